This is an optimization exercise on Yosys and OpenROAD, whose aim is small area, not a production implementation. At most, simulation tests tie the RTL to the original design; equivalence was not proved. Order is by start time. A run may have started before the one above it ended, and the first run may already hold edits. The series may have gaps, and a smaller design here may also do less where the tests do not look. The RTL of runs 3 to 5 and 13 was laid out without a check of its function.

==> flow/design.v <==
package cst_pkg;
  localparam int LINE_W   = 16;
  localparam int START_W  = 24;
  localparam int LENGTH_W = 16;
  localparam int DEF_LINE_BITS   = 16;
  localparam int DEF_OFFSET_BITS = 24;
  localparam int DEF_LENGTH_BITS = 16;
  localparam int DEF_QUEUE_DEPTH = 4;
  localparam logic [3:0] KIND_EOF      = 4'd0;
  localparam logic [3:0] KIND_ERROR    = 4'd1;
  localparam logic [3:0] KIND_CONSTANT = 4'd2;
  localparam logic [3:0] KIND_IDENT    = 4'd3;
  localparam logic [3:0] KIND_LPAREN   = 4'd4;
  localparam logic [3:0] KIND_RPAREN   = 4'd5;
  localparam logic [3:0] KIND_LBRACE   = 4'd6;
  localparam logic [3:0] KIND_RBRACE   = 4'd7;
  localparam logic [3:0] KIND_LBRACKET = 4'd8;
  localparam logic [3:0] KIND_RBRACKET = 4'd9;
  localparam logic [3:0] KIND_SEMI     = 4'd10;
  localparam logic [3:0] KIND_TILDE    = 4'd11;
  localparam logic [3:0] KIND_MINUS    = 4'd12;
  localparam logic [3:0] KIND_INT      = 4'd13;
  localparam logic [3:0] KIND_VOID     = 4'd14;
  localparam logic [3:0] KIND_RETURN   = 4'd15;
  localparam logic [7:0] CH_TAB      = 8'h09;
  localparam logic [7:0] CH_LF       = 8'h0A;
  localparam logic [7:0] CH_CR       = 8'h0D;
  localparam logic [7:0] CH_SPACE    = 8'h20;
  localparam logic [7:0] CH_LPAREN   = 8'h28;
  localparam logic [7:0] CH_RPAREN   = 8'h29;
  localparam logic [7:0] CH_MINUS    = 8'h2D;
  localparam logic [7:0] CH_DOT      = 8'h2E;
  localparam logic [7:0] CH_SLASH    = 8'h2F;
  localparam logic [7:0] CH_SEMI     = 8'h3B;
  localparam logic [7:0] CH_LBRACKET = 8'h5B;
  localparam logic [7:0] CH_RBRACKET = 8'h5D;
  localparam logic [7:0] CH_LBRACE   = 8'h7B;
  localparam logic [7:0] CH_RBRACE   = 8'h7D;
  localparam logic [7:0] CH_TILDE    = 8'h7E;
  localparam logic [7:0] CH_I        = 8'h69;
  localparam logic [7:0] CH_V        = 8'h76;
  localparam logic [7:0] CH_R        = 8'h72;
  localparam logic [3:0] KW_NONE        = 4'd0;
  localparam logic [3:0] KW_INT_1       = 4'd1;
  localparam logic [3:0] KW_INT_DONE    = 4'd3;
  localparam logic [3:0] KW_VOID_1      = 4'd4;
  localparam logic [3:0] KW_VOID_DONE   = 4'd7;
  localparam logic [3:0] KW_RETURN_1    = 4'd8;
  localparam logic [3:0] KW_RETURN_DONE = 4'd13;
  localparam logic [15:0] KW_CONT = 16'h1F76;
  typedef struct packed {
    logic [7:0] source_byte;
    logic       end_of_source;
  } in_item_t;
  typedef struct packed {
    logic [3:0]          token_kind;
    logic [LINE_W-1:0]   token_line;
    logic [START_W-1:0]  token_start;
    logic [LENGTH_W-1:0] token_length;
    logic                last_of_run;
  } out_item_t;
  typedef struct packed {
    logic [3:0]          kind;
    logic [LINE_W-1:0]   line;
    logic [START_W-1:0]  start;
    logic [LENGTH_W-1:0] length;
  } token_t;
  typedef struct packed {
    logic [1:0]       last_idx;
    token_t           token2;
    token_t           token1;
    token_t           token0;
  } bundle_t;
endpackage
module cst_front #(
  parameter int LINE_BITS   = cst_pkg::DEF_LINE_BITS,
  parameter int OFFSET_BITS = cst_pkg::DEF_OFFSET_BITS,
  parameter int LENGTH_BITS = cst_pkg::DEF_LENGTH_BITS
) (
  input  logic               clk,
  input  logic               rst,
  input  logic               src_valid,
  output logic               src_ready,
  input  cst_pkg::in_item_t  src_item,
  input  logic               full,
  output logic               push,
  output cst_pkg::bundle_t   push_bundle
);
  localparam logic [2:0] MODE_IDLE     = 3'd0;
  localparam logic [2:0] MODE_IDENT    = 3'd1;
  localparam logic [2:0] MODE_NUMBER   = 3'd2;
  localparam logic [2:0] MODE_NUMDOT   = 3'd3;
  localparam logic [2:0] MODE_FRACTION = 3'd4;
  localparam logic [2:0] MODE_SLASH    = 3'd5;
  localparam logic [2:0] MODE_COMMENT  = 3'd6;
  localparam logic [LINE_BITS-1:0]   LINE_ONE = LINE_BITS'(1);
  localparam logic [OFFSET_BITS-1:0] OFF_ONE  = OFFSET_BITS'(1);
  localparam logic [LENGTH_BITS-1:0] LEN_ONE  = LENGTH_BITS'(1);
  localparam logic [LENGTH_BITS-1:0] LEN_ZERO = '0;
  logic [2:0]             mode, mode_next;
  logic [LINE_BITS-1:0]   line_count, line_next;
  logic [OFFSET_BITS-1:0] byte_offset, offset_next;
  logic [OFFSET_BITS-1:0] token_origin, origin_next;
  logic [LENGTH_BITS-1:0] token_count, count_next;
  logic [3:0]             kw_progress, kw_next;
  logic                   finished, finished_next;
  logic                   fire;
  logic [7:0]             c;
  logic [LINE_BITS-1:0]   line_inc;
  logic [OFFSET_BITS-1:0] offset_inc, prev_offset;
  logic [LENGTH_BITS-1:0] count_inc1, count_inc2;
  cst_pkg::token_t     f0, f1, t_tok;
  logic [1:0] fcount, fcnt_eff, n_tok;
  logic       do_flush, do_start, t_valid;
  function automatic logic [7:0] kw_expect(input logic [3:0] code);
    logic [7:0] e;
    case (code)
      4'd1:    e = 8'h6E;
      4'd2:    e = 8'h74;
      4'd4:    e = 8'h6F;
      4'd5:    e = 8'h69;
      4'd6:    e = 8'h64;
      4'd8:    e = 8'h65;
      4'd9:    e = 8'h74;
      4'd10:   e = 8'h75;
      4'd11:   e = 8'h72;
      4'd12:   e = 8'h6E;
      default: e = 8'h00;
    endcase
    kw_expect = e;
  endfunction
  function automatic logic is_letter(input logic [7:0] c);
    is_letter = (c >= 8'h61 && c <= 8'h7A) || (c >= 8'h41 && c <= 8'h5A) || c == 8'h5F;
  endfunction
  function automatic logic is_decimal(input logic [7:0] c);
    is_decimal = c >= 8'h30 && c <= 8'h39;
  endfunction
  function automatic logic is_punct(input logic [7:0] c);
    is_punct = c == cst_pkg::CH_LPAREN || c == cst_pkg::CH_RPAREN || c == cst_pkg::CH_LBRACE || c == cst_pkg::CH_RBRACE ||
           c == cst_pkg::CH_LBRACKET || c == cst_pkg::CH_RBRACKET || c == cst_pkg::CH_SEMI || c == cst_pkg::CH_TILDE ||
           c == cst_pkg::CH_MINUS;
  endfunction
  function automatic logic [3:0] punct_kind(input logic [7:0] c);
    logic [3:0] k;
    unique case (c)
      cst_pkg::CH_LPAREN:   k = cst_pkg::KIND_LPAREN;
      cst_pkg::CH_RPAREN:   k = cst_pkg::KIND_RPAREN;
      cst_pkg::CH_LBRACE:   k = cst_pkg::KIND_LBRACE;
      cst_pkg::CH_RBRACE:   k = cst_pkg::KIND_RBRACE;
      cst_pkg::CH_LBRACKET: k = cst_pkg::KIND_LBRACKET;
      cst_pkg::CH_RBRACKET: k = cst_pkg::KIND_RBRACKET;
      cst_pkg::CH_SEMI:     k = cst_pkg::KIND_SEMI;
      cst_pkg::CH_TILDE:    k = cst_pkg::KIND_TILDE;
      cst_pkg::CH_MINUS:    k = cst_pkg::KIND_MINUS;
      default:     k = cst_pkg::KIND_ERROR;
    endcase
    punct_kind = k;
  endfunction
  function automatic logic [3:0] kw_begin(input logic [7:0] c);
    logic [3:0] k;
    unique case (c)
      cst_pkg::CH_I:    k = cst_pkg::KW_INT_1;
      cst_pkg::CH_V:    k = cst_pkg::KW_VOID_1;
      cst_pkg::CH_R:    k = cst_pkg::KW_RETURN_1;
      default: k = cst_pkg::KW_NONE;
    endcase
    kw_begin = k;
  endfunction
  function automatic logic [3:0] kw_advance(input logic [3:0] code, input logic [7:0] c);
    if (cst_pkg::KW_CONT[code] && c == kw_expect(code)) kw_advance = code + 4'd1;
    else kw_advance = cst_pkg::KW_NONE;
  endfunction
  function automatic logic [3:0] ident_kind(input logic [3:0] code);
    logic [3:0] k;
    unique case (code)
      cst_pkg::KW_INT_DONE:    k = cst_pkg::KIND_INT;
      cst_pkg::KW_VOID_DONE:   k = cst_pkg::KIND_VOID;
      cst_pkg::KW_RETURN_DONE: k = cst_pkg::KIND_RETURN;
      default:        k = cst_pkg::KIND_IDENT;
    endcase
    ident_kind = k;
  endfunction
  function automatic cst_pkg::token_t mk(input logic [3:0] kind, input logic [LINE_BITS-1:0] ln,
                                input logic [OFFSET_BITS-1:0] st,
                                input logic [LENGTH_BITS-1:0] len);
    logic [31:0] lw, sw, nw;
    cst_pkg::token_t t;
    lw = 32'(ln);
    sw = 32'(st);
    nw = 32'(len);
    t.kind   = kind;
    t.line   = lw[cst_pkg::LINE_W-1:0];
    t.start  = sw[cst_pkg::START_W-1:0];
    t.length = nw[cst_pkg::LENGTH_W-1:0];
    mk = t;
  endfunction
  assign src_ready = !full;
  assign fire      = src_valid && src_ready;
  assign c         = src_item.source_byte;
  assign line_inc    = (line_count == '1) ? line_count : line_count + LINE_ONE;
  assign offset_inc  = (byte_offset == '1) ? byte_offset : byte_offset + OFF_ONE;
  assign prev_offset = (byte_offset != '0) ? byte_offset - OFF_ONE : '0;
  assign count_inc1  = (token_count == '1) ? token_count : token_count + LEN_ONE;
  assign count_inc2  = (count_inc1 == '1) ? count_inc1 : count_inc1 + LEN_ONE;
  always_comb begin
    f0     = mk(cst_pkg::KIND_CONSTANT, line_count, token_origin, token_count);
    f1     = mk(cst_pkg::KIND_ERROR, line_count, prev_offset, LEN_ONE);
    fcount = 2'd0;
    unique case (mode)
      MODE_IDENT: begin
        f0     = mk(ident_kind(kw_progress), line_count, token_origin, token_count);
        fcount = 2'd1;
      end
      MODE_NUMBER, MODE_FRACTION: fcount = 2'd1;
      MODE_NUMDOT:                fcount = 2'd2;
      MODE_SLASH: begin
        f0     = mk(cst_pkg::KIND_ERROR, line_count, token_origin, LEN_ONE);
        fcount = 2'd1;
      end
      default: fcount = 2'd0;
    endcase
  end
  always_comb begin
    mode_next     = mode;
    line_next     = line_count;
    offset_next   = byte_offset;
    origin_next   = token_origin;
    count_next    = token_count;
    kw_next       = kw_progress;
    finished_next = finished;
    do_flush      = 1'b0;
    do_start      = 1'b0;
    t_valid       = 1'b0;
    t_tok         = mk(cst_pkg::KIND_ERROR, line_count, byte_offset, LEN_ONE);
    if (fire) begin
      if (src_item.end_of_source) begin
        do_flush = !finished;
      end else if (!finished) begin
        offset_next = offset_inc;
        unique case (mode)
          MODE_IDENT: begin
            if (is_letter(c) || is_decimal(c)) begin
              count_next = count_inc1;
              kw_next    = kw_advance(kw_progress, c);
            end else begin
              do_flush = 1'b1;
              do_start = 1'b1;
            end
          end
          MODE_NUMBER: begin
            if (is_decimal(c)) begin
              count_next = count_inc1;
            end else if (c == cst_pkg::CH_DOT) begin
              mode_next = MODE_NUMDOT;
            end else begin
              do_flush = 1'b1;
              do_start = 1'b1;
            end
          end
          MODE_NUMDOT: begin
            if (is_decimal(c)) begin
              count_next = count_inc2;
              mode_next  = MODE_FRACTION;
            end else begin
              do_flush = 1'b1;
              do_start = 1'b1;
            end
          end
          MODE_FRACTION: begin
            if (is_decimal(c)) begin
              count_next = count_inc1;
            end else begin
              do_flush = 1'b1;
              do_start = 1'b1;
            end
          end
          MODE_SLASH: begin
            if (c == cst_pkg::CH_SLASH) begin
              mode_next = MODE_COMMENT;
            end else begin
              do_flush = 1'b1;
              do_start = 1'b1;
            end
          end
          MODE_COMMENT: begin
            if (c == cst_pkg::CH_LF) begin
              line_next = line_inc;
              mode_next = MODE_IDLE;
            end
          end
          default: do_start = 1'b1;
        endcase
      end
      if (do_flush) begin
        mode_next = MODE_IDLE;
        kw_next   = cst_pkg::KW_NONE;
      end
      if (do_start) begin
        mode_next = MODE_IDLE;
        priority if (c == cst_pkg::CH_SPACE || c == cst_pkg::CH_TAB || c == cst_pkg::CH_CR) begin
          mode_next = MODE_IDLE;
        end else if (c == cst_pkg::CH_LF) begin
          line_next = line_inc;
        end else if (c == cst_pkg::CH_SLASH) begin
          mode_next   = MODE_SLASH;
          origin_next = byte_offset;
        end else if (is_punct(c)) begin
          t_valid = 1'b1;
          t_tok   = mk(punct_kind(c), line_count, byte_offset, LEN_ONE);
        end else if (is_letter(c)) begin
          mode_next   = MODE_IDENT;
          origin_next = byte_offset;
          count_next  = LEN_ONE;
          kw_next     = kw_begin(c);
        end else if (is_decimal(c)) begin
          mode_next   = MODE_NUMBER;
          origin_next = byte_offset;
          count_next  = LEN_ONE;
        end else begin
          t_valid = 1'b1;
        end
      end
      if (src_item.end_of_source) begin
        t_valid       = 1'b1;
        t_tok         = mk(cst_pkg::KIND_EOF, line_count, byte_offset, LEN_ZERO);
        finished_next = 1'b1;
        mode_next     = MODE_IDLE;
      end
    end
  end
  assign fcnt_eff = do_flush ? fcount : 2'd0;
  assign n_tok    = fcnt_eff + {1'b0, t_valid};
  assign push     = fire && (n_tok != 2'd0);
  always_comb begin
    push_bundle.last_idx  = n_tok - 2'd1;
    push_bundle.token0 = (fcnt_eff != 2'd0) ? f0 : t_tok;
    push_bundle.token1 = (fcnt_eff == 2'd2) ? f1 : t_tok;
    push_bundle.token2 = t_tok;
  end
  always_ff @(posedge clk) begin
    if (rst) begin
      mode         <= MODE_IDLE;
      line_count   <= LINE_ONE;
      byte_offset  <= '0;
      token_origin <= '0;
      token_count  <= '0;
      kw_progress  <= cst_pkg::KW_NONE;
      finished     <= 1'b0;
    end else begin
      mode         <= mode_next;
      line_count   <= line_next;
      byte_offset  <= offset_next;
      token_origin <= origin_next;
      token_count  <= count_next;
      kw_progress  <= kw_next;
      finished     <= finished_next;
    end
  end
endmodule
module cst_queue #(
  parameter int DEPTH = cst_pkg::DEF_QUEUE_DEPTH
) (
  input  logic             clk,
  input  logic             rst,
  input  logic             push,
  input  cst_pkg::bundle_t push_bundle,
  output logic             full,
  input  logic             pop,
  output cst_pkg::bundle_t head,
  output logic             empty
);
  localparam int PTR_W = (DEPTH > 1) ? $clog2(DEPTH) : 1;
  localparam int CNT_W = $clog2(DEPTH + 1);
  localparam logic [PTR_W-1:0] PTR_LAST = PTR_W'(DEPTH - 1);
  localparam logic [PTR_W-1:0] PTR_ONE  = PTR_W'(1);
  localparam logic [CNT_W-1:0] CNT_FULL = CNT_W'(DEPTH);
  localparam logic [CNT_W-1:0] CNT_ONE  = CNT_W'(1);
  localparam int BUNDLE_W = 2 + 3 * (4 + cst_pkg::LINE_W + cst_pkg::START_W + cst_pkg::LENGTH_W);
  logic [BUNDLE_W-1:0] store [DEPTH];
  logic [PTR_W-1:0] wr_ptr, rd_ptr;
  logic [CNT_W-1:0] count;
  assign full  = (count == CNT_FULL);
  assign empty = (count == '0);
  assign head  = store[rd_ptr];
  always_ff @(posedge clk) begin
    if (push) begin
      store[wr_ptr] <= push_bundle;
    end
  end
  always_ff @(posedge clk) begin
    if (rst) begin
      wr_ptr <= '0;
      rd_ptr <= '0;
      count  <= '0;
    end else begin
      if (push) begin
        wr_ptr <= (wr_ptr == PTR_LAST) ? '0 : wr_ptr + PTR_ONE;
      end
      if (pop) begin
        rd_ptr <= (rd_ptr == PTR_LAST) ? '0 : rd_ptr + PTR_ONE;
      end
      unique case ({push, pop})
        2'b10:   count <= count + CNT_ONE;
        2'b01:   count <= count - CNT_ONE;
        default: count <= count;
      endcase
    end
  end
endmodule
module cst_back (
  input  logic               clk,
  input  logic               rst,
  input  cst_pkg::bundle_t   head,
  input  logic               empty,
  output logic               pop,
  output logic               tok_valid,
  input  logic               tok_ready,
  output cst_pkg::out_item_t tok_item
);
  logic [1:0] idx;
  cst_pkg::token_t     cur;
  logic       is_last;
  always_comb begin
    unique case (idx)
      2'd0:    cur = head.token0;
      2'd1:    cur = head.token1;
      default: cur = head.token2;
    endcase
  end
  assign is_last   = (idx == head.last_idx);
  assign tok_valid = !empty;
  assign pop       = tok_valid && tok_ready && is_last;
  always_comb begin
    tok_item.token_kind   = cur.kind;
    tok_item.token_line   = cur.line;
    tok_item.token_start  = cur.start;
    tok_item.token_length = cur.length;
    tok_item.last_of_run  = is_last;
  end
  always_ff @(posedge clk) begin
    if (rst) begin
      idx <= 2'd0;
    end else if (tok_valid && tok_ready) begin
      idx <= is_last ? 2'd0 : idx + 2'd1;
    end
  end
endmodule
module c_subset_token_scanner #(
  parameter int LINE_BITS   = cst_pkg::DEF_LINE_BITS,
  parameter int OFFSET_BITS = cst_pkg::DEF_OFFSET_BITS,
  parameter int LENGTH_BITS = cst_pkg::DEF_LENGTH_BITS,
  parameter int QUEUE_DEPTH = cst_pkg::DEF_QUEUE_DEPTH
) (
  input  logic               clk,
  input  logic               rst,
  input  logic               src_valid,
  output logic               src_ready,
  input  logic [8:0]         src_item,
  output logic               tok_valid,
  input  logic               tok_ready,
  output logic [60:0]        tok_item
);
  logic    push, pop, full, empty;
  cst_pkg::bundle_t push_bundle, head;
  cst_pkg::in_item_t         src_in;
  cst_pkg::out_item_t        tok_out;
  assign src_in   = cst_pkg::in_item_t'(src_item);
  assign tok_item = tok_out;
  cst_front #(
    .LINE_BITS  (LINE_BITS),
    .OFFSET_BITS(OFFSET_BITS),
    .LENGTH_BITS(LENGTH_BITS)
  ) u_front (
    .clk        (clk),
    .rst        (rst),
    .src_valid  (src_valid),
    .src_ready  (src_ready),
    .src_item   (src_in),
    .full       (full),
    .push       (push),
    .push_bundle(push_bundle)
  );
  cst_queue #(
    .DEPTH(QUEUE_DEPTH)
  ) u_queue (
    .clk        (clk),
    .rst        (rst),
    .push       (push),
    .push_bundle(push_bundle),
    .full       (full),
    .pop        (pop),
    .head       (head),
    .empty      (empty)
  );
  cst_back u_back (
    .clk      (clk),
    .rst      (rst),
    .head     (head),
    .empty    (empty),
    .pop      (pop),
    .tok_valid(tok_valid),
    .tok_ready(tok_ready),
    .tok_item (tok_out)
  );
endmodule
==> flow/run.sh <==
#!/bin/bash
# synth_recipe.tcl (not shown) runs the flow's synth.tcl, then flattens the netlist and writes it again
# the make line also repeats each setting of config.mk as NAME=value (left out here)
make -C /OpenROAD-flow-scripts/flow DESIGN_CONFIG=/design/flow/config.mk WORK_HOME=/design/flow/orfs CLKGATE_MAP_FILE= SYNTH_SCRIPT=/design/flow/synth_recipe.tcl finish
==> flow/config.mk <==
export PLATFORM = sky130hd
export DESIGN_NAME = c_subset_token_scanner
export DESIGN_NICKNAME = c_subset_token_scanner
export VERILOG_FILES = /design/flow/design.v
export SDC_FILE = /design/flow/constraint.sdc
export NUM_CORES = 4
export LEC_CHECK = 0
export CAP_MARGIN = 20
export CORE_MARGIN = 2
export CORE_UTILIZATION = 40
export SLEW_MARGIN = 20
==> flow/constraint.sdc <==
create_clock -name core_clock -period 8.0 [get_ports {clk}]
set_input_delay 1.6000 -clock core_clock [delete_from_list [all_inputs] [get_ports {clk}]]
set_output_delay 1.6000 -clock core_clock [all_outputs]
set_load 0.01 [all_outputs]
==> results of run 1 <==
-- worst min-delay path: stages, from the launching register on --
cell and delay (ns):
dfxtp_1 0.33, a21oi_1 0.06, nor2_1 0.07
-- Yosys cell counts (all sizes together) (4+ instances only) --
cell	instances	area (sq um)
nand3	39	195
o31ai	11	82.6
and2	42	263
a211oi	16	130
o32ai	6	52.6
a22oi	30	225
edfxtp	480	14400
nor4	19	125
or4	7	56.3
o22ai	7	43.8
nand2b	10	62.6
a31oi	15	93.8
a21o	13	97.6
clkbuf	93	350
and3	17	106
o21ai	78	390
mux2i	30	300
buf	41	219
mux4	120	2700
a41oi	6	60.1
xor2	35	307
a311oi	5	50.0
or3	25	156
nor3	41	205
nand2	154	578
o21a	4	30.0
a22o	6	52.6
xnor2	28	245
nand4	30	203
ha	21	263
inv	43	161
and4	6	55.1
dfxtp	105	2100
or2	6	37.5
mux2	23	259
a21oi	71	355
nor2b	9	63.8
a221oi	6	52.6
nor2	152	571
nor3b	6	45.0
-- state kept, by name, indices dropped and copies added (netlist names), 3 cells and up, named ones only --
register / flops
u_front.token_origin: 24
u_front.kw_progress: 4
u_queue.store: 480
u_front.mode: 3
u_queue.count: 3
u_front.line_count: 16
u_front.byte_offset: 24
u_front.token_count: 16
-- through the flow --
stage	cells	hold WS [ns]	area, sq um
after floorplan	1909	0.454	26300
after global placement	2741	0.455	28000
after detailed placement	2741	0.473	28000
after CTS	2855	0.491	30100
after global routing	2855	0.520	30100
final	2855	0.487	30100
-- worst max path at each step --
| stage | end | slack (ns) |
|---|---|---|
| floorplan | u_queue.store[3][0] | 0.37 |
| CTS | u_queue.store[3][13] | 1.62 |
| detailed placement | u_queue.store[3][4] | 0.97 |
| global route | u_queue.store[3][13] | 1.26 |
| finish | u_queue.store[3][13] | 1.58 |
| global placement | u_queue.store[3][15] | 1.11 |
-- routing by layer --
metal	vias to the layer above	part of all wire
li1	7430	-
met1	8230	0.43
met2	472	0.50
met3	91	0.052
met4	0	0.020
met5	-	0
-- cell families (layout without fill, tap and decap cells) --
| group | after synthesis | in the layout | synth area share |
|---|---|---|---|
| XOR/XNOR | 63 | 63 | 0.0210 |
| buffers and inverters | 177 | 268 | 0.0278 |
| flip-flops | 585 | 585 | 0.628 |
| AO/OA/AOI/OAI | 312 | 312 | 0.0799 |
| multiplexers | 173 | 173 | 0.124 |
| AND/OR/NAND/NOR | 577 | 577 | 0.108 |
| adder cells (fa/ha/maj) | 22 | 22 | 0.0108 |
-- final cells by class --
class,instances,area [sq um]
Multi-Input combinational cell,1147,9100
Timing Repair Buffer,111,1130
Clock inverter,40,533
Tap cell,855,1070
Fill cell,5697,34600
Clock buffer,74,1620
Inverter,43,161
Sequential cell,585,16500
-- cell usage in the layout, fill, tap and decap left out, types with 10 or more instances in the layout --
master / n
a211oi_1: 14
a21o_1: 13
a21oi_1: 71
a22oi_1: 30
a31oi_1: 14
and2_1: 38
and3_1: 17
buf_4: 28
bufinv_16: 11
clkbuf_16: 61
clkdlybuf4s50_1: 74
clkinv_2: 18
dfxtp_1: 103
edfxtp_1: 480
ha_1: 19
inv_1: 43
mux2_2: 23
mux2i_1: 30
mux4_2: 120
nand2_1: 154
nand2b_1: 10
nand3_1: 39
nand4_1: 29
nor2_1: 151
nor3_1: 40
nor4_1: 18
o21ai_0: 71
o31ai_1: 10
or3_1: 25
xnor2_1: 28
xor2_1: 35
==> flow_summary.ini, run 1 <==
[status]
status = no timing/DRC/antenna violations

[worst_setup_path]
critPathLaunchType = primary input
critPathTopFamily = simple AND/OR/NAND/NOR gates
crit_fanout = 42
arrival_ns = 6.73
reg2reg_depth = 13
worst_path_max_delay_cell = clkdlybuf4s50_1
path_cells = clkdlybuf4s50_1 -> o21ai_1 -> and2_1 -> buf_4 -> o32a_2 -> and3_1 -> nor4_1 -> and2b_1 -> a32o_1 -> ha_1 -> xor2_1 -> ha_1 -> nor2_1 -> and2_4 -> buf_4
r2r-start = u_front.mode[0]
reg2reg_slack_ns = 2.91
r2r-end = u_queue.store[3][13]
end_kind = flip-flop
cpPeakStageDelay_ns = 0.90
crit_type = in -> reg
critPathLaunch = src_item[2]
critPathRequiredTime_ns = 8.31
crit_cells = 15
crit_buf_inv = 3

[global_routing]
use_met1 = 0.243
grt_pass1_vias = 16400
grt-ovfl-total = 0
grt.busiest_layer = met2
use_met2 = 0.310
grt_antenna_before_repair = 0
grt_max_degree = 69
grt_util_all_layers = 0.182
met3_usage = 0.0278
grt_pass1_wl_mm = 95.7

[clock_tree]
clk_pin_slew_ns = 0.06
cts_repair_resize_count = 0
cts_tree = done
clockBufferDepth = 3
clkLatencyLatePin_ns = 0.63
clock_sinks = 585
cts-buffers-inserted = 60
post-cts-setup-buffers = 0
cts_hold_buf = 0
cts_root_buffer = clkbuf_16
ctsHtreeMaxLevel = 2

[floorplan]
ioPinCount = 76
initial_core_util = 0.406
die_w_um = 260
rows = 93
dieArea_sq_um = 67800
die_h_um = 260
core_sq_um = 64700

[timing]
worstMarginPinSlew_ns = 1.09
fin_ws_ns = 1.58
clock_skew_ns = 0.0163
finalHoldViolations = 0
setup-tns-final_ns = 0
final-max-slew-violation-count = 0
post-route-period-util = 0.802
rsz0062_at_grt = no
max_freq_mhz = 156
slew-limit-headroom = 0.275
min_period_ns = 6.42
setup_violations = 0

[placement]
hpwl_mm = 37.5
dp_slack_ns = 0.974
portBuffers = 75
globalplace.congestion = 0.879

[cells_and_area]
num-nets-final = 1983
synthToLayoutAreaGrowth_pct = 14.6
antenna-diode-count = 0
fin_util = 0.466
drive_above_1_share = 0.160

[detailed_routing]
dr.pass1.iters = 5
drc = 0
ant_nets = 0
wl_per_cell_um = 21.5
drt-total-wl_mm = 61.3
vias_per_cell = 5.68
vias = 16200
drt_iter0_markers = 1485

[yosys]
yosys_warnings = 3
async_flop_share = 0
ys_ff_latch = 585
synth.distinct_cells = 90
synth.cell_area_sq_um = 26300
synthFlopType = edfxtp_1
synth_edf_count = 480
avgSynthCellArea_sq_um = 13.8
synth_fp_nets = 1944
synth_seq_area_share = 0.628
synthCells = 1909

[hold_path]
hold_depth = 2
hold_path_startpoint = u_front.token_origin[14]
holdPathEnd = u_front.token_origin[14]
min-delay-path-class = reg -> reg

[job]
cap_viol_max_count = 0
Power of run 1 is not shown: the default activity estimate is doubtful for this run.
==> inputs of run 2 (changes only) <==
==> flow/design.v (replaced) <==
package cst_pkg;
  localparam int LINE_W   = 16;
  localparam int START_W  = 24;
  localparam int LENGTH_W = 16;
  localparam int ENTRY_W = 72;
  localparam logic [3:0] TK_NONE = 4'd2;
endpackage
module cst_front (
  input  logic        clk,
  input  logic        rst,
  input  logic        src_valid,
  input  logic [8:0]  src_item,
  input  logic        full,
  output logic        push,
  output logic [71:0] push_entry
);
  localparam logic [2:0] MODE_IDLE     = 3'd0;
  localparam logic [2:0] MODE_IDENT    = 3'd1;
  localparam logic [2:0] MODE_NUMBER   = 3'd2;
  localparam logic [2:0] MODE_NUMDOT   = 3'd3;
  localparam logic [2:0] MODE_FRACTION = 3'd4;
  localparam logic [2:0] MODE_SLASH    = 3'd5;
  localparam logic [2:0] MODE_COMMENT  = 3'd6;
  logic [2:0]  mode, mode_next;
  logic [15:0] line_count, line_next;
  logic [23:0] byte_offset, offset_next;
  logic [23:0] token_origin;
  logic [15:0] token_count, count_next;
  logic [3:0]  kw_progress, kw_next;
  logic        finished, finished_next;
  logic        fire, eos, active;
  logic [7:0]  c;
  logic        is_letter, is_digit, is_ws, is_lf, is_slash, is_dot, is_punct;
  logic [3:0]  pkind, kw_start, kw_adv;
  logic        do_flush, do_start, cont, line_adv;
  logic [1:0]  cnt_add;
  logic [16:0] count_sum;
  logic [16:0] line_sum;
  logic [24:0] offset_sum;
  logic [2:0]  fk;
  logic [3:0]  tk;
  logic        x;
  assign fire   = src_valid && !full;
  assign eos    = src_item[0];
  assign c      = src_item[8:1];
  assign active = fire && !eos && !finished;
  assign is_letter = (c >= 8'h61 && c <= 8'h7A) || (c >= 8'h41 && c <= 8'h5A) || c == 8'h5F;
  assign is_digit  = c >= 8'h30 && c <= 8'h39;
  assign is_ws     = c == 8'h20 || c == 8'h09 || c == 8'h0D;
  assign is_lf     = c == 8'h0A;
  assign is_slash  = c == 8'h2F;
  assign is_dot    = c == 8'h2E;
  always_comb begin
    is_punct = 1'b1;
    case (c)
      8'h28:   pkind = 4'd4;
      8'h29:   pkind = 4'd5;
      8'h7B:   pkind = 4'd6;
      8'h7D:   pkind = 4'd7;
      8'h5B:   pkind = 4'd8;
      8'h5D:   pkind = 4'd9;
      8'h3B:   pkind = 4'd10;
      8'h7E:   pkind = 4'd11;
      8'h2D:   pkind = 4'd12;
      default: begin pkind = 4'd1; is_punct = 1'b0; end
    endcase
  end
  always_comb begin
    case (c)
      8'h69:   kw_start = 4'd1;
      8'h76:   kw_start = 4'd4;
      8'h72:   kw_start = 4'd8;
      default: kw_start = 4'd0;
    endcase
  end
  always_comb begin
    kw_adv = 4'd0;
    case (kw_progress)
      4'd1:  if (c == 8'h6E) kw_adv = 4'd2;
      4'd2:  if (c == 8'h74) kw_adv = 4'd3;
      4'd4:  if (c == 8'h6F) kw_adv = 4'd5;
      4'd5:  if (c == 8'h69) kw_adv = 4'd6;
      4'd6:  if (c == 8'h64) kw_adv = 4'd7;
      4'd8:  if (c == 8'h65) kw_adv = 4'd9;
      4'd9:  if (c == 8'h74) kw_adv = 4'd10;
      4'd10: if (c == 8'h75) kw_adv = 4'd11;
      4'd11: if (c == 8'h72) kw_adv = 4'd12;
      4'd12: if (c == 8'h6E) kw_adv = 4'd13;
      default: kw_adv = 4'd0;
    endcase
  end
  always_comb begin
    cont    = 1'b0;
    cnt_add = 2'd1;
    case (mode)
      MODE_IDENT:    cont = is_letter || is_digit;
      MODE_NUMBER:   cont = is_digit || is_dot;
      MODE_NUMDOT:   begin cont = is_digit; cnt_add = 2'd2; end
      MODE_FRACTION: cont = is_digit;
      MODE_SLASH:    cont = is_slash;
      MODE_COMMENT:  cont = 1'b1;
      default:       cont = 1'b0;
    endcase
  end
  assign do_start = active && !cont;
  assign do_flush = (fire && eos && !finished) || do_start;
  assign count_sum  = {1'b0, token_count} + {15'd0, cnt_add};
  assign line_sum   = {1'b0, line_count} + 17'd1;
  assign offset_sum = {1'b0, byte_offset} + 25'd1;
  assign line_adv = active && is_lf && (mode == MODE_COMMENT || !cont);
  always_comb begin
    mode_next     = mode;
    count_next    = token_count;
    kw_next       = kw_progress;
    finished_next = finished;
    offset_next   = byte_offset;
    line_next     = line_count;
    if (line_adv) line_next = line_sum[16] ? line_count : line_sum[15:0];
    if (active) begin
      offset_next = offset_sum[24] ? byte_offset : offset_sum[23:0];
      if (cont) begin
        count_next = count_sum[16] ? 16'hFFFF : count_sum[15:0];
        kw_next    = kw_adv;
        case (mode)
          MODE_NUMBER:  if (is_dot) begin mode_next = MODE_NUMDOT; count_next = token_count; end
          MODE_NUMDOT:  mode_next = MODE_FRACTION;
          MODE_SLASH:   mode_next = MODE_COMMENT;
          MODE_COMMENT: if (is_lf) mode_next = MODE_IDLE;
          default:      mode_next = mode;
        endcase
      end else begin
        count_next = 16'd1;
        kw_next    = kw_start;
        if (is_slash)       mode_next = MODE_SLASH;
        else if (is_letter) mode_next = MODE_IDENT;
        else if (is_digit)  mode_next = MODE_NUMBER;
        else                mode_next = MODE_IDLE;
      end
    end
    if (fire && eos) begin
      finished_next = 1'b1;
      mode_next     = MODE_IDLE;
      kw_next       = 4'd0;
    end
  end
  always_comb begin
    fk = 3'd0;
    if (do_flush) begin
      case (mode)
        MODE_IDENT: begin
          case (kw_progress)
            4'd3:    fk = 3'd5;
            4'd7:    fk = 3'd6;
            4'd13:   fk = 3'd7;
            default: fk = 3'd3;
          endcase
        end
        MODE_NUMBER, MODE_FRACTION: fk = 3'd2;
        MODE_NUMDOT:                fk = 3'd4;
        MODE_SLASH:                 fk = 3'd1;
        default:                    fk = 3'd0;
      endcase
    end
  end
  always_comb begin
    tk = cst_pkg::TK_NONE;
    if (fire && eos)
      tk = 4'd0;
    else if (do_start && !(is_ws || is_lf || is_slash || is_letter || is_digit))
      tk = pkind;
  end
  assign x    = (fk == 3'd0) || (token_count == 16'hFFFF);
  assign push = fire && (fk != 3'd0 || tk != cst_pkg::TK_NONE);
  assign push_entry = {line_count, token_origin, byte_offset[23:16],
                       x ? byte_offset[15:0] : token_count, x, fk, tk};
  always_ff @(posedge clk) begin
    if (rst) begin
      mode        <= MODE_IDLE;
      line_count  <= 16'd1;
      byte_offset <= '0;
      token_count <= '0;
      kw_progress <= 4'd0;
      finished    <= 1'b0;
    end else begin
      mode        <= mode_next;
      line_count  <= line_next;
      byte_offset <= offset_next;
      token_count <= count_next;
      kw_progress <= kw_next;
      finished    <= finished_next;
    end
  end
  always_ff @(posedge clk) begin
    if (do_start) token_origin <= byte_offset;
  end
endmodule
module cst_queue (
  input  logic        clk,
  input  logic        rst,
  input  logic        push,
  input  logic [71:0] push_entry,
  output logic        full,
  input  logic        pop,
  output logic [71:0] head,
  output logic        empty
);
  logic [71:0] store [4];
  logic [1:0]  rd_ptr, wr_ptr;
  logic [2:0]  count;
  assign full   = count[2];
  assign empty  = (count == 3'd0);
  assign wr_ptr = rd_ptr + count[1:0];
  assign head   = store[rd_ptr];
  always_ff @(posedge clk) begin
    if (push) store[wr_ptr] <= push_entry;
  end
  always_ff @(posedge clk) begin
    if (rst) begin
      rd_ptr <= 2'd0;
      count  <= 3'd0;
    end else begin
      if (pop) rd_ptr <= rd_ptr + 2'd1;
      case ({push, pop})
        2'b10:   count <= count + 3'd1;
        2'b01:   count <= count - 3'd1;
        default: count <= count;
      endcase
    end
  end
endmodule
module cst_back (
  input  logic        clk,
  input  logic        rst,
  input  logic [71:0] head,
  input  logic        empty,
  output logic        pop,
  output logic        tok_valid,
  input  logic        tok_ready,
  output logic [60:0] tok_item
);
  logic [15:0] line;
  logic [23:0] a, d;
  logic        x;
  logic [2:0]  fk;
  logic [3:0]  tk;
  logic [1:0]  idx, fc, last_idx;
  logic        tv, is_last, sel_f0, sel_f1, numdot;
  logic [3:0]  kind, f0_kind;
  logic [23:0] p, q, off, start;
  logic [24:0] sum;
  logic [15:0] length;
  assign {line, a, d, x, fk, tk} = head;
  assign numdot   = (fk == 3'd4);
  assign fc       = {numdot, (fk != 3'd0) && !numdot};
  assign tv       = (tk != cst_pkg::TK_NONE);
  assign last_idx = fc + {1'b0, tv} - 2'd1;
  assign is_last  = (idx == last_idx);
  assign sel_f0   = (idx == 2'd0) && (fk != 3'd0);
  assign sel_f1   = (idx == 2'd1) && numdot;
  always_comb begin
    case (fk)
      3'd1:    f0_kind = 4'd1;
      3'd3:    f0_kind = 4'd3;
      3'd5:    f0_kind = 4'd13;
      3'd6:    f0_kind = 4'd14;
      3'd7:    f0_kind = 4'd15;
      default: f0_kind = 4'd2;
    endcase
  end
  assign p   = x ? d : a;
  assign q   = x ? 24'hFFFFFF : {8'd0, d[15:0]};
  assign sum = {1'b0, p} + {1'b0, q} + {24'd0, x ? !sel_f1 : numdot && !sel_f1};
  always_comb begin
    off = sum[23:0];
    if (!x) begin
      if (sum[24]) off = {23'h7FFFFF, !sel_f1};
      else if (sel_f1 && sum[23:0] == 24'hFFFFFF) off = 24'hFFFFFE;
    end
  end
  always_comb begin
    if (sel_f0) begin
      kind   = f0_kind;
      start  = a;
      length = (fk == 3'd1) ? 16'd1 : (x ? 16'hFFFF : d[15:0]);
    end else if (sel_f1) begin
      kind   = 4'd1;
      start  = off;
      length = 16'd1;
    end else begin
      kind   = tk;
      start  = off;
      length = (tk == 4'd0) ? 16'd0 : 16'd1;
    end
  end
  assign tok_valid = !empty;
  assign pop       = tok_valid && tok_ready && is_last;
  assign tok_item  = {kind, line, start, length, is_last};
  always_ff @(posedge clk) begin
    if (rst) begin
      idx <= 2'd0;
    end else if (tok_valid && tok_ready) begin
      idx <= is_last ? 2'd0 : idx + 2'd1;
    end
  end
endmodule
module c_subset_token_scanner (
  input  logic        clk,
  input  logic        rst,
  input  logic        src_valid,
  output logic        src_ready,
  input  logic [8:0]  src_item,
  output logic        tok_valid,
  input  logic        tok_ready,
  output logic [60:0] tok_item
);
  logic        push, pop, full, empty;
  logic [71:0] push_entry, head;
  assign src_ready = !full;
  cst_front u_front (
    .clk       (clk),
    .rst       (rst),
    .src_valid (src_valid),
    .src_item  (src_item),
    .full      (full),
    .push      (push),
    .push_entry(push_entry)
  );
  cst_queue u_queue (
    .clk       (clk),
    .rst       (rst),
    .push      (push),
    .push_entry(push_entry),
    .full      (full),
    .pop       (pop),
    .head      (head),
    .empty     (empty)
  );
  cst_back u_back (
    .clk      (clk),
    .rst      (rst),
    .head     (head),
    .empty    (empty),
    .pop      (pop),
    .tok_valid(tok_valid),
    .tok_ready(tok_ready),
    .tok_item (tok_item)
  );
endmodule
==> run 2 against run 1 <==
Compared with the run above:
- routed wire length is 32% lower
- non-clock buffer count is 16 lower
- design area is 31% lower
- worst hold slack worse by 0.00078 ns
- die area is 31% lower
- synthesized cell count is 28% lower
- count of clock-buffer cells in the layout is 21 lower
- sequential cell count is 200 lower
- final cell count is 28% lower
- critical path depth is 2 higher
- area after synthesis is 32% lower
- clock skew is 0.0067 ns higher
- still clean
==> flow_summary.ini, run 2 <==
[status]
status = no timing/DRC/antenna violations

[yosys]
synthFlopType = edfxtp_1
synthCells = 1372
ys_ff_latch = 385
synthTopCellsByArea = edfxtp_1 (52%), mux4_2 (9.0%), dfxtp_1 (8.1%)
yosys_warnings = 3
synth_seq_area_share = 0.602
avgSynthCellArea_sq_um = 13.1
yosys-top-cells-count = edfxtp_1 (312), nor2_1 (149), a21oi_1 (80), dfxtp_1 (73), mux4_2 (72)
synth.distinct_cells = 65
synth.cell_area_sq_um = 18000
synth_top_area_share = 0.521
synth_edf_count = 312
async_flop_share = 0
synth_fp_nets = 1421
synth_top_cell_by_area = edfxtp_1
synth_most_common_cell = edfxtp_1

[floorplan]
core_sq_um = 44300
die_w_um = 216
ioPinCount = 76
initial_core_util = 0.406
die_h_um = 216
dieArea_sq_um = 46700
rows = 77

[timing]
worstMarginPinSlew_ns = 1.05
slew-limit-headroom = 0.298
hold_slack_ns = 0.487
min_period_ns = 7.73
post-route-period-util = 0.966
clock_skew_ns = 0.0230
finalHoldViolations = 0
setup_violations = 0
final-max-slew-violation-count = 0
rsz0062_at_grt = no
max_freq_mhz = 129
setup-tns-final_ns = 0

[global_routing]
grt_util_all_layers = 0.179
grt_pass1_vias = 11400
grt_pass1_wl_mm = 65.4
grt_antenna_before_repair = 0
grt_max_degree = 73
grt-ovfl-total = 0

[cells_and_area]
finalInstanceArea_sq_um = 20700
fill_cells = 3940
fin_util = 0.466
antenna-diode-count = 0
num-nets-final = 1481
final_common_cell = edfxtp_1
largest-register = u_queue.store
most-common-layout-cells = edfxtp_1 (312), nor2_1 (146), a21oi_1 (79)
synthToLayoutAreaGrowth_pct = 14.9
drive_above_1_share = 0.149
reg.largest.list = u_queue.store (288), u_front.byte_offset (24), u_front.token_origin (24)
largest_reg_flops = 288

[clock_tree]
cts_repair_resize_count = 0
clkLatencyLatePin_ns = 0.54
cts-buffers-inserted = 38
clk_pin_slew_ns = 0.06
clockBufferDepth = 3
cts_tree = done
ctsHtreeMaxLevel = 2
cts_hold_buf = 0
post-cts-setup-buffers = 0
cts_root_buffer = clkbuf_16
clock_sinks = 385

[detailed_routing]
drt_iter0_markers = 979
dr.pass1.iters = 7
wl_per_cell_um = 20.4
ant_nets = 0
drt-total-wl_mm = 42.0
vias = 11400
drc = 0
vias_per_cell = 5.55

[job]
cap_viol_max_count = 0

[worst_setup_path]
arrival_ns = 6.13
critPathLaunchType = flip-flop
crit_type = reg -> out
critPathRequiredTime_ns = 6.40
crit_fanout = 11
end_kind = output pin

[placement]
portBuffers = 75
post_dp_cell_area_sq_um = 19400
globalplace.congestion = 0.913
hpwl_mm = 27.9

[hold_path]
min-delay-path-class = reg -> reg
[run 2: path summary, 6_finish.rpt]
| kind | from | depth (start not counted) | slack, ns | endpoint |
|---|---|---|---|---|
| min reg2reg | u_front.finished | 2 | 0.49 | u_front.finished |
| min | u_front.finished | 2 | 0.49 | u_front.finished |
| max reg2reg | flip-flop | 12 | 3.25 | u_queue.count[2] |
| max | flip-flop | 17 | 0.27 | tok_item[17] |
[run 2: area by class of cell]
cell class              count  area, sq um  area share
inverters                  27          101     0.00491
clock buffers              53         1090      0.0528
repair buffers             95          946      0.0458
flip-flops and latches    385        10800       0.525
well taps                 592          741      0.0359
clock inverters            17          143     0.00691
multi-input cells         885         6790       0.329
[run 2: kinds of logic (layout without fill, tap and decap cells)]
family,Yosys count,in the layout,synth area share
and+or+nand+nor,441,441,0.121
DFF,385,385,0.602
AOI/OAI and AO/OA,224,224,0.0774
muxes,119,119,0.119
buffers and inverters,102,192,0.0220
xor gates and xnor gates,65,65,0.0317
adders and majority gates,36,36,0.0267
[run 2: layer usage]
layer / routed length [um] / GRT usage / vias up
met3: 1870 / 0.0249 / 58
met4: 786 / 0.0438 / 0
li1: - / - / 5366
met2: 20400 / 0.302 / 249
met1: 18900 / 0.247 / 5726
met5: 0 / 0 / -
[run 2: worst max-delay path, stage by stage (launching register included)]
cell and delay (ns):
dfxtp_4 0.49, mux4_2 0.56, or2_2 0.37, nor2b_1 0.22
mux2i_1 0.28, fa_1 0.30, inv_1 0.07, fa_1 0.41
a211o_1 0.31, a211o_1 0.30, a21oi_1 0.30, xor2_1 0.18
a2111oi_0 0.42, o2111a_1 0.29, nand4_1 0.11, o31ai_1 0.25
a31oi_1 0.16, clkdlybuf4s50_1 0.55
[run 2: through the flow]
step | worst slack, ns | cells
detailed placement | 0.812 | 1984
CTS | 0.205 | 2054
floorplan | -2.05 | 1372
global placement | 0.889 | 1984
global route | 0.0172 | 2054
finish | 0.269 | 2054
Power of run 2 is not shown: the default activity estimate is doubtful for this run.
==> inputs of run 3 (changes only) <==
--- a/flow/design.v
+++ b/flow/design.v
@@ -2,7 +2,7 @@
   localparam int LINE_W   = 16;
   localparam int START_W  = 24;
   localparam int LENGTH_W = 16;
-  localparam int ENTRY_W = 72;
+  localparam int ENTRY_W = 71;
   localparam logic [3:0] TK_NONE = 4'd2;
 endpackage
 module cst_front (
@@ -12,7 +12,7 @@
   input  logic [8:0]  src_item,
   input  logic        full,
   output logic        push,
-  output logic [71:0] push_entry
+  output logic [70:0] push_entry
 );
   localparam logic [2:0] MODE_IDLE     = 3'd0;
   localparam logic [2:0] MODE_IDENT    = 3'd1;
@@ -23,23 +23,22 @@
   localparam logic [2:0] MODE_COMMENT  = 3'd6;
   logic [2:0]  mode, mode_next;
   logic [15:0] line_count, line_next;
-  logic [23:0] byte_offset, offset_next;
-  logic [23:0] token_origin;
-  logic [15:0] token_count, count_next;
+  logic [23:0] origin, origin_next;
+  logic [23:0] count, count_next;
   logic [3:0]  kw_progress, kw_next;
   logic        finished, finished_next;
   logic        fire, eos, active;
   logic [7:0]  c;
   logic        is_letter, is_digit, is_ws, is_lf, is_slash, is_dot, is_punct;
   logic [3:0]  pkind, kw_start, kw_adv;
-  logic        do_flush, do_start, cont, line_adv;
+  logic        do_flush, do_start, cont;
   logic [1:0]  cnt_add;
-  logic [16:0] count_sum;
+  logic [24:0] count_sum;
   logic [16:0] line_sum;
-  logic [24:0] offset_sum;
+  logic [25:0] offset_sum;
+  logic [23:0] offset;
   logic [2:0]  fk;
   logic [3:0]  tk;
-  logic        x;
   assign fire   = src_valid && !full;
   assign eos    = src_item[0];
   assign c      = src_item[8:1];
@@ -94,7 +93,7 @@
     cnt_add = 2'd1;
     case (mode)
       MODE_IDENT:    cont = is_letter || is_digit;
-      MODE_NUMBER:   cont = is_digit || is_dot;
+      MODE_NUMBER:   begin cont = is_digit || is_dot; cnt_add = {1'b0, !is_dot}; end
       MODE_NUMDOT:   begin cont = is_digit; cnt_add = 2'd2; end
       MODE_FRACTION: cont = is_digit;
       MODE_SLASH:    cont = is_slash;
@@ -104,33 +103,33 @@
   end
   assign do_start = active && !cont;
   assign do_flush = (fire && eos && !finished) || do_start;
-  assign count_sum  = {1'b0, token_count} + {15'd0, cnt_add};
+  assign offset_sum = {1'b0, origin, 1'b1} + {1'b0, count, mode == MODE_NUMDOT};
+  assign offset     = offset_sum[24:1] | {24{offset_sum[25]}};
+  assign count_sum  = {1'b0, count} + {23'd0, cnt_add};
   assign line_sum   = {1'b0, line_count} + 17'd1;
-  assign offset_sum = {1'b0, byte_offset} + 25'd1;
-  assign line_adv = active && is_lf && (mode == MODE_COMMENT || !cont);
   always_comb begin
     mode_next     = mode;
-    count_next    = token_count;
+    origin_next   = origin;
+    count_next    = count;
     kw_next       = kw_progress;
     finished_next = finished;
-    offset_next   = byte_offset;
     line_next     = line_count;
-    if (line_adv) line_next = line_sum[16] ? line_count : line_sum[15:0];
+    if (active && is_lf) line_next = line_sum[15:0] | {16{line_sum[16]}};
     if (active) begin
-      offset_next = offset_sum[24] ? byte_offset : offset_sum[23:0];
       if (cont) begin
-        count_next = count_sum[16] ? 16'hFFFF : count_sum[15:0];
+        count_next = count_sum[23:0] | {24{count_sum[24]}};
         kw_next    = kw_adv;
         case (mode)
-          MODE_NUMBER:  if (is_dot) begin mode_next = MODE_NUMDOT; count_next = token_count; end
+          MODE_NUMBER:  if (is_dot) mode_next = MODE_NUMDOT;
           MODE_NUMDOT:  mode_next = MODE_FRACTION;
           MODE_SLASH:   mode_next = MODE_COMMENT;
           MODE_COMMENT: if (is_lf) mode_next = MODE_IDLE;
           default:      mode_next = mode;
         endcase
       end else begin
-        count_next = 16'd1;
-        kw_next    = kw_start;
+        origin_next = offset;
+        count_next  = 24'd1;
+        kw_next     = kw_start;
         if (is_slash)       mode_next = MODE_SLASH;
         else if (is_letter) mode_next = MODE_IDENT;
         else if (is_digit)  mode_next = MODE_NUMBER;
@@ -138,6 +137,8 @@
       end
     end
     if (fire && eos) begin
+      origin_next   = offset;
+      count_next    = 24'd0;
       finished_next = 1'b1;
       mode_next     = MODE_IDLE;
       kw_next       = 4'd0;
@@ -169,42 +170,38 @@
     else if (do_start && !(is_ws || is_lf || is_slash || is_letter || is_digit))
       tk = pkind;
   end
-  assign x    = (fk == 3'd0) || (token_count == 16'hFFFF);
-  assign push = fire && (fk != 3'd0 || tk != cst_pkg::TK_NONE);
-  assign push_entry = {line_count, token_origin, byte_offset[23:16],
-                       x ? byte_offset[15:0] : token_count, x, fk, tk};
+  assign push       = fire && (fk != 3'd0 || tk != cst_pkg::TK_NONE);
+  assign push_entry = {line_count, origin, count, fk, tk};
   always_ff @(posedge clk) begin
     if (rst) begin
       mode        <= MODE_IDLE;
       line_count  <= 16'd1;
-      byte_offset <= '0;
-      token_count <= '0;
-      kw_progress <= 4'd0;
+      origin      <= '0;
+      count       <= '0;
       finished    <= 1'b0;
     end else begin
       mode        <= mode_next;
       line_count  <= line_next;
-      byte_offset <= offset_next;
-      token_count <= count_next;
-      kw_progress <= kw_next;
+      origin      <= origin_next;
+      count       <= count_next;
       finished    <= finished_next;
     end
   end
   always_ff @(posedge clk) begin
-    if (do_start) token_origin <= byte_offset;
+    kw_progress <= kw_next;
   end
 endmodule
 module cst_queue (
   input  logic        clk,
   input  logic        rst,
   input  logic        push,
-  input  logic [71:0] push_entry,
+  input  logic [70:0] push_entry,
   output logic        full,
   input  logic        pop,
-  output logic [71:0] head,
+  output logic [70:0] head,
   output logic        empty
 );
-  logic [71:0] store [4];
+  logic [70:0] store [4];
   logic [1:0]  rd_ptr, wr_ptr;
   logic [2:0]  count;
   assign full   = count[2];
@@ -231,7 +228,7 @@
 module cst_back (
   input  logic        clk,
   input  logic        rst,
-  input  logic [71:0] head,
+  input  logic [70:0] head,
   input  logic        empty,
   output logic        pop,
   output logic        tok_valid,
@@ -239,17 +236,16 @@
   output logic [60:0] tok_item
 );
   logic [15:0] line;
-  logic [23:0] a, d;
-  logic        x;
+  logic [23:0] o, n;
   logic [2:0]  fk;
   logic [3:0]  tk;
   logic [1:0]  idx, fc, last_idx;
-  logic        tv, is_last, sel_f0, sel_f1, numdot;
+  logic        tv, is_last, sel_f0, sel_f1, sel_t, numdot, n_big;
   logic [3:0]  kind, f0_kind;
-  logic [23:0] p, q, off, start;
-  logic [24:0] sum;
+  logic [23:0] start;
+  logic [25:0] sum;
   logic [15:0] length;
-  assign {line, a, d, x, fk, tk} = head;
+  assign {line, o, n, fk, tk} = head;
   assign numdot   = (fk == 3'd4);
   assign fc       = {numdot, (fk != 3'd0) && !numdot};
   assign tv       = (tk != cst_pkg::TK_NONE);
@@ -257,6 +253,7 @@
   assign is_last  = (idx == last_idx);
   assign sel_f0   = (idx == 2'd0) && (fk != 3'd0);
   assign sel_f1   = (idx == 2'd1) && numdot;
+  assign sel_t    = !sel_f0 && !sel_f1;
   always_comb begin
     case (fk)
       3'd1:    f0_kind = 4'd1;
@@ -267,29 +264,23 @@
       default: f0_kind = 4'd2;
     endcase
   end
-  assign p   = x ? d : a;
-  assign q   = x ? 24'hFFFFFF : {8'd0, d[15:0]};
-  assign sum = {1'b0, p} + {1'b0, q} + {24'd0, x ? !sel_f1 : numdot && !sel_f1};
+  assign sum = {1'b0, o, 1'b1} + {1'b0, n & {24{!sel_f0}}, numdot && sel_t};
   always_comb begin
-    off = sum[23:0];
-    if (!x) begin
-      if (sum[24]) off = {23'h7FFFFF, !sel_f1};
-      else if (sel_f1 && sum[23:0] == 24'hFFFFFF) off = 24'hFFFFFE;
-    end
+    start = sum[24:1];
+    if (sum[25]) start = {23'h7FFFFF, sel_t};
+    else if (sel_f1 && sum[24:1] == 24'hFFFFFF) start = 24'hFFFFFE;
   end
+  assign n_big = |n[23:16];
   always_comb begin
     if (sel_f0) begin
       kind   = f0_kind;
-      start  = a;
-      length = (fk == 3'd1) ? 16'd1 : (x ? 16'hFFFF : d[15:0]);
+      length = n[15:0] | {16{n_big}};
     end else if (sel_f1) begin
       kind   = 4'd1;
-      start  = off;
       length = 16'd1;
     end else begin
       kind   = tk;
-      start  = off;
-      length = (tk == 4'd0) ? 16'd0 : 16'd1;
+      length = {15'd0, tk != 4'd0};
     end
   end
   assign tok_valid = !empty;
@@ -314,7 +305,7 @@
   output logic [60:0] tok_item
 );
   logic        push, pop, full, empty;
-  logic [71:0] push_entry, head;
+  logic [70:0] push_entry, head;
   assign src_ready = !full;
   cst_front u_front (
     .clk       (clk),
==> flow/flow/run.sh (new file) <==
#!/bin/bash
set -euo pipefail
export BUFFER_PORTS_ARGS="-buffer_cell sky130_fd_sc_hd__buf_1"
export CTS_ARGS="-sink_clustering_enable -repair_clock_nets -dont_use_dummy_load -buf_list {sky130_fd_sc_hd__clkbuf_4 sky130_fd_sc_hd__clkbuf_8}"
bash standard.sh > standard_flow.log 2>&1
==> flow/standard.sh (new file) <==
#!/bin/bash
# synth_recipe.tcl (not shown) runs the flow's synth.tcl, then flattens the netlist and writes it again
# the make line also repeats each setting of config.mk as NAME=value (left out here)
make -C /OpenROAD-flow-scripts/flow DESIGN_CONFIG=/design/flow/config.mk WORK_HOME=/design/flow/orfs CLKGATE_MAP_FILE= SYNTH_SCRIPT=/design/flow/synth_recipe.tcl "${@:-finish}"
--- a/flow/config.mk
+++ b/flow/config.mk
@@ -8,4 +8,5 @@
 export CAP_MARGIN = 20
 export CORE_MARGIN = 2
 export CORE_UTILIZATION = 40
+export CTS_BUF_LIST = sky130_fd_sc_hd__clkbuf_4 sky130_fd_sc_hd__clkbuf_8
 export SLEW_MARGIN = 20
removed: flow/run.sh
==> run 3 against run 2 <==
Compared with the run above:
- sequential cell count decreased by 20
- register-to-register slack got worse by 0.21 ns
- still clean
- global-route usage increased by 0.55 points
- routed wire length increased by 1.0%
- critical endpoint unchanged
- die area shrank 1.3%
==> flow_summary.ini, run 3 <==
[status]
status = no timing/DRC/antenna violations

[hold_path]
hold_path_startpoint = u_front.origin[16]
holdPathEnd = u_queue.store[0][47]
hold_depth = 0
min-delay-path-class = reg -> reg

[timing]
post-route-period-util = 0.937
setup-tns-final_ns = 0
final-max-slew-violation-count = 0
setup_violations = 0
finalHoldViolations = 0
min_period_ns = 7.50
worstMarginPinSlew_ns = 1.10
max_freq_mhz = 133
slew-limit-headroom = 0.259
rsz0062_at_grt = no
hold_slack_ns = 0.480
clock_skew_ns = 0.0822

[yosys]
synth_top_cell_by_area = edfxtp_1
synth_adder_area_share = 0.0440
synth-simple-area-share = 0.132
synth_comb_area_leader = simple AND/OR/NAND/NOR gates
synth_seq_area_share = 0.572
yosys-top-cells-count = edfxtp_1 (284), nor2_1 (144), a21oi_1 (99), nand2_1 (93), dfxtp_1 (81)
synth_top_area_share = 0.481
synthFlopType = edfxtp_1
synth_mux_area_frac = 0.0918
synth-xor-area-share = 0.0301
avgSynthCellArea_sq_um = 12.4
synth.cell_area_sq_um = 17700
synthTopCellsByArea = edfxtp_1 (48%), dfxtp_1 (9.1%), mux4_2 (9.0%)
synth_most_common_cell = edfxtp_1
synth_fp_nets = 1505
synth.distinct_cells = 81
async_flop_share = 0
synth-compound-area-share = 0.107
yosys_warnings = 3
synth_edf_count = 284
ys_ff_latch = 365
synthCells = 1432

[floorplan]
core_sq_um = 44000
rows = 77
die_w_um = 215
ioPinCount = 76
initial_core_util = 0.403
dieArea_sq_um = 46100
die_h_um = 215

[worst_setup_path]
crit_type = reg -> out
critPathRequiredTime_ns = 6.40
critPathLaunchType = flip-flop
reg2reg_slack_ns = 3.04
crit_fanout = 18
critPathTopFamily = simple AND/OR/NAND/NOR gates
crit_buf_inv = 2
arrival_ns = 5.90
end_kind = output pin
path_cells = buf_4 -> mux4_2 -> o21ai_4 -> and2_1 -> ha_1 -> or4bb_1 -> or4b_4 -> a21o_1 -> a21oi_1 -> nor3_1 -> or4_1 -> or4b_1 -> nor4_2 -> nand4bb_1 -> a31o_1 -> buf_1
cpPeakStageDelay_ns = 0.64
r2r-end = u_queue.count[2]
worst_path_max_delay_cell = mux4_2
reg2reg_depth = 15

[cells_and_area]
layoutNonFillerInstCount = 2107
num-nets-final = 1589
largest_reg_flops = 284
synthToLayoutAreaGrowth_pct = 9.93
final_common_cell = edfxtp_1
most-common-layout-cells = edfxtp_1 (284), nor2_1 (144), a21oi_1 (99)
largest-register = u_queue.store
reg.largest.list = u_queue.store (284), u_front.count (24), u_front.origin (24)
drive_above_1_share = 0.115

[placement]
portBuffers = 75
dp_cells = 2051
hpwl_mm = 29.3
globalplace.congestion = 0.882

[clock_tree]
clock_sinks = 365
clockBufferDepth = 3
cts_tree = done
clkLatencyLatePin_ns = 0.62
cts_root_buffer = clkbuf_8
clk_pin_slew_ns = 0.06
cts-buffers-inserted = 55
post-cts-setup-buffers = 0
ctsHtreeMaxLevel = 2
cts_repair_resize_count = 0
cts_hold_buf = 0

[detailed_routing]
drc = 0
drt_iter0_markers = 919
vias = 11900
drt-total-wl_mm = 42.4
vias_per_cell = 5.66
ant_nets = 0
wl_per_cell_um = 20.1
dr.pass1.iters = 5

[global_routing]
grt-ovfl-total = 0
grt_pass1_wl_mm = 66.8
grt_max_degree = 72
grt_antenna_before_repair = 1
grt_pass1_vias = 11900
grt_util_all_layers = 0.185

[job]
cap_viol_max_count = 0
-- run 3: cell count changes in the layout (fill, tap and decap cells not counted), moves of 26 or more --
cell             delta
clkbuf_8           +51
mux2_2             -41
edfxtp_1           -28
nand2_1            +26
and2_1             +27
buf_1              +74
clkdlybuf4s50_1    -74
clkbuf_16          -40
-- run 3: area by class of cell --
class                      count  area (sq um)
inverter                      38           143
timing repair buffer          96           453
antenna                        1          2.50
multi-input combinational    960          7260
clock buffer                  55           757
fill                        4022         24500
sequential                   365         10200
tap                          592           741
-- run 3: logic make-up after synthesis --
kind of cell	Yosys count
AO/OA/AOI/OAI	295
multiplexers	74
flip-flops	365
AND/OR/NAND/NOR	470
adder cells (fa/ha/maj)	60
buffers and inverters	107
XOR/XNOR	61
-- run 3: metrics by stage --
step / cell area (sq um) / utilization / setup slack [ns]
after floorplan: 17800 / - / 0.690
after global placement: 18700 / 0.426 / 1.06
after detailed placement: 18700 / 0.426 / 0.959
after CTS: 19500 / 0.443 / 0.257
after global routing: 19500 / 0.443 / 0.0551
final: 19500 / 0.443 / 0.504
-- run 3: worst max path at each step --
stage / end / cells after the start / from
2_1_floorplan: tok_item[17] / 16 / flip-flop
3_3_place_gp: tok_item[17] / 16 / flip-flop
3_5_place_dp: tok_item[17] / 16 / flip-flop
4_1_cts: tok_item[17] / 16 / flip-flop
5_1_grt: tok_item[17] / 16 / flip-flop
6_report: tok_item[17] / 16 / flip-flop
-- run 3: layer usage --
metal / track usage / vias to the layer above / share of wire
met1: 0.253 / 5974 / 0.46
met5: 0 / - / 0
met3: 0.0330 / 64 / 0.050
met4: 0.0563 / 0 / 0.023
li1: - / 5607 / -
met2: 0.302 / 287 / 0.47
Power of run 3 is not shown: the default activity estimate is doubtful for this run.
==> inputs of run 4 (changes only) <==
==> flow/run.sh (new file) <==
#!/bin/bash
# synth_recipe.tcl (not shown) runs the flow's synth.tcl, then flattens the netlist and writes it again
# the make line also repeats each setting of config.mk as NAME=value (left out here)
make -C /OpenROAD-flow-scripts/flow DESIGN_CONFIG=/design/flow/config.mk WORK_HOME=/design/flow/orfs CLKGATE_MAP_FILE= SYNTH_SCRIPT=/design/flow/synth_recipe.tcl finish
removed: flow/flow/run.sh
removed: flow/standard.sh
==> run 4 against run 3 <==
Compared with the run above:
- still clean on timing, DRC and antenna
- routed wire length is 1.3% lower
- non-clock buffer count rose by 1
- sequential share of layout area decreased by 2.3 points
- utilization is 2.1 points higher
- sequential cell count stayed put
- die area unchanged
- setup slack lost 0.16 ns
- design area grew 4.7%
==> flow_summary.ini, run 4 <==
[placement]
hpwl_mm = 28.0
portBuffers = 75
globalplace.congestion = 0.898
dp_cells = 2050

[timing]
setup-tns-final_ns = 0
final-max-slew-violation-count = 0
rsz0062_at_grt = no
setup_violations = 0
worstMarginPinSlew_ns = 1.15
hold_slack_ns = 0.487
slew-limit-headroom = 0.224
max_freq_mhz = 131
min_period_ns = 7.65
finalHoldViolations = 0
clock_skew_ns = 0.0409
post-route-period-util = 0.957

[yosys]
synth_most_common_cell = edfxtp_1
synth.cell_area_sq_um = 17700
avgSynthCellArea_sq_um = 12.4
yosys-top-cells-count = edfxtp_1 (284), nor2_1 (144), a21oi_1 (99), nand2_1 (93), dfxtp_1 (81)
synthTopCellsByArea = edfxtp_1 (48%), dfxtp_1 (9.1%), mux4_2 (9.0%)
synth_fp_nets = 1505
ys_ff_latch = 365
synth_top_cell_by_area = edfxtp_1
synthCells = 1432
synth_edf_count = 284
synth_seq_area_share = 0.572
synth_top_area_share = 0.481
synth.distinct_cells = 81
async_flop_share = 0
yosys_warnings = 3
synthFlopType = edfxtp_1

[cells_and_area]
drive_above_1_share = 0.137
reg.largest.list = u_queue.store (284), u_front.count (24), u_front.origin (24)
synthToLayoutAreaGrowth_pct = 15.1
fin_util = 0.464
largest_reg_flops = 284
largest-register = u_queue.store
most-common-layout-cells = edfxtp_1 (284), nor2_1 (144), a21oi_1 (99)
layoutNonFillerInstCount = 2156
num-nets-final = 1590
final_common_cell = edfxtp_1

[global_routing]
grt_max_degree = 72
grt_pass1_vias = 11700
grt-ovfl-total = 0
grt_pass1_wl_mm = 66.2
grt_antenna_before_repair = 1
grt_util_all_layers = 0.182

[floorplan]
rows = 77
ioPinCount = 76
die_w_um = 215
initial_core_util = 0.403
die_h_um = 215
dieArea_sq_um = 46100
core_sq_um = 44000

[worst_setup_path]
end_kind = output pin
critPathRequiredTime_ns = 6.40
arrival_ns = 6.05
worst_path_max_delay_cell = mux4_2
cpPeakStageDelay_ns = 0.57
critPathLaunchType = flip-flop
path_cells = mux4_2 -> or2_4 -> o21ai_4 -> and2_1 -> ha_1 -> or4bb_1 -> or4b_4 -> a21o_1 -> a21oi_1 -> nor3_1 -> or4_1 -> or4b_1 -> nor4_2 -> nand4bb_1 -> a31o_1 -> clkdlybuf4s50_1
crit_fanout = 6
reg2reg_slack_ns = 3.65
crit_type = reg -> out

[clock_tree]
ctsHtreeMaxLevel = 2
clockBufferDepth = 3
clk_pin_slew_ns = 0.06
cts_tree = done
clkLatencyLatePin_ns = 0.63
cts_root_buffer = clkbuf_8
clock_sinks = 365
cts-buffers-inserted = 54

[hold_path]
hold_path_startpoint = u_queue.count[2]
min-delay-path-class = reg -> reg

[detailed_routing]
ant_nets = 0
wl_met1_mm = 19.5
top_layer = met4
drc = 0
wl_met3_mm = 2.05
dr.pass1.iters = 5
route.met2.wl_mm = 19.5
drt-total-wl_mm = 41.8
vias_per_cell = 5.56
wl_per_cell_um = 19.4
drt_iter0_markers = 910
vias = 12000

[job]
cap_viol_max_count = 0

[status]
status = no timing/DRC/antenna violations
run 4: changes by cell type in the layout (fill, tap and decap cells not counted), moves of 3 or more:
cell             change
buf_1               -74
clkbuf_4            +16
buf_4                -3
clkbuf_8             +4
clkdlybuf4s50_1     +74
clkinvlp_4           +3
clkinv_2             +8
clkinv_1            +11
run 4: final timing paths:
path	cells after the start	endpoint
setup / recovery	16	tok_item[17]
hold / removal	2	u_queue.count[2]
setup reg to reg	14	u_queue.count[2]
hold reg to reg	2	u_queue.count[2]
run 4: logic make-up (layout without fill, tap and decap cells):
kind of cell	Yosys count	after routing	synth area share
and+or+nand+nor	470	470	0.132
DFF	365	365	0.572
AOI/OAI and AO/OA	295	296	0.107
buffers and inverters	107	237	0.0233
muxes	74	74	0.0918
xor gates and xnor gates	61	61	0.0301
adders and majority gates	60	60	0.0440
other	0	1	0
run 4: metal layers:
metal  vias up  global-route usage
li1       5667                   -
met1      5902               0.259
met2       353               0.294
met3        66              0.0241
met4         0              0.0525
met5         -                   0
run 4: per-stage QoR:
stage               worst slack (ns)  cell area, sq um
CTS                           0.0789             20400
detailed placement             0.791             19200
finish                         0.347             20400
global placement               0.827             19200
global route                  0.0589             20400
floorplan                      0.690             17800
run 4: cell type report:
cell class              count  area [sq um]
repair buffers             97           956
clock buffers              75           932
clock inverters            27           208
fillers                  3971         23600
diodes                      1          2.50
flip-flops and latches    365         10200
multi-input cells         961          7290
inverters                  38           143
well taps                 592           741
run 4: repair_timing:
action | CTS | global route
setup buffers | 0 | 2
resized for setup | 0 | 9
hold buffers | 0 | 0
endpoints found under the setup margin | 0 | 18
run 4: worst max-delay path, delay by kind of cell (launching register included):
family	cells	cell delay, ns
flops	1	0.40
compound gates	4	0.81
fa+ha+maj	1	0.20
simple gates	9	2.96
buf+inv	1	0.47
mux	1	0.57
Power of run 4 is not shown: the default activity estimate is doubtful for this run.
==> inputs of run 5 (changes only) <==
--- a/flow/design.v
+++ b/flow/design.v
@@ -11,8 +11,9 @@
   input  logic        src_valid,
   input  logic [8:0]  src_item,
   input  logic        full,
+  output logic        fire,
   output logic        push,
-  output logic [70:0] push_entry
+  output logic [70:0] last_entry
 );
   localparam logic [2:0] MODE_IDLE     = 3'd0;
   localparam logic [2:0] MODE_IDENT    = 3'd1;
@@ -22,12 +23,17 @@
   localparam logic [2:0] MODE_SLASH    = 3'd5;
   localparam logic [2:0] MODE_COMMENT  = 3'd6;
   logic [2:0]  mode, mode_next;
-  logic [15:0] line_count, line_next;
-  logic [23:0] origin, origin_next;
-  logic [23:0] count, count_next;
   logic [3:0]  kw_progress, kw_next;
   logic        finished, finished_next;
-  logic        fire, eos, active;
+  logic [15:0] line_q;
+  logic [23:0] origin_q, count_q;
+  logic        op_line, op_load, op_dot;
+  logic [1:0]  op_add;
+  logic [2:0]  fk_q;
+  logic [3:0]  tk_q;
+  logic [15:0] line_cur;
+  logic [23:0] origin_cur, count_cur;
+  logic        eos, active;
   logic [7:0]  c;
   logic        is_letter, is_digit, is_ws, is_lf, is_slash, is_dot, is_punct;
   logic [3:0]  pkind, kw_start, kw_adv;
@@ -36,7 +42,6 @@
   logic [24:0] count_sum;
   logic [16:0] line_sum;
   logic [25:0] offset_sum;
-  logic [23:0] offset;
   logic [2:0]  fk;
   logic [3:0]  tk;
   assign fire   = src_valid && !full;
@@ -103,22 +108,13 @@
   end
   assign do_start = active && !cont;
   assign do_flush = (fire && eos && !finished) || do_start;
-  assign offset_sum = {1'b0, origin, 1'b1} + {1'b0, count, mode == MODE_NUMDOT};
-  assign offset     = offset_sum[24:1] | {24{offset_sum[25]}};
-  assign count_sum  = {1'b0, count} + {23'd0, cnt_add};
-  assign line_sum   = {1'b0, line_count} + 17'd1;
   always_comb begin
     mode_next     = mode;
-    origin_next   = origin;
-    count_next    = count;
     kw_next       = kw_progress;
     finished_next = finished;
-    line_next     = line_count;
-    if (active && is_lf) line_next = line_sum[15:0] | {16{line_sum[16]}};
     if (active) begin
       if (cont) begin
-        count_next = count_sum[23:0] | {24{count_sum[24]}};
-        kw_next    = kw_adv;
+        kw_next = kw_adv;
         case (mode)
           MODE_NUMBER:  if (is_dot) mode_next = MODE_NUMDOT;
           MODE_NUMDOT:  mode_next = MODE_FRACTION;
@@ -127,9 +123,7 @@
           default:      mode_next = mode;
         endcase
       end else begin
-        origin_next = offset;
-        count_next  = 24'd1;
-        kw_next     = kw_start;
+        kw_next = kw_start;
         if (is_slash)       mode_next = MODE_SLASH;
         else if (is_letter) mode_next = MODE_IDENT;
         else if (is_digit)  mode_next = MODE_NUMBER;
@@ -137,8 +131,6 @@
       end
     end
     if (fire && eos) begin
-      origin_next   = offset;
-      count_next    = 24'd0;
       finished_next = 1'b1;
       mode_next     = MODE_IDLE;
       kw_next       = 4'd0;
@@ -170,58 +162,82 @@
     else if (do_start && !(is_ws || is_lf || is_slash || is_letter || is_digit))
       tk = pkind;
   end
-  assign push       = fire && (fk != 3'd0 || tk != cst_pkg::TK_NONE);
-  assign push_entry = {line_count, origin, count, fk, tk};
+  assign push = fire && (fk != 3'd0 || tk != cst_pkg::TK_NONE);
+  assign offset_sum = {1'b0, origin_q, 1'b1} + {1'b0, count_q, op_dot};
+  assign count_sum  = {1'b0, count_q} + {23'd0, op_add};
+  assign line_sum   = {1'b0, line_q} + 17'd1;
+  assign line_cur   = op_line ? (line_sum[15:0] | {16{line_sum[16]}}) : line_q;
+  assign origin_cur = op_load ? (offset_sum[24:1] | {24{offset_sum[25]}}) : origin_q;
+  assign count_cur  = op_load ? {22'd0, op_add} : (count_sum[23:0] | {24{count_sum[24]}});
+  assign last_entry = {line_q, origin_q, count_q, fk_q, tk_q};
   always_ff @(posedge clk) begin
     if (rst) begin
-      mode        <= MODE_IDLE;
-      line_count  <= 16'd1;
-      origin      <= '0;
-      count       <= '0;
-      finished    <= 1'b0;
+      mode     <= MODE_IDLE;
+      finished <= 1'b0;
+      line_q   <= 16'd1;
+      origin_q <= '0;
+      count_q  <= '0;
+      op_line  <= 1'b0;
+      op_load  <= 1'b0;
+      op_add   <= 2'd0;
     end else begin
-      mode        <= mode_next;
-      line_count  <= line_next;
-      origin      <= origin_next;
-      count       <= count_next;
-      finished    <= finished_next;
+      mode     <= mode_next;
+      finished <= finished_next;
+      if (fire) begin
+        line_q   <= line_cur;
+        origin_q <= origin_cur;
+        count_q  <= count_cur;
+        op_line  <= active && is_lf;
+        op_load  <= do_flush;
+        op_add   <= (active && cont) ? cnt_add : {1'b0, do_start};
+      end
     end
   end
   always_ff @(posedge clk) begin
     kw_progress <= kw_next;
+    if (fire) begin
+      op_dot <= (mode == MODE_NUMDOT);
+      fk_q   <= fk;
+      tk_q   <= tk;
+    end
   end
 endmodule
 module cst_queue (
   input  logic        clk,
   input  logic        rst,
+  input  logic        fire,
   input  logic        push,
-  input  logic [70:0] push_entry,
+  input  logic [70:0] last_entry,
   output logic        full,
   input  logic        pop,
   output logic [70:0] head,
   output logic        empty
 );
-  logic [70:0] store [4];
-  logic [1:0]  rd_ptr, wr_ptr;
-  logic [2:0]  count;
-  assign full   = count[2];
-  assign empty  = (count == 3'd0);
-  assign wr_ptr = rd_ptr + count[1:0];
-  assign head   = store[rd_ptr];
+  logic [70:0] store [3];
+  logic [1:0]  rd_ptr, wr_ptr, count;
+  logic        last_held;      
+  logic        pop_last, pop_store, wr;
+  assign full      = (count == 2'd3) && last_held;
+  assign empty     = (count == 2'd0) && !last_held;
+  assign head      = (count == 2'd0) ? last_entry : store[rd_ptr];
+  assign pop_last  = pop && (count == 2'd0);
+  assign pop_store = pop && (count != 2'd0);
+  assign wr        = fire && last_held && !pop_last;
   always_ff @(posedge clk) begin
-    if (push) store[wr_ptr] <= push_entry;
+    if (wr) store[wr_ptr] <= last_entry;
   end
   always_ff @(posedge clk) begin
     if (rst) begin
-      rd_ptr <= 2'd0;
-      count  <= 3'd0;
+      rd_ptr    <= 2'd0;
+      wr_ptr    <= 2'd0;
+      count     <= 2'd0;
+      last_held <= 1'b0;
     end else begin
-      if (pop) rd_ptr <= rd_ptr + 2'd1;
-      case ({push, pop})
-        2'b10:   count <= count + 3'd1;
-        2'b01:   count <= count - 3'd1;
-        default: count <= count;
-      endcase
+      if (wr)        wr_ptr <= (wr_ptr == 2'd2) ? 2'd0 : wr_ptr + 2'd1;
+      if (pop_store) rd_ptr <= (rd_ptr == 2'd2) ? 2'd0 : rd_ptr + 2'd1;
+      count <= count + {1'b0, wr} - {1'b0, pop_store};
+      if (fire)          last_held <= push;
+      else if (pop_last) last_held <= 1'b0;
     end
   end
 endmodule
@@ -304,8 +320,8 @@
   input  logic        tok_ready,
   output logic [60:0] tok_item
 );
-  logic        push, pop, full, empty;
-  logic [70:0] push_entry, head;
+  logic        fire, push, pop, full, empty;
+  logic [70:0] last_entry, head;
   assign src_ready = !full;
   cst_front u_front (
     .clk       (clk),
@@ -313,14 +329,16 @@
     .src_valid (src_valid),
     .src_item  (src_item),
     .full      (full),
+    .fire      (fire),
     .push      (push),
-    .push_entry(push_entry)
+    .last_entry(last_entry)
   );
   cst_queue u_queue (
     .clk       (clk),
     .rst       (rst),
+    .fire      (fire),
     .push      (push),
-    .push_entry(push_entry),
+    .last_entry(last_entry),
     .full      (full),
     .pop       (pop),
     .head      (head),
==> flow/flow/run.sh (new file) <==
#!/bin/bash
set -euo pipefail
export BUFFER_PORTS_ARGS="-buffer_cell sky130_fd_sc_hd__buf_1"
export CTS_ARGS="-sink_clustering_enable -repair_clock_nets -dont_use_dummy_load -sink_clustering_size 20 -sink_clustering_max_diameter 60 -buf_list {sky130_fd_sc_hd__clkbuf_4 sky130_fd_sc_hd__clkbuf_8}"
bash standard.sh > standard_flow.log 2>&1
==> flow/standard.sh (new file) <==
#!/bin/bash
# synth_recipe.tcl (not shown) runs the flow's synth.tcl, then flattens the netlist and writes it again
# the make line also repeats each setting of config.mk as NAME=value (left out here)
make -C /OpenROAD-flow-scripts/flow DESIGN_CONFIG=/design/flow/config.mk WORK_HOME=/design/flow/orfs CLKGATE_MAP_FILE= SYNTH_SCRIPT=/design/flow/synth_recipe.tcl "${@:-finish}"
removed: flow/run.sh
==> run 5 against run 4 <==
Compared with the run above:
- still clean
- maximum frequency grew 5.9%
- setup slack gained 0.43 ns
- utilization shrank 3.0 points
- largest cell class unchanged
==> flow_summary.ini, run 5 <==
[cells_and_area]
num-nets-final = 1826
synthToLayoutAreaGrowth_pct = 6.50
drive_above_1_share = 0.0451
largest-register = u_queue.store
largest_reg_flops = 213
final_common_cell = nor2_1
reg.largest.list = u_queue.store (213), u_front.count_q (24), u_front.origin_q (24)
most-common-layout-cells = nor2_1 (245), edfxtp_1 (221), a21oi_1 (217)
antenna-diode-count = 0
fill_cells = 3957

[clock_tree]
cts-buffers-inserted = 26
cts_hold_buf = 0
clkLatencyLatePin_ns = 0.62
cts_repair_resize_count = 0
clk_pin_slew_ns = 0.10
clock_sinks = 308
cts_tree = done
clockBufferDepth = 3
post-cts-setup-buffers = 0
ctsHtreeMaxLevel = 1
cts_root_buffer = clkbuf_8

[yosys]
synth_top_cell_by_area = edfxtp_1
synth_edf_count = 221
synthCells = 1733
synthFlopType = edfxtp_1
yosys-top-cells-count = nor2_1 (246), edfxtp_1 (221), a21oi_1 (217), nand2_1 (171), dfxtp_1 (87)
avgSynthCellArea_sq_um = 9.64
async_flop_share = 0
synth.cell_area_sq_um = 16700
synth_fp_nets = 1805
ys_ff_latch = 308
synth_top_area_share = 0.397
yosys_warnings = 3
synth_seq_area_share = 0.501
synth_most_common_cell = nor2_1
synth.distinct_cells = 84
synthTopCellsByArea = edfxtp_1 (40%), dfxtp_1 (10%), a21oi_1 (6.5%)

[global_routing]
grt-ovfl-total = 0
grt_util_all_layers = 0.192
grt_antenna_before_repair = 0
grt_pass1_vias = 12000
grt_pass1_wl_mm = 67.1
grt_max_degree = 112

[floorplan]
die_w_um = 208
initial_core_util = 0.407
dieArea_sq_um = 43400
ioPinCount = 76
rows = 74
die_h_um = 208
core_sq_um = 41000

[timing]
post-route-period-util = 0.903
max_freq_mhz = 138
worstMarginPinSlew_ns = 1.14
rsz0062_at_grt = no
final-max-slew-violation-count = 0
slew-limit-headroom = 0.241
setup_violations = 0
finalHoldViolations = 0
min_period_ns = 7.23
setup-tns-final_ns = 0
clock_skew_ns = 0.114

[detailed_routing]
ant_nets = 0
drc = 0
drt-total-wl_mm = 42.8
vias_per_cell = 5.65
vias = 12900
dr.pass1.iters = 5
drt_iter0_markers = 817
wl_per_cell_um = 18.7

[placement]
portBuffers = 75
hpwl_mm = 29.2
globalplace.congestion = 0.896

[worst_setup_path]
crit_fanout = 59
crit_cells = 18
timing.critical_path.mode_cell = nand2_1
worst_path_max_delay_cell = buf_4
critPathLaunchType = flip-flop
path_cells = buf_4 -> o211ai_4 -> nand2_1 -> o21a_1 -> buf_4 -> nor2_1 -> ha_1 -> and4_1 -> nand2_1 -> a211oi_2 -> o31ai_1 -> nand2_1 -> mux2_2 -> nor4_2 -> nand4_1 -> o41ai_2 -> mux2i_1 -> buf_1
arrival_ns = 5.63
end_kind = output pin
crit_type = reg -> out
critPathTopFamily = compound AO/OA/AOI/OAI gates
reg2reg_depth = 18
crit_buf_inv = 3
critPathRequiredTime_ns = 6.40
cpPeakStageDelay_ns = 0.56

[status]
status = no timing/DRC/antenna violations

[hold_path]
min-delay-path-class = reg -> reg
hold_depth = 2

[job]
cap_viol_max_count = 0
## run 5: cell types whose count changed in the layout (fill, tap and decap cells not counted), sizes merged, moves of 43 or more
cell and delta:
edfxtp -63, nand2 +78, mux4 -71, mux2i +72
buf +69, o21ai +43, a21oi +117, nor2 +102
clkbuf -49, clkdlybuf4s50 -74
## run 5: cell type report
| cell class | count | area, sq um | share of cell area |
|---|---|---|---|
| sequential | 308 | 8390 | 0.471 |
| multi-input combinational | 1298 | 7850 | 0.441 |
| tap | 532 | 666 | 0.0374 |
| timing repair buffer | 92 | 435 | 0.0245 |
| clock buffer | 26 | 358 | 0.0201 |
| inverter | 28 | 106 | 0.00598 |
## run 5: tightest hold or removal path: cells and delay by family (launching register included)
family | cells | cell delay (ns)
AOI/OAI and AO/OA | 1 | 0.05
DFF | 1 | 0.32
and+or+nand+nor | 1 | 0.06
## run 5: path summary, 6_finish.rpt
path / slack (ns) / to / from
min: 0.47 / u_front.op_add[0] / u_front.op_add[0]
min reg2reg: 0.47 / u_front.op_add[0] / u_front.op_add[0]
max: 0.77 / tok_item[17] / flip-flop
max reg2reg: 3.19 / u_queue.store[1][26] / flip-flop
## run 5: stage by stage
step	hold WS (ns)	instance area, sq um	cells	utilization	setup slack, ns
2_1_floorplan	0.449	16700	1733	-	1.94
3_3_place_gp	0.465	17400	2257	0.425	1.40
3_5_place_dp	0.469	17400	2258	0.425	1.37
4_1_cts	0.477	17800	2284	0.434	0.718
5_1_grt	0.498	17800	2284	0.434	0.363
6_report	0.475	17800	2284	0.434	0.774
## run 5: routing by layer
layer	up-vias	global-route usage	part of all wire
met2	325	0.310	0.45
met1	6188	0.278	0.48
met3	44	0.0240	0.054
met4	0	0.0392	0.015
li1	6351	-	-
met5	-	0	0
## run 5: kinds of logic (layout without fill, tap and decap cells)
kind of cell	Yosys count	count (layout)	share of synthesized area
buf+inv	127	146	0.0314
simple gates	636	636	0.176
compound gates	464	464	0.166
flops	308	308	0.501
mux	81	81	0.0490
fa+ha+maj	59	59	0.0455
xor+xnor	58	58	0.0304
Power of run 5 is not shown: the default activity estimate is doubtful for this run.
==> inputs of run 6 (changes only) <==
--- a/flow/design.v
+++ b/flow/design.v
@@ -214,12 +214,19 @@
   output logic        empty
 );
   logic [70:0] store [3];
+  logic [70:0] src [4];
+  logic [1:0]  head_sel;
   logic [1:0]  rd_ptr, wr_ptr, count;
   logic        last_held;      
   logic        pop_last, pop_store, wr;
   assign full      = (count == 2'd3) && last_held;
   assign empty     = (count == 2'd0) && !last_held;
-  assign head      = (count == 2'd0) ? last_entry : store[rd_ptr];
+  assign src[0]    = store[0];
+  assign src[1]    = store[1];
+  assign src[2]    = store[2];
+  assign src[3]    = last_entry;
+  assign head_sel  = (count == 2'd0) ? 2'd3 : rd_ptr;
+  assign head      = src[head_sel];
   assign pop_last  = pop && (count == 2'd0);
   assign pop_store = pop && (count != 2'd0);
   assign wr        = fire && last_held && !pop_last;
==> flow/flow/run.sh (replaced) <==
#!/bin/bash
# Own layout flow: the standard flow with three changes.
#  1. After the standard synthesis, the combinational logic is mapped again
#     by ABC for area (remap.ys, area.abc); every register keeps the
#     instance, name and cell the standard synthesis gave it.
#  2. Port buffers are the smallest buffer cell.
#  3. Clock tree synthesis uses larger sink clusters and no dummy loads.
# Each tool's full output goes to a log file in this folder.
set -euo pipefail
HERE=$(pwd)
R=$HERE/orfs/results/$FLOW_PLATFORM/c_subset_token_scanner/base
LIB=$FLOW_HOME/platforms/$FLOW_PLATFORM/lib/sky130_fd_sc_hd__tt_025C_1v80.lib
YOSYS=$FLOW_HOME/../tools/install/yosys/bin/yosys
[[ -x $YOSYS ]] || YOSYS=yosys

bash standard.sh synth > 1_standard_synth.log 2>&1
cp "$R/1_2_yosys.v" "$HERE/1_2_yosys_standard.v"

python3 flow/mklibs.py "$LIB" "$HERE/comb.lib" "$HERE/abc.lib" > 2_mklibs.log 2>&1
sed -e "s#@LIB@#$LIB#; s#@COMB@#$HERE/comb.lib#; s#@ABCLIB@#$HERE/abc.lib#" \
    -e "s#@IN@#$HERE/1_2_yosys_standard.v#; s#@TOP@#$FLOW_TOP#" \
    -e "s#@SCRIPT@#$HERE/flow/area.abc#; s#@OUT@#$HERE/1_2_yosys_remapped.v#" \
    flow/remap.ys.in > remap.ys
"$YOSYS" -l 3_remap.log remap.ys > /dev/null 2>&1
cp "$HERE/1_2_yosys_remapped.v" "$R/1_2_yosys.v"
rm -f "$R/1_synth.odb" "$R/1_synth.sdc"

export BUFFER_PORTS_ARGS="-buffer_cell sky130_fd_sc_hd__buf_1"
export CTS_ARGS="-sink_clustering_enable -repair_clock_nets -dont_use_dummy_load -sink_clustering_size 20 -sink_clustering_max_diameter 60 -buf_list {sky130_fd_sc_hd__clkbuf_4 sky130_fd_sc_hd__clkbuf_8}"
bash standard.sh > 4_standard_layout.log 2>&1
==> flow/flow/area.abc (new file) <==
strash; dc2; dc2; &get -n; &dch -f; &nf -R 1000; &put
==> flow/flow/mklibs.py (new file) <==
#!/usr/bin/env python3
"""Write two cut-down copies of the platform liberty for remap.ys:
comb.lib - every combinational cell (no ff/latch/statetable), read as white boxes
abc.lib  - the cells ABC may map to: comb.lib less the platform's don't-use
           (lpflow, probe) cells and cells without a function."""
import re, sys
src, comb_out, abc_out = sys.argv[1:4]
t = open(src).read()
idx = [m.start() for m in re.finditer(r'\n\s*cell\s*\(', t)]
head = t[:idx[0]]
end = t.rindex('}')
cells = [t[idx[i]:(idx[i + 1] if i + 1 < len(idx) else end)] for i in range(len(idx))]
comb, abc = [], []
for c in cells:
    name = re.search(r'cell\s*\(\s*"?(\w+)', c).group(1)
    if re.search(r'\n\s*(ff|latch|statetable)\s*\(', c):
        continue
    comb.append(c)
    if 'lpflow' in name or 'probe' in name or not re.search(r'function\s*:', c):
        continue
    abc.append(c)
open(comb_out, 'w').write(head + ''.join(comb) + '\n}\n')
open(abc_out, 'w').write(head + ''.join(abc) + '\n}\n')
print(len(cells), 'cells;', len(comb), 'combinational;', len(abc), 'for ABC')
==> flow/flow/remap.ys.in (new file) <==
# Re-map the combinational logic of the standard synthesis netlist for area.
# Registers (and every other sequential cell) stay the cells and instances
# that the standard synthesis made; only the logic between them changes.
read_liberty -lib @LIB@
read_liberty -wb -overwrite @COMB@
read_verilog @IN@
hierarchy -top @TOP@
flatten -wb
opt -fast
abc -liberty @ABCLIB@ -script @SCRIPT@
opt_clean -purge
splitnets
opt_clean -purge
hilomap -singleton -hicell sky130_fd_sc_hd__conb_1 HI -locell sky130_fd_sc_hd__conb_1 LO
insbuf -buf sky130_fd_sc_hd__buf_4 A X
opt_clean -purge
stat -liberty @LIB@
write_verilog -noattr -noexpr -nohex -nodec @OUT@
--- a/flow/config.mk
+++ b/flow/config.mk
@@ -8,5 +8,4 @@
 export CAP_MARGIN = 20
 export CORE_MARGIN = 2
 export CORE_UTILIZATION = 40
-export CTS_BUF_LIST = sky130_fd_sc_hd__clkbuf_4 sky130_fd_sc_hd__clkbuf_8
 export SLEW_MARGIN = 20
==> run 6 against run 5 <==
Compared with the run above:
- still clean
- setup slack worse by 0.51 ns
- design area is 7.6% lower
- non-clock buffer count is 22 higher
- count of clock-buffer cells in the layout is 3 higher
==> flow_summary.ini, run 6 <==
[status]
status = no timing/DRC/antenna violations

[worst_setup_path]
r2r-start = u_front.count_q[1]
cpPeakStageDelay_ns = 0.62
crit_buf_inv = 3
timing.critical_path.mode_cell = or4_1
critPathLaunchType = flip-flop
crit_type = reg -> out
critPathRequiredTime_ns = 6.40
worst_path_max_delay_cell = or4_1
critPathLaunch = u_queue.count[1]
end_kind = output pin
crit_fanout = 16
path_cells = nor2_2 -> nor2_2 -> nand2_2 -> o221ai_2 -> clkinv_1 -> nor2_2 -> nor3_2 -> a21o_1 -> buf_6 -> or4_1 -> and3_1 -> nor4b_1 -> nor4b_1 -> nand3_1 -> or4_1 -> or4_1 -> or4_1 -> nor4_1 -> and3_2 -> o32ai_1 -> buf_1
arrival_ns = 6.13
critPathTopFamily = simple AND/OR/NAND/NOR gates

[floorplan]
die_h_um = 196
core_sq_um = 36400
ioPinCount = 76
rows = 70
dieArea_sq_um = 38300
initial_core_util = 0.404
die_w_um = 196

[global_routing]
grt-ovfl-total = 0
grt_antenna_before_repair = 0
grt_max_degree = 61
grt_util_all_layers = 0.210
grt_pass1_wl_mm = 63.6
grt_pass1_vias = 11400

[timing]
post-route-period-util = 0.967
hold_slack_ns = 0.467
slew-limit-headroom = 0.301
final-max-slew-violation-count = 0
clock_skew_ns = 0.0490
setup_violations = 0
min_period_ns = 7.73
worstMarginPinSlew_ns = 1.04
finalHoldViolations = 0
max_freq_mhz = 129

[cells_and_area]
final_common_cell = edfxtp_1
most-common-layout-cells = edfxtp_1 (221), nor2_1 (160), nand2_1 (156)
reg.largest.list = u_queue.store (213), u_front.count_q (24), u_front.origin_q (24)
finalInstanceArea_sq_um = 16400
fill_cells = 3484
synthToLayoutAreaGrowth_pct = 11.8
largest_reg_flops = 213
drive_above_1_share = 0.0629
largest-register = u_queue.store
fin_util = 0.451
antenna-diode-count = 0
num-nets-final = 1574

[yosys]
synth.cell_area_sq_um = 14700
avgSynthCellArea_sq_um = 10.4
synth_fp_nets = 1429
synthCells = 1416
yosys_warnings = 4

[clock_tree]
ctsHtreeMaxLevel = 1
clock_sinks = 306
clk_pin_slew_ns = 0.10
clockBufferDepth = 3
clkLatencyLatePin_ns = 0.60
cts-buffers-inserted = 29
cts_tree = done
cts_root_buffer = clkbuf_8

[detailed_routing]
drt_iter0_markers = 944
drc = 0
vias = 11800
ant_nets = 0
vias_per_cell = 5.84
drt-total-wl_mm = 40.9
wl_per_cell_um = 20.2
dr.pass1.iters = 5

[placement]
hpwl_mm = 27.4
portBuffers = 75
post_dp_cell_area_sq_um = 15900
globalplace.congestion = 0.879

[hold_path]
hold_path_startpoint = u_front.fk_q[0]
min-delay-path-class = reg -> reg

[job]
cap_viol_max_count = 0
run 6: worst paths after layout:
check	slack [ns]	end	cells after the start
worst max-delay path	0.27	tok_item[17]	21
worst min-delay path	0.47	u_queue.store[1][4]	0
worst max register to register	2.50	u_front.origin_q[10]	25
worst min register to register	0.47	u_queue.store[1][4]	0
run 6: per-layer routing:
layer / wire length (um) / part of all wire / up-vias / track usage
li1: - / - / 5704 / -
met1: 18700 / 0.46 / 5702 / 0.296
met2: 19000 / 0.47 / 359 / 0.346
met3: 2200 / 0.054 / 69 / 0.0210
met4: 996 / 0.024 / 0 / 0.0581
met5: 0 / 0 / - / 0
run 6: worst register-to-register path, stage by stage, from the launching register on:
cell,delay (ns)
dfxtp_1,0.51
xnor2_1,0.14
or3_1,0.42
a21oi_1,0.19
a21oi_1,0.09
o21ai_0,0.38
maj3_1,0.31
o21a_1,0.14
a21oi_1,0.07
nand2_1,0.10
o21ai_0,0.13
a21oi_1,0.39
nor2b_1,0.27
nor2_1,0.07
nand2_1,0.06
o211ai_1,0.22
o311a_1,0.40
nor2_1,0.10
a21oi_1,0.09
o211ai_1,0.26
o211ai_1,0.17
and3_1,0.24
nor2_1,0.15
a21oi_2,0.07
buf_4,0.26
a21oi_1,0.19
run 6: timing repair:
action,in CTS,in global routing
setup buffers,0,5
hold buffers,0,0
pin swaps,1,3
setup endpoints to repair,1,1
resized for setup,10,18
run 6: stage by stage:
stage | setup WS (ns) | std cells | TNS, ns
3_5_place_dp | 0.133 | 1993 | 0
4_1_cts | 0.00254 | 2022 | 0
2_1_floorplan | -0.00597 | 1416 | -0.00597
3_3_place_gp | 0.263 | 1993 | 0
5_1_grt | -0.0160 | 2027 | -0.0160
6_report | 0.267 | 2027 | 0
run 6: layout make-up:
class                   instances  area, sq um  area share
clock buffers                  29          399      0.0243
inverters                      26         97.6     0.00593
multi-input cells            1084         6440       0.392
flip-flops and latches        306         8340       0.507
well taps                     468          586      0.0356
repair buffers                114          583      0.0355
Power of run 6 is not shown: the default activity estimate is doubtful for this run.
==> inputs of run 7 (changes only) <==
--- a/flow/config.mk
+++ b/flow/config.mk
@@ -7,5 +7,6 @@
 export LEC_CHECK = 0
 export CAP_MARGIN = 20
 export CORE_MARGIN = 2
-export CORE_UTILIZATION = 40
+export CORE_UTILIZATION = 65
+export PLACE_DENSITY = 0.75
 export SLEW_MARGIN = 20
==> run 7 against run 6 <==
Compared with the run above:
- worst hold slack got worse by 0.0067 ns
- maximum frequency is essentially flat
- sequential cell count stayed put
- area after synthesis unchanged
- critical path type unchanged
- highest routed layer unchanged
==> flow_summary.ini, run 7 <==
[yosys]
synthCells = 1416
synth.cell_area_sq_um = 14700
yosys_warnings = 4
avgSynthCellArea_sq_um = 10.4
synth_fp_nets = 1429

[cells_and_area]
reg.largest.list = u_queue.store (213), u_front.count_q (24), u_front.origin_q (24)
finalInstanceArea_sq_um = 16200
largest_reg_flops = 213
fill_cells = 1711
most-common-layout-cells = edfxtp_1 (221), nor2_1 (161), nand2_1 (157)
layoutNonFillerInstCount = 1841
num-nets-final = 1571
antenna-diode-count = 0
synthToLayoutAreaGrowth_pct = 10.0
largest-register = u_queue.store
drive_above_1_share = 0.0623
final_common_cell = edfxtp_1

[clock_tree]
ctsHtreeMaxLevel = 1
cts_root_buffer = clkbuf_8
clk_pin_slew_ns = 0.08
cts_tree = done
clock_sinks = 306
clockBufferDepth = 3
cts-buffers-inserted = 25
clkLatencyLatePin_ns = 0.61

[placement]
dp_slack_ns = 0.166
hpwl_mm = 25.9
post_dp_cell_area_sq_um = 15700
dp_cells = 1809
portBuffers = 75
globalplace.congestion = 0.995

[floorplan]
dieArea_sq_um = 23800
die_h_um = 154
ioPinCount = 76
core_sq_um = 22400
die_w_um = 154
rows = 55
initial_core_util = 0.656

[timing]
final-max-slew-violation-count = 0
min_period_ns = 7.74
fin_ws_ns = 0.264
worstMarginPinSlew_ns = 1.10
finalHoldViolations = 0
setup_violations = 0
slew-limit-headroom = 0.266
setup-tns-final_ns = 0
post-route-period-util = 0.967
max_freq_mhz = 129
clock_skew_ns = 0.0745

[job]
cap_viol_max_count = 0

[worst_setup_path]
crit_fanout = 36
end_kind = output pin
arrival_ns = 6.14
critPathRequiredTime_ns = 6.40
critPathLaunchType = flip-flop
crit_type = reg -> out

[status]
status = no timing/DRC/antenna violations

[hold_path]
min-delay-path-class = reg -> reg

[global_routing]
grt_pass1_wl_mm = 60.6
grt_max_degree = 64
grt_pass1_vias = 11300
grt_antenna_before_repair = 0
grt-ovfl-total = 0
grt_util_all_layers = 0.322

[detailed_routing]
dr.pass1.iters = 6
ant_nets = 0
vias = 12200
vias_per_cell = 6.60
drt-total-wl_mm = 39.2
drt_iter0_markers = 965
wl_per_cell_um = 21.3
drc = 0
## run 7: cell count changes in the layout (fill, tap and decap cells not counted), moves of 2 or more
cell / before / now
dfxtp_1: 83 / 81
clkbuf_8: 29 / 25
nor2_2: 4 / 2
dfxtp_2: 2 / 4
## run 7: routing by layer
layer / GRT usage / wire length [um]
met1: 0.455 / 16300
met2: 0.531 / 18300
met3: 0.0370 / 3280
met5: 0 / 0
met4: 0.0979 / 1260
## run 7: path summary, 6_finish.rpt
check / from / to / slack (ns) / depth (start not counted)
worst min-delay path: u_queue.count[1] / u_queue.count[1] / 0.46 / 1
worst max-delay path: u_queue.count[0] / tok_item[17] / 0.26 / 18
worst min register to register: u_queue.count[1] / u_queue.count[1] / 0.46 / 1
worst max register to register: u_front.count_q[1] / u_front.origin_q[0] / 2.69 / 25
## run 7: layout make-up
type | count | area (sq um) | area share
flip-flops and latches | 306 | 8340 | 0.516
multi-input cells | 1084 | 6430 | 0.397
repair buffers | 115 | 607 | 0.0375
well taps | 285 | 357 | 0.0220
clock buffers | 25 | 344 | 0.0213
inverters | 26 | 97.6 | 0.00603
## run 7: stage by stage
step / utilization / hold WS [ns]
2_1_floorplan: - / 0.458
3_3_place_gp: 0.699 / 0.482
3_5_place_dp: 0.699 / 0.484
4_1_cts: 0.716 / 0.502
5_1_grt: 0.721 / 0.499
6_report: 0.721 / 0.461
## run 7: timing repair
action | 4_1_cts | 5_1_grt
hold buffers | 0 | 0
setup endpoints to repair | 1 | 1
pin swaps | 0 | 4
setup buffers | 0 | 7
resized for setup | 9 | 20
## run 7: critical path, cell delays in order (launching register included)
cell	delay (ns)
dfxtp_2	0.38
nor2_1	0.08
buf_4	0.18
a21oi_4	0.17
buf_6	0.30
buf_4	0.47
o221ai_1	0.27
or4_1	0.64
and3_1	0.24
nor4b_1	0.39
nor4b_1	0.28
nand3_1	0.16
or4_1	0.43
or4_1	0.40
or4_1	0.42
nor4_1	0.17
and3_1	0.27
o32ai_1	0.14
buf_1	0.17
Power of run 7 is not shown: the default activity estimate is doubtful for this run.
==> inputs of run 8 (changes only) <==
--- a/flow/design.v
+++ b/flow/design.v
@@ -16,18 +16,20 @@
   output logic [70:0] last_entry
 );
   localparam logic [2:0] MODE_IDLE     = 3'd0;
-  localparam logic [2:0] MODE_IDENT    = 3'd1;
-  localparam logic [2:0] MODE_NUMBER   = 3'd2;
-  localparam logic [2:0] MODE_NUMDOT   = 3'd3;
-  localparam logic [2:0] MODE_FRACTION = 3'd4;
-  localparam logic [2:0] MODE_SLASH    = 3'd5;
-  localparam logic [2:0] MODE_COMMENT  = 3'd6;
+  localparam logic [2:0] MODE_NUMBER   = 3'd1;
+  localparam logic [2:0] MODE_NUMDOT   = 3'd2;
+  localparam logic [2:0] MODE_FRACTION = 3'd3;
+  localparam logic [2:0] MODE_SLASH    = 3'd4;
+  localparam logic [2:0] MODE_COMMENT  = 3'd5;
+  localparam logic [2:0] MODE_IDENT    = 3'd7;
+  localparam logic [4:0] ST_FINISHED   = 5'd6;
+  logic [4:0]  st;
   logic [2:0]  mode, mode_next;
   logic [3:0]  kw_progress, kw_next;
   logic        finished, finished_next;
   logic [15:0] line_q;
   logic [23:0] origin_q, count_q;
-  logic        op_line, op_load, op_dot;
+  logic        op_line, op_load;
   logic [1:0]  op_add;
   logic [2:0]  fk_q;
   logic [3:0]  tk_q;
@@ -44,6 +46,9 @@
   logic [25:0] offset_sum;
   logic [2:0]  fk;
   logic [3:0]  tk;
+  assign mode        = st[4] ? MODE_IDENT : (st == ST_FINISHED ? MODE_IDLE : st[2:0]);
+  assign kw_progress = st[3:0];
+  assign finished    = (st == ST_FINISHED);
   assign fire   = src_valid && !full;
   assign eos    = src_item[0];
   assign c      = src_item[8:1];
@@ -163,7 +168,7 @@
       tk = pkind;
   end
   assign push = fire && (fk != 3'd0 || tk != cst_pkg::TK_NONE);
-  assign offset_sum = {1'b0, origin_q, 1'b1} + {1'b0, count_q, op_dot};
+  assign offset_sum = {1'b0, origin_q, 1'b1} + {1'b0, count_q, fk_q == 3'd4};
   assign count_sum  = {1'b0, count_q} + {23'd0, op_add};
   assign line_sum   = {1'b0, line_q} + 17'd1;
   assign line_cur   = op_line ? (line_sum[15:0] | {16{line_sum[16]}}) : line_q;
@@ -172,8 +177,7 @@
   assign last_entry = {line_q, origin_q, count_q, fk_q, tk_q};
   always_ff @(posedge clk) begin
     if (rst) begin
-      mode     <= MODE_IDLE;
-      finished <= 1'b0;
+      st       <= 5'd0;
       line_q   <= 16'd1;
       origin_q <= '0;
       count_q  <= '0;
@@ -181,8 +185,8 @@
       op_load  <= 1'b0;
       op_add   <= 2'd0;
     end else begin
-      mode     <= mode_next;
-      finished <= finished_next;
+      st       <= finished_next ? ST_FINISHED :
+                  (mode_next == MODE_IDENT) ? {1'b1, kw_next} : {2'b00, mode_next};
       if (fire) begin
         line_q   <= line_cur;
         origin_q <= origin_cur;
@@ -194,9 +198,7 @@
     end
   end
   always_ff @(posedge clk) begin
-    kw_progress <= kw_next;
     if (fire) begin
-      op_dot <= (mode == MODE_NUMDOT);
       fk_q   <= fk;
       tk_q   <= tk;
     end
@@ -214,34 +216,35 @@
   output logic        empty
 );
   logic [70:0] store [3];
-  logic [70:0] src [4];
-  logic [1:0]  head_sel;
-  logic [1:0]  rd_ptr, wr_ptr, count;
+  logic [2:0]  rd_oh, wr_oh;
+  logic [1:0]  count;
+  logic        none_stored;    
   logic        last_held;      
   logic        pop_last, pop_store, wr;
-  assign full      = (count == 2'd3) && last_held;
-  assign empty     = (count == 2'd0) && !last_held;
-  assign src[0]    = store[0];
-  assign src[1]    = store[1];
-  assign src[2]    = store[2];
-  assign src[3]    = last_entry;
-  assign head_sel  = (count == 2'd0) ? 2'd3 : rd_ptr;
-  assign head      = src[head_sel];
-  assign pop_last  = pop && (count == 2'd0);
-  assign pop_store = pop && (count != 2'd0);
-  assign wr        = fire && last_held && !pop_last;
+  assign none_stored = (count == 2'd0);
+  assign full        = (count == 2'd3) && last_held;
+  assign empty       = none_stored && !last_held;
+  assign head        = ({71{!none_stored && rd_oh[0]}} & store[0])
+                     | ({71{!none_stored && rd_oh[1]}} & store[1])
+                     | ({71{!none_stored && rd_oh[2]}} & store[2])
+                     | ({71{none_stored}} & last_entry);
+  assign pop_last    = pop && none_stored;
+  assign pop_store   = pop && !none_stored;
+  assign wr          = fire && last_held && !pop_last;
   always_ff @(posedge clk) begin
-    if (wr) store[wr_ptr] <= last_entry;
+    for (int i = 0; i < 3; i++) begin
+      if (wr && wr_oh[i]) store[i] <= last_entry;
+    end
   end
   always_ff @(posedge clk) begin
     if (rst) begin
-      rd_ptr    <= 2'd0;
-      wr_ptr    <= 2'd0;
+      rd_oh     <= 3'b001;
+      wr_oh     <= 3'b001;
       count     <= 2'd0;
       last_held <= 1'b0;
     end else begin
-      if (wr)        wr_ptr <= (wr_ptr == 2'd2) ? 2'd0 : wr_ptr + 2'd1;
-      if (pop_store) rd_ptr <= (rd_ptr == 2'd2) ? 2'd0 : rd_ptr + 2'd1;
+      if (wr)        wr_oh <= {wr_oh[1:0], wr_oh[2]};
+      if (pop_store) rd_oh <= {rd_oh[1:0], rd_oh[2]};
       count <= count + {1'b0, wr} - {1'b0, pop_store};
       if (fire)          last_held <= push;
       else if (pop_last) last_held <= 1'b0;
--- a/flow/flow/run.sh
+++ b/flow/flow/run.sh
@@ -27,4 +27,5 @@
 
 export BUFFER_PORTS_ARGS="-buffer_cell sky130_fd_sc_hd__buf_1"
 export CTS_ARGS="-sink_clustering_enable -repair_clock_nets -dont_use_dummy_load -sink_clustering_size 20 -sink_clustering_max_diameter 60 -buf_list {sky130_fd_sc_hd__clkbuf_4 sky130_fd_sc_hd__clkbuf_8}"
+export RECOVER_POWER=100
 bash standard.sh > 4_standard_layout.log 2>&1
==> flow/config.mk (replaced) <==
export PLATFORM = sky130hd
export DESIGN_NAME = c_subset_token_scanner
export DESIGN_NICKNAME = c_subset_token_scanner
export VERILOG_FILES = /design/flow/design.v
export SDC_FILE = /design/flow/constraint.sdc
export NUM_CORES = 4
export LEC_CHECK = 0
export CAP_MARGIN = 0
export CORE_MARGIN = 2
export CORE_UTILIZATION = 40
export SLEW_MARGIN = 0
==> run 8 against run 7 <==
Compared with the run above:
- the layout now fails its checks (capacitance limit, slew limit)
- maximum frequency fell by 0.43%
- worst hold slack improved by 0.018 ns
- highest routed layer unchanged
- non-clock buffer count fell by 9
- critical path depth rose by 2
- register-to-register slack got worse by 0.85 ns
- die area rose by 57%
- clock skew fell by 0.022 ns
- first-iteration DRC count fell by 1.6%
- final cell count rose by 6.7%
- synthesized cell count fell by 3.0%
==> flow_summary.ini, run 8 <==
[global_routing]
grt-ovfl-total = 0
grt_pass1_vias = 11000
grt_pass1_wl_mm = 62.3
grt_max_degree = 78
grt_util_all_layers = 0.207
grt_antenna_before_repair = 0

[worst_setup_path]
r2r-start = u_queue.count[1]
arrival_ns = 6.17
critPathLaunchType = flip-flop
end_kind = output pin
reg2reg_slack_ns = 1.84
crit_fanout = 17
crit_type = reg -> out
reg2reg_depth = 13
r2r-end = u_queue.store[0][43]
critPathRequiredTime_ns = 6.40

[clock_tree]
cts-buffers-inserted = 24
clock_sinks = 304
cts_hold_buf = 0
clk_pin_slew_ns = 0.12
cts_root_buffer = clkbuf_8
cts_tree = done
clockBufferDepth = 3
ctsHtreeMaxLevel = 1
clkLatencyLatePin_ns = 0.58

[cells_and_area]
drive_above_1_share = 0.0572
largest_reg_flops = 213
most-common-layout-cells = edfxtp_1 (220), nand2_1 (179), nor2_1 (146)
reg.largest.list = u_queue.store (213), u_front.count_q (24), u_front.origin_q (24)
layoutNonFillerInstCount = 1965
synthToLayoutAreaGrowth_pct = 11.2
num-nets-final = 1519
largest-register = u_queue.store
final_common_cell = edfxtp_1
antenna-diode-count = 0

[timing]
clock_skew_ns = 0.0526
slew-limit-headroom = -0.798
max_freq_mhz = 129
post-route-period-util = 0.971
fin_ws_ns = 0.231
hold_slack_ns = 0.478
setup_violations = 0
min_period_ns = 7.77
final-max-slew-violation-count = 59
finalHoldViolations = 0
worstMarginPinSlew_ns = 2.69
rsz0062_at_grt = yes

[detailed_routing]
ant_nets = 0
drc = 0
vias = 11700
wl_per_cell_um = 20.5
drt_iter0_markers = 950
dr.pass1.iters = 5
vias_per_cell = 5.93
drt-total-wl_mm = 40.3

[floorplan]
ioPinCount = 76
initial_core_util = 0.404
die_w_um = 193
die_h_um = 193
dieArea_sq_um = 37400
core_sq_um = 35500
rows = 69

[placement]
dp_slack_ns = 0.327
portBuffers = 75
hpwl_mm = 25.9
dp_cells = 1931
globalplace.congestion = 0.853

[hold_path]
holdPathEnd = u_queue.wr_oh[0]
min-delay-path-class = reg -> reg
hold_path_startpoint = u_queue.wr_oh[0]
hold_depth = 2

[yosys]
avgSynthCellArea_sq_um = 10.5
synth.cell_area_sq_um = 14400
yosys_warnings = 4
synth_fp_nets = 1386
synthCells = 1373

[status]
status = complete, but fails checks
so_faults = capacitance limit, slew limit

[job]
cap_viol_max_count = 2
run 8: cell types whose count changed in the layout (fill, tap and decap cells not counted), moves of 18 or more:
cell / delta
a222oi_1: +71
a21oi_1: +18
mux2i_1: -25
o22ai_1: -71
nand2_1: +22
run 8: metal layers:
layer | part of all wire | global-route usage
met4 | 0.015 | 0.0387
met1 | 0.44 | 0.282
met5 | 0 | 0
met3 | 0.055 | 0.0228
met2 | 0.49 | 0.358
run 8: cell type report:
cell class	count	area [sq um]
Timing Repair Buffer	106	536
Clock buffer	24	330
Multi-Input combinational cell	1042	6120
Tap cell	461	577
Fill cell	3394	19500
Inverter	28	105
Sequential cell	304	8290
run 8: per-stage QoR:
stage          setup TNS, ns  utilization  cell area [sq um]
2_1_floorplan              0            -              14400
3_3_place_gp               0        0.436              15500
3_5_place_dp               0        0.436              15500
4_1_cts                    0        0.446              15800
5_1_grt               -0.163        0.450              16000
6_report                   0        0.450              16000
run 8: worst max-delay path, cell delays in order, from the launching register on:
cell and delay (ns):
dfxtp_2 0.36, a222oi_1 0.40, nand2_1 0.09, nand2_1 0.10, o21a_1 0.18, nor3_2 0.07
or2_4 0.31, buf_4 0.20, o21a_1 0.23, nor2_1 0.28, nand2_1 0.11, o221a_1 0.28
xor2_1 0.20, or4_4 0.53, or4_1 0.43, or4_1 0.52, or3_1 0.32, or4_4 0.46
o41ai_4 0.22, mux2i_2 0.13, clkbuf_2 0.15
run 8: timing repair:
item | CTS | global route
setup buffers | 0 | 9
setup endpoints to repair | 23 | 23
cloned | 1 | 0
gates resized for setup | 6 | 20
pin swaps | 1 | 8
run 8: worst max path at each step:
stage	depth (start not counted)	end	slack, ns	start
after detailed placement	27	tok_item[17]	0.33	u_queue.count[0]
after global placement	27	tok_item[17]	0.42	u_queue.count[0]
final	20	tok_item[17]	0.23	u_queue.rd_oh[0]
after global routing	21	tok_item[17]	-0.06	u_queue.rd_oh[0]
after floorplan	20	tok_item[17]	0.09	u_queue.count[1]
after CTS	21	tok_item[17]	0.006	u_queue.store[0][4]
Power of run 8 is not shown: the default activity estimate is doubtful for this run.
==> inputs of run 9 (changes only) <==
--- a/flow/flow/run.sh
+++ b/flow/flow/run.sh
@@ -27,5 +27,4 @@
 
 export BUFFER_PORTS_ARGS="-buffer_cell sky130_fd_sc_hd__buf_1"
 export CTS_ARGS="-sink_clustering_enable -repair_clock_nets -dont_use_dummy_load -sink_clustering_size 20 -sink_clustering_max_diameter 60 -buf_list {sky130_fd_sc_hd__clkbuf_4 sky130_fd_sc_hd__clkbuf_8}"
-export RECOVER_POWER=100
 bash standard.sh > 4_standard_layout.log 2>&1
--- a/flow/config.mk
+++ b/flow/config.mk
@@ -5,7 +5,7 @@
 export SDC_FILE = /design/flow/constraint.sdc
 export NUM_CORES = 4
 export LEC_CHECK = 0
-export CAP_MARGIN = 0
+export CAP_MARGIN = 20
 export CORE_MARGIN = 2
 export CORE_UTILIZATION = 40
-export SLEW_MARGIN = 0
+export SLEW_MARGIN = 20
==> run 9 against run 8 <==
Compared with the run above:
- now clean on timing, DRC and antenna
- sequential cell count unchanged
- die area unchanged
- sequential share of layout area is 0.065 points lower
- synthesized cell count unchanged
- via count about the same
- global-route usage unchanged
- area after synthesis did not move
- routed wire length barely moved
- register-to-register slack hardly changed
- critical path depth unchanged
- setup slack better by 0.0023 ns
- critical endpoint unchanged
- largest cell class unchanged
==> flow_summary.ini, run 9 <==
[floorplan]
ioPinCount = 76
core_sq_um = 35500
rows = 69
die_w_um = 193
initial_core_util = 0.404
die_h_um = 193
dieArea_sq_um = 37400

[global_routing]
grt_pass1_vias = 11000
grt_max_degree = 78
grt_antenna_before_repair = 0
grt-ovfl-total = 0
grt_pass1_wl_mm = 62.3
grt_util_all_layers = 0.207

[timing]
min_period_ns = 7.77
fin_ws_ns = 0.233
rsz0062_at_grt = yes
max_freq_mhz = 129
final-max-slew-violation-count = 0
setup_violations = 0
clock_skew_ns = 0.0537
setup-tns-final_ns = 0
worstMarginPinSlew_ns = 0.950
slew-limit-headroom = 0.365
post-route-period-util = 0.971
finalHoldViolations = 0

[worst_setup_path]
crit_fanout = 17
critPathRequiredTime_ns = 6.40
crit_type = reg -> out
arrival_ns = 6.17
end_kind = output pin
critPathLaunchType = flip-flop

[status]
status = no timing/DRC/antenna violations

[cells_and_area]
largest-register = u_queue.store
reg.largest.list = u_queue.store (213), u_front.count_q (24), u_front.origin_q (24)
finalInstanceArea_sq_um = 16000
most-common-layout-cells = edfxtp_1 (220), nand2_1 (179), nor2_1 (145)
largest_reg_flops = 213
fin_util = 0.450
drive_above_1_share = 0.0605
num-nets-final = 1519
synthToLayoutAreaGrowth_pct = 11.4
final_common_cell = edfxtp_1
antenna-diode-count = 0

[clock_tree]
ctsHtreeMaxLevel = 1
cts_hold_buf = 0
clock_sinks = 304
cts_tree = done
cts-buffers-inserted = 24
clkLatencyLatePin_ns = 0.58
clk_pin_slew_ns = 0.12
cts_root_buffer = clkbuf_8
clockBufferDepth = 3

[placement]
post_dp_cell_area_sq_um = 15500
portBuffers = 75
hpwl_mm = 25.9
dp_slack_ns = 0.327
globalplace.congestion = 0.853

[detailed_routing]
wl_per_cell_um = 20.5
ant_nets = 0
drt-total-wl_mm = 40.2
vias = 11700
drc = 0
dr.pass1.iters = 6
vias_per_cell = 5.93
drt_iter0_markers = 982

[hold_path]
min-delay-path-class = reg -> reg

[yosys]
yosys_warnings = 4
synth.cell_area_sq_um = 14400
avgSynthCellArea_sq_um = 10.5
synthCells = 1373
synth_fp_nets = 1386

[job]
cap_viol_max_count = 0
-- run 9: changes by cell type in the layout (fill, tap and decap cells not counted), sizes merged --
cell,delta
clkbuf,-1
buf,+1
-- run 9: worst max-delay path: stages (launching register included) --
cell and delay (ns):
dfxtp_2 0.36, a222oi_1 0.40, nand2_1 0.09, nand2_1 0.10
o21a_1 0.18, nor3_2 0.07, or2_4 0.31, buf_4 0.20
o21a_1 0.22, nor2_1 0.28, nand2_1 0.11, o221a_1 0.28
xor2_1 0.20, or4_4 0.53, or4_1 0.43, or4_1 0.52
or3_1 0.32, or4_4 0.46, o41ai_4 0.22, mux2i_2 0.13
clkbuf_2 0.15
-- run 9: timing repair --
| item | CTS | global route |
|---|---|---|
| setup endpoints to repair | 23 | 23 |
| gates cloned | 1 | 0 |
| pin swaps | 1 | 8 |
| setup buffers | 0 | 9 |
| gates resized for setup | 6 | 20 |
-- run 9: routing by layer --
| metal | global-route usage | routed length (um) | vias up |
|---|---|---|---|
| met1 | 0.282 | 17800 | 5691 |
| met3 | 0.0228 | 2330 | 39 |
| met4 | 0.0387 | 621 | 0 |
| met2 | 0.358 | 19500 | 353 |
| met5 | 0 | 0 | - |
| li1 | - | - | 5569 |
-- run 9: layout make-up --
cell class	count	area, sq um
fillers	3391	19500
flip-flops and latches	304	8290
multi-input cells	1042	6140
well taps	461	577
repair buffers	106	539
clock buffers	24	330
inverters	28	105
-- run 9: final timing paths --
kind	cells past startpoint	start	endpoint	slack, ns
worst min-delay path	2	u_queue.wr_oh[2]	u_queue.wr_oh[2]	0.50
worst max-delay path	20	u_queue.rd_oh[0]	tok_item[17]	0.23
worst max register to register	28	u_front.fk_q[0]	u_front.origin_q[11]	1.85
worst min register to register	2	u_queue.wr_oh[2]	u_queue.wr_oh[2]	0.50
-- run 9: stage by stage --
| step | cells | hold WS [ns] |
|---|---|---|
| 2_1_floorplan | 1373 | 0.442 |
| 3_3_place_gp | 1931 | 0.471 |
| 3_5_place_dp | 1931 | 0.484 |
| 4_1_cts | 1956 | 0.508 |
| 5_1_grt | 1965 | 0.524 |
| 6_report | 1965 | 0.502 |
Power of run 9 is not shown: the default activity estimate is doubtful for this run.
==> inputs of run 10 (changes only) <==
--- a/flow/design.v
+++ b/flow/design.v
@@ -2,7 +2,7 @@
   localparam int LINE_W   = 16;
   localparam int START_W  = 24;
   localparam int LENGTH_W = 16;
-  localparam int ENTRY_W = 71;
+  localparam int ENTRY_W = 72;
   localparam logic [3:0] TK_NONE = 4'd2;
 endpackage
 module cst_front (
@@ -13,7 +13,7 @@
   input  logic        full,
   output logic        fire,
   output logic        push,
-  output logic [70:0] last_entry
+  output logic [71:0] last_entry
 );
   localparam logic [2:0] MODE_IDLE     = 3'd0;
   localparam logic [2:0] MODE_NUMBER   = 3'd1;
@@ -28,13 +28,15 @@
   logic [3:0]  kw_progress, kw_next;
   logic        finished, finished_next;
   logic [15:0] line_q;
-  logic [23:0] origin_q, count_q;
+  logic [23:0] origin_q;
+  logic [24:0] count_q;
   logic        op_line, op_load;
   logic [1:0]  op_add;
   logic [2:0]  fk_q;
   logic [3:0]  tk_q;
   logic [15:0] line_cur;
-  logic [23:0] origin_cur, count_cur;
+  logic [23:0] origin_cur;
+  logic [24:0] count_cur;
   logic        eos, active;
   logic [7:0]  c;
   logic        is_letter, is_digit, is_ws, is_lf, is_slash, is_dot, is_punct;
@@ -168,12 +170,12 @@
       tk = pkind;
   end
   assign push = fire && (fk != 3'd0 || tk != cst_pkg::TK_NONE);
-  assign offset_sum = {1'b0, origin_q, 1'b1} + {1'b0, count_q, fk_q == 3'd4};
-  assign count_sum  = {1'b0, count_q} + {23'd0, op_add};
+  assign offset_sum = {1'b0, origin_q, 1'b1} + {1'b0, count_q[23:0], fk_q == 3'd4};
+  assign count_sum  = {1'b0, count_q[23:0]} + {23'd0, op_add};
   assign line_sum   = {1'b0, line_q} + 17'd1;
   assign line_cur   = op_line ? (line_sum[15:0] | {16{line_sum[16]}}) : line_q;
-  assign origin_cur = op_load ? (offset_sum[24:1] | {24{offset_sum[25]}}) : origin_q;
-  assign count_cur  = op_load ? {22'd0, op_add} : (count_sum[23:0] | {24{count_sum[24]}});
+  assign origin_cur = op_load ? (offset_sum[24:1] | {24{offset_sum[25] | count_q[24]}}) : origin_q;
+  assign count_cur  = op_load ? {23'd0, op_add} : {count_q[24] | count_sum[24], count_sum[23:0]};
   assign last_entry = {line_q, origin_q, count_q, fk_q, tk_q};
   always_ff @(posedge clk) begin
     if (rst) begin
@@ -209,13 +211,13 @@
   input  logic        rst,
   input  logic        fire,
   input  logic        push,
-  input  logic [70:0] last_entry,
+  input  logic [71:0] last_entry,
   output logic        full,
   input  logic        pop,
-  output logic [70:0] head,
+  output logic [71:0] head,
   output logic        empty
 );
-  logic [70:0] store [3];
+  logic [71:0] store [3];
   logic [2:0]  rd_oh, wr_oh;
   logic [1:0]  count;
   logic        none_stored;    
@@ -224,10 +226,10 @@
   assign none_stored = (count == 2'd0);
   assign full        = (count == 2'd3) && last_held;
   assign empty       = none_stored && !last_held;
-  assign head        = ({71{!none_stored && rd_oh[0]}} & store[0])
-                     | ({71{!none_stored && rd_oh[1]}} & store[1])
-                     | ({71{!none_stored && rd_oh[2]}} & store[2])
-                     | ({71{none_stored}} & last_entry);
+  assign head        = ({72{!none_stored && rd_oh[0]}} & store[0])
+                     | ({72{!none_stored && rd_oh[1]}} & store[1])
+                     | ({72{!none_stored && rd_oh[2]}} & store[2])
+                     | ({72{none_stored}} & last_entry);
   assign pop_last    = pop && none_stored;
   assign pop_store   = pop && !none_stored;
   assign wr          = fire && last_held && !pop_last;
@@ -254,7 +256,7 @@
 module cst_back (
   input  logic        clk,
   input  logic        rst,
-  input  logic [70:0] head,
+  input  logic [71:0] head,
   input  logic        empty,
   output logic        pop,
   output logic        tok_valid,
@@ -262,7 +264,8 @@
   output logic [60:0] tok_item
 );
   logic [15:0] line;
-  logic [23:0] o, n;
+  logic [23:0] o;
+  logic [24:0] n;
   logic [2:0]  fk;
   logic [3:0]  tk;
   logic [1:0]  idx, fc, last_idx;
@@ -290,13 +293,13 @@
       default: f0_kind = 4'd2;
     endcase
   end
-  assign sum = {1'b0, o, 1'b1} + {1'b0, n & {24{!sel_f0}}, numdot && sel_t};
+  assign sum = {1'b0, o, 1'b1} + {1'b0, n[23:0] & {24{!sel_f0}}, numdot && sel_t};
   always_comb begin
     start = sum[24:1];
-    if (sum[25]) start = {23'h7FFFFF, sel_t};
+    if (sum[25] || (n[24] && !sel_f0)) start = {23'h7FFFFF, sel_t};
     else if (sel_f1 && sum[24:1] == 24'hFFFFFF) start = 24'hFFFFFE;
   end
-  assign n_big = |n[23:16];
+  assign n_big = |n[24:16];
   always_comb begin
     if (sel_f0) begin
       kind   = f0_kind;
@@ -331,7 +334,7 @@
   output logic [60:0] tok_item
 );
   logic        fire, push, pop, full, empty;
-  logic [70:0] last_entry, head;
+  logic [71:0] last_entry, head;
   assign src_ready = !full;
   cst_front u_front (
     .clk       (clk),
==> flow/flow/run.sh (replaced) <==
#!/bin/bash
# Own layout flow: the standard flow with three changes.
#  1. After the standard synthesis, the combinational logic is mapped again
#     by ABC for area (remap.ys): each ABC script in scripts.abc is tried and
#     the netlist with the smallest cell area is kept. Every register keeps
#     the instance, name and cell the standard synthesis gave it.
#  2. Port buffers are the smallest buffer cell.
#  3. Clock tree synthesis uses larger sink clusters and no dummy loads.
# Each tool's full output goes to a log file in this folder.
set -euo pipefail
HERE=$(pwd)
R=$HERE/orfs/results/$FLOW_PLATFORM/c_subset_token_scanner/base
LIB=$FLOW_HOME/platforms/$FLOW_PLATFORM/lib/sky130_fd_sc_hd__tt_025C_1v80.lib
YOSYS=$FLOW_HOME/../tools/install/yosys/bin/yosys
[[ -x $YOSYS ]] || YOSYS=yosys

bash standard.sh synth > 1_standard_synth.log 2>&1
cp "$R/1_2_yosys.v" "$HERE/1_2_yosys_standard.v"

python3 flow/mklibs.py "$LIB" "$HERE/comb.lib" "$HERE/abc.lib" > 2_mklibs.log 2>&1

best=""; best_area=""
i=0
while IFS= read -r script; do
  [[ -z "$script" ]] && continue
  i=$((i + 1))
  printf '%s\n' "$script" > "remap_$i.abc"
  sed -e "s#@LIB@#$LIB#; s#@COMB@#$HERE/comb.lib#; s#@ABCLIB@#$HERE/abc.lib#" \
      -e "s#@IN@#$HERE/1_2_yosys_standard.v#; s#@TOP@#$FLOW_TOP#" \
      -e "s#@SCRIPT@#$HERE/remap_$i.abc#; s#@OUT@#$HERE/1_2_yosys_remap_$i.v#" \
      flow/remap.ys.in > "remap_$i.ys"
  if "$YOSYS" -l "3_remap_$i.log" "remap_$i.ys" > /dev/null 2>&1; then
    area=$(grep "Chip area" "3_remap_$i.log" | tail -1 | awk '{print $NF}')
    echo "script $i: area $area: $script" >> 3_remap_summary.log
    if [[ -n "$area" ]] && { [[ -z "$best_area" ]] || python3 -c "import sys; sys.exit(0 if float('$area') < float('$best_area') else 1)"; }; then
      best=$i; best_area=$area
    fi
  else
    echo "script $i: failed: $script" >> 3_remap_summary.log
  fi
done < flow/scripts.abc
echo "kept script $best (area $best_area)" >> 3_remap_summary.log
cp "$HERE/1_2_yosys_remap_$best.v" "$R/1_2_yosys.v"
rm -f "$R/1_synth.odb" "$R/1_synth.sdc"

export BUFFER_PORTS_ARGS="-buffer_cell sky130_fd_sc_hd__buf_1"
export CTS_ARGS="-sink_clustering_enable -repair_clock_nets -dont_use_dummy_load -sink_clustering_size 12 -sink_clustering_max_diameter 40 -buf_list {sky130_fd_sc_hd__clkbuf_4}"
bash standard.sh > 4_standard_layout.log 2>&1
==> flow/flow/scripts.abc (new file) <==
strash; dc2; dc2; &get -n; &dch -f; &nf -R 1000; &put
strash; dc2; dc2; dc2; &get -n; &dch -f; &nf -R 1000; &put
strash; dc2; dc2; &get -n; &dch -f; &nf -R 1000; &put; strash; dc2; &get -n; &dch -f; &nf -R 1000; &put
strash; dc2; dc2; dch -f; amap
strash; dc2; &get -n; &st; &syn2; &dch -f; &nf -R 1000; &put
strash; ifraig; dc2; dc2; &get -n; &dch -f; &nf -R 1000; &put
removed: flow/flow/area.abc
==> run 10 against run 9 <==
Compared with the run above:
- worst hold slack worse by 0.031 ns
- critical path type unchanged
- global-route usage is 1.2 points lower
- die area shrank 1.3%
- non-clock buffer count increased by 17
- sequential share of layout area increased by 1.3 points
- design area shrank 1.0%
- setup slack lost 0.14 ns
- sequential cell count up 4
- clock skew is 0.036 ns higher
- highest routed layer unchanged
==> flow_summary.ini, run 10 <==
[status]
status = no timing/DRC/antenna violations

[worst_setup_path]
crit_fanout = 11
critPathTopFamily = simple AND/OR/NAND/NOR gates
reg2reg_depth = 28
reg2reg_slack_ns = 0.64
critPathLaunchType = flip-flop
end_kind = output pin
r2r-end = u_front.origin_q[7]
crit_cells = 27
r2r-start = u_front.fk_q[0]
worst_path_max_delay_cell = a222oi_1
cpPeakStageDelay_ns = 0.42
arrival_ns = 6.31
crit_type = reg -> out
critPathRequiredTime_ns = 6.40
crit_buf_inv = 4

[clock_tree]
clkLatencyLatePin_ns = 0.66
clk_pin_slew_ns = 0.12
clockBufferDepth = 3
cts_hold_buf = 0
clock_sinks = 308
cts_tree = done
cts_root_buffer = clkbuf_4
ctsHtreeMaxLevel = 2
cts-buffers-inserted = 42

[timing]
setup_violations = 0
min_period_ns = 7.91
fin_ws_ns = 0.0915
max_freq_mhz = 126
final-max-slew-violation-count = 0
finalHoldViolations = 0
worstMarginPinSlew_ns = 0.921
post-route-period-util = 0.989
slew-limit-headroom = 0.386
rsz0062_at_grt = yes
clock_skew_ns = 0.0898

[placement]
globalplace.congestion = 0.896
dp_slack_ns = 0.459
portBuffers = 75
hpwl_mm = 23.1

[detailed_routing]
vias_per_cell = 5.78
ant_nets = 0
vias = 11200
wl_per_cell_um = 18.7
dr.pass1.iters = 7
drt-total-wl_mm = 36.2
drc = 0
drt_iter0_markers = 941

[yosys]
synth.cell_area_sq_um = 14200
avgSynthCellArea_sq_um = 10.8
synthCells = 1313
synth_fp_nets = 1326
yosys_warnings = 4

[global_routing]
grt-ovfl-total = 0
grt_antenna_before_repair = 1
grt_max_degree = 59
grt_util_all_layers = 0.195
grt_pass1_vias = 10500
grt_pass1_wl_mm = 56.9

[floorplan]
initial_core_util = 0.408
die_w_um = 192
die_h_um = 192
rows = 68
ioPinCount = 76
core_sq_um = 34700
dieArea_sq_um = 36900

[cells_and_area]
reg.largest.list = u_queue.store (216), u_front.count_q (25), u_front.origin_q (24)
drive_above_1_share = 0.0805
final_common_cell = edfxtp_1
largest-register = u_queue.store
synthToLayoutAreaGrowth_pct = 11.7
largest_reg_flops = 216
num-nets-final = 1493
most-common-layout-cells = edfxtp_1 (223), a21oi_1 (145), nor2_1 (138)

[hold_path]
hold_path_startpoint = u_queue.wr_oh[0]
min-delay-path-class = reg -> reg
hold_depth = 1
holdPathEnd = u_queue.wr_oh[0]

[job]
cap_viol_max_count = 0
## run 10: area by class of cell
type / count / area, sq um
Sequential cell: 308 / 8410
Timing Repair Buffer: 123 / 652
Fill cell: 3311 / 18900
Antenna cell: 2 / 5.00
Clock buffer: 42 / 315
Multi-Input combinational cell: 979 / 5770
Tap cell: 455 / 569
Inverter: 26 / 98.8
## run 10: per-layer routing
metal,share of wire,wire length (um),track usage,up-vias
li1,-,-,-,5420
met1,0.44,16000,0.260,5387
met2,0.49,17700,0.338,308
met3,0.050,1790,0.0248,60
met4,0.019,688,0.0446,0
met5,0,0,0,-
## run 10: worst max-delay path by stage
stage / startpoint / end / slack [ns]
3_5_place_dp: u_queue.store[0][4] / tok_item[17] / 0.46
2_1_floorplan: u_queue.count[0] / tok_item[17] / -0.37
6_report: u_queue.store[0][5] / tok_item[17] / 0.09
5_1_grt: u_queue.store[0][4] / tok_item[17] / -0.32
4_1_cts: u_queue.store[0][4] / tok_item[17] / 0.02
3_3_place_gp: u_queue.store[0][4] / tok_item[17] / 0.60
## run 10: stage by stage
step                setup TNS [ns]  cells  utilization  instance area (sq um)  hold slack [ns]
finish                           0   1935        0.456                  15800            0.471
detailed placement               0   1872        0.441                  15300            0.456
floorplan                   -0.370   1313            -                  14200            0.427
global route                -0.316   1935        0.456                  15800            0.494
global placement                 0   1872        0.441                  15300            0.454
CTS                              0   1929        0.454                  15700            0.475
## run 10: repair_timing
item,in CTS,in global routing
setup buffers,15,4
pin swaps,6,9
resized for setup,4,10
endpoints found under the setup margin,1,2
Power of run 10 is not shown: the default activity estimate is doubtful for this run.
==> inputs of run 11 (changes only) <==
--- a/flow/flow/run.sh
+++ b/flow/flow/run.sh
@@ -44,5 +44,5 @@
 rm -f "$R/1_synth.odb" "$R/1_synth.sdc"
 
 export BUFFER_PORTS_ARGS="-buffer_cell sky130_fd_sc_hd__buf_1"
-export CTS_ARGS="-sink_clustering_enable -repair_clock_nets -dont_use_dummy_load -sink_clustering_size 12 -sink_clustering_max_diameter 40 -buf_list {sky130_fd_sc_hd__clkbuf_4}"
+export CTS_ARGS="-sink_clustering_enable -repair_clock_nets -dont_use_dummy_load -sink_clustering_size 20 -sink_clustering_max_diameter 60 -buf_list {sky130_fd_sc_hd__clkbuf_4 sky130_fd_sc_hd__clkbuf_8}"
 bash standard.sh > 4_standard_layout.log 2>&1
==> run 11 against run 10 <==
Compared with the run above:
- synthesized cell count stayed put
- first-iteration DRC count increased by 0.53%
- worst hold slack improved by 0.011 ns
- setup slack better by 0.20 ns
- design area up 0.22%
- utilization is 0.10 points higher
- non-clock buffer count is 2 lower
- global-route usage down 0.21 points
- critical endpoint unchanged
==> flow_summary.ini, run 11 <==
[clock_tree]
cts_tree = done
clock_sinks = 308
cts_root_buffer = clkbuf_8
clockBufferDepth = 3
clk_pin_slew_ns = 0.11
ctsHtreeMaxLevel = 1
clkLatencyLatePin_ns = 0.59
cts-buffers-inserted = 25

[floorplan]
rows = 68
core_sq_um = 34700
die_h_um = 192
ioPinCount = 76
initial_core_util = 0.408
dieArea_sq_um = 36900
die_w_um = 192

[worst_setup_path]
critPathLaunchType = flip-flop
crit_fanout = 11
arrival_ns = 6.11
crit_type = reg -> out
worst_path_max_delay_cell = a222oi_1
timing.critical_path.mode_cell = nand2_2
end_kind = output pin
critPathLaunch = u_queue.store[0][5]
cpPeakStageDelay_ns = 0.45
critPathRequiredTime_ns = 6.40
r2r-start = u_front.fk_q[2]

[global_routing]
grt_pass1_wl_mm = 56.4
grt_pass1_vias = 10400
grt_antenna_before_repair = 0
grt_util_all_layers = 0.193
grt_max_degree = 59
grt-ovfl-total = 0

[timing]
post-route-period-util = 0.964
worstMarginPinSlew_ns = 0.938
hold_slack_ns = 0.482
final-max-slew-violation-count = 0
setup_violations = 0
clock_skew_ns = 0.0698
max_freq_mhz = 130
min_period_ns = 7.71
finalHoldViolations = 0
setup-tns-final_ns = 0
slew-limit-headroom = 0.374

[yosys]
yosys_warnings = 4
avgSynthCellArea_sq_um = 10.8
synth.cell_area_sq_um = 14200
synthCells = 1313
synth_fp_nets = 1326

[cells_and_area]
drive_above_1_share = 0.0720
largest_reg_flops = 216
most-common-layout-cells = edfxtp_1 (223), a21oi_1 (143), nor2_1 (136)
reg.largest.list = u_queue.store (216), u_front.count_q (25), u_front.origin_q (24)
num-nets-final = 1474
final_common_cell = edfxtp_1
antenna-diode-count = 0
largest-register = u_queue.store
synthToLayoutAreaGrowth_pct = 11.9
fill_cells = 3303

[hold_path]
min-delay-path-class = reg -> reg
hold_path_startpoint = u_queue.wr_oh[0]

[placement]
globalplace.congestion = 0.896
portBuffers = 75
hpwl_mm = 23.1

[detailed_routing]
drc = 0
ant_nets = 0
drt-total-wl_mm = 36.0
drt_iter0_markers = 946
dr.pass1.iters = 6
vias_per_cell = 5.76
wl_per_cell_um = 18.8
vias = 11000

[status]
status = no timing/DRC/antenna violations

[job]
cap_viol_max_count = 0
-- run 11: layer usage --
layer / share of wire / global-route usage / routed length (um)
met5: 0 / 0 / 0
met4: 0.019 / 0.0426 / 668
met3: 0.046 / 0.0164 / 1650
met2: 0.49 / 0.336 / 17600
met1: 0.45 / 0.262 / 16000
-- run 11: critical path, delay by kind of cell (launching register included) --
kind | cells | cell delay [ns]
simple gates | 12 | 1.82
flops | 1 | 0.37
compound gates | 10 | 2.01
fa+ha+maj | 2 | 0.58
buf+inv | 5 | 0.58
xor+xnor | 1 | 0.19
-- run 11: what timing repair did --
action                     4_1_cts  5_1_grt
pin swaps                        3       17
setup endpoints to repair        1        2
setup buffers                   11        6
gates resized for setup          4       18
hold buffers                     0        0
-- run 11: cell type report --
cell class	instances	area, sq um	share of cell area
Multi-Input combinational cell	979	5790	0.365
Timing Repair Buffer	121	639	0.0403
Inverter	26	98.8	0.00624
Tap cell	455	569	0.0359
Clock buffer	25	344	0.0217
Sequential cell	308	8410	0.530
-- run 11: per-stage QoR --
step	utilization	std cells	area, sq um	worst slack [ns]
after floorplan	-	1313	14200	-0.370
after global placement	0.441	1872	15300	0.597
after detailed placement	0.441	1872	15300	0.459
after CTS	0.454	1908	15700	0.000114
after global routing	0.457	1914	15900	-0.113
final	0.457	1914	15900	0.287
-- run 11: worst paths after layout --
| kind | slack, ns | to | cells after the start |
|---|---|---|---|
| max | 0.29 | tok_item[17] | 30 |
| min reg2reg | 0.48 | u_queue.wr_oh[0] | 1 |
| min | 0.48 | u_queue.wr_oh[0] | 1 |
| max reg2reg | 0.66 | u_front.origin_q[7] | 27 |
Power of run 11 is not shown: the default activity estimate is doubtful for this run.
==> inputs of run 12 (changes only) <==
--- a/flow/config.mk
+++ b/flow/config.mk
@@ -8,4 +8,5 @@
 export CAP_MARGIN = 20
 export CORE_MARGIN = 2
 export CORE_UTILIZATION = 40
+export GPL_TIMING_DRIVEN = 0
 export SLEW_MARGIN = 20
==> run 12 against run 11 <==
Compared with the run above:
- routed wire length up 3.1%
- final cell count up 0.16%
- critical path depth down 3
- critical path type unchanged
- area after synthesis unchanged
- clock skew up 0.0068 ns
- sequential cell count unchanged
- die area unchanged
- setup slack worse by 0.081 ns
- maximum frequency down 1.0%
- still clean on timing, DRC and antenna
- global-route usage up 0.70 points
- first-iteration DRC count up 6.6%
- non-clock buffer count down 3
==> flow_summary.ini, run 12 <==
[hold_path]
hold_path_startpoint = u_front.line_q[1]
holdPathEnd = u_queue.store[0][57]
min-delay-path-class = reg -> reg
hold_depth = 0

[timing]
setup_violations = 0
rsz0062_at_grt = yes
clock_skew_ns = 0.0766
max_freq_mhz = 128
worstMarginPinSlew_ns = 1.01
post-route-period-util = 0.974
final-max-slew-violation-count = 0
finalHoldViolations = 0
min_period_ns = 7.79
fin_ws_ns = 0.205
slew-limit-headroom = 0.326
hold_slack_ns = 0.480

[detailed_routing]
wl_met1_mm = 16.0
drc = 0
route.met2.wl_mm = 17.9
drt-total-wl_mm = 37.1
dr.pass1.iters = 5
drt_iter0_markers = 1008
wl_per_cell_um = 19.4
vias = 11100
top_layer = met4
wl_met3_mm = 2.06
vias_per_cell = 5.80
ant_nets = 0

[global_routing]
grt_util_all_layers = 0.200
grt_pass1_vias = 10500
grt_pass1_wl_mm = 58.1
grt_max_degree = 48
grt-ovfl-total = 0
grt_antenna_before_repair = 0

[cells_and_area]
drive_above_1_share = 0.0814
final_common_cell = edfxtp_1
num-nets-final = 1477
most-common-layout-cells = edfxtp_1 (223), a21oi_1 (143), nor2_1 (136)
reg.largest.list = u_queue.store (216), u_front.count_q (25), u_front.origin_q (24)
synthToLayoutAreaGrowth_pct = 14.7
fin_util = 0.468
antenna-diode-count = 0
largest-register = u_queue.store
largest_reg_flops = 216

[floorplan]
die_h_um = 192
dieArea_sq_um = 36900
initial_core_util = 0.408
die_w_um = 192
ioPinCount = 76
core_sq_um = 34700
rows = 68

[placement]
hpwl_mm = 22.8
portBuffers = 75
globalplace.congestion = 0.900
dp_slack_ns = -1.33

[clock_tree]
clockBufferDepth = 3
cts_hold_buf = 0
clock_sinks = 308
cts_root_buffer = clkbuf_8
cts_tree = done
ctsHtreeMaxLevel = 1
clk_pin_slew_ns = 0.12
cts-buffers-inserted = 28
clkLatencyLatePin_ns = 0.60

[worst_setup_path]
r2r-start = u_front.fk_q[0]
arrival_ns = 6.19
end_kind = output pin
critPathRequiredTime_ns = 6.40
reg2reg_slack_ns = 0.58
crit_type = reg -> out
r2r-end = u_front.origin_q[21]
critPathLaunchType = flip-flop
crit_fanout = 12
reg2reg_depth = 29

[yosys]
synth.cell_area_sq_um = 14200
yosys_warnings = 4
avgSynthCellArea_sq_um = 10.8
synth_fp_nets = 1326
synthCells = 1313

[status]
status = no timing/DRC/antenna violations

[job]
cap_viol_max_count = 0
## run 12: cell count changes in the layout (fill, tap and decap cells not counted), moves of 2 or more
cell,delta
buf_12,+3
nor2_4,+2
buf_16,+10
dfxtp_2,-3
buf_4,-17
clkbuf_8,+3
buf_2,+2
dfxtp_4,+3
## run 12: what timing repair did
item / CTS / global route
cloned: 3 / 0
endpoints found under the setup margin: 24 / 25
pin swaps: 8 / 24
setup buffers: 17 / 13
gates resized for setup: 15 / 22
## run 12: per-layer routing
metal | up-vias | global-route usage
li1 | 5377 | -
met1 | 5361 | 0.269
met2 | 311 | 0.335
met3 | 65 | 0.0289
met4 | 0 | 0.0593
met5 | - | 0
## run 12: final cells by class
cell class / instances / area [sq um]
clock buffer: 28 / 385
timing repair buffer: 118 / 863
sequential: 308 / 8410
inverter: 26 / 98.8
tap: 455 / 569
fill: 3246 / 18500
multi-input combinational: 982 / 5920
## run 12: worst max path at each step
stage | slack [ns] | endpoint | start
2_1_floorplan | -0.37 | tok_item[17] | u_queue.count[0]
3_3_place_gp | -3.39 | tok_item[17] | u_queue.rd_oh[0]
3_5_place_dp | -1.33 | tok_item[17] | u_queue.rd_oh[0]
4_1_cts | 0.0003 | tok_item[17] | u_queue.rd_oh[0]
5_1_grt | -0.11 | tok_item[17] | u_queue.store[0][4]
6_report | 0.21 | tok_item[17] | u_queue.rd_oh[0]
## run 12: critical path, cell delays in order, from the launching register on
cell and delay (ns):
dfxtp_4 0.41, a222oi_1 0.37, nor2_1 0.13, a21oi_1 0.26, nor3_4 0.09, a21oi_4 0.13, and2_4 0.16, maj3_2 0.22
nor2_1 0.05, nor2_1 0.16, inv_2 0.04, maj3_2 0.33, a21oi_2 0.18, a21o_1 0.18, clkinv_2 0.08, o21ai_4 0.13
nand2_2 0.08, a31oi_4 0.21, maj3_2 0.24, buf_4 0.12, xnor2_1 0.09, or4_4 0.54, nor4_4 0.16, nand4_1 0.12
or3_1 0.37, or4_1 0.40, o31a_1 0.25, buf_2 0.14
## run 12: per-stage QoR
step / setup TNS, ns / instance area [sq um] / cells
final: 0 / 16300 / 1917
after global routing: -0.107 / 16300 / 1917
after CTS: 0 / 16100 / 1904
after detailed placement: -16.42 / 15400 / 1856
after global placement: -182.96 / 15100 / 1843
after floorplan: -0.370 / 14200 / 1313
Power of run 12 is not shown: the default activity estimate is doubtful for this run.
==> inputs of run 13 (changes only) <==
--- a/flow/design.v
+++ b/flow/design.v
@@ -218,21 +218,23 @@
   output logic        empty
 );
   logic [71:0] store [3];
-  logic [2:0]  rd_oh, wr_oh;
-  logic [1:0]  count;
-  logic        none_stored;    
+  logic [3:0]  head_oh;        
+  logic [2:0]  wr_oh, rd_cur, rd_next;
+  logic [1:0]  count, count_next;
   logic        last_held;      
   logic        pop_last, pop_store, wr;
-  assign none_stored = (count == 2'd0);
-  assign full        = (count == 2'd3) && last_held;
-  assign empty       = none_stored && !last_held;
-  assign head        = ({72{!none_stored && rd_oh[0]}} & store[0])
-                     | ({72{!none_stored && rd_oh[1]}} & store[1])
-                     | ({72{!none_stored && rd_oh[2]}} & store[2])
-                     | ({72{none_stored}} & last_entry);
-  assign pop_last    = pop && none_stored;
-  assign pop_store   = pop && !none_stored;
-  assign wr          = fire && last_held && !pop_last;
+  assign full      = (count == 2'd3) && last_held;
+  assign empty     = head_oh[3] && !last_held;
+  assign head      = ({72{head_oh[0]}} & store[0])
+                   | ({72{head_oh[1]}} & store[1])
+                   | ({72{head_oh[2]}} & store[2])
+                   | ({72{head_oh[3]}} & last_entry);
+  assign pop_last  = pop && head_oh[3];
+  assign pop_store = pop && !head_oh[3];
+  assign wr        = fire && last_held && !pop_last;
+  assign count_next = count + {1'b0, wr} - {1'b0, pop_store};
+  assign rd_cur     = head_oh[3] ? wr_oh : head_oh[2:0];
+  assign rd_next    = pop_store ? {rd_cur[1:0], rd_cur[2]} : rd_cur;
   always_ff @(posedge clk) begin
     for (int i = 0; i < 3; i++) begin
       if (wr && wr_oh[i]) store[i] <= last_entry;
@@ -240,14 +242,14 @@
   end
   always_ff @(posedge clk) begin
     if (rst) begin
-      rd_oh     <= 3'b001;
+      head_oh   <= 4'b1000;
       wr_oh     <= 3'b001;
       count     <= 2'd0;
       last_held <= 1'b0;
     end else begin
-      if (wr)        wr_oh <= {wr_oh[1:0], wr_oh[2]};
-      if (pop_store) rd_oh <= {rd_oh[1:0], rd_oh[2]};
-      count <= count + {1'b0, wr} - {1'b0, pop_store};
+      if (wr) wr_oh <= {wr_oh[1:0], wr_oh[2]};
+      count   <= count_next;
+      head_oh <= (count_next == 2'd0) ? 4'b1000 : {1'b0, rd_next};
       if (fire)          last_held <= push;
       else if (pop_last) last_held <= 1'b0;
     end
--- a/flow/config.mk
+++ b/flow/config.mk
@@ -8,5 +8,4 @@
 export CAP_MARGIN = 20
 export CORE_MARGIN = 2
 export CORE_UTILIZATION = 40
-export GPL_TIMING_DRIVEN = 0
 export SLEW_MARGIN = 20
==> run 13 against run 12 <==
Compared with the run above:
- still clean on timing, DRC and antenna
- final cell count up 1.3%
- critical path depth up 1
- sequential cell count up 1
- worst hold slack worse by 0.0040 ns
- die area up 0.81%
- global-route usage up 0.51 points
- utilization down 1.4 points
- count of clock-buffer cells in the layout up 1
- routed wire length up 2.8%
- critical path type unchanged
==> flow_summary.ini, run 13 <==
[cells_and_area]
final_common_cell = nand2_1
synthToLayoutAreaGrowth_pct = 12.6
most-common-layout-cells = nand2_1 (245), edfxtp_1 (223), nor2_1 (121)
antenna-diode-count = 0
reg.largest.list = u_queue.store (216), u_front.count_q (25), u_front.origin_q (24)
largest-register = u_queue.store
fin_util = 0.454
layoutNonFillerInstCount = 1941
regArea_sq_um = 8430
drive_above_1_share = 0.0743
finalInstanceArea_sq_um = 16100
largest_reg_flops = 216
multi_input_area_sq_um = 5990
num-nets-final = 1495
fill_cells = 3351

[global_routing]
grt-ovfl-total = 0
grt.busiest_layer = met2
met3_usage = 0.0268
grt_pass1_vias = 10800
grt_util_all_layers = 0.205
use_met2 = 0.342
grt_pass1_wl_mm = 60.3
grt_antenna_before_repair = 1
grt_max_degree = 59
use_met1 = 0.286

[timing]
slew-limit-headroom = 0.341
fin_ws_ns = 0.261
max_freq_mhz = 129
worstMarginPinSlew_ns = 0.963
post-route-period-util = 0.967
setup_violations = 0
min_period_ns = 7.74
clock_skew_ns = 0.0542
final-max-slew-violation-count = 0
finalHoldViolations = 0

[worst_setup_path]
end_kind = output pin
critPathRequiredTime_ns = 6.40
critPathLaunch = u_front.fk_q[0]
cpPeakStageDelay_ns = 0.40
critPathLaunchType = flip-flop
crit_type = reg -> out
crit_fanout = 5
r2r-start = u_front.fk_q[0]
worst_path_max_delay_cell = edfxtp_1
arrival_ns = 6.14

[placement]
post_dp_cell_area_sq_um = 15400
globalplace.congestion = 0.905
dp_slack_ns = 0.0440
dp_cells = 1901
portBuffers = 75
hpwl_mm = 24.1

[hold_path]
hold_path_startpoint = u_front.tk_q[2]
min-delay-path-class = reg -> reg

[job]
cap_viol_max_count = 0

[clock_tree]
clk_pin_slew_ns = 0.09
ctsHtreeMaxLevel = 1
cts_tree = done
cts-buffers-inserted = 29
clockBufferDepth = 3
clkLatencyLatePin_ns = 0.59
cts_hold_buf = 0
clock_sinks = 309
cts_root_buffer = clkbuf_8

[yosys]
synth_fp_nets = 1346
yosys_warnings = 4
synthCells = 1333
avgSynthCellArea_sq_um = 10.7
synth.cell_area_sq_um = 14300

[detailed_routing]
ant_nets = 0
vias = 11300
vias_per_cell = 5.84
drc = 0
drt-total-wl_mm = 38.1
wl_per_cell_um = 19.6
drt_iter0_markers = 958
dr.pass1.iters = 8

[floorplan]
rows = 69
core_sq_um = 35400
dieArea_sq_um = 37200
die_h_um = 193
initial_core_util = 0.403
ioPinCount = 76
die_w_um = 193

[status]
status = no timing/DRC/antenna violations
[run 13: area by class of cell]
cell class	count	area share
Timing Repair Buffer	116	0.0371
Sequential cell	309	0.524
Clock buffer	29	0.0248
Tap cell	461	0.0359
Multi-Input combinational cell	1003	0.372
Inverter	23	0.00537
[run 13: metrics by stage]
step                setup TNS [ns]  hold WS [ns]
floorplan                        0         0.443
global placement                 0         0.460
detailed placement               0         0.478
CTS                              0         0.483
global route                -0.758         0.498
finish                           0         0.476
[run 13: critical path, delay by kind of cell (launching register included)]
family,cells,cell delay [ns]
flops,1,0.40
buf+inv,4,0.53
simple gates,9,1.46
compound gates,11,2.12
xor+xnor,1,0.09
fa+ha+maj,3,0.99
[run 13: worst paths after layout]
path                                        endpoint  cells after the start  slack [ns]
worst max-delay path                    tok_item[17]                     28        0.26
worst min register to register   u_queue.store[0][2]                      0        0.48
worst min-delay path             u_queue.store[0][2]                      0        0.48
worst max register to register  u_front.origin_q[15]                     29        1.91
[run 13: timing repair]
item / in CTS / in global routing
resized for setup: 11 / 22
setup buffers: 3 / 6
setup endpoints to repair: 24 / 24
pin swaps: 3 / 17
gates cloned: 2 / 0
[run 13: per-layer routing]
| metal | wire length [um] | vias to the layer above |
|---|---|---|
| li1 | - | 5414 |
| met1 | 17000 | 5519 |
| met2 | 17900 | 353 |
| met3 | 2360 | 57 |
| met4 | 809 | 2 |
| met5 | 11 | - |
Power of run 13 is not shown: the default activity estimate is doubtful for this run.
==> inputs of run 14 (changes only) <==
--- a/flow/design.v
+++ b/flow/design.v
@@ -218,23 +218,21 @@
   output logic        empty
 );
   logic [71:0] store [3];
-  logic [3:0]  head_oh;        
-  logic [2:0]  wr_oh, rd_cur, rd_next;
-  logic [1:0]  count, count_next;
+  logic [2:0]  rd_oh, wr_oh;
+  logic [1:0]  count;
+  logic        none_stored;    
   logic        last_held;      
   logic        pop_last, pop_store, wr;
-  assign full      = (count == 2'd3) && last_held;
-  assign empty     = head_oh[3] && !last_held;
-  assign head      = ({72{head_oh[0]}} & store[0])
-                   | ({72{head_oh[1]}} & store[1])
-                   | ({72{head_oh[2]}} & store[2])
-                   | ({72{head_oh[3]}} & last_entry);
-  assign pop_last  = pop && head_oh[3];
-  assign pop_store = pop && !head_oh[3];
-  assign wr        = fire && last_held && !pop_last;
-  assign count_next = count + {1'b0, wr} - {1'b0, pop_store};
-  assign rd_cur     = head_oh[3] ? wr_oh : head_oh[2:0];
-  assign rd_next    = pop_store ? {rd_cur[1:0], rd_cur[2]} : rd_cur;
+  assign none_stored = (count == 2'd0);
+  assign full        = (count == 2'd3) && last_held;
+  assign empty       = none_stored && !last_held;
+  assign head        = ({72{!none_stored && rd_oh[0]}} & store[0])
+                     | ({72{!none_stored && rd_oh[1]}} & store[1])
+                     | ({72{!none_stored && rd_oh[2]}} & store[2])
+                     | ({72{none_stored}} & last_entry);
+  assign pop_last    = pop && none_stored;
+  assign pop_store   = pop && !none_stored;
+  assign wr          = fire && last_held && !pop_last;
   always_ff @(posedge clk) begin
     for (int i = 0; i < 3; i++) begin
       if (wr && wr_oh[i]) store[i] <= last_entry;
@@ -242,14 +240,14 @@
   end
   always_ff @(posedge clk) begin
     if (rst) begin
-      head_oh   <= 4'b1000;
+      rd_oh     <= 3'b001;
       wr_oh     <= 3'b001;
       count     <= 2'd0;
       last_held <= 1'b0;
     end else begin
-      if (wr) wr_oh <= {wr_oh[1:0], wr_oh[2]};
-      count   <= count_next;
-      head_oh <= (count_next == 2'd0) ? 4'b1000 : {1'b0, rd_next};
+      if (wr)        wr_oh <= {wr_oh[1:0], wr_oh[2]};
+      if (pop_store) rd_oh <= {rd_oh[1:0], rd_oh[2]};
+      count <= count + {1'b0, wr} - {1'b0, pop_store};
       if (fire)          last_held <= push;
       else if (pop_last) last_held <= 1'b0;
     end
--- a/flow/flow/run.sh
+++ b/flow/flow/run.sh
@@ -44,5 +44,5 @@
 rm -f "$R/1_synth.odb" "$R/1_synth.sdc"
 
 export BUFFER_PORTS_ARGS="-buffer_cell sky130_fd_sc_hd__buf_1"
-export CTS_ARGS="-sink_clustering_enable -repair_clock_nets -dont_use_dummy_load -sink_clustering_size 20 -sink_clustering_max_diameter 60 -buf_list {sky130_fd_sc_hd__clkbuf_4 sky130_fd_sc_hd__clkbuf_8}"
+export CTS_ARGS="-sink_clustering_enable -repair_clock_nets -dont_use_dummy_load -sink_clustering_size 24 -sink_clustering_max_diameter 50 -buf_list {sky130_fd_sc_hd__clkbuf_4 sky130_fd_sc_hd__clkbuf_8}"
 bash standard.sh > 4_standard_layout.log 2>&1
==> run 14 against run 13 <==
Compared with the run above:
- via count decreased by 2.7%
- count of clock-buffer cells in the layout increased by 2
- clock skew increased by 0.044 ns
- final cell count decreased by 0.77%
- area after synthesis decreased by 0.82%
- largest cell class unchanged
- utilization increased by 0.71 points
- non-clock buffer count increased by 11
- synthesized cell count decreased by 1.5%
- maximum frequency decreased by 0.84%
- critical path type unchanged
- critical path depth decreased by 2
==> flow_summary.ini, run 14 <==
[job]
cap_viol_max_count = 0

[clock_tree]
cts_tree = done
cts-buffers-inserted = 31
ctsHtreeMaxLevel = 1
clockBufferDepth = 3
clock_sinks = 308
clkLatencyLatePin_ns = 0.62
clk_pin_slew_ns = 0.08
cts_root_buffer = clkbuf_8
cts_hold_buf = 0

[floorplan]
die_h_um = 192
rows = 68
core_sq_um = 34700
dieArea_sq_um = 36900
initial_core_util = 0.408
ioPinCount = 76
die_w_um = 192

[cells_and_area]
drive_above_1_share = 0.0816
final_common_cell = edfxtp_1
most-common-layout-cells = edfxtp_1 (223), a21oi_1 (144), nand2_1 (136), nor2_1 (136), o21ai_0 (108)
largest-register = u_queue.store
synthToLayoutAreaGrowth_pct = 13.1
antenna-diode-count = 0
largest_reg_flops = 216
reg.largest.list = u_queue.store (216), u_front.count_q (25), u_front.origin_q (24)
num-nets-final = 1486

[worst_setup_path]
reg2reg_depth = 27
cpPeakStageDelay_ns = 0.56
critPathRequiredTime_ns = 6.40
r2r-end = u_front.origin_q[22]
r2r-start = u_front.fk_q[2]
critPathLaunchType = flip-flop
reg2reg_slack_ns = 0.65
arrival_ns = 6.20
end_kind = output pin
worst_path_max_delay_cell = or4_4
crit_type = reg -> out
crit_fanout = 3

[status]
status = no timing/DRC/antenna violations

[timing]
clock_skew_ns = 0.0979
max_freq_mhz = 128
setup_violations = 0
min_period_ns = 7.80
final-max-slew-violation-count = 0
slew-limit-headroom = 0.375
post-route-period-util = 0.976
finalHoldViolations = 0
worstMarginPinSlew_ns = 0.938
fin_ws_ns = 0.196
rsz0062_at_grt = yes

[global_routing]
grt_antenna_before_repair = 0
grt_max_degree = 59
grt_pass1_vias = 10400
grt_util_all_layers = 0.194
grt_pass1_wl_mm = 56.7
grt-ovfl-total = 0

[hold_path]
holdPathEnd = u_queue.wr_oh[0]
min-delay-path-class = reg -> reg
hold_depth = 1
hold_path_startpoint = u_queue.wr_oh[0]

[placement]
portBuffers = 75
globalplace.congestion = 0.896
dp_slack_ns = 0.459
hpwl_mm = 23.1

[detailed_routing]
vias = 11000
drc = 0
drt-total-wl_mm = 36.3
dr.pass1.iters = 7
wl_per_cell_um = 18.8
drt_iter0_markers = 909
ant_nets = 0
vias_per_cell = 5.73

[yosys]
yosys_warnings = 4
synthCells = 1313
synth_fp_nets = 1326
synth.cell_area_sq_um = 14200
avgSynthCellArea_sq_um = 10.8
run 14: through the flow:
| stage | instance area [sq um] | utilization | instances | TNS [ns] | hold WS, ns |
|---|---|---|---|---|---|
| finish | 16000 | 0.461 | 1926 | 0 | 0.472 |
| global route | 16000 | 0.461 | 1926 | -0.118 | 0.493 |
| CTS | 15800 | 0.456 | 1914 | 0 | 0.474 |
| detailed placement | 15300 | 0.441 | 1872 | 0 | 0.456 |
| global placement | 15300 | 0.441 | 1872 | 0 | 0.454 |
| floorplan | 14200 | - | 1313 | -0.370 | 0.427 |
run 14: how the worst max path moves through the flow:
| stage | start | end | slack, ns |
|---|---|---|---|
| global route | u_queue.store[0][5] | tok_item[17] | -0.12 |
| CTS | u_queue.store[0][4] | tok_item[17] | 0.02 |
| global placement | u_queue.store[0][4] | tok_item[17] | 0.60 |
| floorplan | u_queue.count[0] | tok_item[17] | -0.37 |
| finish | u_queue.store[0][5] | tok_item[17] | 0.20 |
| detailed placement | u_queue.store[0][4] | tok_item[17] | 0.46 |
run 14: final cells by class:
type	count	area (sq um)
tap	455	569
inverter	26	98.8
clock buffer	31	427
sequential	308	8410
fill	3279	18700
timing repair buffer	127	693
multi-input combinational	979	5820
run 14: critical path, delay by kind of cell, from the launching register on:
| kind | cells | cell delay, ns |
|---|---|---|
| xor+xnor | 1 | 0.07 |
| compound gates | 9 | 1.85 |
| buf+inv | 5 | 0.51 |
| simple gates | 9 | 2.25 |
| flops | 1 | 0.37 |
| fa+ha+maj | 2 | 0.58 |
run 14: timing repair:
| item | in CTS | in global routing |
|---|---|---|
| setup buffers | 11 | 12 |
| setup endpoints to repair | 1 | 1 |
| pin swaps | 3 | 25 |
| gates resized for setup | 4 | 27 |
run 14: layer usage:
layer	wire, um	track usage	share of wire	vias up
met5	0	0	0	-
met4	691	0.0446	0.019	0
met3	1830	0.0183	0.050	51
met2	17800	0.336	0.49	309
met1	15900	0.261	0.44	5298
li1	-	-	-	5380
Power of run 14 is not shown: the default activity estimate is doubtful for this run.
==> inputs of run 15 (changes only) <==
--- a/flow/flow/run.sh
+++ b/flow/flow/run.sh
@@ -44,5 +44,5 @@
 rm -f "$R/1_synth.odb" "$R/1_synth.sdc"
 
 export BUFFER_PORTS_ARGS="-buffer_cell sky130_fd_sc_hd__buf_1"
-export CTS_ARGS="-sink_clustering_enable -repair_clock_nets -dont_use_dummy_load -sink_clustering_size 24 -sink_clustering_max_diameter 50 -buf_list {sky130_fd_sc_hd__clkbuf_4 sky130_fd_sc_hd__clkbuf_8}"
+export CTS_ARGS="-sink_clustering_enable -repair_clock_nets -dont_use_dummy_load -sink_clustering_size 20 -sink_clustering_max_diameter 60 -buf_list {sky130_fd_sc_hd__clkbuf_4 sky130_fd_sc_hd__clkbuf_8}"
 bash standard.sh > 4_standard_layout.log 2>&1
--- a/flow/config.mk
+++ b/flow/config.mk
@@ -7,5 +7,6 @@
 export LEC_CHECK = 0
 export CAP_MARGIN = 20
 export CORE_MARGIN = 2
-export CORE_UTILIZATION = 40
+export CORE_UTILIZATION = 50
+export PLACE_DENSITY = 0.65
 export SLEW_MARGIN = 20
==> run 15 against run 14 <==
Compared with the run above:
- clock skew shrank 0.028 ns
- worst hold slack gained 0.013 ns
- critical endpoint unchanged
- synthesized cell count is the same
- highest routed layer unchanged
- non-clock buffer count shrank 20
- global-route usage grew 4.0 points
- first-iteration DRC count shrank 8.1%
- critical path type unchanged
==> flow_summary.ini, run 15 <==
[floorplan]
dieArea_sq_um = 29700
core_sq_um = 27900
ioPinCount = 76
rows = 61
die_h_um = 172
die_w_um = 172
initial_core_util = 0.508

[clock_tree]
cts_root_buffer = clkbuf_8
ctsHtreeMaxLevel = 1
clock_sinks = 308
clk_pin_slew_ns = 0.09
clockBufferDepth = 3
cts_hold_buf = 0
clkLatencyLatePin_ns = 0.60
cts_tree = done
cts-buffers-inserted = 25

[status]
status = no timing/DRC/antenna violations

[timing]
clock_skew_ns = 0.0701
slew-limit-headroom = 0.369
final-max-slew-violation-count = 0
post-route-period-util = 0.967
min_period_ns = 7.73
hold_slack_ns = 0.485
worstMarginPinSlew_ns = 0.947
max_freq_mhz = 129
finalHoldViolations = 0
setup_violations = 0

[cells_and_area]
regArea_sq_um = 8410
multi_input_area_sq_um = 5810
largest_reg_flops = 216
reg.largest.list = u_queue.store (216), u_front.count_q (25), u_front.origin_q (24)
num-nets-final = 1460
most-common-layout-cells = edfxtp_1 (223), a21oi_1 (143), nor2_1 (138)
antenna-diode-count = 0
largest-register = u_queue.store
drive_above_1_share = 0.0630
synthToLayoutAreaGrowth_pct = 10.6
fill_cells = 2459
final_common_cell = edfxtp_1

[global_routing]
grt-ovfl-total = 0
grt_pass1_wl_mm = 54.7
grt_antenna_before_repair = 0
grt_util_all_layers = 0.234
grt_pass1_vias = 10200
grt_max_degree = 69

[worst_setup_path]
end_kind = output pin
critPathRequiredTime_ns = 6.40
r2r-start = u_front.fk_q[0]
critPathLaunchType = flip-flop
reg2reg_depth = 28
cpPeakStageDelay_ns = 0.44
crit_cells = 28
arrival_ns = 6.13
crit_fanout = 5
critPathLaunch = u_queue.store[0][4]
crit_type = reg -> out
crit_buf_inv = 3
timing.critical_path.mode_cell = maj3_2
worst_path_max_delay_cell = a222oi_1
critPathTopFamily = simple AND/OR/NAND/NOR gates

[detailed_routing]
vias_per_cell = 5.99
dr.pass1.iters = 6
ant_nets = 0
drc = 0
vias = 10900
drt_iter0_markers = 835
drt-total-wl_mm = 35.2
wl_per_cell_um = 19.3

[yosys]
avgSynthCellArea_sq_um = 10.8
synthCells = 1313
synth.cell_area_sq_um = 14200
yosys_warnings = 4
synth_fp_nets = 1326

[job]
cap_viol_max_count = 0

[hold_path]
min-delay-path-class = reg -> reg
hold_depth = 1
hold_path_startpoint = u_queue.wr_oh[0]

[placement]
portBuffers = 75
globalplace.congestion = 0.885
hpwl_mm = 22.2
==> run 15: worst paths after layout <==
path                         end  slack (ns)
max                 tok_item[17]        0.27
min             u_queue.wr_oh[0]        0.48
max reg2reg  u_front.origin_q[1]        0.55
min reg2reg     u_queue.wr_oh[0]        0.48
==> run 15: metal layers <==
metal  vias up  wire (um)  GRT usage
met1      5207      15700      0.319
met3        55       1710     0.0238
met2       321      16900      0.399
li1       5334          -          -
met4         0        899     0.0658
met5         -          0          0
==> run 15: layout make-up <==
cell class / count / share of cell area
multi-input combinational: 979 / 0.371
tap: 378 / 0.0302
inverter: 26 / 0.00631
timing repair buffer: 107 / 0.0336
sequential: 308 / 0.537
clock buffer: 25 / 0.0220
==> run 15: repair_timing <==
item,4_1_cts,5_1_grt
pin swaps,2,12
resized for setup,3,18
endpoints found under the setup margin,1,1
setup buffers,3,6
==> run 15: metrics by stage <==
step	util	instance area, sq um	std cells	worst slack [ns]	TNS, ns
2_1_floorplan	-	14200	1313	-0.370	-0.370
3_3_place_gp	0.544	15200	1789	0.535	0
3_5_place_dp	0.544	15200	1789	0.356	0
4_1_cts	0.558	15500	1817	0.00299	0
5_1_grt	0.562	15700	1823	-0.0473	-0.0484
6_report	0.562	15700	1823	0.267	0
Power of run 15 is not shown: the default activity estimate is doubtful for this run.

afterwards: timing with drivers on the ports:
How much do the figures lean on ideal ports? The routed layouts below were timed once more, with nothing changed but the port constraints.
Step 1, drivers: a clkbuf_16 drives clk and a buf_2 each remaining input, both assumed.
Step 2 adds t to the input delays and takes it off the output delays; t is the mean of the earliest and latest rising clock arrival at the registers after step 1. Input paths then give back, and output paths get back, about the clock's delay inside the block.
Three values: no drivers, after step 1, after step 2; two values: the first two.
run	t, ns	setup slack, ns	worst hold slack (ns)
run 1	0.679	1.580 / 1.619 / 0.939	0.487 / 0.487 / 0.487
run 2	0.585	0.269 / 0.216 / 0.801	0.487 / 0.487 / 0.487
run 3	0.627	0.504 / 0.455 / 1.082	0.480 / 0.480 / 0.480
run 4	0.662	0.347 / 0.296 / 0.958	0.487 / 0.487 / 0.487
run 5	0.615	0.774 / 0.727 / 1.342	0.475 / 0.475 / 0.475
run 6	0.621	0.267 / 0.220 / 0.841	0.467 / 0.467 / 0.467
run 7	0.613	0.264 / 0.219 / 0.832	0.461 / 0.461 / 0.461
run 8	0.599	0.231 / 0.186 / 0.785	0.478 / 0.478 / 0.478
run 9	0.601	0.233 / 0.188 / 0.789	0.502 / 0.502 / 0.502
run 10	0.656	0.091 / 0.051 / 0.637	0.471 / 0.471 / 0.471
run 11	0.601	0.287 / 0.238 / 0.656	0.482 / 0.482 / 0.482
run 12	0.602	0.205 / 0.158 / 0.585	0.480 / 0.480 / 0.480
run 13	0.611	0.261 / 0.215 / 0.826	0.476 / 0.476 / 0.476
run 14	0.621	0.196 / 0.148 / 0.650	0.472 / 0.472 / 0.472
run 15	0.612	0.267 / 0.218 / 0.554	0.485 / 0.485 / 0.485
For run 1, which loses most, drivers alone change the setup slack by +0.039 ns; drivers and shift together by -0.641 ns.
